From an optimization exercise on the open Yosys and OpenROAD flow, aimed at small area, a short achievable clock period and few clock cycles per item; shortcuts taken in it are not production practice.
The RTL was checked by simulation tests, not by an equivalence proof against the original design.
Order is by start time. A run may have started before the one above it ended, and the first run may already hold edits.
Not every run is shown, and edits may drop behaviour that the tests do not exercise.
Power figures rest on the tool's default switching activity, not on a simulated workload.

[design.v]
module gobang_move_sequencer #(
   parameter int BOARD_N = 15,
   parameter int WIN_LEN = 5
) (
   input  logic                         clk,
   input  logic                         rst_n,
   input  logic                         new_game,
   input  logic                         move_valid,
   output logic                         move_ready,
   input  logic [3:0]                   move_row,
   input  logic [3:0]                   move_col,
   output logic                         result_valid,
   output logic [1:0]                   result_code,
   output logic                         winner,
   output logic                         turn,
   output logic                         game_over,
   output logic [7:0]                   move_count,
   output logic [BOARD_N*BOARD_N-1:0]   board_black,
   output logic [BOARD_N*BOARD_N-1:0]   board_white
);
   localparam int CELLS = BOARD_N * BOARD_N;
   localparam int MAXSTEP = WIN_LEN - 1;
   localparam logic [1:0] S_IDLE   = 2'd0;
   localparam logic [1:0] S_CHECK  = 2'd1;
   localparam logic [1:0] S_SCAN   = 2'd2;
   localparam logic [1:0] S_RESULT = 2'd3;
   localparam logic [CELLS-1:0] ONE_HOT0 = CELLS'(1);
   localparam logic [4:0]        N5       = 5'(BOARD_N);
   localparam logic [8:0]        N9       = 9'(BOARD_N);
   localparam logic signed [5:0] N6       = 6'(BOARD_N);
   localparam logic [8:0]        CELLS9   = 9'(CELLS);
   localparam logic [3:0]        MAXK     = 4'(MAXSTEP);
   localparam logic [4:0]        WIN5     = 5'(WIN_LEN);
   logic [1:0]       state_q, state_d;
   logic [3:0]       row_q, row_d;
   logic [3:0]       col_q, col_d;
   logic [1:0]       dir_q, dir_d;
   logic             side_q, side_d;
   logic [3:0]       k_q, k_d;
   logic [4:0]       run_q, run_d;
   logic             win_q, win_d;
   logic             rej_q, rej_d;
   logic             result_valid_q, result_valid_d;
   logic [1:0]       result_code_q, result_code_d;
   logic             winner_q, winner_d;
   logic             turn_q, turn_d;
   logic             over_q, over_d;
   logic [8:0]       count_q, count_d;
   logic [CELLS-1:0] black_q, black_d;
   logic [CELLS-1:0] white_q, white_d;
   logic signed [5:0] k_s, off_r, off_c, cell_r, cell_c;
   logic              cell_inb;
   logic [8:0]        scan_idx;
   logic [CELLS-1:0]  scan_mask;
   logic [CELLS-1:0]  mine;
   logic              hit;
   logic [4:0]        run_inc;
   logic              side_done;
   logic              dir_win;
   always_comb begin
      k_s   = $signed({2'b00, k_q});
      off_r = 6'sd0;
      off_c = 6'sd0;
      case (dir_q)
         2'd0:    off_c = k_s;
         2'd1:    off_r = k_s;
         2'd2:    begin off_r = k_s; off_c = k_s;  end
         default: begin off_r = k_s; off_c = -k_s; end
      endcase
      if (side_q) begin
         off_r = -off_r;
         off_c = -off_c;
      end
      cell_r    = $signed({2'b00, row_q}) + off_r;
      cell_c    = $signed({2'b00, col_q}) + off_c;
      cell_inb  = !cell_r[5] && !cell_c[5] && (cell_r < N6) && (cell_c < N6);
      scan_idx  = {3'b000, cell_r} * N9 + {3'b000, cell_c};
      scan_mask = ONE_HOT0 << scan_idx;
      mine      = turn_q ? white_q : black_q;
      hit       = cell_inb && |(mine & scan_mask);
      run_inc   = run_q + {4'b0000, hit};
      side_done = !hit || (k_q == MAXK);
      dir_win   = (run_inc >= WIN5);
   end
   logic [8:0]       chk_idx;
   logic [CELLS-1:0] chk_mask;
   logic             chk_oob;
   logic             chk_occ;
   always_comb begin
      chk_idx  = {5'b00000, row_q} * N9 + {5'b00000, col_q};
      chk_mask = ONE_HOT0 << chk_idx;
      chk_oob  = ({1'b0, row_q} >= N5) || ({1'b0, col_q} >= N5);
      chk_occ  = |((black_q | white_q) & chk_mask);
   end
   assign move_ready = (state_q == S_IDLE) && !over_q;
   always_comb begin
      state_d        = state_q;
      row_d          = row_q;
      col_d          = col_q;
      dir_d          = dir_q;
      side_d         = side_q;
      k_d            = k_q;
      run_d          = run_q;
      win_d          = win_q;
      rej_d          = rej_q;
      result_valid_d = 1'b0;
      result_code_d  = result_code_q;
      winner_d       = winner_q;
      turn_d         = turn_q;
      over_d         = over_q;
      count_d        = count_q;
      black_d        = black_q;
      white_d        = white_q;
      case (state_q)
         S_IDLE: begin
            if (move_valid && move_ready) begin
               row_d   = move_row;
               col_d   = move_col;
               state_d = S_CHECK;
            end
         end
         S_CHECK: begin
            win_d = 1'b0;
            rej_d = chk_oob || chk_occ;
            if (chk_oob || chk_occ) begin
               state_d = S_RESULT;
            end else begin
               if (turn_q) white_d = white_q | chk_mask;
               else        black_d = black_q | chk_mask;
               count_d = count_q + 9'd1;
               dir_d   = 2'd0;
               run_d   = 5'd1;
               side_d  = 1'b0;
               k_d     = 4'd1;
               state_d = S_SCAN;
            end
         end
         S_SCAN: begin
            run_d = run_inc;
            if (!side_done) begin
               k_d = k_q + 4'd1;
            end else if (!side_q) begin
               side_d = 1'b1;
               k_d    = 4'd1;
            end else if (dir_win) begin
               win_d   = 1'b1;
               state_d = S_RESULT;
            end else if (dir_q == 2'd3) begin
               state_d = S_RESULT;
            end else begin
               dir_d  = dir_q + 2'd1;
               run_d  = 5'd1;
               side_d = 1'b0;
               k_d    = 4'd1;
            end
         end
         default: begin
            result_valid_d = 1'b1;
            state_d        = S_IDLE;
            if (rej_q) begin
               result_code_d = 2'd3;
            end else if (win_q) begin
               result_code_d = 2'd1;
               winner_d      = turn_q;
               over_d        = 1'b1;
            end else if (count_q == CELLS9) begin
               result_code_d = 2'd2;
               over_d        = 1'b1;
            end else begin
               result_code_d = 2'd0;
               turn_d        = ~turn_q;
            end
         end
      endcase
      if (new_game) begin
         state_d        = S_IDLE;
         dir_d          = 2'd0;
         side_d         = 1'b0;
         k_d            = 4'd0;
         run_d          = 5'd0;
         win_d          = 1'b0;
         rej_d          = 1'b0;
         result_valid_d = 1'b0;
         result_code_d  = 2'd0;
         winner_d       = 1'b0;
         turn_d         = 1'b0;
         over_d         = 1'b0;
         count_d        = 9'd0;
         black_d        = '0;
         white_d        = '0;
      end
   end
   always_ff @(posedge clk or negedge rst_n) begin
      if (!rst_n) begin
         state_q        <= S_IDLE;
         row_q          <= 4'd0;
         col_q          <= 4'd0;
         dir_q          <= 2'd0;
         side_q         <= 1'b0;
         k_q            <= 4'd0;
         run_q          <= 5'd0;
         win_q          <= 1'b0;
         rej_q          <= 1'b0;
         result_valid_q <= 1'b0;
         result_code_q  <= 2'd0;
         winner_q       <= 1'b0;
         turn_q         <= 1'b0;
         over_q         <= 1'b0;
         count_q        <= 9'd0;
         black_q        <= '0;
         white_q        <= '0;
      end else begin
         state_q        <= state_d;
         row_q          <= row_d;
         col_q          <= col_d;
         dir_q          <= dir_d;
         side_q         <= side_d;
         k_q            <= k_d;
         run_q          <= run_d;
         win_q          <= win_d;
         rej_q          <= rej_d;
         result_valid_q <= result_valid_d;
         result_code_q  <= result_code_d;
         winner_q       <= winner_d;
         turn_q         <= turn_d;
         over_q         <= over_d;
         count_q        <= count_d;
         black_q        <= black_d;
         white_q        <= white_d;
      end
   end
   assign result_valid = result_valid_q;
   assign result_code  = result_code_q;
   assign winner       = winner_q;
   assign turn         = turn_q;
   assign game_over    = over_q;
   assign move_count   = count_q[7:0];
   assign board_black  = black_q;
   assign board_white  = white_q;
endmodule
[run.sh]
#!/bin/bash
# synth_recipe.tcl (not shown) runs the flow's synth.tcl, then flattens the netlist and writes it again
# the make line also repeats each setting of config.mk as NAME=value (left out here)
make -C /OpenROAD-flow-scripts/flow DESIGN_CONFIG=/design/flow/config.mk WORK_HOME=/design/flow/orfs CLKGATE_MAP_FILE= SYNTH_SCRIPT=/design/flow/synth_recipe.tcl finish
[config.mk]
export PLATFORM = sky130hd
export DESIGN_NAME = gobang_move_sequencer
export DESIGN_NICKNAME = gobang_move_sequencer
export VERILOG_FILES = /design/flow/design.v
export SDC_FILE = /design/flow/constraint.sdc
export NUM_CORES = 4
export LEC_CHECK = 0
export CAP_MARGIN = 20
export CORE_MARGIN = 2
export CORE_UTILIZATION = 40
export SLEW_MARGIN = 20
[constraint.sdc]
create_clock -name core_clock -period 12.0 [get_ports {clk}]
set_input_delay 2.4000 -clock core_clock [delete_from_list [all_inputs] [get_ports {clk}]]
set_output_delay 2.4000 -clock core_clock [all_outputs]
set_load 0.01 [all_outputs]
==> results of run 1 <==
==> logic make-up (layout without fill, tap and decap cells) <==
group | Yosys count | after routing | share of synthesized area, %
simple gates | 1133 | 1133 | 18.2
compound gates | 977 | 977 | 20.7
flops | 489 | 489 | 42.1
buf+inv | 333 | 739 | 5.00
mux | 226 | 226 | 8.86
fa+ha+maj | 81 | 81 | 4.05
xor+xnor | 35 | 35 | 1.14
other cells | 0 | 11 | 0
==> synth_stat cells, types with 20 or more instances <==
master / instances
inv_1: 71
o21ai_0: 120
a31oi_1: 84
o22ai_1: 47
nand2b_1: 27
a21oi_1: 454
mux2i_1: 155
nor4_1: 43
o2111ai_1: 29
ha_1: 59
mux2_2: 50
nand2_1: 106
mux4_2: 20
buf_2: 56
fa_1: 22
clkbuf_1: 153
nand3_1: 61
o211ai_1: 52
nand4_1: 26
buf_4: 31
nor2_1: 616
dfrtp_1: 489
nor3_1: 115
nor2b_1: 20
==> layer usage <==
layer / vias to the layer above / wire [um]
li1: 12657 / -
met1: 15780 / 65600
met2: 2466 / 73800
met3: 563 / 20800
met4: 11 / 10800
met5: - / 275
==> per-stage QoR <==
stage                     hold slack [ns]  setup slack (ns)  instance area, um^2  utilization (%)  cells
final                               0.505              1.45                36600             51.0   4641
after global routing                0.539             0.709                36500             50.9   4630
after CTS                           0.510              1.61                36500             50.9   4630
after detailed placement            0.497              1.70                34700             48.4   4531
after floorplan                     0.464              3.56                29100                -   3274
after global placement              0.488              1.74                34700             48.4   4529
==> state kept, by name, indices dropped and copies added (netlist names), 4 cells and up <==
name     cells
run_q        5
row_q        4
col_q        4
k_q          4
white_q    225
count_q      9
black_q    225
==> area by class of cell <==
| cell class | instances | area [um^2] | area share [%] |
|---|---|---|---|
| clock buffer | 76 | 1540 | 4.22 |
| sequential | 489 | 12200 | 33.5 |
| timing repair buffer | 568 | 5490 | 15.0 |
| tap | 950 | 1190 | 3.25 |
| clock inverter | 23 | 254 | 0.694 |
| antenna | 11 | 27.5 | 0.0753 |
| inverter | 72 | 270 | 0.739 |
| multi-input combinational | 2452 | 15600 | 42.5 |
==> worst max-delay path by stage <==
| stage | startpoint | endpoint | slack [ns] | cells past startpoint |
|---|---|---|---|---|
| after floorplan | dir_q[0] | dir_q[0] | 3.56 | 36 |
| after global placement | dir_q[0] | dir_q[0] | 1.74 | 38 |
| after detailed placement | dir_q[0] | dir_q[0] | 1.70 | 38 |
| after CTS | dir_q[0] | dir_q[0] | 1.61 | 38 |
| after global routing | dir_q[0] | dir_q[0] | 0.71 | 38 |
| final | dir_q[0] | dir_q[0] | 1.45 | 38 |
==> worst max-delay path, delay by kind of cell, from the launching register on <==
| family | cells | cell delay [ns] |
|---|---|---|
| xor gates and xnor gates | 2 | 0.62 |
| and+or+nand+nor | 17 | 3.71 |
| adders and majority gates | 9 | 3.26 |
| DFF | 1 | 0.40 |
| AOI/OAI and AO/OA | 6 | 1.58 |
| muxes | 1 | 0.27 |
| buffers and inverters | 3 | 0.58 |
==> placed cells by master (no fill, tap or decap), types with 16 or more instances in the layout <==
cell type,instances
a211oi_1,17
a21oi_1,453
a31oi_1,84
and2_1,16
buf_4,88
clkbuf_16,54
clkdlybuf4s50_1,474
dfrtp_1,488
fa_1,21
ha_1,57
inv_1,71
mux2_2,50
mux2i_1,155
mux4_2,20
nand2_1,106
nand2b_1,27
nand3_1,61
nand4_1,26
nor2_1,614
nor2b_1,20
nor3_1,111
nor4_1,42
o2111ai_1,29
o211ai_1,52
o21ai_0,119
o22ai_1,47
o31ai_1,16
==> flow_metrics.tcl, run 1 <==
set metrics [dict create \
    fp.dieW_um 274 \
    cts_buffers 53 \
    vias_per_cell 6.78 \
    fillers 6867 \
    final_nets 3729 \
    syn_avg_cell_area_um2 8.89 \
    whs_path_depth 1 \
    final_max_slew_viol_count 0 \
    final.period_utilization_pct 87.9 \
    max_slew_margin_pct 15.4 \
    tightest_slew_ns 1.24 \
    dieArea_um2 74900 \
    drtIter0Drc 5130 \
    synth.top_cell.area_share_pct 42.1 \
    rows 98 \
    ys_types 102 \
    fin_skew_ns 0.0397 \
    num_vias 31477 \
    rsz0062_at_grt "no" \
    netlist_instances 3274 \
    syn_nets 3367 \
    cp-start-kind "flop" \
    cts_tree "done" \
    place.gp.congestion 1.07 \
    synth_edf_count 0 \
    hpwl_um 129000 \
    grt_most_used_layer "met2" \
    worst_setup_path_end_kind "flop" \
    start_util_pct 40.6 \
    antenna_found_initial 9 \
    clk_latency_ns 0.63 \
    wl_per_cell_um 36.9 \
    cts_setup_buffers 0 \
    path_clk_slew_ns 0.06 \
    reg2reg_slack_ns 1.45 \
    yosysTopAreaCell "dfrtp_1" \
    cap_viol_max_count 0 \
    drive_gt1_share_pct 8.99 \
    dr.pass1.iters 6 \
    met3_usage_pct 13.9 \
    hp-class "reg2reg" \
    grt_pass1_wl_um 237000 \
    critPathArrivalTime_ns 11.04 \
    grt_usage_pct 44.8 \
    outcome "finished clean" \
    reg2reg_depth 38 \
    cpMostUsedCell "ha_1" \
    gr-total-overflow 0 \
    max_freq_mhz 94.8 \
    slowest_stage "a2111oi_0" \
    reg2reg_from "dir_q[0]" \
    drc 0 \
    wl_um 171000 \
    r2r-end "dir_q[0]" \
    grt_util_met1_pct 58.6 \
    synthesis.area_um2 29100 \
    postCtsHoldBufs 0 \
    ctsResizeCount 0 \
    crit_required_ns 12.49 \
    ys_ff_latch 489 \
    clock-sinks 489 \
    portBuffers 476 \
    max_stage_delay_ns 0.91 \
    area_delta_synth_final_pct 25.7 \
    grt_pass1_vias 29593 \
    fin_setup_tns_ns 0 \
    period_minus_slack_ns 10.55 \
    io_pins 477 \
    setup_violations 0 \
    ys_top_cells_by_area "dfrtp_1 42%, nor2_1 7.9%, a21oi_1 7.8%, mux2i_1 5.3%, ha_1 2.5%" \
    synth_warnings 1 \
    synth_seq_area_share_pct 42.1 \
    die-height_um 274 \
    synthArstFlopShare_pct 100 \
    worstPathMaxFanout 15 \
    min_from "rej_q" \
    core-area_um2 71700 \
    hold_end "rej_q" \
    synth_top_flop_cell "dfrtp_1" \
    grt_max_degree 153 \
    timing_worst_setup_path_type "reg2reg" \
    grt_use_met2_pct 66.7 \
    drtAntennaViolNets 0 \
    h-tree-depth 2 \
    hold_viol 0 \
    clock_path_buffers 3 \
    root_buffer "clkbuf_16" \
]
Testbench counts, summed over its fixed seeds: cycles 59,770, moves 5,091.
Power of run 1 is left out: the tool's default activity adds up to more than one toggle a clock period on the data nets, which glitch-free logic cannot reach.
==> run 2, diff against run 1 <==
==> design.v (replaced) <==
module gobang_move_sequencer #(
   parameter int BOARD_N = 15,
   parameter int WIN_LEN = 5
) (
   input  logic                         clk,
   input  logic                         rst_n,
   input  logic                         new_game,
   input  logic                         move_valid,
   output logic                         move_ready,
   input  logic [3:0]                   move_row,
   input  logic [3:0]                   move_col,
   output logic                         result_valid,
   output logic [1:0]                   result_code,
   output logic                         winner,
   output logic                         turn,
   output logic                         game_over,
   output logic [7:0]                   move_count,
   output logic [BOARD_N*BOARD_N-1:0]   board_black,
   output logic [BOARD_N*BOARD_N-1:0]   board_white
);
   localparam int N     = BOARD_N;
   localparam int CELLS = N * N;
   localparam int W     = WIN_LEN;
   localparam int ND    = 2 * N - 1;      
   logic             result_valid_q;
   logic [1:0]       result_code_q;
   logic             winner_q;
   logic             turn_q;
   logic             over_q;
   logic [7:0]       count_q;
   logic [CELLS-1:0] black_q;
   logic [CELLS-1:0] white_q;
   logic [N-1:0]  rsel, csel;         
   logic [ND-1:0] dsel;               
   logic [ND-1:0] asel;               
   always_comb begin
      for (int i = 0; i < N; i++) begin
         rsel[i] = (move_row == 4'(i));
         csel[i] = (move_col == 4'(i));
      end
      dsel = '0;
      asel = '0;
      for (int i = 0; i < N; i++)
         for (int j = 0; j < N; j++) begin
            dsel[j - i + N - 1] = dsel[j - i + N - 1] | (rsel[i] & csel[j]);
            asel[i + j]         = asel[i + j]         | (rsel[i] & csel[j]);
         end
   end
   logic [N-1:0] row_b, row_w;
   logic         occ, legal;
   always_comb begin
      row_b = '0;
      row_w = '0;
      for (int i = 0; i < N; i++)
         for (int j = 0; j < N; j++) begin
            row_b[j] = row_b[j] | (rsel[i] & black_q[i*N + j]);
            row_w[j] = row_w[j] | (rsel[i] & white_q[i*N + j]);
         end
      occ   = |(csel & (row_b | row_w));
      legal = (|rsel) && (|csel) && !occ;
   end
   logic [CELLS-1:0] mine;
   logic [N-1:0]     line_h, line_v, line_d, line_a;
   logic [N-1:0]     new_h, new_v, new_d, new_a;
   logic             win_h, win_v, win_d, win_a, win;
   always_comb begin
      mine   = turn_q ? white_q : black_q;
      line_h = turn_q ? row_w : row_b;
      line_v = '0;
      line_d = '0;
      line_a = '0;
      for (int i = 0; i < N; i++)
         for (int j = 0; j < N; j++) begin
            line_v[i] = line_v[i] | (csel[j] & mine[i*N + j]);
            if (j - i >= -(N - W) && j - i <= N - W)
               line_d[i] = line_d[i] | (dsel[j - i + N - 1] & mine[i*N + j]);
            if (i + j >= W - 1 && i + j <= 2*N - 1 - W)
               line_a[i] = line_a[i] | (asel[i + j] & mine[i*N + j]);
         end
      new_h = line_h | csel;
      new_v = line_v | rsel;
      new_d = line_d | rsel;
      new_a = line_a | rsel;
      win_h = 1'b0;
      win_v = 1'b0;
      win_d = 1'b0;
      win_a = 1'b0;
      for (int k = 0; k + W <= N; k++) begin
         win_h = win_h | (&new_h[k +: W]);
         win_v = win_v | (&new_v[k +: W]);
         win_d = win_d | (&new_d[k +: W]);
         win_a = win_a | (&new_a[k +: W]);
      end
      win = win_h | win_v | win_d | win_a;
   end
   logic take, place;
   logic [N-1:0] cb, cw;              
   assign move_ready = !over_q;
   assign take       = move_valid && !over_q && !new_game;
   assign place      = take && legal;
   assign cb         = csel & {N{place && !turn_q}};
   assign cw         = csel & {N{place &&  turn_q}};
   always_ff @(posedge clk or negedge rst_n) begin
      if (!rst_n) begin
         result_valid_q <= 1'b0;
         result_code_q  <= 2'd0;
         winner_q       <= 1'b0;
         turn_q         <= 1'b0;
         over_q         <= 1'b0;
         count_q        <= 8'd0;
      end else if (new_game) begin
         result_valid_q <= 1'b0;
         result_code_q  <= 2'd0;
         winner_q       <= 1'b0;
         turn_q         <= 1'b0;
         over_q         <= 1'b0;
         count_q        <= 8'd0;
      end else begin
         result_valid_q <= take;
         if (take) begin
            if (!legal) begin
               result_code_q <= 2'd3;
            end else begin
               count_q <= count_q + 8'd1;
               if (win) begin
                  result_code_q <= 2'd1;
                  winner_q      <= turn_q;
                  over_q        <= 1'b1;
               end else if (count_q == 8'(CELLS - 1)) begin
                  result_code_q <= 2'd2;
                  over_q        <= 1'b1;
               end else begin
                  result_code_q <= 2'd0;
                  turn_q        <= !turn_q;
               end
            end
         end
      end
   end
   always_ff @(posedge clk or negedge rst_n) begin
      if (!rst_n) begin
         black_q <= '0;
         white_q <= '0;
      end else begin
         for (int i = 0; i < N; i++)
            for (int j = 0; j < N; j++) begin
               black_q[i*N + j] <= (black_q[i*N + j] && !new_game) || (rsel[i] && cb[j]);
               white_q[i*N + j] <= (white_q[i*N + j] && !new_game) || (rsel[i] && cw[j]);
            end
      end
   end
   assign result_valid = result_valid_q;
   assign result_code  = result_code_q;
   assign winner       = winner_q;
   assign turn         = turn_q;
   assign game_over    = over_q;
   assign move_count   = count_q;
   assign board_black  = black_q;
   assign board_white  = white_q;
endmodule
==> run 2 against run 1 <==
Against the previous run:
- now fails the layout checks on capacitance limit
- core utilization decreased by 0.78 points
- wire length rose by 63%
- worst hold slack improved by 0.065 ns
- clock skew is 0.0075 ns lower
- clock-buffer cell count down 9
- cell count grew 7.9%
- first-iteration DRC count is 110% higher
- critical path type is now in2reg
==> flow_metrics.tcl, run 2 <==
set metrics [dict create \
    ctsResizeCount 0 \
    fin_skew_ns 0.0323 \
    worstPathMaxFanout 32 \
    ir_drop_mv 0.139 \
    synthArstFlopShare_pct 100 \
    io_pins 477 \
    tightest_slew_ns 1.48 \
    r2r-end "black_q[190]" \
    synth_common_cells "512 x o22ai_1, 464 x dfrtp_1, 461 x nor2_1" \
    timing_worst_setup_path_type "in2reg" \
    drive_gt1_share_pct 10.7 \
    synth_seq_area_share_pct 37.9 \
    final_max_slew_viol_count 1 \
    drc 0 \
    area_delta_synth_final_pct 24.4 \
    hold_viol 0 \
    grt_usage_pct 69.1 \
    ys_top_cells_by_area "dfrtp_1 38%, o22ai_1 10%, mux2i_1 8.3%, nor2_1 5.6%, a21oi_1 3.9%" \
    cts_buffers 48 \
    hpwl_um 208000 \
    clock-sinks 464 \
    p_per_area_nw_per_um2 96.8 \
    rows 101 \
    ys_types 98 \
    top_regs "black_q (225), white_q (225), count_q (8)" \
    worstSetupStartpoint "move_row[2]" \
    failed_checks "capacitance limit" \
    critPathArrivalTime_ns 9.80 \
    hp-class "reg2reg" \
    syn_nets 3554 \
    setup_violations 0 \
    vias_per_cell 8.40 \
    die-height_um 281 \
    h-tree-depth 2 \
    num_vias 42039 \
    netlist_instances 3540 \
    wl_um 280000 \
    final_area_um2 38100 \
    crit_required_ns 12.58 \
    final_nets 3891 \
    synth_warnings 1 \
    reg2reg_slack_ns 5.45 \
    synth_edf_count 0 \
    cp-start-kind "input pin" \
    dr.pass1.iters 17 \
    max_freq_mhz 108 \
    ys_ff_latch 464 \
    clk_latency_ns 0.70 \
    period_minus_slack_ns 9.22 \
    path_clk_slew_ns 0.07 \
    antenna_found_initial 51 \
    synth_top_flop_cell "dfrtp_1" \
    fin_setup_tns_ns 0 \
    cts_setup_buffers 0 \
    max_slew_margin_pct -1.29 \
    yosysMostFrequentCell "o22ai_1" \
    synth.top_cell.area_share_pct 37.9 \
    dieArea_um2 78900 \
    grt_max_degree 184 \
    reg2reg_depth 11 \
    placed_area_um2 36300 \
    drtAntennaViolNets 0 \
    wl_per_cell_um 55.9 \
    outcome "failed layout checks" \
    core-area_um2 75900 \
    grt_pass1_vias 37423 \
    final_common_cell "o22ai_1" \
    final.period_utilization_pct 76.8 \
    gr-total-overflow 0 \
    cts_tree "done" \
    reg2reg_from "white_q[46]" \
    portBuffers 476 \
    mostFrequentLayoutCells "512 x o22ai_1, 466 x clkdlybuf4s50_1, 463 x dfrtp_1" \
    root_buffer "clkbuf_16" \
    start_util_pct 40.4 \
    grt_pass1_wl_um 361000 \
    worst_setup_path_end_kind "flop" \
    yosysTopAreaCell "dfrtp_1" \
    cellLeakagePower_nw 14.2 \
    cap_viol_max_count 1 \
    fp.dieW_um 281 \
    synthesis.area_um2 30700 \
    clock_path_buffers 3 \
    crit_path_end "turn_q" \
    rsz0062_at_grt "no" \
    place.gp.congestion 1.30 \
    postCtsHoldBufs 0 \
    drtIter0Drc 10897 \
    syn_avg_cell_area_um2 8.66 \
]
-- run 2: worst max-delay path: stages --
cell and delay [ns]:
buf_4 0.54, buf_4 0.49, nand4b_2 0.74, buf_4 0.46
nor2_1 0.16, a2111oi_0 0.56, and3_1 1.18, o22ai_1 0.23
or4_1 0.57, o41ai_2 0.67, nor4_1 0.16, a211o_1 0.37
a211o_1 0.44, or3_1 0.41, mux2_4 0.30
-- run 2: worst min-delay path by stage --
stage,start,slack [ns],to,cells past startpoint
2_1_floorplan,white_q[121],0.56,white_q[121],2
3_3_place_gp,count_q[7],0.56,count_q[7],2
3_5_place_dp,count_q[7],0.56,count_q[7],2
4_1_cts,count_q[7],0.57,count_q[7],2
5_1_grt,count_q[7],0.59,count_q[7],2
6_report,count_q[7],0.57,count_q[7],2
-- run 2: power breakdown --
| part | switching, mW | total, mW | internal [mW] | leakage (nW) |
|---|---|---|---|---|
| clock network | 0.742 | 1.60 | 0.858 | 0.795 |
| logic | 0.388 | 0.506 | 0.117 | 6.89 |
| registers | 0.0166 | 1.58 | 1.57 | 6.48 |
-- run 2: area by class of cell --
class	instances	area (um^2)
clock inverter	20	231
clock buffer	67	1380
multi-input combinational	2473	16500
sequential	464	11600
fill	6989	37800
inverter	253	950
tap	1030	1290
antenna	62	155
timing repair buffer	637	6030
-- run 2: cells by family (layout without fill, tap and decap cells) --
group                    after synthesis  after routing  synth area share (%)
AO/OA/AOI/OAI                       1231           1231                  26.3
XOR/XNOR                               5              5                 0.143
adder cells (fa/ha/maj)                2              2                0.0816
buffers and inverters                603            977                  9.27
flip-flops                           464            464                  37.9
multiplexers                         291            291                  9.93
other                                  0             62                     0
AND/OR/NAND/NOR                      944            944                  16.4
-- run 2: per-layer routing --
metal  up-vias  track usage (%)  wire length, um
met5         -             20.3             1910
met4        58             62.1            35200
met3      2216             50.7            52800
met2      5582             84.3            98400
met1     20094             74.9            91300
li1      14089                -                -
-- run 2: per-stage QoR --
stage | std cells | hold WS (ns) | total power [mW] | util [%] | setup slack (ns)
2_1_floorplan | 3540 | 0.557 | 1.87 | - | 5.98
3_3_place_gp | 4852 | 0.556 | 2.06 | 47.7 | 2.37
3_5_place_dp | 4853 | 0.556 | 2.06 | 47.8 | 2.52
4_1_cts | 4940 | 0.570 | 3.59 | 49.9 | 3.18
5_1_grt | 4959 | 0.592 | 3.70 | 50.1 | 3.24
6_report | 5006 | 0.570 | 3.69 | 50.2 | 2.78
Testbench counts for the RTL of run 2, summed over its fixed seeds: cycles 5,179, moves 5,091.
==> run 3, diff against run 2 <==
--- a/config.mk
+++ b/config.mk
@@ -8,4 +8,5 @@
 export CAP_MARGIN = 20
 export CORE_MARGIN = 2
-export CORE_UTILIZATION = 40
+export CORE_UTILIZATION = 55
+export SETUP_SLACK_MARGIN = 5
 export SLEW_MARGIN = 20
==> run 3 against run 2 <==
Against the previous run:
- the run now fails in global routing
- area after synthesis stayed put
- synthesized cell count did not move
==> flow_metrics.tcl, run 3 <==
set metrics [dict create \
    yosysMostFrequentCell "o22ai_1" \
    yosysTopAreaCell "dfrtp_1" \
    synthArstFlopShare_pct 100 \
    outcome "stopped before the end" \
    ys_ff_latch 464 \
    grt_usage_pct 86.8 \
    clock_path_buffers 3 \
    io_pins 477 \
    cts_buffers 49 \
    place_inst 4497 \
    grt_pass1_wl_um 354000 \
    synth_top_flop_cell "dfrtp_1" \
    syn_avg_cell_area_um2 8.66 \
    pre_cts_ws_ns 3.08 \
    synth.top_cell.area_share_pct 37.9 \
    synth_common_cells "512 x o22ai_1, 464 x dfrtp_1, 461 x nor2_1" \
    synthesis.area_um2 30700 \
    grt_pass1_vias 42407 \
    netlist_instances 3540 \
    start_util_pct 55.6 \
    rows 86 \
    synth_warnings 1 \
    root_buffer "clkbuf_16" \
    grt_max_degree 173 \
    synth_edf_count 0 \
    postCtsHoldBufs 0 \
    clock-sinks 464 \
    ys_top_cells_by_area "dfrtp_1 38%, o22ai_1 10%, mux2i_1 8.3%, nor2_1 5.6%, a21oi_1 3.9%" \
    fp.dieW_um 240 \
    h-tree-depth 2 \
    gr-total-overflow 531 \
    syn_nets 3554 \
    place.gp.congestion 1.65 \
    synth_seq_area_share_pct 37.9 \
    error "[ERROR GRT-0116] Global routing finished with congestion. Check the congestion regions in the DRC Viewer." \
    die-height_um 240 \
    failed_stage "global routing" \
    portBuffers 476 \
    hpwl_um 155000 \
    ys_types 98 \
]
## run 3: stage by stage
step                      cell area (um^2)  hold slack [ns]  utilization, %
after floorplan                      30700            0.557               -
after CTS                            37400            0.577            67.8
after global placement               35300            0.553            64.0
after detailed placement             35300            0.559            64.1
## run 3: kinds of logic after synthesis
family	after synthesis	share of synthesized area, %
AO/OA/AOI/OAI	1231	26.3
buffers and inverters	603	9.27
XOR/XNOR	5	0.143
flip-flops	464	37.9
AND/OR/NAND/NOR	944	16.4
multiplexers	291	9.93
adder cells (fa/ha/maj)	2	0.0816
## run 3: how the worst max path moves through the flow
stage,end,slack [ns],from
CTS,turn_q,4.85,move_row[0]
detailed placement,turn_q,3.08,move_row[2]
floorplan,turn_q,5.98,move_row[3]
global placement,turn_q,2.52,move_row[2]
## run 3: routing by layer
metal,track usage [%],overflow
met3,81.2,58
met5,72.1,18
met4,80.4,193
met2,95.0,208
met1,87.2,54
## run 3: what timing repair did
item,in CTS
resized for setup,84
setup buffers,1
setup endpoints to repair,456
hold endpoints to repair,0
cloned,4
pin swaps,4
==> run 4, diff against run 3 <==
--- a/config.mk
+++ b/config.mk
@@ -8,5 +8,5 @@
 export CAP_MARGIN = 20
 export CORE_MARGIN = 2
-export CORE_UTILIZATION = 55
+export CORE_UTILIZATION = 40
 export SETUP_SLACK_MARGIN = 5
 export SLEW_MARGIN = 20
==> run 4 against run 3 <==
Against the previous run:
- now clean on timing, DRC and antenna
- area after synthesis stayed put
- synthesized cell count stayed put
==> flow_metrics.tcl, run 4 <==
set metrics [dict create \
    place_inst 4853 \
    h-tree-depth 2 \
    final_max_slew_viol_count 0 \
    synth_warnings 1 \
    ir_drop_mv 0.139 \
    intPower_mw 2.56 \
    setup_violations 0 \
    critPathArrivalTime_ns 7.96 \
    outcome "finished clean" \
    clk_latency_ns 0.69 \
    netlist_instances 3540 \
    yosysTopAreaCell "dfrtp_1" \
    grt_pass1_wl_um 364000 \
    root_buffer "clkbuf_16" \
    drtAntennaViolNets 0 \
    worst_setup_path_end_kind "flop" \
    fin_ws_ns 4.62 \
    vias_per_cell 8.43 \
    antenna_found_initial 55 \
    io_pins 477 \
    p_per_area_nw_per_um2 95.0 \
    cellLeakagePower_nw 14.6 \
    fin_setup_tns_ns 0 \
    mostFrequentLayoutCells "512 x o22ai_1, 466 x clkdlybuf4s50_1, 463 x dfrtp_1" \
    worstPathMaxFanout 25 \
    hp-class "reg2reg" \
    stdcell_count 5055 \
    drive_gt1_share_pct 12.8 \
    fin_skew_ns 0.0289 \
    fp.dieW_um 281 \
    drt-met1-wl_um 91000 \
    pwr-share-clk_pct 43.0 \
    postCtsHoldBufs 0 \
    dr.pass1.iters 17 \
    rows 101 \
    switching_share_pct 31.2 \
    place.gp.congestion 1.30 \
    synth_common_cells "512 x o22ai_1, 464 x dfrtp_1, 461 x nor2_1" \
    crit_required_ns 12.58 \
    final_area_um2 39100 \
    top_layer "met5" \
    seqPwrFrac_pct 42.6 \
    max_stage_delay_ns 0.57 \
    ys_types 98 \
    timing_worst_setup_path_type "in2reg" \
    tightest_slew_ns 1.37 \
    p_comb_share_pct 14.4 \
    crit_chain "buf_4 -> nand4bb_4 -> buf_4 -> nor2_1 -> nor3_2 -> buf_4 -> and3_4 -> o22ai_1 -> or4_1 -> o41ai_4 -> nor4_1 -> a211o_1 -> a211o_1 -> or3_1 -> mux2_4" \
    synth.top_cell.area_share_pct 37.9 \
    die-height_um 281 \
    grt_pass1_vias 37729 \
    cts_tree "done" \
    clock-sinks 464 \
    placed_area_um2 36300 \
    cpMostUsedCell "buf_4" \
    hold_viol 0 \
    path_clk_slew_ns 0.07 \
    wl_met2_um 99300 \
    cap_viol_max_count 0 \
    synth_edf_count 0 \
    wl_per_cell_um 55.9 \
    synth_seq_area_share_pct 37.9 \
    rsz0062_at_grt "yes" \
    clock_path_buffers 3 \
    drtIter0Drc 11511 \
    period_minus_slack_ns 7.38 \
    dieArea_um2 78900 \
    utilization_pct 51.5 \
    synthArstFlopShare_pct 100 \
    final-seq-area_um2 11600 \
    gr-total-overflow 0 \
    top_regs "black_q (225), white_q (225), count_q (8)" \
    power.switching_mw 1.16 \
    area_delta_synth_final_pct 27.7 \
    cts_buffers 48 \
    num_vias 42605 \
    crit_buf_inv 3 \
    pre_cts_ws_ns 2.52 \
    start_util_pct 40.4 \
    max_freq_mhz 136 \
    synth_top_flop_cell "dfrtp_1" \
    yosysMostFrequentCell "o22ai_1" \
    hpwl_um 208000 \
    max_slew_margin_pct 8.29 \
    syn_nets 3554 \
    grt_max_degree 184 \
    syn_avg_cell_area_um2 8.66 \
    dr_wl_met3_um 54600 \
    portBuffers 476 \
    ys_ff_latch 464 \
    crit_family "simple AND/OR/NAND/NOR gates" \
    wl_um 283000 \
    fillers 6860 \
    synthesis.area_um2 30700 \
    final.period_utilization_pct 61.5 \
    multiInputGateArea_um2 17000 \
    drc 0 \
    final_common_cell "o22ai_1" \
    final_nets 3922 \
    slowest_stage "nor3_2" \
    grt_usage_pct 69.7 \
    cp-start-kind "input pin" \
    ys_top_cells_by_area "dfrtp_1 38%, o22ai_1 10%, mux2i_1 8.3%, nor2_1 5.6%, a21oi_1 3.9%" \
    core-area_um2 75900 \
]
## run 4: cell counts after synthesis
Identical to the previous run, type by type.
## run 4: power groups by stage
stage / combinational (mW) / clock [mW] / sequential, mW
detailed placement: 0.453 / 0 / 1.61
CTS: 0.471 / 1.56 / 1.58
floorplan: 0.265 / 0 / 1.60
global route: 0.512 / 1.63 / 1.58
global placement: 0.452 / 0 / 1.61
finish: 0.534 / 1.60 / 1.58
## run 4: cells by family after synthesis
family | synth area share [%]
mux | 9.93
buf+inv | 9.27
simple gates | 16.4
flops | 37.9
compound gates | 26.3
fa+ha+maj | 0.0816
xor+xnor | 0.143
## run 4: layer usage
metal / GRT usage, % / up-vias
li1: - / 14230
met1: 74.1 / 20351
met2: 84.7 / 5797
met3: 53.5 / 2173
met4: 62.9 / 54
met5: 21.2 / -
## run 4: worst register-to-register path, cell delays in order, from the launching register on
cell and delay, ns:
dfrtp_4 0.83, buf_4 0.76, mux2i_1 0.95, o22ai_1 0.23, nor4_1 0.62, nand3_1 0.60
o22ai_1 0.35, nor2_1 0.08, a22oi_1 0.21, o211ai_1 0.12, a211o_1 0.39, or3_1 0.42
mux2_4 0.30
## run 4: cell type report
class                   instances  area share, %
multi-input cells            2478           43.6
flip-flops and latches        464           29.7
repair buffers                663           16.4
clock buffers                  67           3.53
well taps                    1030           3.29
inverters                     253           2.43
clock inverters                20          0.592
diodes                         80          0.512
## run 4: worst paths after layout
kind	start	endpoint	slack, ns	depth (start not counted)
max	move_col[0]	turn_q	4.62	15
max reg2reg	turn_q	turn_q	6.02	12
min	count_q[7]	count_q[7]	0.57	2
max in group asynchronous	rst_n	count_q[5]	8.37	4
min in group asynchronous	rst_n	white_q[113]	1.67	1
min reg2reg	count_q[7]	count_q[7]	0.57	2
## run 4: stage by stage
stage	hold WS (ns)	total power, mW
floorplan	0.557	1.87
global placement	0.556	2.06
detailed placement	0.556	2.06
CTS	0.570	3.61
global route	0.592	3.72
finish	0.566	3.72
## run 4: timing repair
action / 4_1_cts / 5_1_grt
setup buffers: 13 / 14
cloned: 4 / 1
setup endpoints to repair: 430 / 423
gates resized for setup: 118 / 50
pin swaps: 9 / 12
endpoints found under the hold margin: 0 / 0
==> run 5, diff against run 4 <==
==> flow/run.sh (new file) <==
#!/bin/bash
# Standard ORFS layout, with the port buffers made from the smallest buffer cell.
set -euo pipefail
export BUFFER_PORTS_ARGS="-buffer_cell sky130_fd_sc_hd__buf_1"
bash standard.sh > flow.log 2>&1
==> standard.sh (new file) <==
#!/bin/bash
# synth_recipe.tcl (not shown) runs the flow's synth.tcl, then flattens the netlist and writes it again
# the make line also repeats each setting of config.mk as NAME=value (left out here)
make -C /OpenROAD-flow-scripts/flow DESIGN_CONFIG=/design/flow/config.mk WORK_HOME=/design/flow/orfs CLKGATE_MAP_FILE= SYNTH_SCRIPT=/design/flow/synth_recipe.tcl "${@:-finish}"
--- a/config.mk
+++ b/config.mk
@@ -9,4 +9,3 @@
 export CORE_MARGIN = 2
 export CORE_UTILIZATION = 40
-export SETUP_SLACK_MARGIN = 5
 export SLEW_MARGIN = 20
removed: run.sh
==> run 5 against run 4 <==
Against the previous run:
- power is 0.13% lower
- largest power group unchanged
- sequential power hardly changed
- area after synthesis stayed put
- largest cell class unchanged
- wire length is 5.6% lower
- final area is 9.9% lower
- synthesized cell count stayed put
==> flow_metrics.tcl, run 5 <==
set metrics [dict create \
    die-height_um 281 \
    cap_viol_max_count 0 \
    grt_max_degree 180 \
    drc 0 \
    yosys.area_share.simple_pct 16.4 \
    seqPwrFrac_pct 42.8 \
    rows 101 \
    yosysMostFrequentCell "o22ai_1" \
    hpwl_um 200000 \
    cp-start-kind "input pin" \
    synth_comb_area_leader "compound AO/OA/AOI/OAI gates" \
    ys_top_cells_by_area "dfrtp_1 38%, o22ai_1 10%, mux2i_1 8.3%, nor2_1 5.6%, a21oi_1 3.9%" \
    wl_um 267000 \
    h-tree-depth 2 \
    top_regs "black_q (225), white_q (225), count_q (8)" \
    synth_seq_area_share_pct 37.9 \
    utilization_pct 46.4 \
    gr-total-overflow 0 \
    mostFrequentLayoutCells "512 x o22ai_1, 470 x buf_1, 463 x dfrtp_1" \
    clock_path_buffers 3 \
    drtAntennaViolNets 0 \
    placed_area_um2 33300 \
    multiInputGateArea_um2 16500 \
    worst_setup_path_end_kind "flop" \
    fin_ws_ns 2.94 \
    fillers 7485 \
    cts_tree "done" \
    setup_violations 0 \
    synth_common_cells "512 x o22ai_1, 464 x dfrtp_1, 461 x nor2_1" \
    muxShareOfSynthArea_pct 9.93 \
    postCtsHoldBufs 0 \
    fin_skew_ns 0.0661 \
    pwr-share-clk_pct 44.2 \
    dr.pass1.iters 22 \
    max_slew_margin_pct 7.17 \
    ys_types 98 \
    dieArea_um2 78900 \
    place_inst 4844 \
    fin_setup_tns_ns 0 \
    syn_nets 3554 \
    vias_per_cell 8.22 \
    crit_required_ns 12.53 \
    synth_fa_ha_area_share_pct 0.0816 \
    core-area_um2 75900 \
    p_per_area_nw_per_um2 105 \
    fp.dieW_um 281 \
    intPower_mw 2.59 \
    grt_usage_pct 65.6 \
    critPathArrivalTime_ns 9.59 \
    hp-class "reg2reg" \
    rsz0062_at_grt "no" \
    clk_latency_ns 0.70 \
    hold_viol 0 \
    root_buffer "clkbuf_16" \
    wl_per_cell_um 53.2 \
    start_util_pct 40.4 \
    synthXorXnorAreaFrac_pct 0.143 \
    p_comb_share_pct 13.1 \
    grt_pass1_wl_um 344000 \
    portBuffers 476 \
    synthArstFlopShare_pct 100 \
    path_clk_slew_ns 0.07 \
    power.switching_mw 1.12 \
    final_nets 3881 \
    grt_pass1_vias 35642 \
    yosysTopAreaCell "dfrtp_1" \
    cellLeakagePower_nw 13.1 \
    period_minus_slack_ns 9.06 \
    ctsResizeCount 0 \
    cts_setup_buffers 0 \
    pre_cts_ws_ns 2.91 \
    tightest_slew_ns 1.38 \
    antenna_found_initial 53 \
    final.period_utilization_pct 75.5 \
    cts_buffers 49 \
    netlist_instances 3540 \
    max_freq_mhz 110 \
    final_common_cell "o22ai_1" \
    stdcell_count 5015 \
    ys_ff_latch 464 \
    final_area_um2 35200 \
    synth_edf_count 0 \
    hold_ws_ns 0.581 \
    ir_drop_mv 0.141 \
    final_max_slew_viol_count 0 \
    synth_top_flop_cell "dfrtp_1" \
    finalPower_mw 3.71 \
    io_pins 477 \
    drtIter0Drc 9040 \
    switching_share_pct 30.3 \
    synth.top_cell.area_share_pct 37.9 \
    synthesis.area_um2 30700 \
    syn_avg_cell_area_um2 8.66 \
    outcome "finished clean" \
    synth_warnings 1 \
    synth_compound_area_share_pct 26.3 \
    clock-sinks 464 \
    drive_gt1_share_pct 10.4 \
    place.gp.congestion 1.23 \
    timing_worst_setup_path_type "in2reg" \
    worstPathMaxFanout 41 \
    num_vias 41220 \
    final-seq-area_um2 11600 \
    area_delta_synth_final_pct 15.0 \
]
==> run 5: cell counts after synthesis <==
No cell type changed its count.
==> run 5: power by group through the flow <==
stage / clock network (mW) / logic, mW / registers, mW
3_5_place_dp: 0 / 0.440 / 1.61
2_1_floorplan: 0 / 0.265 / 1.60
3_3_place_gp: 0 / 0.441 / 1.61
4_1_cts: 1.62 / 0.440 / 1.59
5_1_grt: 1.68 / 0.469 / 1.59
6_report: 1.64 / 0.485 / 1.59
==> run 5: worst paths after layout <==
check / cells past startpoint / slack [ns] / to / startpoint
max reg2reg: 14 / 5.26 / turn_q / turn_q
max in group asynchronous: 3 / 7.86 / count_q[6] / rst_n
max: 14 / 2.94 / turn_q / move_row[0]
min in group asynchronous: 1 / 1.79 / white_q[98] / rst_n
min: 2 / 0.58 / white_q[149] / white_q[149]
min reg2reg: 2 / 0.58 / white_q[149] / white_q[149]
==> run 5: critical path, cell delays in order <==
cell and delay [ns]:
clkbuf_4 0.68, or4b_1 0.94, buf_4 0.49, nor2_1 0.12, nor4_1 1.12, and3_1 0.63, buf_4 0.30, o22ai_1 0.08
or4_1 0.43, o31ai_1 0.66, o21ai_0 0.38, a211o_1 0.52, or3_1 0.42, mux2_4 0.30
==> run 5: layer usage <==
| layer | wire (um) | global-route usage, % | up-vias |
|---|---|---|---|
| met5 | 428 | 4.94 | - |
| met4 | 32100 | 58.7 | 22 |
| met3 | 48400 | 45.0 | 1851 |
| met2 | 96900 | 81.4 | 5224 |
| met1 | 89100 | 73.4 | 19994 |
| li1 | - | - | 14129 |
==> run 5: layout make-up <==
cell class / count / area share [%]
Tap cell: 1030 / 3.66
Sequential cell: 464 / 33.0
Inverter: 253 / 2.69
Clock buffer: 67 / 3.95
Antenna cell: 78 / 0.554
Clock inverter: 24 / 0.831
Timing Repair Buffer: 626 / 8.51
Multi-Input combinational cell: 2473 / 46.9
==> run 5: kinds of logic after synthesis <==
family	Yosys count
xor gates and xnor gates	5
buffers and inverters	603
DFF	464
muxes	291
and+or+nand+nor	944
adders and majority gates	2
AOI/OAI and AO/OA	1231
==> run 6, diff against run 5 <==
==> run.sh (new file) <==
#!/bin/bash
# synth_recipe.tcl (not shown) runs the flow's synth.tcl, then flattens the netlist and writes it again
# the make line also repeats each setting of config.mk as NAME=value (left out here)
make -C /OpenROAD-flow-scripts/flow DESIGN_CONFIG=/design/flow/config.mk WORK_HOME=/design/flow/orfs CLKGATE_MAP_FILE= SYNTH_SCRIPT=/design/flow/synth_recipe.tcl finish
--- a/config.mk
+++ b/config.mk
@@ -6,6 +6,7 @@
 export NUM_CORES = 4
 export LEC_CHECK = 0
-export CAP_MARGIN = 20
+export CAP_MARGIN = 35
 export CORE_MARGIN = 2
-export CORE_UTILIZATION = 40
-export SLEW_MARGIN = 20
+export CORE_UTILIZATION = 35
+export PLACE_DENSITY = 0.5
+export SLEW_MARGIN = 35
removed: flow/run.sh
removed: standard.sh
==> run 6 against run 5 <==
Against the previous run:
- clock-buffer cell count shrank 1
- still clean
- largest cell class unchanged
- clock skew shrank 0.018 ns
- global-route usage shrank 3.9 points
- flip-flop and latch count is the same
- worst hold slack lost 0.0045 ns
- via count shrank 1.8%
==> flow_metrics.tcl, run 6 <==
set metrics [dict create \
    yosysMostFrequentCell "o22ai_1" \
    fp.dieW_um 300 \
    hold_viol 0 \
    whs_path_depth 2 \
    portBuffers 476 \
    ir_drop_mv 0.166 \
    dr.pass1.iters 13 \
    hold_end "white_q[216]" \
    start_util_pct 35.3 \
    max_freq_mhz 114 \
    final_nets 3915 \
    path_clk_slew_ns 0.07 \
    synthArstFlopShare_pct 100 \
    cp-start-kind "input pin" \
    worstSetupStartpoint "move_row[0]" \
    cap_viol_max_count 0 \
    rows 108 \
    clk_latency_ns 0.72 \
    antenna_found_initial 45 \
    cts_tree "done" \
    reg2reg_slack_ns 5.79 \
    drtAntennaViolNets 0 \
    grt_util_met1_pct 70.1 \
    period_minus_slack_ns 8.80 \
    rsz0062_at_grt "no" \
    root_buffer "clkbuf_16" \
    top_regs "black_q (225), white_q (225), count_q (8)" \
    final_max_slew_viol_count 0 \
    drive_gt1_share_pct 11.9 \
    cts_buffers 49 \
    met3_usage_pct 36.4 \
    fin_setup_tns_ns 0 \
    num_vias 40473 \
    ys_ff_latch 464 \
    outcome "finished clean" \
    hold_ws_ns 0.576 \
    ys_top_cells_by_area "dfrtp_1 38%, o22ai_1 10%, mux2i_1 8.3%, nor2_1 5.6%, a21oi_1 3.9%" \
    r2r-end "turn_q" \
    ys_types 98 \
    io_pins 477 \
    synth_top_flop_cell "dfrtp_1" \
    synth.top_cell.area_share_pct 37.9 \
    h-tree-depth 2 \
    synth_warnings 1 \
    drc 0 \
    final_area_um2 38900 \
    final.period_utilization_pct 73.3 \
    finalPower_mw 3.83 \
    p_per_area_nw_per_um2 98.4 \
    reg2reg_depth 12 \
    grt_max_degree 164 \
    ctsResizeCount 0 \
    hp-class "reg2reg" \
    pre_cts_ws_ns 2.98 \
    mostFrequentLayoutCells "512 x o22ai_1, 470 x clkdlybuf4s50_1, 463 x dfrtp_1" \
    grt_most_used_layer "met2" \
    place.gp.congestion 1.22 \
    grt_use_met2_pct 80.4 \
    wl_um 287000 \
    timing_worst_setup_path_type "in2reg" \
    synthesis.area_um2 30700 \
    fin_skew_ns 0.0483 \
    reg2reg_from "turn_q" \
    grt_pass1_vias 36479 \
    dieArea_um2 90000 \
    crit_required_ns 12.57 \
    gr-total-overflow 0 \
    stdcell_count 5133 \
    worst_setup_path_end_kind "flop" \
    clock-sinks 464 \
    postCtsHoldBufs 0 \
    grt_usage_pct 61.8 \
    tightest_slew_ns 1.21 \
    hpwl_um 219000 \
    core-area_um2 86800 \
    synth_common_cells "512 x o22ai_1, 464 x dfrtp_1, 461 x nor2_1" \
    final_common_cell "o22ai_1" \
    yosysTopAreaCell "dfrtp_1" \
    synth_edf_count 0 \
    area_delta_synth_final_pct 26.8 \
    setup_violations 0 \
    min_from "white_q[216]" \
    vias_per_cell 7.88 \
    cts_setup_buffers 0 \
    place_inst 4998 \
    die-height_um 300 \
    grt_pass1_wl_um 367000 \
    worstPathMaxFanout 34 \
    netlist_instances 3540 \
    drtIter0Drc 7597 \
    syn_nets 3554 \
    clock_path_buffers 3 \
    max_slew_margin_pct 19.2 \
    synth_seq_area_share_pct 37.9 \
    cellLeakagePower_nw 14.4 \
    utilization_pct 44.8 \
    placed_area_um2 36800 \
    syn_avg_cell_area_um2 8.66 \
    fin_ws_ns 3.20 \
    wl_per_cell_um 56.0 \
    critPathArrivalTime_ns 9.37 \
]
==> run 6: final cells by class <==
| class | instances | area, um^2 |
|---|---|---|
| inverters | 253 | 950 |
| flip-flops and latches | 464 | 11600 |
| fillers | 8531 | 47900 |
| multi-input cells | 2473 | 16700 |
| repair buffers | 660 | 6330 |
| diodes | 39 | 97.6 |
| clock inverters | 23 | 344 |
| well taps | 1155 | 1450 |
| clock buffers | 66 | 1420 |
==> run 6: worst max-delay path by stage <==
stage / to
2_1_floorplan: turn_q
3_3_place_gp: turn_q
3_5_place_dp: turn_q
4_1_cts: turn_q
5_1_grt: turn_q
6_report: turn_q
==> run 6: routing by layer <==
metal / wire [um] / up-vias
met5: 563 / -
met4: 33200 / 32
met3: 47900 / 1608
met2: 107000 / 4906
met1: 98300 / 19810
li1: - / 14117
==> run 6: cells by family (layout without fill, tap and decap cells) <==
| family | Yosys count | in the layout | synth area share (%) |
|---|---|---|---|
| DFF | 464 | 464 | 37.9 |
| AOI/OAI and AO/OA | 1231 | 1231 | 26.3 |
| adders and majority gates | 2 | 2 | 0.0816 |
| other | 0 | 39 | 0 |
| xor gates and xnor gates | 5 | 5 | 0.143 |
| buffers and inverters | 603 | 1002 | 9.27 |
| muxes | 291 | 291 | 9.93 |
| and+or+nand+nor | 944 | 944 | 16.4 |
==> run 6: critical path: stages <==
cell	delay [ns]
buf_4	0.45
buf_4	0.53
or4b_1	0.89
buf_4	0.58
nor2_1	0.13
nor4_1	0.85
and3_1	0.81
o22ai_1	0.18
or4_1	0.47
nor4_2	0.42
o32ai_1	0.18
o2111ai_1	0.15
o211ai_1	0.40
or3_1	0.53
mux2_4	0.30
==> run 6: report_power, final <==
part,leakage (nW),internal [mW],switching [mW]
Sequential,6.48,1.57,0.0168
Clock,0.863,0.987,0.741
Combinational,7.11,0.127,0.387
Total,14.4,2.68,1.15
==> run 7, diff against run 6 <==
--- a/design.v
+++ b/design.v
@@ -99,6 +99,6 @@
    assign take       = move_valid && !over_q && !new_game;
    assign place      = take && legal;
-   assign cb         = csel & {N{place && !turn_q}};
-   assign cw         = csel & {N{place &&  turn_q}};
+   assign cb         = csel & {N{take && !turn_q}};
+   assign cw         = csel & {N{take &&  turn_q}};
    always_ff @(posedge clk or negedge rst_n) begin
       if (!rst_n) begin
@@ -145,6 +145,6 @@
          for (int i = 0; i < N; i++)
             for (int j = 0; j < N; j++) begin
-               black_q[i*N + j] <= (black_q[i*N + j] && !new_game) || (rsel[i] && cb[j]);
-               white_q[i*N + j] <= (white_q[i*N + j] && !new_game) || (rsel[i] && cw[j]);
+               black_q[i*N + j] <= (black_q[i*N + j] && !new_game) || (rsel[i] && cb[j] && !white_q[i*N + j]);
+               white_q[i*N + j] <= (white_q[i*N + j] && !new_game) || (rsel[i] && cw[j] && !black_q[i*N + j]);
             end
       end
==> flow/run.sh (new file) <==
#!/bin/bash
# Standard ORFS layout, with the port buffers made from the smallest buffer cell.
set -euo pipefail
export BUFFER_PORTS_ARGS="-buffer_cell sky130_fd_sc_hd__buf_1"
bash standard.sh > flow.log 2>&1
==> standard.sh (new file) <==
#!/bin/bash
# synth_recipe.tcl (not shown) runs the flow's synth.tcl, then flattens the netlist and writes it again
# the make line also repeats each setting of config.mk as NAME=value (left out here)
make -C /OpenROAD-flow-scripts/flow DESIGN_CONFIG=/design/flow/config.mk WORK_HOME=/design/flow/orfs CLKGATE_MAP_FILE= SYNTH_SCRIPT=/design/flow/synth_recipe.tcl "${@:-finish}"
--- a/config.mk
+++ b/config.mk
@@ -6,7 +6,7 @@
 export NUM_CORES = 4
 export LEC_CHECK = 0
-export CAP_MARGIN = 35
+export CAP_MARGIN = 30
 export CORE_MARGIN = 2
-export CORE_UTILIZATION = 35
-export PLACE_DENSITY = 0.5
-export SLEW_MARGIN = 35
+export CORE_UTILIZATION = 40
+export SETUP_SLACK_MARGIN = 5
+export SLEW_MARGIN = 30
removed: run.sh
==> run 7 against run 6 <==
Against the previous run:
- first-iteration DRC count is 20% higher
- worst hold slack got worse by 0.059 ns
- cell count is 1.8% lower
- final area shrank 4.1%
- setup slack improved by 1.6 ns
- power fell by 0.71%
- critical path type unchanged
- still clean on timing, DRC and antenna
- clock skew increased by 0.013 ns
==> flow_metrics.tcl, run 7 <==
set metrics [dict create \
    outcome "finished clean" \
    p_comb_share_pct 14.4 \
    gr-total-overflow 0 \
    crit_buf_inv 4 \
    drtAntennaViolNets 0 \
    hp-class "reg2reg" \
    ir_drop_mv 0.147 \
    crit_required_ns 12.55 \
    grt_usage_pct 61.1 \
    setup_violations 0 \
    cts_tree "done" \
    io_pins 477 \
    utilization_pct 48.0 \
    crit_chain "buf_1 -> buf_8 -> or4bb_2 -> clkbuf_8 -> buf_12 -> nor2_1 -> nor3_1 -> nand3_1 -> a222oi_1 -> nand2_1 -> nor2_2 -> o31ai_1 -> a221o_1 -> nand4b_2 -> nor3_1 -> mux2_1" \
    clk_latency_ns 0.67 \
    portBuffers 476 \
    ys_types 91 \
    top_regs "black_q (225), white_q (225), count_q (8)" \
    synthArstFlopShare_pct 100 \
    cp-start-kind "input pin" \
    rows 102 \
    synth_edf_count 0 \
    wl_per_cell_um 51.4 \
    place.gp.congestion 1.15 \
    syn_nets 3609 \
    p_per_area_nw_per_um2 102 \
    dr.pass1.iters 11 \
    slowest_stage "nor3_1" \
    drc 0 \
    mostFrequentLayoutCells "477 x inv_1, 470 x buf_1, 463 x dfrtp_1" \
    timing_worst_setup_path_type "in2reg" \
    cpMostUsedCell "nor3_1" \
    switching_share_pct 30.9 \
    synthesis.area_um2 31500 \
    start_util_pct 40.6 \
    pwr-share-clk_pct 43.8 \
    hold_viol 0 \
    fin_setup_tns_ns 0 \
    fp.dieW_um 285 \
    yosysTopAreaCell "dfrtp_1" \
    tightest_slew_ns 1.30 \
    seqPwrFrac_pct 41.7 \
    cts_buffers 52 \
    hpwl_um 186000 \
    max_stage_delay_ns 0.85 \
    placed_area_um2 34700 \
    intPower_mw 2.63 \
    cellLeakagePower_nw 12.9 \
    final_common_cell "inv_1" \
    postCtsHoldBufs 0 \
    finalPower_mw 3.80 \
    synth_top_flop_cell "dfrtp_1" \
    syn_avg_cell_area_um2 8.77 \
    root_buffer "clkbuf_16" \
    final_area_um2 37300 \
    dieArea_um2 81100 \
    worst_setup_path_end_kind "flop" \
    max_freq_mhz 138 \
    ys_ff_latch 464 \
    ys_top_cells_by_area "dfrtp_1 37%, o32ai_1 13%, o22ai_1 6.2%, mux2i_1 5.9%, inv_1 5.7%" \
    power.switching_mw 1.17 \
    die-height_um 285 \
    max_slew_margin_pct 12.9 \
    period_minus_slack_ns 7.24 \
    fillers 7412 \
    grt_pass1_wl_um 340000 \
    yosysMostFrequentCell "inv_1" \
    clock-sinks 464 \
    grt_pass1_vias 37101 \
    synth.top_cell.area_share_pct 36.8 \
    h-tree-depth 2 \
    rsz0062_at_grt "yes" \
    final_nets 3952 \
    wl_um 259000 \
    synth_seq_area_share_pct 36.8 \
    path_clk_slew_ns 0.06 \
    core-area_um2 77700 \
    final_max_slew_viol_count 0 \
    drtIter0Drc 9086 \
    netlist_instances 3595 \
    synth_warnings 1 \
    drive_gt1_share_pct 11.8 \
    final.period_utilization_pct 60.3 \
    critPathArrivalTime_ns 7.79 \
    worstPathMaxFanout 32 \
    area_delta_synth_final_pct 18.3 \
    synth_common_cells "477 x inv_1, 464 x dfrtp_1, 456 x o32ai_1" \
    hold_ws_ns 0.517 \
    fin_skew_ns 0.0615 \
    cap_viol_max_count 0 \
    crit_family "simple AND/OR/NAND/NOR gates" \
    num_vias 41160 \
    clock_path_buffers 3 \
    vias_per_cell 8.16 \
    grt_max_degree 189 \
    antenna_found_initial 35 \
]
## run 7: changes by cell type after synthesis, sizes merged, moves of 60 or more
cell / previous run / this run
a21oi: 240 / 80
a31oi: 76 / 16
clkbuf: 137 / 212
inv: 252 / 477
mux2i: 253 / 185
nand2: 109 / 195
nor2: 462 / 129
o22ai: 522 / 311
o32ai: 8 / 456
## run 7: final cells by class
type | count | area (um^2) | area share (%)
diodes | 28 | 70.1 | 0.188
clock buffers | 71 | 1480 | 3.98
clock inverters | 19 | 245 | 0.658
inverters | 479 | 1800 | 4.83
multi-input cells | 2280 | 17300 | 46.3
flip-flops and latches | 464 | 11600 | 31.1
well taps | 1040 | 1300 | 3.49
repair buffers | 661 | 3530 | 9.45
## run 7: final timing paths
path,slack (ns),end,from,depth (start not counted)
worst max-delay path,4.76,turn_q,move_col[2],16
max in group asynchronous,7.85,white_q[199],rst_n,4
worst min-delay path,0.52,white_q[175],black_q[175],1
worst max register to register,5.52,turn_q,turn_q,13
worst min register to register,0.52,white_q[175],black_q[175],1
min in group asynchronous,1.83,black_q[72],rst_n,1
## run 7: worst reg2reg max path: stages (launching register included)
cell,delay [ns]
dfrtp_4,0.84
buf_12,0.53
buf_4,1.01
mux2i_1,0.83
o22ai_1,0.18
nor4_1,0.59
nand2_1,0.21
o2111a_1,0.29
o21ai_0,0.36
o31ai_1,0.18
a221o_1,0.29
nand4b_2,0.40
nor3_1,0.31
mux2_1,0.34
## run 7: cells by family (layout without fill, tap and decap cells)
kind of cell             Yosys count  count (layout)  share of synthesized area, %
multiplexers                     227             227                          7.62
adder cells (fa/ha/maj)            2               2                        0.0793
flip-flops                       464             464                          36.8
AO/OA/AOI/OAI                   1371            1371                          32.6
XOR/XNOR                           7               7                         0.194
AND/OR/NAND/NOR                  669             673                          11.5
other                              0              28                             0
buffers and inverters            855            1230                          11.2
## run 7: power by group through the flow
stage | clock [mW] | combinational (mW) | sequential, mW
floorplan | 0 | 0.261 | 1.60
global placement | 0 | 0.479 | 1.61
detailed placement | 0 | 0.480 | 1.61
CTS | 1.65 | 0.489 | 1.58
global route | 1.71 | 0.532 | 1.58
finish | 1.67 | 0.548 | 1.59
## run 7: per-layer routing
layer | wire length [um] | track usage (%) | up-vias
met5 | 509 | 2.27 | -
li1 | - | - | 14734
met3 | 45400 | 34.8 | 1584
met4 | 28400 | 48.4 | 32
met2 | 95900 | 79.3 | 4849
met1 | 88800 | 72.6 | 19961
## run 7: through the flow
step                cells  worst slack (ns)
global placement     4901              3.26
detailed placement   4903              3.33
CTS                  5002              4.89
global route         5015              4.97
floorplan            3595              5.94
finish               5042              4.76
## run 7: timing repair
item / 4_1_cts / 5_1_grt
setup buffers: 8 / 6
setup endpoints to repair: 6 / 10
resized for setup: 60 / 79
gates cloned: 1 / 3
pin swaps: 4 / 9
Testbench counts for the RTL of run 7, summed over its fixed seeds: cycles 5,179, moves 5,091.
==> run 8, diff against run 7 <==
==> flow/run.sh (replaced) <==
#!/bin/bash
# Standard ORFS layout, with the port buffers made from the smallest buffer cell
# and timing repair aiming 7 ns below the clock period.
set -euo pipefail
export BUFFER_PORTS_ARGS="-buffer_cell sky130_fd_sc_hd__buf_1"
export SETUP_SLACK_MARGIN=7
bash standard.sh > flow.log 2>&1
--- a/config.mk
+++ b/config.mk
@@ -9,4 +9,3 @@
 export CORE_MARGIN = 2
 export CORE_UTILIZATION = 40
-export SETUP_SLACK_MARGIN = 5
 export SLEW_MARGIN = 30
==> run 8 against run 7 <==
Against the previous run:
- the flow now stops in global routing
- synthesized cell count unchanged
- area after synthesis is the same
==> flow_metrics.tcl, run 8 <==
set metrics [dict create \
    outcome "stopped before the end" \
    failed_stage "global routing" \
    error "[ERROR GRT-0232] Routing congestion too high. Check the congestion heatmap in the GUI." \
    hpwl_um 179000 \
    ys_ff_latch 464 \
    syn_nets 3609 \
    start_util_pct 40.6 \
    netlist_instances 3595 \
    cts_buffers 51 \
    grt_max_degree 179 \
    root_buffer "clkbuf_16" \
    io_pins 477 \
    synth_seq_area_share_pct 36.8 \
    yosysMostFrequentCell "inv_1" \
    clock-sinks 464 \
    yosysTopAreaCell "dfrtp_1" \
    synth_common_cells "477 x inv_1, 464 x dfrtp_1, 456 x o32ai_1" \
    synth_warnings 1 \
    fp.dieW_um 285 \
    synthArstFlopShare_pct 100 \
    gr-total-overflow 3 \
    die-height_um 285 \
    synth_edf_count 0 \
    ys_types 91 \
    syn_avg_cell_area_um2 8.77 \
    place_inst 4919 \
    h-tree-depth 2 \
    portBuffers 476 \
    synth_top_flop_cell "dfrtp_1" \
    rows 102 \
    synthesis.area_um2 31500 \
    ys_top_cells_by_area "dfrtp_1 37%, o32ai_1 13%, o22ai_1 6.2%, mux2i_1 5.9%, inv_1 5.7%" \
    clock_path_buffers 3 \
    grt_usage_pct 66.8 \
    synth.top_cell.area_share_pct 36.8 \
    place.gp.congestion 1.22 \
]
## run 8: cell families after synthesis
group / synth area share (%)
AOI/OAI and AO/OA: 32.6
DFF: 36.8
xor gates and xnor gates: 0.194
and+or+nand+nor: 11.5
adders and majority gates: 0.0793
muxes: 7.62
buffers and inverters: 11.2
## run 8: per-stage QoR
stage | area [um^2] | setup WS (ns) | hold slack (ns)
after CTS | 41800 | 6.21 | 0.517
after detailed placement | 35100 | 3.68 | 0.502
after global placement | 35000 | 3.65 | 0.502
after floorplan | 32300 | 6.33 | 0.534
## run 8: routing by layer
layer	overflow	global-route usage, %
met4	0	52.1
met5	0	28.0
met3	0	50.4
met2	2	82.9
met1	1	72.8
## run 8: worst max path at each step
stage | start | endpoint | cells after the start
after detailed placement | move_row[2] | turn_q | 15
after floorplan | move_row[0] | turn_q | 14
after global placement | move_row[2] | turn_q | 15
after CTS | move_row[2] | turn_q | 17
## run 8: what timing repair did
action | in CTS
endpoints found under the setup margin | 113
gates resized for setup | 397
setup buffers | 200
pin swaps | 72
hold buffers | 0
gates cloned | 53
==> run 9, diff against run 8 <==
--- a/design.v
+++ b/design.v
@@ -34,15 +34,34 @@
    logic [ND-1:0] dsel;               
    logic [ND-1:0] asel;               
+   logic [3:0] rh, rl, ch, cl;
+   logic [6:0] dh, dl;                
+   logic [6:0] sh, sl;                
    always_comb begin
+      for (int a = 0; a < 4; a++) begin
+         rh[a] = (move_row[3:2] == 2'(a));
+         rl[a] = (move_row[1:0] == 2'(a));
+         ch[a] = (move_col[3:2] == 2'(a));
+         cl[a] = (move_col[1:0] == 2'(a));
+      end
       for (int i = 0; i < N; i++) begin
-         rsel[i] = (move_row == 4'(i));
-         csel[i] = (move_col == 4'(i));
+         rsel[i] = rh[i / 4] & rl[i % 4];
+         csel[i] = ch[i / 4] & cl[i % 4];
       end
+      dh = '0; dl = '0; sh = '0; sl = '0;
+      for (int a = 0; a < 4; a++)
+         for (int b = 0; b < 4; b++) begin
+            dh[b - a + 3] = dh[b - a + 3] | (rh[a] & ch[b]);
+            dl[b - a + 3] = dl[b - a + 3] | (rl[a] & cl[b]);
+            sh[a + b]     = sh[a + b]     | (rh[a] & ch[b]);
+            sl[a + b]     = sl[a + b]     | (rl[a] & cl[b]);
+         end
       dsel = '0;
       asel = '0;
-      for (int i = 0; i < N; i++)
-         for (int j = 0; j < N; j++) begin
-            dsel[j - i + N - 1] = dsel[j - i + N - 1] | (rsel[i] & csel[j]);
-            asel[i + j]         = asel[i + j]         | (rsel[i] & csel[j]);
+      for (int x = 0; x < 7; x++)
+         for (int y = 0; y < 7; y++) begin
+            if (4*x + y - 15 + N - 1 >= 0 && 4*x + y - 15 + N - 1 < ND)
+               dsel[4*x + y - 15 + N - 1] = dsel[4*x + y - 15 + N - 1] | (dh[x] & dl[y]);
+            if (4*x + y < ND)
+               asel[4*x + y] = asel[4*x + y] | (sh[x] & sl[y]);
          end
    end
==> flow/run.sh (replaced) <==
#!/bin/bash
# Standard ORFS layout, with the port buffers made from the smallest buffer cell
# and timing repair aiming 6 ns below the clock period.
set -euo pipefail
export BUFFER_PORTS_ARGS="-buffer_cell sky130_fd_sc_hd__buf_1"
export SETUP_SLACK_MARGIN=6
bash standard.sh > flow.log 2>&1
--- a/config.mk
+++ b/config.mk
@@ -8,4 +8,5 @@
 export CAP_MARGIN = 30
 export CORE_MARGIN = 2
-export CORE_UTILIZATION = 40
+export CORE_UTILIZATION = 35
+export PLACE_DENSITY = 0.5
 export SLEW_MARGIN = 30
==> run 9 against run 8 <==
Against the previous run:
- the run now finishes clean
- area after synthesis fell by 5.2%
- synthesized cell count fell by 9.5%
==> flow_metrics.tcl, run 9 <==
set metrics [dict create \
    outcome "finished clean" \
    synthesis.area_um2 29900 \
    postCtsHoldBufs 0 \
    power.switching_mw 1.18 \
    multiInputGateArea_um2 16000 \
    wl_met2_um 102000 \
    top_layer "met5" \
    cap_viol_max_count 0 \
    clk_latency_ns 0.66 \
    slowest_stage "or4_4" \
    cp-start-kind "input pin" \
    fin_setup_tns_ns 0 \
    drtAntennaViolNets 0 \
    synth_top_flop_cell "dfrtp_1" \
    vias_per_cell 7.71 \
    num_vias 38583 \
    start_util_pct 35.2 \
    synthXorXnorAreaFrac_pct 0.586 \
    muxShareOfSynthArea_pct 10.0 \
    synth_warnings 1 \
    synthArstFlopShare_pct 100 \
    drc 0 \
    final-seq-area_um2 11600 \
    final.period_utilization_pct 51.5 \
    worst_setup_path_end_kind "flop" \
    pwr-share-clk_pct 42.4 \
    p_per_area_nw_per_um2 103 \
    synth_compound_area_share_pct 30.4 \
    core-area_um2 84900 \
    fin_ws_ns 5.82 \
    io_pins 477 \
    drt-met1-wl_um 93000 \
    fillers 8389 \
    max_freq_mhz 162 \
    ys_top_cells_by_area "dfrtp_1 39%, o32ai_1 14%, mux2i_1 8.8%, o22ai_1 5.8%, inv_1 5.8%" \
    synth_edf_count 0 \
    die-height_um 296 \
    switching_share_pct 30.2 \
    tightest_slew_ns 1.19 \
    wl_um 263000 \
    place_inst 4689 \
    cts_tree "done" \
    ys_types 98 \
    stdcell_count 5003 \
    critPathArrivalTime_ns 6.75 \
    clock_path_buffers 3 \
    fp.dieW_um 296 \
    max_slew_margin_pct 20.5 \
    crit_chain "buf_4 -> buf_16 -> nand4b_1 -> buf_4 -> o22ai_1 -> nor4_1 -> nand2_1 -> a21boi_1 -> a32oi_1 -> or4_1 -> nand4b_1 -> or4_4 -> or3b_1 -> a211oi_2" \
    synth.top_cell.area_share_pct 38.8 \
    wl_per_cell_um 52.6 \
    gr-total-overflow 0 \
    synth_fa_ha_area_share_pct 0.0837 \
    yosys.area_share.simple_pct 9.62 \
    ys_ff_latch 464 \
    top_regs "black_q (225), white_q (225), count_q (8)" \
    path_clk_slew_ns 0.06 \
    syn_avg_cell_area_um2 9.19 \
    setup_violations 0 \
    drtIter0Drc 7393 \
    final_max_slew_viol_count 0 \
    cellLeakagePower_nw 13.8 \
    area_delta_synth_final_pct 27.3 \
    timing_worst_setup_path_type "in2reg" \
    final_area_um2 38100 \
    fin_skew_ns 0.0359 \
    dieArea_um2 87800 \
    hold_ws_ns 0.534 \
    root_buffer "clkbuf_16" \
    grt_max_degree 191 \
    cts_buffers 51 \
    yosysMostFrequentCell "dfrtp_1" \
    grt_pass1_vias 33182 \
    dr_wl_met3_um 39900 \
    period_minus_slack_ns 6.18 \
    antenna_found_initial 37 \
    dr.pass1.iters 14 \
    ir_drop_mv 0.120 \
    syn_nets 3269 \
    intPower_mw 2.73 \
    drive_gt1_share_pct 16.1 \
    place.gp.congestion 1.16 \
    rsz0062_at_grt "yes" \
    grt_usage_pct 56.7 \
    synth_common_cells "464 x dfrtp_1, 461 x o32ai_1, 460 x inv_1" \
    netlist_instances 3255 \
    final_nets 3804 \
    hold_viol 0 \
    yosysTopAreaCell "dfrtp_1" \
    seqPwrFrac_pct 40.7 \
    mostFrequentLayoutCells "466 x buf_1, 463 x dfrtp_1, 461 x o32ai_1" \
    placed_area_um2 32900 \
    hpwl_um 182000 \
    grt_pass1_wl_um 330000 \
    crit_required_ns 12.57 \
    portBuffers 476 \
    rows 107 \
    h-tree-depth 2 \
    p_comb_share_pct 17.0 \
    utilization_pct 44.9 \
    clock-sinks 464 \
    max_stage_delay_ns 0.67 \
    synth_comb_area_leader "compound AO/OA/AOI/OAI gates" \
    synth_seq_area_share_pct 38.8 \
    hp-class "reg2reg" \
    final_common_cell "buf_1" \
    pre_cts_ws_ns 3.58 \
    finalPower_mw 3.90 \
    worstPathMaxFanout 19 \
]
-- run 9: changes by cell type after synthesis, sizes merged, moves of 32 or more --
cell	before	now
a21oi	80	34
mux2i	185	263
nand2	195	142
o21ai	143	107
o22ai	311	279
buf	164	110
-- run 9: final timing paths --
check                             from          endpoint  slack (ns)  depth (start not counted)
min reg2reg                 white_q[1]        black_q[1]        0.53                          1
min in group asynchronous        rst_n       white_q[54]        1.83                          1
max in group asynchronous        rst_n      black_q[174]        7.81                          4
min                         white_q[1]        black_q[1]        0.53                          1
max                        move_col[1]  result_code_q[1]        5.82                         14
max reg2reg                     turn_q  result_code_q[1]        6.00                         13
-- run 9: cell type report --
| type | count | area share (%) |
|---|---|---|
| multi-input cells | 2026 | 41.9 |
| flip-flops and latches | 464 | 30.5 |
| repair buffers | 786 | 14.5 |
| inverters | 461 | 4.56 |
| clock buffers | 72 | 3.91 |
| well taps | 1144 | 3.76 |
| clock inverters | 18 | 0.578 |
| diodes | 32 | 0.210 |
-- run 9: power by group through the flow --
stage,Clock (mW),Combinational [mW],Sequential [mW]
3_3_place_gp,0,0.486,1.62
4_1_cts,1.65,0.547,1.59
3_5_place_dp,0,0.485,1.62
5_1_grt,1.71,0.646,1.59
2_1_floorplan,0,0.280,1.60
6_report,1.65,0.663,1.59
-- run 9: logic make-up (layout without fill, tap and decap cells) --
kind of cell / after synthesis / after routing
adder cells (fa/ha/maj): 2 / 2
flip-flops: 464 / 464
AND/OR/NAND/NOR: 545 / 546
buffers and inverters: 766 / 1337
other: 0 / 32
multiplexers: 290 / 290
XOR/XNOR: 14 / 14
AO/OA/AOI/OAI: 1174 / 1174
-- run 9: per-layer routing --
| metal | global-route usage [%] | up-vias |
|---|---|---|
| li1 | - | 13766 |
| met4 | 46.4 | 34 |
| met1 | 66.9 | 19206 |
| met5 | 0.443 | - |
| met2 | 76.4 | 4178 |
| met3 | 28.4 | 1399 |
-- run 9: timing repair --
| action | CTS | global route |
|---|---|---|
| gates cloned | 12 | 23 |
| setup buffers | 60 | 93 |
| setup endpoints to repair | 13 | 7 |
| resized for setup | 163 | 99 |
| pin swaps | 27 | 42 |
-- run 9: worst max-delay path: cells and delay by family --
kind	cells	cell delay (ns)
AOI/OAI and AO/OA	4	0.92
buffers and inverters	3	0.87
and+or+nand+nor	7	2.52
Testbench counts for the RTL of run 9, summed over its fixed seeds: cycles 5,179, moves 5,091.
==> run 10, diff against run 9 <==
--- a/design.v
+++ b/design.v
@@ -164,6 +164,6 @@
          for (int i = 0; i < N; i++)
             for (int j = 0; j < N; j++) begin
-               black_q[i*N + j] <= (black_q[i*N + j] && !new_game) || (rsel[i] && cb[j] && !white_q[i*N + j]);
-               white_q[i*N + j] <= (white_q[i*N + j] && !new_game) || (rsel[i] && cw[j] && !black_q[i*N + j]);
+               black_q[i*N + j] <= (black_q[i*N + j] || (rsel[i] && cb[j])) && !white_q[i*N + j] && !new_game;
+               white_q[i*N + j] <= (white_q[i*N + j] || (rsel[i] && cw[j])) && !black_q[i*N + j] && !new_game;
             end
       end
==> flow/run.sh (replaced) <==
#!/bin/bash
# Standard ORFS layout, with the port buffers made from the smallest buffer cell
# and timing repair aiming 6.3 ns below the clock period.
set -euo pipefail
export BUFFER_PORTS_ARGS="-buffer_cell sky130_fd_sc_hd__buf_1"
export SETUP_SLACK_MARGIN=6.3
bash standard.sh > flow.log 2>&1
==> run 10 against run 9 <==
Against the previous run:
- combinational power shrank 16%
- worst hold slack got worse by 0.019 ns
- global-route usage up 0.34 points
- sequential share of layout area increased by 1.7 points
- critical path depth unchanged
- largest power group unchanged
- clock-buffer cell count unchanged
- sequential power hardly changed
- cell count fell by 1.4%
- setup slack gained 0.37 ns
- largest cell class unchanged
- still clean on timing, DRC and antenna
==> flow_metrics.tcl, run 10 <==
set metrics [dict create \
    vias_per_cell 7.75 \
    area_delta_synth_final_pct 20.8 \
    ir_drop_mv 0.129 \
    yosysTopAreaCell "dfrtp_1" \
    synth.top_cell.area_share_pct 38.9 \
    yosysMostFrequentCell "a21oi_1" \
    synth_top_flop_cell "dfrtp_1" \
    hold_viol 0 \
    final_area_um2 36100 \
    placed_area_um2 32800 \
    die-height_um 296 \
    top_regs "black_q (225), white_q (225), count_q (8)" \
    drc 0 \
    wl_met2_um 98200 \
    fillers 8641 \
    root_buffer "clkbuf_16" \
    hp-class "reg2reg" \
    dieArea_um2 87700 \
    final_nets 3747 \
    timing_worst_setup_path_type "in2reg" \
    synthArstFlopShare_pct 100 \
    dr.pass1.iters 10 \
    ys_types 111 \
    power.switching_mw 1.16 \
    grt_pass1_wl_um 333000 \
    worstPathMaxFanout 34 \
    cts_tree "done" \
    path_clk_slew_ns 0.06 \
    fp.dieW_um 296 \
    synth_common_cells "507 x a21oi_1, 494 x nor3_1, 464 x dfrtp_1" \
    switching_share_pct 30.7 \
    num_vias 38240 \
    hold_ws_ns 0.516 \
    cellLeakagePower_nw 13.5 \
    hpwl_um 187000 \
    mostFrequentLayoutCells "507 x a21oi_1, 491 x nor3_1, 467 x buf_1" \
    worst_setup_path_end_kind "flop" \
    seqPwrFrac_pct 41.8 \
    grt_max_degree 207 \
    critPathArrivalTime_ns 6.42 \
    rsz0062_at_grt "yes" \
    pwr-share-clk_pct 43.5 \
    io_pins 477 \
    final_max_slew_viol_count 0 \
    clk_latency_ns 0.71 \
    intPower_mw 2.62 \
    clock_path_buffers 3 \
    ys_ff_latch 464 \
    cp-start-kind "input pin" \
    start_util_pct 35.2 \
    wl_um 258000 \
    synthesis.area_um2 29900 \
    outcome "finished clean" \
    wl_per_cell_um 52.3 \
    max_slew_margin_pct 18.8 \
    crit_required_ns 12.61 \
    cap_viol_max_count 0 \
    rows 107 \
    cts_buffers 52 \
    syn_nets 3339 \
    drt-met1-wl_um 91900 \
    core-area_um2 84900 \
    final.period_utilization_pct 48.4 \
    antenna_found_initial 35 \
    dr_wl_met3_um 40500 \
    fin_skew_ns 0.0429 \
    synth_edf_count 0 \
    place.gp.congestion 1.22 \
    gr-total-overflow 0 \
    tightest_slew_ns 1.18 \
    synth_seq_area_share_pct 38.9 \
    top_layer "met5" \
    netlist_instances 3325 \
    h-tree-depth 2 \
    fin_setup_tns_ns 0 \
    p_per_area_nw_per_um2 105 \
    drtAntennaViolNets 0 \
    portBuffers 476 \
    setup_violations 0 \
    p_comb_share_pct 14.7 \
    syn_avg_cell_area_um2 8.99 \
    ys_top_cells_by_area "dfrtp_1 39%, mux2i_1 8.9%, a21oi_1 8.5%, nor3_1 8.3%, o22ai_1 5.0%" \
    drtIter0Drc 7235 \
    drive_gt1_share_pct 14.2 \
    max_freq_mhz 172 \
    period_minus_slack_ns 5.81 \
    synth_warnings 1 \
    grt_pass1_vias 34036 \
    clock-sinks 464 \
    grt_usage_pct 57.0 \
    final_common_cell "a21oi_1" \
]
-- run 10: cell types whose count changed after synthesis, moves of 37 or more --
| cell | previous run | this run |
|---|---|---|
| a21oi_1 | 33 | 507 |
| inv_1 | 460 | 20 |
| nand2_1 | 141 | 90 |
| nor3_1 | 36 | 494 |
| o21ai_0 | 107 | 52 |
| o22ai_1 | 278 | 241 |
| o32ai_1 | 461 | 19 |
-- run 10: metrics by stage --
| step | util [%] | setup WS (ns) | power [mW] | instances |
|---|---|---|---|---|
| after floorplan | - | 6.71 | 1.87 | 3325 |
| after global placement | 38.5 | 4.54 | 2.08 | 4733 |
| after detailed placement | 38.7 | 4.37 | 2.08 | 4743 |
| after CTS | 41.7 | 6.31 | 3.72 | 4891 |
| after global routing | 42.5 | 6.22 | 3.82 | 4916 |
| final | 42.5 | 6.19 | 3.78 | 4933 |
-- run 10: timing repair --
item | in CTS | in global routing
gates resized for setup | 65 | 71
pin swaps | 24 | 16
hold buffers | 0 | 0
cloned | 2 | 3
endpoints found under the setup margin | 13 | 13
setup buffers | 56 | 14
hold endpoints to repair | 0 | 0
-- run 10: metal layers --
layer / vias to the layer above / track usage, %
met2: 4115 / 75.0
met4: 34 / 44.9
met5: - / 2.83
li1: 13820 / -
met1: 19050 / 69.2
met3: 1221 / 28.9
-- run 10: critical path: stages --
cell,delay [ns]
clkbuf_4,0.17
clkbuf_8,0.39
nor4bb_4,0.12
buf_4,0.30
a221oi_2,0.58
o211ai_1,0.24
o21ai_0,0.43
a21oi_1,0.18
o211ai_1,0.27
a21oi_1,0.17
nor4_4,0.40
nand2_1,0.11
or3_1,0.35
a21oi_1,0.15
-- run 10: power groups by stage --
stage	clock network (mW)	logic [mW]	registers (mW)
final	1.64	0.556	1.58
after global routing	1.69	0.547	1.58
after CTS	1.64	0.499	1.58
after detailed placement	0	0.468	1.61
after global placement	0	0.470	1.61
after floorplan	0	0.272	1.60
-- run 10: final cells by class --
| cell class | instances | area (um^2) | share of cell area [%] |
|---|---|---|---|
| antenna | 20 | 50.0 | 0.139 |
| clock buffer | 72 | 1480 | 4.09 |
| clock inverter | 18 | 219 | 0.607 |
| inverter | 21 | 78.8 | 0.218 |
| multi-input combinational | 2524 | 17400 | 48.1 |
| sequential | 464 | 11600 | 32.2 |
| tap | 1144 | 1430 | 3.96 |
| timing repair buffer | 670 | 3860 | 10.7 |
-- run 10: logic make-up (layout without fill, tap and decap cells) --
group,Yosys count,after routing,share of synthesized area (%)
buffers and inverters,339,781,5.76
and+or+nand+nor,1048,1048,19.1
adders and majority gates,2,2,0.0837
xor gates and xnor gates,13,14,0.620
muxes,309,309,10.6
AOI/OAI and AO/OA,1150,1151,25.0
DFF,464,464,38.9
other,0,20,0
-- run 10: path summary, 6_finish.rpt --
kind | start | slack (ns) | depth (start not counted) | end
min in group asynchronous | rst_n | 1.67 | 1 | black_q[167]
hold / removal | black_q[11] | 0.52 | 1 | white_q[11]
setup / recovery | move_row[1] | 6.19 | 14 | turn_q
max in group asynchronous | rst_n | 8.29 | 4 | white_q[75]
hold reg to reg | black_q[11] | 0.52 | 1 | white_q[11]
setup reg to reg | turn_q | 6.34 | 14 | turn_q
Testbench counts for the RTL of run 10, summed over its fixed seeds: cycles 5,179, moves 5,091.
==> run 11, diff against run 10 <==
==> flow/run.sh (replaced) <==
#!/bin/bash
# Standard ORFS layout, with the port buffers made from the smallest buffer cell
# and timing repair aiming 7 ns below the clock period.
set -euo pipefail
export BUFFER_PORTS_ARGS="-buffer_cell sky130_fd_sc_hd__buf_1"
export SETUP_SLACK_MARGIN=7
bash standard.sh > flow.log 2>&1
==> run 11 against run 10 <==
Against the previous run:
- sequential share of layout area shrank 2.5 points
- cell count grew 3.2%
- maximum frequency up 9.4%
- critical endpoint unchanged
- sequential power about the same
- core utilization grew 3.6 points
- critical path type unchanged
- combinational power up about 20%
- first-iteration DRC count up 7.3%
==> flow_metrics.tcl, run 11 <==
set metrics [dict create \
    rsz0062_at_grt "yes" \
    antenna_found_initial 39 \
    fp.dieW_um 296 \
    portBuffers 476 \
    yosysTopAreaCell "dfrtp_1" \
    drtAntennaViolNets 0 \
    period_minus_slack_ns 5.31 \
    synthesis.area_um2 29900 \
    final_max_slew_viol_count 0 \
    max_stage_delay_ns 0.54 \
    place.gp.congestion 1.17 \
    cts_buffers 51 \
    slowest_stage "nand3b_1" \
    outcome "finished clean" \
    hpwl_um 188000 \
    num_vias 40360 \
    hp-class "reg2reg" \
    start_util_pct 35.2 \
    tightest_slew_ns 1.28 \
    wl_um 273000 \
    clk_latency_ns 0.69 \
    dieArea_um2 87700 \
    cap_viol_max_count 0 \
    p_per_area_nw_per_um2 98.5 \
    syn_nets 3339 \
    timing_worst_setup_path_type "in2reg" \
    ys_ff_latch 464 \
    wl_per_cell_um 53.7 \
    cts_tree "done" \
    drive_gt1_share_pct 20.8 \
    cp-start-kind "input pin" \
    max_slew_margin_pct 12.5 \
    worstPathMaxFanout 15 \
    final.period_utilization_pct 44.3 \
    finalPower_mw 3.86 \
    path_clk_slew_ns 0.06 \
    h-tree-depth 2 \
    crit_family "compound AO/OA/AOI/OAI gates" \
    clock-sinks 464 \
    fin_setup_tns_ns 0 \
    ir_drop_mv 0.120 \
    area_delta_synth_final_pct 31.1 \
    synth_common_cells "507 x a21oi_1, 494 x nor3_1, 464 x dfrtp_1" \
    reg2reg_slack_ns 6.80 \
    drc 0 \
    fillers 8434 \
    synth_edf_count 0 \
    dr.pass1.iters 13 \
    grt_usage_pct 60.3 \
    synth_warnings 1 \
    root_buffer "clkbuf_16" \
    core-area_um2 84900 \
    max_freq_mhz 188 \
    synth_top_flop_cell "dfrtp_1" \
    gr-total-overflow 0 \
    ys_types 111 \
    rows 107 \
    vias_per_cell 7.93 \
    fin_skew_ns 0.0526 \
    ys_top_cells_by_area "dfrtp_1 39%, mux2i_1 8.9%, a21oi_1 8.5%, nor3_1 8.3%, o22ai_1 5.0%" \
    drtIter0Drc 7761 \
    cpMostUsedCell "a21oi_1" \
    netlist_instances 3325 \
    crit_required_ns 12.59 \
    synth_seq_area_share_pct 38.9 \
    grt_pass1_vias 35756 \
    mostFrequentLayoutCells "499 x a21oi_1, 488 x nor3_1, 466 x buf_1" \
    top_regs "black_q (225), white_q (225), count_q (8)" \
    yosysMostFrequentCell "a21oi_1" \
    final_nets 3890 \
    synth.top_cell.area_share_pct 38.9 \
    cellLeakagePower_nw 14.8 \
    final_common_cell "a21oi_1" \
    grt_max_degree 215 \
    critPathArrivalTime_ns 5.90 \
    worst_setup_path_end_kind "flop" \
    io_pins 477 \
    hold_viol 0 \
    crit_buf_inv 2 \
    crit_chain "buf_8 -> buf_16 -> nand3b_1 -> a21oi_1 -> a2111oi_4 -> o211ai_1 -> o22a_1 -> a21boi_1 -> o221ai_2 -> a21oi_2 -> nor4_4 -> nand2_1 -> or3_1 -> a21oi_1" \
    grt_pass1_wl_um 350000 \
    setup_violations 0 \
    syn_avg_cell_area_um2 8.99 \
    clock_path_buffers 3 \
    synthArstFlopShare_pct 100 \
    postCtsHoldBufs 0 \
    die-height_um 296 \
]
-- run 11: changes by cell type in the layout (fill, tap and decap cells not counted), sizes merged, moves of 3 or more --
cell    before  now
buf        662  786
diode       20   39
clkbuf      78   94
clkinv      16    3
bufbuf       2    9
bufinv       2    5
-- run 11: path summary, 6_finish.rpt --
path	depth (start not counted)	start	end
worst min register to register	1	white_q[4]	black_q[4]
min in group asynchronous	1	rst_n	black_q[167]
max in group asynchronous	3	rst_n	black_q[154]
worst max register to register	13	turn_q	turn_q
worst max-delay path	14	move_row[2]	turn_q
worst min-delay path	1	white_q[4]	black_q[4]
-- run 11: routing by layer --
metal / global-route usage, % / part of all wire (%) / up-vias
met1: 69.3 / 35 / 19963
met2: 77.2 / 37 / 4631
met5: 7.15 / 0.32 / -
met4: 50.5 / 11 / 28
li1: - / - / 14151
met3: 36.7 / 17 / 1587
-- run 11: power by group --
group / total [mW] / internal, mW / switching (mW)
Clock: 1.61 / 0.924 / 0.690
Sequential: 1.58 / 1.57 / 0.00874
Combinational: 0.669 / 0.213 / 0.456
-- run 11: kinds of logic (layout without fill, tap and decap cells) --
| family | count (synthesis) | after routing | share of synthesized area [%] |
|---|---|---|---|
| AO/OA/AOI/OAI | 1150 | 1150 | 25.0 |
| AND/OR/NAND/NOR | 1048 | 1049 | 19.1 |
| flip-flops | 464 | 464 | 38.9 |
| buffers and inverters | 339 | 920 | 5.76 |
| multiplexers | 309 | 309 | 10.6 |
| XOR/XNOR | 13 | 13 | 0.620 |
| adder cells (fa/ha/maj) | 2 | 2 | 0.0837 |
| other | 0 | 39 | 0 |
-- run 11: area by class of cell --
cell class,count,area (um^2),area share [%]
multi-input combinational,2523,18400,47.1
sequential,464,11600,29.6
timing repair buffer,815,5890,15.0
tap,1144,1430,3.65
clock buffer,74,1420,3.63
clock inverter,10,198,0.505
antenna,39,97.6,0.249
inverter,21,82.6,0.211
-- run 11: stage by stage --
stage          setup WS (ns)  hold slack, ns  instance area (um^2)  instances  util [%]
2_1_floorplan           6.80           0.517                 30100       3325         -
3_3_place_gp            4.74           0.528                 32900       4733      38.7
3_5_place_dp            4.67           0.533                 33100       4742      39.0
4_1_cts                 6.86           0.541                 38000       5004      44.8
5_1_grt                 6.69           0.546                 39100       5054      46.0
6_report                6.69           0.556                 39200       5090      46.2
-- run 11: timing repair --
action	CTS	global route
endpoints found under the hold margin	0	0
endpoints found under the setup margin	13	13
pin swaps	88	33
cloned	31	3
resized for setup	262	105
setup buffers	147	39
-- run 11: worst register-to-register path: stages, from the launching register on --
cell,delay [ns]
dfrtp_4,0.62
buf_4,0.67
buf_6,0.57
mux2i_1,0.81
o221ai_1,0.32
a22o_1,0.33
nor4_4,0.34
a21oi_1,0.12
o211ai_1,0.19
nand2_1,0.11
a2111oi_4,0.47
nand2_1,0.11
or3_1,0.32
a21oi_1,0.14
==> run 12, diff against run 11 <==
--- a/config.mk
+++ b/config.mk
@@ -6,4 +6,5 @@
 export NUM_CORES = 4
 export LEC_CHECK = 0
+export ABC_AREA = 1
 export CAP_MARGIN = 30
 export CORE_MARGIN = 2
==> run 12 against run 11 <==
Against the previous run:
- still clean
- cell count increased by 36%
- first-iteration DRC count shrank 8.8%
- maximum frequency increased by 5.2%
- worst hold slack got worse by 0.11 ns
- die area grew 5.5%
- non-clock buffer count shrank 165
- setup slack improved by 0.26 ns
- power fell by 2.9%
- clock power increased by 6%
==> flow_metrics.tcl, run 12 <==
set metrics [dict create \
    die-height_um 304 \
    antenna_found_initial 40 \
    cts_tree "done" \
    synth_warnings 1 \
    drtAntennaViolNets 0 \
    grt_pass1_vias 36822 \
    synth_seq_area_share_pct 36.8 \
    cellLeakagePower_nw 18.4 \
    synth_common_cells "1870 x nand2_1, 923 x nor2_1, 734 x o21ai_0" \
    yosysTopAreaCell "dfrtp_1" \
    root_buffer "clkbuf_16" \
    cap_viol_max_count 0 \
    switching_share_pct 30.0 \
    stdcell_count 6916 \
    grt_max_degree 199 \
    synth.top_cell.area_share_pct 36.8 \
    placed_area_um2 34600 \
    synth_compound_area_share_pct 14.8 \
    place.gp.congestion 1.16 \
    grt_pass1_wl_um 326000 \
    crit_chain "buf_4 -> inv_2 -> nor2_4 -> nand2_4 -> buf_16 -> o211ai_1 -> nor2_1 -> nand3_1 -> nor3_2 -> o21ai_2 -> nor2_1 -> nand2_1 -> nor2_4 -> buf_12 -> nand2_8 -> nand2_8 -> buf_4 -> nand2_1 -> o21ai_0" \
    wl_um 252000 \
    hold_viol 0 \
    timing_worst_setup_path_type "in2reg" \
    tightest_slew_ns 1.21 \
    final_nets 5685 \
    final.period_utilization_pct 42.1 \
    start_util_pct 35.2 \
    final_common_cell "nand2_1" \
    yosys.area_share.simple_pct 39.4 \
    power.switching_mw 1.13 \
    ys_ff_latch 464 \
    fp.dieW_um 304 \
    hpwl_um 183000 \
    path_clk_slew_ns 0.06 \
    fin_setup_tns_ns 0 \
    drive_gt1_share_pct 9.93 \
    reg2reg_from "turn_q" \
    dr.pass1.iters 9 \
    clock-sinks 464 \
    mostFrequentLayoutCells "1721 x nand2_1, 844 x nor2_1, 711 x o21ai_0" \
    rsz0062_at_grt "no" \
    max_slew_margin_pct 19.5 \
    worstSetupStartpoint "move_row[2]" \
    crit_path_end "count_q[4]" \
    multiInputGateArea_um2 18700 \
    area_delta_synth_final_pct 23.9 \
    fillers 9875 \
    io_pins 477 \
    cp-start-kind "input pin" \
    h-tree-depth 2 \
    drc 0 \
    ys_top_cells_by_area "dfrtp_1 37%, nand2_1 22%, o21ai_0 12%, nor2_1 11%, inv_1 5.2%" \
    worst_setup_path_end_kind "flop" \
    dieArea_um2 92500 \
    postCtsHoldBufs 0 \
    crit_required_ns 12.54 \
    period_minus_slack_ns 5.05 \
    p_per_area_nw_per_um2 95.9 \
    final_area_um2 39100 \
    max_freq_mhz 198 \
    seqPwrFrac_pct 42.1 \
    muxShareOfSynthArea_pct 0 \
    syn_avg_cell_area_um2 6.02 \
    reg2reg_depth 19 \
    fin_skew_ns 0.0256 \
    core-area_um2 89600 \
    portBuffers 476 \
    max_stage_delay_ns 0.86 \
    place_inst 6710 \
    vias_per_cell 6.16 \
    hp-class "reg2reg" \
    synth_top_flop_cell "dfrtp_1" \
    final_max_slew_viol_count 0 \
    slowest_stage "o211ai_1" \
    final-seq-area_um2 11600 \
    ys_types 39 \
    top_regs "black_q (225), white_q (225), count_q (8)" \
    num_vias 42601 \
    setup_violations 0 \
    netlist_instances 5239 \
    worstPathMaxFanout 22 \
    clock_path_buffers 3 \
    synth_comb_area_leader "simple AND/OR/NAND/NOR gates" \
    cts_buffers 53 \
    synthXorXnorAreaFrac_pct 0.111 \
    grt_usage_pct 51.7 \
    critPathArrivalTime_ns 5.59 \
    reg2reg_slack_ns 7.30 \
    pwr-share-clk_pct 45.3 \
    p_comb_share_pct 12.6 \
    syn_nets 5253 \
    wl_per_cell_um 36.4 \
    rows 110 \
    synthArstFlopShare_pct 100 \
    intPower_mw 2.62 \
    synthesis.area_um2 31500 \
    yosysMostFrequentCell "nand2_1" \
    drtIter0Drc 7075 \
    r2r-end "turn_q" \
    gr-total-overflow 0 \
    outcome "finished clean" \
    ir_drop_mv 0.111 \
    clk_latency_ns 0.67 \
    synth_fa_ha_area_share_pct 0.0793 \
    synth_edf_count 0 \
]
-- run 12: cell types whose count changed in the layout (fill, tap and decap cells not counted), moves of 90 or more --
cell     before   now
o22ai_1     225    55
o21ai_0      46   711
nand2_2       2    92
nor3_1      488    40
nand3_1      30   206
nand2_1      82  1721
inv_1        18   431
a21oi_1     499    57
nor2_1      113   844
buf_4       217   102
mux2i_1     240     0
-- run 12: critical path: cells and delay by family --
family / cells / cell delay [ns]
compound gates: 3 / 1.14
simple gates: 11 / 1.25
buf+inv: 5 / 0.72
-- run 12: kinds of logic after synthesis --
family | count (synthesis)
AND/OR/NAND/NOR | 3154
adder cells (fa/ha/maj) | 2
flip-flops | 464
AO/OA/AOI/OAI | 895
XOR/XNOR | 4
buffers and inverters | 720
-- run 12: how the worst min path moves through the flow --
| stage | from | to | slack, ns | cells past startpoint |
|---|---|---|---|---|
| 3_3_place_gp | black_q[55] | white_q[55] | 0.43 | 1 |
| 4_1_cts | black_q[222] | white_q[222] | 0.45 | 1 |
| 2_1_floorplan | white_q[101] | black_q[101] | 0.48 | 1 |
| 3_5_place_dp | black_q[222] | white_q[222] | 0.44 | 1 |
| 5_1_grt | black_q[153] | white_q[153] | 0.47 | 1 |
| 6_report | black_q[222] | white_q[222] | 0.45 | 1 |
-- run 12: through the flow --
stage	util, %	setup WS, ns	hold slack (ns)	power [mW]
after floorplan	-	7.56	0.481	1.78
after global placement	38.6	5.15	0.434	1.98
after detailed placement	38.6	5.19	0.436	1.98
after CTS	41.6	6.92	0.446	3.67
after global routing	43.5	6.95	0.465	3.80
final	43.6	6.95	0.447	3.75
-- run 12: cell type report --
class,count,area share [%]
multi-input combinational,4057,47.9
sequential,464,29.7
timing repair buffer,650,9.69
inverter,445,4.36
clock buffer,76,3.82
tap,1176,3.77
clock inverter,20,0.589
antenna,28,0.179
-- run 12: power groups by stage --
stage | Combinational [mW] | Sequential, mW | Clock [mW]
3_3_place_gp | 0.373 | 1.61 | 0
4_1_cts | 0.398 | 1.58 | 1.70
3_5_place_dp | 0.374 | 1.61 | 0
6_report | 0.473 | 1.58 | 1.70
5_1_grt | 0.470 | 1.58 | 1.75
2_1_floorplan | 0.183 | 1.60 | 0
-- run 12: repair_timing --
item	4_1_cts	5_1_grt
pin swaps	16	53
gates cloned	0	10
setup buffers	22	48
setup endpoints to repair	61	13
gates resized for setup	229	271
-- run 12: routing by layer --
metal,GRT usage (%),up-vias,share of wire [%]
li1,-,17468,-
met1,66.1,20490,37
met2,69.6,3714,39
met3,20.8,907,15
met4,38.1,22,9.1
met5,0,-,0.12
==> run 13, diff against run 12 <==
==> flow/run.sh (replaced) <==
#!/bin/bash
# Standard ORFS layout, with the port buffers made from the smallest buffer cell
# and timing repair aiming 7.6 ns below the clock period.
set -euo pipefail
export BUFFER_PORTS_ARGS="-buffer_cell sky130_fd_sc_hd__buf_1"
export SETUP_SLACK_MARGIN=7.6
bash standard.sh > flow.log 2>&1
==> run 13 against run 12 <==
Against the previous run:
- still clean
- non-clock buffer count rose by 116
- global-route usage up 2.9 points
- maximum frequency increased by 3.3%
- critical path depth is 2 higher
- first-iteration DRC count increased by 9.1%
- via count up 3.8%
- largest cell class unchanged
- highest routed layer unchanged
==> flow_metrics.tcl, run 13 <==
set metrics [dict create \
    outcome "finished clean" \
    synth_comb_area_leader "simple AND/OR/NAND/NOR gates" \
    p_per_area_nw_per_um2 92.6 \
    dr.pass1.iters 8 \
    max_slew_margin_pct 18.4 \
    die-height_um 304 \
    worst_setup_path_end_kind "flop" \
    drc 0 \
    place.gp.congestion 1.21 \
    utilization_pct 46.4 \
    ys_ff_latch 464 \
    crit_chain "buf_12 -> clkinvlp_4 -> nor2_4 -> buf_12 -> nand2_8 -> buf_12 -> o211ai_1 -> nor2_2 -> nand2_2 -> nor3_2 -> o21ai_1 -> nor3_2 -> nand2_2 -> nor2_4 -> buf_12 -> nand2_8 -> nand2_8 -> nand2_4 -> nand2_1 -> nand2_1 -> nand2_1" \
    final.period_utilization_pct 40.7 \
    portBuffers 476 \
    placed_area_um2 34700 \
    synth_common_cells "1870 x nand2_1, 923 x nor2_1, 734 x o21ai_0" \
    wl_um 265000 \
    timing_worst_setup_path_type "in2reg" \
    netlist_instances 5239 \
    yosysMostFrequentCell "nand2_1" \
    hold_viol 0 \
    crit_required_ns 12.55 \
    cts_tree "done" \
    synth_warnings 1 \
    cellLeakagePower_nw 20.0 \
    vias_per_cell 6.28 \
    cap_viol_max_count 0 \
    path_clk_slew_ns 0.07 \
    synth_top_flop_cell "dfrtp_1" \
    max_freq_mhz 205 \
    gr-total-overflow 0 \
    h-tree-depth 2 \
    clk_latency_ns 0.69 \
    synthArstFlopShare_pct 100 \
    final_nets 5810 \
    clock-sinks 464 \
    finalPower_mw 3.85 \
    cts_buffers 55 \
    hp-class "reg2reg" \
    synth.top_cell.area_share_pct 36.8 \
    rsz0062_at_grt "yes" \
    final_max_slew_viol_count 0 \
    setup_violations 0 \
    ir_drop_mv 0.100 \
    max_stage_delay_ns 0.83 \
    drtIter0Drc 7717 \
    area_delta_synth_final_pct 31.7 \
    antenna_found_initial 46 \
    synth_fa_ha_area_share_pct 0.0793 \
    fin_setup_tns_ns 0 \
    grt_usage_pct 54.6 \
    cp-start-kind "input pin" \
    grt_pass1_vias 38761 \
    io_pins 477 \
    place_inst 6715 \
    clock_path_buffers 3 \
    fin_ws_ns 7.11 \
    top_regs "black_q (225), white_q (225), count_q (8)" \
    start_util_pct 35.2 \
    hpwl_um 183000 \
    synth_compound_area_share_pct 14.8 \
    hold_ws_ns 0.447 \
    fp.dieW_um 304 \
    dieArea_um2 92500 \
    synth_edf_count 0 \
    muxShareOfSynthArea_pct 0 \
    drive_gt1_share_pct 13.6 \
    pre_cts_ws_ns 5.09 \
    root_buffer "clkbuf_16" \
    rows 110 \
    fin_skew_ns 0.0382 \
    yosys.area_share.simple_pct 39.4 \
    ys_top_cells_by_area "dfrtp_1 37%, nand2_1 22%, o21ai_0 12%, nor2_1 11%, inv_1 5.2%" \
    grt_pass1_wl_um 345000 \
    cpMostUsedCell "buf_12" \
    slowest_stage "o211ai_1" \
    core-area_um2 89600 \
    tightest_slew_ns 1.21 \
    yosysTopAreaCell "dfrtp_1" \
    stdcell_count 7044 \
    syn_avg_cell_area_um2 6.02 \
    synthXorXnorAreaFrac_pct 0.111 \
    syn_nets 5253 \
    drtAntennaViolNets 0 \
    critPathArrivalTime_ns 5.43 \
    final_area_um2 41500 \
    period_minus_slack_ns 4.89 \
    mostFrequentLayoutCells "1681 x nand2_1, 834 x nor2_1, 698 x o21ai_0" \
    synth_seq_area_share_pct 36.8 \
    grt_max_degree 175 \
    wl_per_cell_um 37.6 \
    ys_types 39 \
    synthesis.area_um2 31500 \
    worstPathMaxFanout 7 \
    num_vias 44214 \
    postCtsHoldBufs 0 \
    final_common_cell "nand2_1" \
]
## run 13: final timing paths
path,from,end,slack (ns),cells past startpoint
setup / recovery,move_row[3],over_q,7.11,21
hold / removal,black_q[133],white_q[133],0.45,1
setup reg to reg,turn_q,winner_q,7.35,20
hold reg to reg,black_q[133],white_q[133],0.45,1
max in group asynchronous,rst_n,black_q[40],8.10,3
min in group asynchronous,rst_n,white_q[114],1.81,1
## run 13: cell type report
cell class | count | area [um^2]
multi-input combinational | 4064 | 19500
clock inverter | 19 | 151
sequential | 464 | 11600
antenna | 31 | 77.6
inverter | 445 | 1740
timing repair buffer | 766 | 5400
tap | 1176 | 1470
clock buffer | 79 | 1600
fill | 9772 | 48100
## run 13: metal layers
layer / share of wire (%) / vias to the layer above / track usage [%]
met4: 10 / 24 / 43.2
met2: 38 / 4065 / 72.6
met5: 0.12 / - / 0.0517
met1: 37 / 21234 / 69.1
li1: - / 17745 / -
met3: 15 / 1146 / 22.4
## run 13: cells by family (layout without fill, tap and decap cells)
group / Yosys count / count (layout)
and+or+nand+nor: 3154 / 3163
adders and majority gates: 2 / 2
buffers and inverters: 720 / 1309
AOI/OAI and AO/OA: 895 / 895
other: 0 / 31
xor gates and xnor gates: 4 / 4
DFF: 464 / 464
## run 13: what timing repair did
action                                 4_1_cts  5_1_grt
setup buffers                              111       54
pin swaps                                   83      100
endpoints found under the hold margin        0        0
gates cloned                                26        8
setup endpoints to repair                  443       83
resized for setup                          493      234
## run 13: where the power goes
| part | internal, mW | total, mW | switching, mW |
|---|---|---|---|
| Sequential | 1.57 | 1.58 | 0.0123 |
| Clock | 0.944 | 1.71 | 0.765 |
| Combinational | 0.131 | 0.560 | 0.428 |
| Total | 2.64 | 3.85 | 1.21 |
## run 13: worst max-delay path, delay by kind of cell
family	cells	cell delay (ns)
and+or+nand+nor	14	1.30
AOI/OAI and AO/OA	2	1.04
buffers and inverters	5	0.68
==> run 14, diff against run 13 <==
==> flow/run.sh (replaced) <==
#!/bin/bash
# Standard ORFS layout, with the port buffers made from the smallest buffer cell
# and timing repair aiming 7 ns below the clock period.
set -euo pipefail
export BUFFER_PORTS_ARGS="-buffer_cell sky130_fd_sc_hd__buf_1"
export SETUP_SLACK_MARGIN=7
bash standard.sh > flow.log 2>&1
--- a/config.mk
+++ b/config.mk
@@ -9,5 +9,5 @@
 export CAP_MARGIN = 30
 export CORE_MARGIN = 2
-export CORE_UTILIZATION = 35
-export PLACE_DENSITY = 0.5
+export CORE_UTILIZATION = 40
+export PLACE_DENSITY = 0.55
 export SLEW_MARGIN = 30
==> run 14 against run 13 <==
Against the previous run:
- worst hold slack worse by 0.0018 ns
- clock-buffer cell count decreased by 5
- critical path depth is 1 higher
- die area down 12%
- flip-flop and latch count stayed put
- combinational power is 16% lower
- power is 3.0% lower
- setup slack got worse by 0.22 ns
- critical path type unchanged
- largest power group unchanged
- highest routed layer unchanged
==> flow_metrics.tcl, run 14 <==
set metrics [dict create \
    cellLeakagePower_nw 18.1 \
    finalPower_mw 3.73 \
    dieArea_um2 81100 \
    ys_top_cells_by_area "dfrtp_1 37%, nand2_1 22%, o21ai_0 12%, nor2_1 11%, inv_1 5.2%" \
    clk_latency_ns 0.66 \
    met3_usage_pct 30.8 \
    die-height_um 285 \
    yosysMostFrequentCell "nand2_1" \
    fin_setup_tns_ns 0 \
    cts_tree "done" \
    drc 0 \
    wl_um 243000 \
    synth_warnings 1 \
    hold_viol 0 \
    cts_buffers 52 \
    fp.dieW_um 285 \
    core-area_um2 77700 \
    cp-start-kind "input pin" \
    synth_edf_count 0 \
    grt_pass1_wl_um 319000 \
    gr-total-overflow 0 \
    dr.pass1.iters 13 \
    drtAntennaViolNets 0 \
    worstPathMaxFanout 21 \
    fin_skew_ns 0.0299 \
    max_freq_mhz 196 \
    place.gp.congestion 1.22 \
    root_buffer "clkbuf_16" \
    syn_nets 5253 \
    ys_ff_latch 464 \
    cpMostUsedCell "nand2_1" \
    ys_types 39 \
    crit_required_ns 12.57 \
    grt_use_met2_pct 75.3 \
    synth.top_cell.area_share_pct 36.8 \
    clock-sinks 464 \
    final_max_slew_viol_count 0 \
    place_inst 6576 \
    synthArstFlopShare_pct 100 \
    final_common_cell "nand2_1" \
    ir_drop_mv 0.125 \
    synth_common_cells "1870 x nand2_1, 923 x nor2_1, 734 x o21ai_0" \
    synth_seq_area_share_pct 36.8 \
    grt_util_met1_pct 68.2 \
    area_delta_synth_final_pct 21.6 \
    rsz0062_at_grt "yes" \
    grt_most_used_layer "met2" \
    final.period_utilization_pct 42.6 \
    max_slew_margin_pct 10.6 \
    stdcell_count 6766 \
    crit_family "simple AND/OR/NAND/NOR gates" \
    grt_pass1_vias 37658 \
    top_regs "black_q (225), white_q (225), count_q (8)" \
    tightest_slew_ns 1.33 \
    placed_area_um2 34500 \
    start_util_pct 40.6 \
    clock_path_buffers 3 \
    path_clk_slew_ns 0.06 \
    slowest_stage "nor2_2" \
    mostFrequentLayoutCells "1753 x nand2_1, 865 x nor2_1, 715 x o21ai_0" \
    rows 102 \
    worst_setup_path_end_kind "flop" \
    period_minus_slack_ns 5.11 \
    cap_viol_max_count 0 \
    final_nets 5662 \
    p_per_area_nw_per_um2 97.3 \
    portBuffers 476 \
    timing_worst_setup_path_type "in2reg" \
    hp-class "reg2reg" \
    grt_max_degree 190 \
    num_vias 43460 \
    max_stage_delay_ns 0.32 \
    critPathArrivalTime_ns 5.67 \
    grt_usage_pct 57.2 \
    synth_top_flop_cell "dfrtp_1" \
    setup_violations 0 \
    drtIter0Drc 8292 \
    crit_chain "buf_2 -> inv_1 -> nor2_1 -> buf_4 -> nand2_1 -> buf_12 -> buf_16 -> o21ai_1 -> nor2_2 -> nand2_2 -> nor3_1 -> o21ai_0 -> nor3_1 -> nand2_1 -> nor2_4 -> buf_12 -> nand2_4 -> nand2_8 -> nand2_1 -> nand2_1 -> nand2_1 -> nor2_1" \
    outcome "finished clean" \
    crit_buf_inv 6 \
    io_pins 477 \
    final_area_um2 38400 \
    h-tree-depth 2 \
    fillers 8280 \
    vias_per_cell 6.42 \
    wl_per_cell_um 35.9 \
    synthesis.area_um2 31500 \
    hpwl_um 173000 \
    antenna_found_initial 37 \
    syn_avg_cell_area_um2 6.02 \
    netlist_instances 5239 \
    drive_gt1_share_pct 8.44 \
    yosysTopAreaCell "dfrtp_1" \
]
-- run 14: cell counts after synthesis --
Identical to the previous run, type by type.
-- run 14: routing by layer --
metal / part of all wire (%) / wire length, um
met1: 34 / 83300
met2: 38 / 92600
met3: 17 / 42100
met4: 10 / 24200
met5: 0.15 / 376
-- run 14: cell type report --
type / count / area, um^2 / area share, %
multi-input cells: 4057 / 18400 / 47.8
repair buffers: 627 / 3540 / 9.24
diodes: 38 / 95.1 / 0.248
flip-flops and latches: 464 / 11600 / 30.3
repair inverters: 1 / 5.00 / 0.0130
inverters: 445 / 1720 / 4.48
clock inverters: 20 / 224 / 0.584
clock buffers: 74 / 1510 / 3.93
well taps: 1040 / 1300 / 3.39
-- run 14: logic make-up after synthesis --
family	count (synthesis)	synth area share, %
AOI/OAI and AO/OA	895	14.8
xor gates and xnor gates	4	0.111
adders and majority gates	2	0.0793
buffers and inverters	720	8.84
DFF	464	36.8
and+or+nand+nor	3154	39.4
-- run 14: path summary, 6_finish.rpt --
check / startpoint / to / slack, ns / depth (start not counted)
min in group asynchronous: rst_n / white_q[112] / 1.87 / 1
hold / removal: black_q[61] / white_q[61] / 0.45 / 1
setup / recovery: move_row[0] / count_q[3] / 6.89 / 22
max in group asynchronous: rst_n / black_q[201] / 7.98 / 4
setup reg to reg: turn_q / winner_q / 7.15 / 18
hold reg to reg: black_q[61] / white_q[61] / 0.45 / 1
-- run 14: power breakdown --
group | switching [mW] | internal [mW]
clock network | 0.722 | 0.957
logic | 0.389 | 0.0838
registers | 0.0121 | 1.57
-- run 14: repair_timing --
| item | 4_1_cts | 5_1_grt |
|---|---|---|
| gates cloned | 2 | 6 |
| hold buffers | 0 | 0 |
| setup buffers | 15 | 32 |
| gates resized for setup | 158 | 222 |
| pin swaps | 10 | 38 |
| endpoints found under the setup margin | 70 | 26 |
-- run 14: per-stage QoR --
step / util [%] / worst slack, ns / hold slack, ns
after global routing: 49.3 / 6.97 / 0.456
after global placement: 44.2 / 5.11 / 0.436
final: 49.4 / 6.89 / 0.445
after CTS: 47.5 / 7.00 / 0.446
after floorplan: - / 7.56 / 0.481
after detailed placement: 44.3 / 5.12 / 0.441
==> run 15, diff against run 14 <==
--- a/design.v
+++ b/design.v
@@ -164,6 +164,6 @@
          for (int i = 0; i < N; i++)
             for (int j = 0; j < N; j++) begin
-               black_q[i*N + j] <= (black_q[i*N + j] || (rsel[i] && cb[j])) && !white_q[i*N + j] && !new_game;
-               white_q[i*N + j] <= (white_q[i*N + j] || (rsel[i] && cw[j])) && !black_q[i*N + j] && !new_game;
+               black_q[i*N + j] <= (black_q[i*N + j] && !new_game) || (rsel[i] && cb[j] && !white_q[i*N + j]);
+               white_q[i*N + j] <= (white_q[i*N + j] && !new_game) || (rsel[i] && cw[j] && !black_q[i*N + j]);
             end
       end
--- a/config.mk
+++ b/config.mk
@@ -9,5 +9,5 @@
 export CAP_MARGIN = 30
 export CORE_MARGIN = 2
-export CORE_UTILIZATION = 40
-export PLACE_DENSITY = 0.55
+export CORE_UTILIZATION = 35
+export PLACE_DENSITY = 0.5
 export SLEW_MARGIN = 30
==> run 15 against run 14 <==
Against the previous run:
- core utilization shrank 5.4 points
- flip-flop and latch count unchanged
- setup slack improved by 0.047 ns
- largest cell class unchanged
- area after synthesis down 4.8%
- sequential power about the same
- combinational power up 7.0%
- still clean
- first-iteration DRC count decreased by 20%
- die area rose by 8.6%
==> flow_metrics.tcl, run 15 <==
set metrics [dict create \
    synth_common_cells "1483 x nand2_1, 491 x inv_1, 464 x dfrtp_1" \
    final_nets 4843 \
    area_delta_synth_final_pct 24.5 \
    stdcell_count 6025 \
    grt_usage_pct 53.3 \
    max_freq_mhz 198 \
    outcome "finished clean" \
    synth_seq_area_share_pct 38.7 \
    tightest_slew_ns 1.24 \
    hp-class "reg2reg" \
    crit_chain "clkbuf_4 -> inv_2 -> nor2_4 -> buf_12 -> nand2_1 -> nand4_1 -> clkbuf_16 -> nand2_4 -> o21ai_0 -> inv_1 -> nand3_1 -> nor2_1 -> nand2_1 -> nand3_1 -> nand2_1 -> nand3_1 -> nand2_1 -> inv_1 -> nand4_1 -> nand2_1 -> nand2_1 -> nand2_1" \
    drc 0 \
    top_regs "black_q (225), white_q (225), count_q (8)" \
    syn_avg_cell_area_um2 6.88 \
    fin_setup_tns_ns 0 \
    synth_top_flop_cell "dfrtp_1" \
    cap_viol_max_count 0 \
    switching_share_pct 30.9 \
    rows 107 \
    syn_nets 4380 \
    grt_max_degree 158 \
    ys_types 41 \
    io_pins 477 \
    min_from "black_q[145]" \
    intPower_mw 2.70 \
    drtIter0Drc 6648 \
    antenna_found_initial 23 \
    ir_drop_mv 0.102 \
    r2r-end "over_q" \
    mostFrequentLayoutCells "1386 x nand2_1, 481 x inv_1, 466 x buf_1" \
    netlist_instances 4366 \
    final_max_slew_viol_count 0 \
    cpMostUsedCell "nand2_1" \
    crit_family "simple AND/OR/NAND/NOR gates" \
    p_comb_share_pct 13.0 \
    synthesis.area_um2 30000 \
    slowest_stage "nor2_1" \
    wl_um 251000 \
    grt_pass1_wl_um 323000 \
    grt_pass1_vias 35890 \
    setup_violations 0 \
    h-tree-depth 2 \
    reg2reg_depth 20 \
    yosysTopAreaCell "dfrtp_1" \
    crit_buf_inv 6 \
    final_area_um2 37400 \
    vias_per_cell 6.70 \
    cts_buffers 54 \
    final.period_utilization_pct 42.2 \
    worst_setup_path_end_kind "flop" \
    wl_per_cell_um 41.6 \
    crit_required_ns 12.60 \
    max_slew_margin_pct 16.7 \
    final_common_cell "nand2_1" \
    max_stage_delay_ns 0.35 \
    placed_area_um2 33300 \
    synth_warnings 1 \
    cellLeakagePower_nw 15.8 \
    synth_edf_count 0 \
    timing_worst_setup_path_type "in2reg" \
    drtAntennaViolNets 0 \
    critPathArrivalTime_ns 5.66 \
    fp.dieW_um 297 \
    hold_end "white_q[145]" \
    pwr-share-clk_pct 46.5 \
    drive_gt1_share_pct 10.5 \
    reg2reg_from "turn_q" \
    start_util_pct 35.3 \
    dr.pass1.iters 9 \
    reg2reg_slack_ns 7.16 \
    path_clk_slew_ns 0.06 \
    gr-total-overflow 0 \
    cp-start-kind "input pin" \
    worstPathMaxFanout 23 \
    die-height_um 297 \
    seqPwrFrac_pct 40.5 \
    finalPower_mw 3.90 \
    fin_skew_ns 0.0453 \
    num_vias 40358 \
    rsz0062_at_grt "yes" \
    whs_path_depth 1 \
    yosysMostFrequentCell "nand2_1" \
    place_inst 5844 \
    ys_ff_latch 464 \
    place.gp.congestion 1.13 \
    portBuffers 476 \
    root_buffer "clkbuf_16" \
    power.switching_mw 1.21 \
    clock-sinks 464 \
    dieArea_um2 88100 \
    clk_latency_ns 0.69 \
    p_per_area_nw_per_um2 104 \
    core-area_um2 85000 \
    clock_path_buffers 3 \
    period_minus_slack_ns 5.06 \
    hold_viol 0 \
    cts_tree "done" \
    synthArstFlopShare_pct 100 \
    synth.top_cell.area_share_pct 38.7 \
    ys_top_cells_by_area "dfrtp_1 39%, nand2_1 19%, o32ai_1 10%, inv_1 6.1%, o21ai_0 4.7%" \
    hpwl_um 182000 \
    postCtsHoldBufs 0 \
]
==> run 15: changes by cell type after synthesis, moves of 26 or more <==
| cell | change |
|---|---|
| nor2_1 | -561 |
| o31ai_1 | +101 |
| nand2_1 | -387 |
| o32ai_1 | +349 |
| o22ai_1 | +43 |
| o21ai_0 | -453 |
| inv_1 | +52 |
| buf_1 | -41 |
| buf_2 | +26 |
==> run 15: how the worst max path moves through the flow <==
stage                            from         end  slack (ns)  depth (start not counted)
after floorplan           move_col[0]      turn_q        7.56                         23
after global placement    move_row[2]  count_q[6]        5.18                         21
after detailed placement  move_row[2]  count_q[5]        5.21                         21
after CTS                 move_row[2]  count_q[5]        7.00                         21
after global routing      move_col[2]      turn_q        6.95                         26
final                     move_row[1]    winner_q        6.94                         22
==> run 15: metrics by stage <==
step	utilization, %	setup WS [ns]	hold slack, ns
2_1_floorplan	-	7.56	0.504
3_3_place_gp	39.1	5.18	0.473
3_5_place_dp	39.2	5.21	0.474
4_1_cts	42.3	7.00	0.482
5_1_grt	43.9	6.95	0.501
6_report	43.9	6.94	0.485
==> run 15: kinds of logic after synthesis <==
family	count (synthesis)	synth area share, %
AND/OR/NAND/NOR	2189	29.3
buffers and inverters	765	9.98
adder cells (fa/ha/maj)	2	0.0834
AO/OA/AOI/OAI	944	21.9
XOR/XNOR	2	0.0584
flip-flops	464	38.7
==> run 15: repair_timing <==
item | 4_1_cts | 5_1_grt
gates resized for setup | 161 | 187
setup buffers | 9 | 45
pin swaps | 8 | 31
cloned | 4 | 14
setup endpoints to repair | 14 | 13
==> run 15: power groups by stage <==
stage / clock [mW] / sequential (mW) / combinational (mW)
5_1_grt: 1.86 / 1.58 / 0.501
6_report: 1.82 / 1.58 / 0.506
4_1_cts: 1.80 / 1.58 / 0.424
3_5_place_dp: 0 / 1.61 / 0.401
2_1_floorplan: 0 / 1.60 / 0.199
3_3_place_gp: 0 / 1.61 / 0.399
==> run 15: per-layer routing <==
metal,global-route usage [%],part of all wire (%),vias up
li1,-,-,15737
met1,67.1,36,19602
met2,73.9,39,3885
met3,19.9,15,1112
met4,39.6,9.7,22
met5,0,0.054,-
==> run 15: layout make-up <==
class | instances | area [um^2]
diodes | 10 | 25.0
clock buffers | 81 | 1550
clock inverters | 17 | 315
fillers | 9077 | 47700
inverters | 497 | 1900
multi-input cells | 3139 | 16500
flip-flops and latches | 464 | 11600
well taps | 1144 | 1430
repair buffers | 673 | 4050
==> run 15: worst register-to-register path: stages, from the launching register on <==
cell and delay [ns]:
dfrtp_4 0.72, buf_12 0.51, buf_6 0.76, o21ai_0 0.59, nand2_1 0.21, nand4_1 0.10
or2_2 0.31, nor2_1 0.27, nor2_1 0.07, nand2_1 0.07, nand2_1 0.05, nand3_1 0.18
nand2_1 0.10, nor2_1 0.11, nand2_1 0.05, nor2_1 0.17, nand3_2 0.19, nand2_1 0.12
nand2_1 0.05, nand2_1 0.05, nand2_1 0.05
Testbench counts for the RTL of run 15, summed over its fixed seeds: cycles 5,179, moves 5,091.
==> run 16, diff against run 15 <==
--- a/config.mk
+++ b/config.mk
@@ -9,5 +9,5 @@
 export CAP_MARGIN = 30
 export CORE_MARGIN = 2
-export CORE_UTILIZATION = 35
-export PLACE_DENSITY = 0.5
+export CORE_UTILIZATION = 40
+export PLACE_DENSITY = 0.55
 export SLEW_MARGIN = 30
==> run 16 against run 15 <==
Against the previous run:
- critical endpoint is now count_q[2]
- worst hold slack better by 0.00075 ns
- maximum frequency increased by 0.42%
- setup slack better by 0.021 ns
- largest cell class unchanged
- critical path depth down 4
- core utilization up 4.9 points
==> flow_metrics.tcl, run 16 <==
set metrics [dict create \
    outcome "finished clean" \
    grt_pass1_wl_um 302000 \
    worst_setup_path_end_kind "flop" \
    clk_latency_ns 0.68 \
    intPower_mw 2.69 \
    rsz0062_at_grt "yes" \
    critPathArrivalTime_ns 5.60 \
    reg2reg_depth 19 \
    mostFrequentLayoutCells "1399 x nand2_1, 485 x inv_1, 466 x buf_1" \
    cellLeakagePower_nw 15.3 \
    switching_share_pct 30.2 \
    fp.dieW_um 278 \
    synthesis.area_um2 30000 \
    hp-class "reg2reg" \
    synth_warnings 1 \
    worstPathMaxFanout 39 \
    cpMostUsedCell "nor2_1" \
    cts_tree "done" \
    dieArea_um2 77200 \
    final_max_slew_viol_count 0 \
    path_clk_slew_ns 0.06 \
    syn_nets 4380 \
    synthArstFlopShare_pct 100 \
    seqPwrFrac_pct 41.0 \
    antenna_found_initial 18 \
    syn_avg_cell_area_um2 6.88 \
    gr-total-overflow 0 \
    netlist_instances 4366 \
    synth_seq_area_share_pct 38.7 \
    num_vias 40087 \
    synth_top_flop_cell "dfrtp_1" \
    crit_required_ns 12.56 \
    fin_skew_ns 0.0332 \
    synth_edf_count 0 \
    cap_viol_max_count 0 \
    portBuffers 476 \
    final_nets 4791 \
    grt_usage_pct 56.6 \
    synth.top_cell.area_share_pct 38.7 \
    ys_ff_latch 464 \
    crit_buf_inv 3 \
    crit_chain "buf_2 -> nor2_4 -> nand2_4 -> buf_12 -> o22ai_1 -> nor2_1 -> nand4_1 -> o21ai_1 -> o21ai_0 -> nor2_1 -> nand2_1 -> nor2_4 -> nand2_2 -> nand2_4 -> buf_4 -> nand3_1 -> nand2_1 -> nor2_1" \
    dr.pass1.iters 9 \
    clock-sinks 464 \
    crit_cells 18 \
    cts_buffers 53 \
    yosysMostFrequentCell "nand2_1" \
    period_minus_slack_ns 5.04 \
    drc 0 \
    yosysTopAreaCell "dfrtp_1" \
    r2r-end "over_q" \
    crit_path_end "count_q[2]" \
    p_per_area_nw_per_um2 106 \
    power.switching_mw 1.16 \
    drtIter0Drc 7540 \
    postCtsHoldBufs 0 \
    finalPower_mw 3.86 \
    tightest_slew_ns 1.30 \
    clock_path_buffers 3 \
    synth_common_cells "1483 x nand2_1, 491 x inv_1, 464 x dfrtp_1" \
    die-height_um 278 \
    worstSetupStartpoint "move_row[0]" \
    ys_top_cells_by_area "dfrtp_1 39%, nand2_1 19%, o32ai_1 10%, inv_1 6.1%, o21ai_0 4.7%" \
    fin_setup_tns_ns 0 \
    placed_area_um2 32800 \
    core-area_um2 74300 \
    cp-start-kind "input pin" \
    max_freq_mhz 198 \
    final_common_cell "nand2_1" \
    root_buffer "clkbuf_16" \
    setup_violations 0 \
    start_util_pct 40.4 \
    hold_ws_ns 0.485 \
    slowest_stage "nor2_1" \
    area_delta_synth_final_pct 21.0 \
    ys_types 41 \
    wl_per_cell_um 39.4 \
    max_slew_margin_pct 12.6 \
    place.gp.congestion 1.17 \
    pwr-share-clk_pct 47.0 \
    wl_um 228000 \
    crit_family "simple AND/OR/NAND/NOR gates" \
    grt_max_degree 172 \
    final_area_um2 36300 \
    timing_worst_setup_path_type "in2reg" \
    ir_drop_mv 0.116 \
    max_stage_delay_ns 0.46 \
    rows 100 \
    h-tree-depth 2 \
    io_pins 477 \
    drtAntennaViolNets 0 \
    reg2reg_from "turn_q" \
    p_comb_share_pct 12.0 \
    drive_gt1_share_pct 8.97 \
    hold_viol 0 \
    hpwl_um 166000 \
    reg2reg_slack_ns 7.16 \
    final.period_utilization_pct 42.0 \
    top_regs "black_q (225), white_q (225), count_q (8)" \
    grt_pass1_vias 35919 \
    vias_per_cell 6.91 \
]
run 16: cell types whose count changed in the layout (fill, tap and decap cells not counted), moves of 11 or more:
cell      delta
buf_4       -36
nor2_1      +15
nand2_1     +13
clkbuf_1    -11
nor2_2      -11
run 16: what timing repair did:
item,CTS,global route
cloned,1,3
endpoints found under the setup margin,85,19
setup buffers,16,25
resized for setup,153,140
pin swaps,5,21
run 16: worst min-delay path by stage:
| stage | startpoint | cells after the start | end |
|---|---|---|---|
| after floorplan | winner_q | 2 | winner_q |
| after global placement | white_q[139] | 1 | black_q[139] |
| after detailed placement | black_q[145] | 1 | white_q[145] |
| after CTS | black_q[3] | 1 | white_q[3] |
| after global routing | black_q[145] | 1 | white_q[145] |
| final | black_q[3] | 1 | white_q[3] |
run 16: layout make-up:
class                   instances  area, um^2
well taps                     969        1210
clock buffers                  79        1620
clock inverters                17         264
flip-flops and latches        464       11600
diodes                         11        27.5
multi-input cells            3137       16300
fillers                      7840       38000
inverters                     497        1890
repair buffers                624        3390
run 16: cell families after synthesis:
family,share of synthesized area (%)
compound gates,21.9
xor+xnor,0.0584
fa+ha+maj,0.0834
buf+inv,9.98
flops,38.7
simple gates,29.3
run 16: metrics by stage:
stage	std cells	setup WS, ns	utilization [%]
after floorplan	4366	7.56	-
after global placement	5643	5.29	44.1
after detailed placement	5645	5.30	44.2
after CTS	5758	7.00	47.7
after global routing	5788	6.87	48.8
final	5798	6.96	48.9
run 16: layer usage:
layer,wire [um],up-vias,GRT usage (%)
met5,107,-,0.188
met4,23600,12,44.2
met3,38100,1222,27.5
met2,87100,4032,75.5
met1,79400,19181,68.9
li1,-,15640,-
run 16: power groups by stage:
stage / logic, mW / registers (mW) / clock network, mW
2_1_floorplan: 0.199 / 1.60 / 0
3_3_place_gp: 0.378 / 1.61 / 0
3_5_place_dp: 0.381 / 1.61 / 0
4_1_cts: 0.401 / 1.58 / 1.79
5_1_grt: 0.459 / 1.58 / 1.86
6_report: 0.462 / 1.58 / 1.81
==> run 17, diff against run 16 <==
--- a/design.v
+++ b/design.v
@@ -118,6 +118,6 @@
    assign take       = move_valid && !over_q && !new_game;
    assign place      = take && legal;
-   assign cb         = csel & {N{take && !turn_q}};
-   assign cw         = csel & {N{take &&  turn_q}};
+   assign cb         = csel & {N{place && !turn_q}};
+   assign cw         = csel & {N{place &&  turn_q}};
    always_ff @(posedge clk or negedge rst_n) begin
       if (!rst_n) begin
@@ -164,6 +164,6 @@
          for (int i = 0; i < N; i++)
             for (int j = 0; j < N; j++) begin
-               black_q[i*N + j] <= (black_q[i*N + j] && !new_game) || (rsel[i] && cb[j] && !white_q[i*N + j]);
-               white_q[i*N + j] <= (white_q[i*N + j] && !new_game) || (rsel[i] && cw[j] && !black_q[i*N + j]);
+               black_q[i*N + j] <= (black_q[i*N + j] && !new_game) || (rsel[i] && cb[j]);
+               white_q[i*N + j] <= (white_q[i*N + j] && !new_game) || (rsel[i] && cw[j]);
             end
       end
--- a/config.mk
+++ b/config.mk
@@ -9,5 +9,5 @@
 export CAP_MARGIN = 30
 export CORE_MARGIN = 2
-export CORE_UTILIZATION = 40
-export PLACE_DENSITY = 0.55
+export CORE_UTILIZATION = 35
+export PLACE_DENSITY = 0.5
 export SLEW_MARGIN = 30
==> run 17 against run 16 <==
Against the previous run:
- maximum frequency shrank 3.2%
- area after synthesis down 3.6%
- clock skew up 0.0070 ns
- power increased by 1.9%
- via count is 0.38% higher
- core utilization down 1.9 points
- register-to-register slack better by 0.25 ns
- clock-buffer cell count is 4 lower
- global-route usage fell by 1.5 points
- critical path type unchanged
- highest routed layer unchanged
==> flow_metrics.tcl, run 17 <==
set metrics [dict create \
    outcome "finished clean" \
    cts_buffers 54 \
    dieArea_um2 85000 \
    clock-sinks 464 \
    multiInputGateArea_um2 16700 \
    pwr-share-clk_pct 45.7 \
    hp-class "reg2reg" \
    drc 0 \
    yosysMostFrequentCell "nand2_1" \
    reg2reg_slack_ns 7.41 \
    timing_worst_setup_path_type "in2reg" \
    synth_common_cells "1649 x nand2_1, 464 x dfrtp_1, 430 x inv_1" \
    final_nets 5002 \
    final_common_cell "nand2_1" \
    io_pins 477 \
    setup_violations 0 \
    ys_types 38 \
    place.gp.congestion 1.08 \
    cp-start-kind "input pin" \
    wl_per_cell_um 40.7 \
    syn_nets 4462 \
    drtIter0Drc 7720 \
    fin_skew_ns 0.0401 \
    tightest_slew_ns 1.21 \
    rsz0062_at_grt "yes" \
    grt_pass1_vias 35592 \
    wl_um 248000 \
    crit_path_end "black_q[217]" \
    period_minus_slack_ns 5.20 \
    synthArstFlopShare_pct 100 \
    root_buffer "clkbuf_16" \
    hold_viol 0 \
    path_clk_slew_ns 0.07 \
    power.switching_mw 1.23 \
    area_delta_synth_final_pct 33.2 \
    worstPathMaxFanout 8 \
    clk_latency_ns 0.66 \
    worst_setup_path_end_kind "flop" \
    yosysTopAreaCell "dfrtp_1" \
    fin_setup_tns_ns 0 \
    die-height_um 292 \
    ys_top_cells_by_area "dfrtp_1 40%, nand2_1 21%, o22ai_1 8.2%, o21ai_0 6.2%, inv_1 5.6%" \
    intPower_mw 2.70 \
    synth_edf_count 0 \
    top_regs "black_q (225), white_q (225), count_q (8)" \
    drive_gt1_share_pct 13.4 \
    r2r-end "winner_q" \
    rows 105 \
    p_per_area_nw_per_um2 102 \
    grt_max_degree 184 \
    h-tree-depth 2 \
    final_max_slew_viol_count 0 \
    max_freq_mhz 192 \
    grt_usage_pct 55.1 \
    critPathArrivalTime_ns 5.75 \
    clock_path_buffers 3 \
    synth_warnings 1 \
    antenna_found_initial 12 \
    dr.pass1.iters 8 \
    ys_ff_latch 464 \
    cap_viol_max_count 0 \
    max_slew_margin_pct 18.5 \
    num_vias 40240 \
    grt_pass1_wl_um 317000 \
    reg2reg_depth 22 \
    p_comb_share_pct 14.1 \
    synthesis.area_um2 28900 \
    ir_drop_mv 0.120 \
    fillers 8772 \
    synth_seq_area_share_pct 40.1 \
    vias_per_cell 6.59 \
    portBuffers 476 \
    seqPwrFrac_pct 40.1 \
    final-seq-area_um2 11600 \
    core-area_um2 82000 \
    netlist_instances 4448 \
    drtAntennaViolNets 0 \
    synth.top_cell.area_share_pct 40.1 \
    finalPower_mw 3.93 \
    cellLeakagePower_nw 17.1 \
    hpwl_um 171000 \
    mostFrequentLayoutCells "1534 x nand2_1, 466 x buf_1, 463 x dfrtp_1" \
    final.period_utilization_pct 43.4 \
    crit_required_ns 12.54 \
    worstSetupStartpoint "move_row[3]" \
    synth_top_flop_cell "dfrtp_1" \
    fp.dieW_um 292 \
    cts_tree "done" \
    switching_share_pct 31.3 \
    start_util_pct 35.3 \
    reg2reg_from "turn_q" \
    gr-total-overflow 0 \
    syn_avg_cell_area_um2 6.50 \
]
[run 17: cell count changes in the layout (fill, tap and decap cells not counted), moves of 16 or more]
cell	change
o21ai_0	+39
o21ai_1	+93
buf_4	+58
o32ai_1	-349
nor2_2	+16
o22ai_1	+247
nor2_4	+22
inv_1	-60
o31ai_1	-103
nand2_8	+47
nand3_1	-19
nand2_1	+135
buf_12	+21
o22ai_2	+22
[run 17: cell type report]
cell class / instances / area share, %
Multi-Input combinational cell: 3288 / 43.4
Clock buffer: 75 / 4.08
Sequential cell: 464 / 30.1
Timing Repair Buffer: 737 / 13.6
Clock inverter: 24 / 0.773
Tap cell: 1070 / 3.47
Antenna cell: 8 / 0.0520
Inverter: 443 / 4.48
[run 17: repair_timing]
item                       CTS  global route
pin swaps                   36            73
hold buffers                 0             0
setup endpoints to repair  463           461
gates cloned                33            12
setup buffers               43            96
resized for setup          406           225
[run 17: metal layers]
layer	global-route usage, %	vias to the layer above	part of all wire (%)
met1	70.9	19440	37
met2	73.5	4009	38
li1	-	15652	-
met5	0.851	-	0.11
met3	25.2	1118	16
met4	35.5	21	9.1
[run 17: metrics by stage]
stage | hold slack (ns) | std cells | setup WS [ns] | utilization, % | instance area [um^2]
3_5_place_dp | 0.514 | 5817 | 4.36 | 38.9 | 31900
5_1_grt | 0.555 | 6101 | 6.88 | 47.0 | 38500
4_1_cts | 0.535 | 5992 | 6.95 | 44.7 | 36600
3_3_place_gp | 0.499 | 5817 | 4.38 | 38.8 | 31800
6_report | 0.530 | 6109 | 6.80 | 47.0 | 38500
2_1_floorplan | 0.535 | 4448 | 7.20 | - | 28900
[run 17: worst min-delay path by stage]
stage / startpoint / end / slack, ns / depth (start not counted)
after CTS: winner_q / winner_q / 0.54 / 2
after floorplan: winner_q / winner_q / 0.53 / 2
after global routing: winner_q / winner_q / 0.56 / 2
after global placement: winner_q / winner_q / 0.50 / 2
after detailed placement: winner_q / winner_q / 0.51 / 2
final: winner_q / winner_q / 0.53 / 2
[run 17: cells by family after synthesis]
family          count (synthesis)  share of synthesized area [%]
xor+xnor                        1                         0.0303
flops                         464                           40.1
fa+ha+maj                       2                         0.0865
compound gates                907                           17.8
simple gates                 2363                           32.5
buf+inv                       711                           9.42
[run 17: worst max-delay path: stages]
cell and delay [ns]:
buf_12 0.13, clkinv_8 0.06, nor2_4 0.06, buf_6 0.13, nand2_8 0.10, buf_16 0.15
o21ai_1 0.06, nor2_1 0.20, nand4_1 0.41, nor2_1 0.27, nand2_1 0.08, nand2_1 0.07
nand2_2 0.08, nor2_4 0.14, nand2_2 0.08, nor2_4 0.24, nand2_4 0.13, nor2_4 0.18
buf_12 0.20, buf_16 0.20, nand2_8 0.17, o22ai_1 0.19
[run 17: power by group through the flow]
| stage | clock (mW) | sequential, mW | combinational (mW) |
|---|---|---|---|
| after floorplan | 0 | 1.60 | 0.180 |
| after global placement | 0 | 1.61 | 0.383 |
| after detailed placement | 0 | 1.61 | 0.380 |
| after CTS | 1.77 | 1.58 | 0.465 |
| after global routing | 1.84 | 1.58 | 0.547 |
| final | 1.80 | 1.58 | 0.555 |
Testbench counts for the RTL of run 17, summed over its fixed seeds: cycles 5,179, moves 5,091.
==> run 18, diff against run 17 <==
--- a/design.v
+++ b/design.v
@@ -118,6 +118,6 @@
    assign take       = move_valid && !over_q && !new_game;
    assign place      = take && legal;
-   assign cb         = csel & {N{place && !turn_q}};
-   assign cw         = csel & {N{place &&  turn_q}};
+   assign cb         = csel & {N{take && !turn_q}};
+   assign cw         = csel & {N{take &&  turn_q}};
    always_ff @(posedge clk or negedge rst_n) begin
       if (!rst_n) begin
@@ -164,6 +164,6 @@
          for (int i = 0; i < N; i++)
             for (int j = 0; j < N; j++) begin
-               black_q[i*N + j] <= (black_q[i*N + j] && !new_game) || (rsel[i] && cb[j]);
-               white_q[i*N + j] <= (white_q[i*N + j] && !new_game) || (rsel[i] && cw[j]);
+               black_q[i*N + j] <= (black_q[i*N + j] && !new_game) || (rsel[i] && cb[j] && !white_q[i*N + j]);
+               white_q[i*N + j] <= (white_q[i*N + j] && !new_game) || (rsel[i] && cw[j] && !black_q[i*N + j]);
             end
       end
--- a/config.mk
+++ b/config.mk
@@ -9,5 +9,5 @@
 export CAP_MARGIN = 30
 export CORE_MARGIN = 2
-export CORE_UTILIZATION = 35
-export PLACE_DENSITY = 0.5
+export CORE_UTILIZATION = 46
+export PLACE_DENSITY = 0.62
 export SLEW_MARGIN = 30
==> run 18 against run 17 <==
Against the previous run:
- global-route usage up 8.4 points
- clock power is 5% higher
- synthesized cell count is 1.8% lower
- non-clock buffer count shrank 73
- power up 0.55%
- combinational power decreased by 13%
- critical path type unchanged
==> flow_metrics.tcl, run 18 <==
set metrics [dict create \
    die-height_um 259 \
    antenna_found_initial 20 \
    crit_chain "clkbuf_2 -> inv_1 -> nand2_1 -> nor2_1 -> buf_6 -> clkinvlp_4 -> nor2_1 -> nor2_1 -> nand3_2 -> o21a_1 -> nand2_1 -> nand2_1 -> nand2_1 -> nand2_1 -> nor2_1 -> nand2_1 -> nor2_2 -> nand3_4 -> nand2_1 -> nand2_1 -> nand2_1 -> nand2_1" \
    synth_edf_count 0 \
    grt_pass1_wl_um 295000 \
    cp-start-kind "input pin" \
    final_common_cell "nand2_1" \
    p_comb_share_pct 12.2 \
    final_max_slew_viol_count 0 \
    portBuffers 476 \
    cts_tree "done" \
    drc 0 \
    drtIter0Drc 9746 \
    fp.dieW_um 259 \
    wl_per_cell_um 39.8 \
    synth_comb_area_leader "simple AND/OR/NAND/NOR gates" \
    mostFrequentLayoutCells "1389 x nand2_1, 482 x inv_1, 466 x buf_1" \
    switching_share_pct 30.0 \
    area_delta_synth_final_pct 23.5 \
    setup_violations 0 \
    outcome "finished clean" \
    postCtsHoldBufs 0 \
    p_per_area_nw_per_um2 107 \
    grt_usage_pct 63.5 \
    h-tree-depth 2 \
    ys_ff_latch 464 \
    drtAntennaViolNets 0 \
    intPower_mw 2.77 \
    core-area_um2 64500 \
    clk_latency_ns 0.66 \
    vias_per_cell 7.38 \
    cpMostUsedCell "nand2_1" \
    tightest_slew_ns 1.32 \
    power.switching_mw 1.18 \
    seqPwrFrac_pct 40.0 \
    period_minus_slack_ns 5.06 \
    synth_top_flop_cell "dfrtp_1" \
    dr.pass1.iters 17 \
    max_freq_mhz 198 \
    hold_viol 0 \
    multiInputGateArea_um2 16400 \
    synth_fa_ha_area_share_pct 0.0834 \
    dieArea_um2 67300 \
    final-seq-area_um2 11600 \
    hpwl_um 160000 \
    fin_setup_tns_ns 0 \
    synthesis.area_um2 30000 \
    clock_path_buffers 3 \
    ir_drop_mv 0.130 \
    timing_worst_setup_path_type "in2reg" \
    ys_top_cells_by_area "dfrtp_1 39%, nand2_1 19%, o32ai_1 10%, inv_1 6.1%, o21ai_0 4.7%" \
    wl_um 228000 \
    synthArstFlopShare_pct 100 \
    ys_types 41 \
    yosysTopAreaCell "dfrtp_1" \
    final_nets 4831 \
    worstPathMaxFanout 17 \
    crit_required_ns 12.56 \
    yosys.area_share.simple_pct 29.3 \
    netlist_instances 4366 \
    place.gp.congestion 1.17 \
    crit_family "simple AND/OR/NAND/NOR gates" \
    synth_warnings 1 \
    syn_avg_cell_area_um2 6.88 \
    grt_max_degree 193 \
    fin_ws_ns 6.94 \
    grt_pass1_vias 36249 \
    worstSetupStartpoint "move_col[1]" \
    cellLeakagePower_nw 15.7 \
    synth_common_cells "1483 x nand2_1, 491 x inv_1, 464 x dfrtp_1" \
    pwr-share-clk_pct 47.8 \
    fillers 6228 \
    yosysMostFrequentCell "nand2_1" \
    worst_setup_path_end_kind "flop" \
    syn_nets 4380 \
    num_vias 42311 \
    io_pins 477 \
    cap_viol_max_count 0 \
    slowest_stage "clkinvlp_4" \
    synth.top_cell.area_share_pct 38.7 \
    synth_compound_area_share_pct 21.9 \
    fin_skew_ns 0.0506 \
    pre_cts_ws_ns 5.36 \
    clock-sinks 464 \
    critPathArrivalTime_ns 5.62 \
    rsz0062_at_grt "no" \
    rows 93 \
    root_buffer "clkbuf_16" \
    drive_gt1_share_pct 10.1 \
    synthXorXnorAreaFrac_pct 0.0584 \
    reg2reg_from "turn_q" \
    min_from "black_q[63]" \
    start_util_pct 46.6 \
    crit_buf_inv 4 \
    max_stage_delay_ns 0.41 \
    final.period_utilization_pct 42.2 \
    synth_seq_area_share_pct 38.7 \
    cts_buffers 53 \
    muxShareOfSynthArea_pct 0 \
    gr-total-overflow 0 \
    max_slew_margin_pct 11.1 \
    hp-class "reg2reg" \
    path_clk_slew_ns 0.06 \
    top_regs "black_q (225), white_q (225), count_q (8)" \
]
-- run 18: cell count changes after synthesis, moves of 46 or more --
cell	before	now
o21ai_0	360	281
o31ai_1	1	104
o32ai_1	0	349
o22ai_1	379	106
o21ai_1	78	13
nor2_1	408	362
inv_1	430	491
nand2_1	1649	1483
-- run 18: final cells by class --
type                    count  share of cell area [%]
clock inverters            34                    1.50
well taps                 855                    2.88
clock buffers              64                    3.88
inverters                 497                    5.13
diodes                     18                   0.121
repair buffers            664                    10.9
multi-input cells        3137                    44.2
flip-flops and latches    464                    31.3
-- run 18: worst register-to-register path, delay by kind of cell (launching register included) --
kind                   cells  cell delay, ns
buffers and inverters      2            1.06
AND/OR/NAND/NOR           17            2.14
AO/OA/AOI/OAI              1            0.78
flip-flops                 1            0.79
-- run 18: timing repair --
item / 4_1_cts / 5_1_grt
gates cloned: 0 / 18
pin swaps: 5 / 32
resized for setup: 143 / 178
hold endpoints to repair: 0 / 0
setup endpoints to repair: 32 / 13
setup buffers: 11 / 57
-- run 18: path summary, 6_finish.rpt --
check,slack [ns],cells past startpoint,end
min in group asynchronous,1.75,1,white_q[66]
min,0.49,1,white_q[63]
max,6.94,22,turn_q
min reg2reg,0.49,1,white_q[63]
max reg2reg,7.12,20,turn_q
max in group asynchronous,8.21,3,turn_q
-- run 18: logic make-up (layout without fill, tap and decap cells) --
family | Yosys count | count (layout)
XOR/XNOR | 2 | 2
AO/OA/AOI/OAI | 944 | 944
adder cells (fa/ha/maj) | 2 | 2
other | 0 | 18
flip-flops | 464 | 464
buffers and inverters | 765 | 1259
AND/OR/NAND/NOR | 2189 | 2189
-- run 18: power groups by stage --
stage | Sequential, mW | Combinational [mW] | Clock (mW)
finish | 1.58 | 0.483 | 1.89
global route | 1.58 | 0.475 | 1.91
CTS | 1.58 | 0.383 | 1.85
detailed placement | 1.61 | 0.366 | 0
global placement | 1.61 | 0.365 | 0
floorplan | 1.60 | 0.199 | 0
-- run 18: routing by layer --
layer  global-route usage, %  part of all wire (%)  vias to the layer above  wire (um)
met5                    1.07                  0.18                        -        407
met4                    56.7                    13                       16      29500
met3                    36.2                    19                     1794      43600
met2                    82.7                    36                     5193      82500
met1                    72.8                    32                    19577      72000
li1                        -                     -                    15731          -
-- run 18: metrics by stage --
step	hold slack, ns	power, mW	std cells	cell area (um^2)	util (%)
after floorplan	0.504	1.80	4366	30000	-
after global placement	0.467	1.98	5526	32600	50.6
after detailed placement	0.477	1.98	5530	32700	50.7
after CTS	0.488	3.81	5639	35300	54.8
after global routing	0.507	3.97	5717	37000	57.5
final	0.491	3.95	5733	37100	57.5
Testbench counts for the RTL of run 18, summed over its fixed seeds: cycles 5,179, moves 5,091.
==> run 19, diff against run 18 <==
--- a/config.mk
+++ b/config.mk
@@ -9,5 +9,6 @@
 export CAP_MARGIN = 30
 export CORE_MARGIN = 2
-export CORE_UTILIZATION = 46
-export PLACE_DENSITY = 0.62
+export CORE_UTILIZATION = 40
+export GPL_ROUTABILITY_DRIVEN = 0
+export PLACE_DENSITY = 0.55
 export SLEW_MARGIN = 30
==> run 19 against run 18 <==
Against the previous run:
- sequential share of layout area up 0.52 points
- setup slack worse by 0.13 ns
- largest power group unchanged
- power down 5.1%
- synthesized cell count unchanged
- register-to-register slack better by 0.13 ns
- critical path depth down 3
- sequential power about the same
- area after synthesis unchanged
==> flow_metrics.tcl, run 19 <==
set metrics [dict create \
    crit_buf_inv 3 \
    root_buffer "clkbuf_16" \
    portBuffers 476 \
    grt_usage_pct 54.0 \
    period_minus_slack_ns 5.18 \
    hp-class "reg2reg" \
    ir_drop_mv 0.0976 \
    outcome "finished clean" \
    worst_setup_path_end_kind "flop" \
    p_per_area_nw_per_um2 103 \
    crit_chain "clkbuf_4 -> clkinvlp_4 -> nand2_4 -> nor2_2 -> nand2_1 -> o21ai_0 -> nor2_1 -> nand2_1 -> o21ai_0 -> nand3_1 -> nand2_1 -> inv_1 -> nor2_1 -> nor2_2 -> nor2_1 -> nand4_1 -> nand2_1 -> nand2_1 -> nand2_1" \
    mostFrequentLayoutCells "1392 x nand2_1, 483 x inv_1, 468 x buf_1" \
    cts_buffers 52 \
    postCtsHoldBufs 0 \
    h-tree-depth 2 \
    vias_per_cell 7.10 \
    grt_util_met1_pct 62.1 \
    drive_gt1_share_pct 9.17 \
    crit_required_ns 12.50 \
    io_pins 477 \
    met3_usage_pct 31.9 \
    syn_nets 4380 \
    fin_setup_tns_ns 0 \
    tightest_slew_ns 1.27 \
    clk_latency_ns 0.65 \
    netlist_instances 4366 \
    syn_avg_cell_area_um2 6.88 \
    drtIter0Drc 10135 \
    dr.pass1.iters 28 \
    fp.dieW_um 278 \
    dieArea_um2 77200 \
    cellLeakagePower_nw 15.4 \
    final_max_slew_viol_count 0 \
    rsz0062_at_grt "yes" \
    top_regs "black_q (225), white_q (225), count_q (8)" \
    clock_path_buffers 3 \
    synthArstFlopShare_pct 100 \
    yosysTopAreaCell "dfrtp_1" \
    timing_worst_setup_path_type "in2reg" \
    grt_most_used_layer "met2" \
    final_nets 4794 \
    ys_types 41 \
    cts_tree "done" \
    synth_common_cells "1483 x nand2_1, 491 x inv_1, 464 x dfrtp_1" \
    cp-start-kind "input pin" \
    final_area_um2 36500 \
    synth_seq_area_share_pct 38.7 \
    wl_per_cell_um 38.3 \
    grt_max_degree 174 \
    synth_warnings 1 \
    final.period_utilization_pct 43.2 \
    clock-sinks 464 \
    die-height_um 278 \
    synth.top_cell.area_share_pct 38.7 \
    yosysMostFrequentCell "nand2_1" \
    rows 100 \
    setup_violations 0 \
    start_util_pct 40.4 \
    cap_viol_max_count 0 \
    grt_pass1_vias 35439 \
    fillers 7697 \
    placed_area_um2 32700 \
    crit_family "simple AND/OR/NAND/NOR gates" \
    final_common_cell "nand2_1" \
    path_clk_slew_ns 0.06 \
    synth_edf_count 0 \
    ys_ff_latch 464 \
    fin_skew_ns 0.0311 \
    synthesis.area_um2 30000 \
    cpMostUsedCell "nand2_1" \
    max_slew_margin_pct 14.2 \
    gr-total-overflow 0 \
    drc 0 \
    core-area_um2 74300 \
    antenna_found_initial 26 \
    wl_um 222000 \
    slowest_stage "nor2_2" \
    ys_top_cells_by_area "dfrtp_1 39%, nand2_1 19%, o32ai_1 10%, inv_1 6.1%, o21ai_0 4.7%" \
    hpwl_um 153000 \
    hold_viol 0 \
    num_vias 41250 \
    grt_pass1_wl_um 290000 \
    critPathArrivalTime_ns 5.69 \
    worstPathMaxFanout 10 \
    max_freq_mhz 193 \
    synth_top_flop_cell "dfrtp_1" \
    grt_use_met2_pct 71.2 \
    area_delta_synth_final_pct 21.5 \
    drtAntennaViolNets 0 \
    max_stage_delay_ns 0.68 \
]
[run 19: per-stage QoR]
| stage | std cells | power (mW) | utilization (%) | hold slack, ns | setup slack [ns] |
|---|---|---|---|---|---|
| 4_1_cts | 5727 | 3.64 | 47.0 | 0.483 | 6.99 |
| 3_5_place_dp | 5628 | 1.97 | 44.0 | 0.478 | 5.51 |
| 2_1_floorplan | 4366 | 1.80 | - | 0.504 | 7.56 |
| 3_3_place_gp | 5627 | 1.97 | 43.9 | 0.469 | 5.54 |
| 5_1_grt | 5795 | 3.80 | 49.0 | 0.493 | 6.87 |
| 6_report | 5810 | 3.75 | 49.1 | 0.481 | 6.82 |
[run 19: logic make-up after synthesis]
kind of cell	after synthesis	synth area share, %
simple gates	2189	29.3
compound gates	944	21.9
buf+inv	765	9.98
flops	464	38.7
xor+xnor	2	0.0584
fa+ha+maj	2	0.0834
[run 19: final timing paths]
path | start | to | slack [ns] | depth (start not counted)
worst max register to register | turn_q | winner_q | 7.25 | 19
max in group asynchronous | rst_n | turn_q | 8.19 | 5
worst min-delay path | white_q[109] | black_q[109] | 0.48 | 1
worst min register to register | white_q[109] | black_q[109] | 0.48 | 1
worst max-delay path | move_row[1] | winner_q | 6.82 | 19
min in group asynchronous | rst_n | white_q[67] | 1.79 | 2
[run 19: final cells by class]
cell class              count  area (um^2)  area share (%)
inverters                 497         1900            5.20
diodes                     21         52.6           0.144
repair buffers            625         3540            9.72
multi-input cells        3140        16400            44.9
well taps                 969         1210            3.32
clock buffers              75         1530            4.19
flip-flops and latches    464        11600            31.8
clock inverters            19          244           0.669
[run 19: metal layers]
| layer | wire length, um | part of all wire (%) |
|---|---|---|
| met5 | 955 | 0.43 |
| met4 | 24200 | 11 |
| met3 | 40800 | 18 |
| met2 | 83500 | 38 |
| met1 | 72900 | 33 |
[run 19: repair_timing]
action,4_1_cts,5_1_grt
pin swaps,1,30
setup buffers,4,49
setup endpoints to repair,13,46
cloned,1,10
gates resized for setup,122,166
[run 19: report_power, final]
part | switching (mW) | internal [mW] | total, mW
registers | 0.0150 | 1.57 | 1.58
clock network | 0.727 | 0.973 | 1.70
logic | 0.380 | 0.0885 | 0.469
==> run 20, diff against run 19 <==
--- a/config.mk
+++ b/config.mk
@@ -7,8 +7,7 @@
 export LEC_CHECK = 0
 export ABC_AREA = 1
-export CAP_MARGIN = 30
+export CAP_MARGIN = 20
 export CORE_MARGIN = 2
 export CORE_UTILIZATION = 40
-export GPL_ROUTABILITY_DRIVEN = 0
 export PLACE_DENSITY = 0.55
-export SLEW_MARGIN = 30
+export SLEW_MARGIN = 20
==> run 20 against run 19 <==
Against the previous run:
- synthesized cell count is the same
- clock-buffer cell count down 2
- clock power up 7%
- critical endpoint is now turn_q
- die area stayed put
- critical path depth rose by 2
- setup slack gained 0.14 ns
- sequential share of layout area rose by 0.058 points
- final area decreased by 0.18%
- wire length is 3.2% higher
- power up 3.1%
- sequential power is essentially flat
==> flow_metrics.tcl, run 20 <==
set metrics [dict create \
    clock_path_buffers 3 \
    mostFrequentLayoutCells "1403 x nand2_1, 482 x inv_1, 466 x buf_1" \
    start_util_pct 40.4 \
    tightest_slew_ns 1.34 \
    crit_chain "clkbuf_2 -> inv_2 -> nor2_4 -> nand2_2 -> buf_4 -> clkinv_4 -> nand2_1 -> and2_0 -> nand4_1 -> o22ai_1 -> nand2_1 -> nand3_1 -> nand2_1 -> nor2_1 -> nand2_1 -> nor2_2 -> nand3_2 -> nand2_1 -> nand2_1 -> nand2_1 -> nand2_1" \
    cp-start-kind "input pin" \
    max_stage_delay_ns 0.31 \
    ys_ff_latch 464 \
    timing_worst_setup_path_type "in2reg" \
    max_slew_margin_pct 9.44 \
    yosysTopAreaCell "dfrtp_1" \
    gr-total-overflow 0 \
    synthesis.area_um2 30000 \
    crit_buf_inv 4 \
    dr.pass1.iters 10 \
    drtAntennaViolNets 0 \
    synth_fa_ha_area_share_pct 0.0834 \
    utilization_pct 49.0 \
    ys_types 41 \
    top_regs "black_q (225), white_q (225), count_q (8)" \
    path_clk_slew_ns 0.07 \
    grt_util_met1_pct 68.6 \
    final_nets 4805 \
    core-area_um2 74300 \
    grt_max_degree 172 \
    cap_viol_max_count 0 \
    die-height_um 278 \
    wl_um 229000 \
    synth.top_cell.area_share_pct 38.7 \
    clock-sinks 464 \
    whs_path_depth 1 \
    crit_family "simple AND/OR/NAND/NOR gates" \
    rsz0062_at_grt "yes" \
    yosys.area_share.simple_pct 29.3 \
    grt_usage_pct 56.7 \
    fin_skew_ns 0.0191 \
    period_minus_slack_ns 5.05 \
    grt_pass1_wl_um 303000 \
    h-tree-depth 2 \
    dieArea_um2 77200 \
    synth_comb_area_leader "simple AND/OR/NAND/NOR gates" \
    final_common_cell "nand2_1" \
    grt_use_met2_pct 75.1 \
    fp.dieW_um 278 \
    drtIter0Drc 8017 \
    hold_viol 0 \
    slowest_stage "buf_4" \
    fin_setup_tns_ns 0 \
    cpMostUsedCell "nand2_1" \
    postCtsHoldBufs 0 \
    syn_nets 4380 \
    area_delta_synth_final_pct 21.3 \
    synthXorXnorAreaFrac_pct 0.0584 \
    grt_most_used_layer "met2" \
    io_pins 477 \
    yosysMostFrequentCell "nand2_1" \
    crit_cells 21 \
    finalPower_mw 3.87 \
    root_buffer "clkbuf_16" \
    antenna_found_initial 15 \
    rows 100 \
    muxShareOfSynthArea_pct 0 \
    wl_per_cell_um 39.5 \
    drc 0 \
    portBuffers 476 \
    final_max_slew_viol_count 0 \
    hp-class "reg2reg" \
    synth_common_cells "1483 x nand2_1, 491 x inv_1, 464 x dfrtp_1" \
    synth_edf_count 0 \
    critPathArrivalTime_ns 5.62 \
    netlist_instances 4366 \
    fillers 7866 \
    synth_top_flop_cell "dfrtp_1" \
    worst_setup_path_end_kind "flop" \
    drive_gt1_share_pct 9.21 \
    p_per_area_nw_per_um2 106 \
    grt_pass1_vias 36048 \
    num_vias 40399 \
    final_area_um2 36400 \
    cts_buffers 53 \
    synth_seq_area_share_pct 38.7 \
    crit_required_ns 12.57 \
    synthArstFlopShare_pct 100 \
    cellLeakagePower_nw 15.4 \
    outcome "finished clean" \
    reg2reg_depth 19 \
    place.gp.congestion 1.17 \
    ir_drop_mv 0.117 \
    syn_avg_cell_area_um2 6.88 \
    reg2reg_slack_ns 7.12 \
    hpwl_um 165000 \
    vias_per_cell 6.95 \
    clk_latency_ns 0.68 \
    ys_top_cells_by_area "dfrtp_1 39%, nand2_1 19%, o32ai_1 10%, inv_1 6.1%, o21ai_0 4.7%" \
    setup_violations 0 \
    met3_usage_pct 29.1 \
    worstPathMaxFanout 10 \
    cts_tree "done" \
    placed_area_um2 32800 \
    max_freq_mhz 198 \
    synth_compound_area_share_pct 21.9 \
    final.period_utilization_pct 42.0 \
    synth_warnings 1 \
]
## run 20: repair_timing
action / in CTS / in global routing
gates resized for setup: 155 / 131
setup buffers: 14 / 36
gates cloned: 2 / 6
pin swaps: 6 / 19
setup endpoints to repair: 95 / 21
## run 20: final cells by class
cell class                 count  area [um^2]  share of cell area, %
antenna                        8         20.0                 0.0550
sequential                   464        11600                   31.9
inverter                     497         1890                   5.19
timing repair buffer         637         3510                   9.65
clock inverter                25          363                  0.996
clock buffer                  73         1540                   4.23
multi-input combinational   3138        16300                   44.6
tap                          969         1210                   3.33
## run 20: worst paths after layout
| path | startpoint | to |
|---|---|---|
| min in group asynchronous | rst_n | white_q[70] |
| max reg2reg | turn_q | turn_q |
| max | move_col[2] | turn_q |
| min | white_q[40] | black_q[40] |
| min reg2reg | white_q[40] | black_q[40] |
| max in group asynchronous | rst_n | black_q[161] |
## run 20: through the flow
step	hold slack [ns]	instances	worst slack, ns
finish	0.481	5811	6.95
global route	0.498	5803	6.92
CTS	0.483	5757	7.00
detailed placement	0.474	5643	5.22
global placement	0.472	5643	5.29
floorplan	0.504	4366	7.56
## run 20: cell families (layout without fill, tap and decap cells)
| family | count (synthesis) | count (layout) |
|---|---|---|
| compound gates | 944 | 944 |
| xor+xnor | 2 | 2 |
| other cells | 0 | 8 |
| fa+ha+maj | 2 | 2 |
| flops | 464 | 464 |
| buf+inv | 765 | 1232 |
| simple gates | 2189 | 2190 |
## run 20: report_power, final
part / switching (mW) / leakage (nW) / internal (mW)
sequential: 0.0141 / 6.48 / 1.57
clock: 0.783 / 0.920 / 1.04
combinational: 0.381 / 7.96 / 0.0845
## run 20: routing by layer
metal  vias up  wire, um
li1      15669         -
met1     19334     78600
met2      4151     87000
met3      1229     39800
met4        16     23900
met5         -       200
==> run 21, diff against run 20 <==
==> flow/run.sh (replaced) <==
#!/bin/bash
# Standard ORFS layout, with the port buffers made from the smallest buffer cell
# and timing repair aiming 7.3 ns below the clock period.
set -euo pipefail
export BUFFER_PORTS_ARGS="-buffer_cell sky130_fd_sc_hd__buf_1"
export SETUP_SLACK_MARGIN=7.3
bash standard.sh > flow.log 2>&1
--- a/config.mk
+++ b/config.mk
@@ -7,7 +7,7 @@
 export LEC_CHECK = 0
 export ABC_AREA = 1
-export CAP_MARGIN = 20
+export CAP_MARGIN = 30
 export CORE_MARGIN = 2
 export CORE_UTILIZATION = 40
 export PLACE_DENSITY = 0.55
-export SLEW_MARGIN = 20
+export SLEW_MARGIN = 30
==> run 21 against run 20 <==
Against the previous run:
- register-to-register slack better by 0.21 ns
- area after synthesis is the same
- combinational power up 18%
- non-clock buffer count increased by 102
- synthesized cell count did not move
- clock skew up 0.014 ns
- clock power hardly changed
- sequential power about the same
- wire length increased by 5.8%
- cell count increased by 1.9%
- largest cell class unchanged
- largest power group unchanged
- highest routed layer unchanged
==> flow_metrics.tcl, run 21 <==
set metrics [dict create \
    outcome "finished clean" \
    final_area_um2 39100 \
    die-height_um 278 \
    critPathArrivalTime_ns 5.52 \
    final_common_cell "nand2_1" \
    clock-sinks 464 \
    r2r-end "over_q" \
    period_minus_slack_ns 4.97 \
    fp.dieW_um 278 \
    rows 100 \
    pre_cts_ws_ns 5.30 \
    worstPathMaxFanout 8 \
    cts_buffers 53 \
    grt_max_degree 172 \
    synth_edf_count 0 \
    hold_viol 0 \
    power.switching_mw 1.21 \
    ys_types 41 \
    max_freq_mhz 201 \
    final_nets 4908 \
    cp-start-kind "input pin" \
    placed_area_um2 32800 \
    synth_warnings 1 \
    p_per_area_nw_per_um2 101 \
    ys_top_cells_by_area "dfrtp_1 39%, nand2_1 19%, o32ai_1 10%, inv_1 6.1%, o21ai_0 4.7%" \
    multiInputGateArea_um2 17100 \
    whs_path_depth 1 \
    start_util_pct 40.4 \
    yosysTopAreaCell "dfrtp_1" \
    hpwl_um 166000 \
    synth_common_cells "1483 x nand2_1, 491 x inv_1, 464 x dfrtp_1" \
    p_comb_share_pct 13.9 \
    switching_share_pct 30.7 \
    vias_per_cell 7.12 \
    dr.pass1.iters 12 \
    cap_viol_max_count 0 \
    netlist_instances 4366 \
    num_vias 42174 \
    utilization_pct 52.6 \
    rsz0062_at_grt "yes" \
    synthesis.area_um2 30000 \
    syn_nets 4380 \
    clock_path_buffers 3 \
    reg2reg_slack_ns 7.33 \
    drtAntennaViolNets 0 \
    fin_setup_tns_ns 0 \
    cellLeakagePower_nw 16.7 \
    gr-total-overflow 0 \
    synth.top_cell.area_share_pct 38.7 \
    clk_latency_ns 0.69 \
    final.period_utilization_pct 41.4 \
    final_max_slew_viol_count 0 \
    drive_gt1_share_pct 13.4 \
    postCtsHoldBufs 0 \
    drc 0 \
    min_from "black_q[3]" \
    mostFrequentLayoutCells "1353 x nand2_1, 475 x inv_1, 466 x buf_1" \
    seqPwrFrac_pct 40.1 \
    timing_worst_setup_path_type "in2reg" \
    h-tree-depth 2 \
    reg2reg_from "turn_q" \
    grt_pass1_wl_um 312000 \
    drtIter0Drc 8693 \
    hold_end "white_q[3]" \
    ir_drop_mv 0.116 \
    antenna_found_initial 18 \
    fillers 7540 \
    root_buffer "clkbuf_16" \
    max_slew_margin_pct 15.4 \
    synth_top_flop_cell "dfrtp_1" \
    wl_um 243000 \
    top_regs "black_q (225), white_q (225), count_q (8)" \
    dieArea_um2 77200 \
    ys_ff_latch 464 \
    reg2reg_depth 19 \
    setup_violations 0 \
    syn_avg_cell_area_um2 6.88 \
    fin_ws_ns 7.03 \
    grt_usage_pct 58.6 \
    hp-class "reg2reg" \
    area_delta_synth_final_pct 30.1 \
    synth_seq_area_share_pct 38.7 \
    yosysMostFrequentCell "nand2_1" \
    tightest_slew_ns 1.26 \
    path_clk_slew_ns 0.06 \
    grt_pass1_vias 36612 \
    place.gp.congestion 1.17 \
    worst_setup_path_end_kind "flop" \
    pwr-share-clk_pct 46.0 \
    intPower_mw 2.74 \
    core-area_um2 74300 \
    crit_required_ns 12.55 \
    wl_per_cell_um 41.0 \
    final-seq-area_um2 11600 \
    portBuffers 476 \
    io_pins 477 \
    cts_tree "done" \
    synthArstFlopShare_pct 100 \
    fin_skew_ns 0.0329 \
    hold_ws_ns 0.483 \
]
run 21: through the flow:
stage | instances | power [mW]
6_report | 5923 | 3.95
5_1_grt | 5904 | 3.98
4_1_cts | 5814 | 3.82
3_5_place_dp | 5645 | 1.99
3_3_place_gp | 5643 | 1.99
2_1_floorplan | 4366 | 1.80
run 21: final cells by class:
| type | count | share of cell area (%) |
|---|---|---|
| Multi-Input combinational cell | 3139 | 43.7 |
| Sequential cell | 464 | 29.7 |
| Timing Repair Buffer | 739 | 13.6 |
| Inverter | 497 | 4.91 |
| Clock buffer | 79 | 4.16 |
| Tap cell | 969 | 3.10 |
| Clock inverter | 17 | 0.676 |
| Antenna cell | 19 | 0.122 |
run 21: logic make-up after synthesis:
family	after synthesis	synth area share (%)
xor gates and xnor gates	2	0.0584
AOI/OAI and AO/OA	944	21.9
adders and majority gates	2	0.0834
buffers and inverters	765	9.98
DFF	464	38.7
and+or+nand+nor	2189	29.3
run 21: what timing repair did:
| action | in CTS | in global routing |
|---|---|---|
| pin swaps | 25 | 58 |
| cloned | 17 | 25 |
| setup buffers | 56 | 64 |
| endpoints found under the setup margin | 101 | 136 |
| gates resized for setup | 280 | 253 |
run 21: layer usage:
metal,share of wire (%),vias up,track usage (%)
li1,-,15896,-
met1,34,20059,69.6
met2,37,4679,76.7
met3,18,1519,32.7
met4,11,21,46.4
met5,0.17,-,1.69
run 21: worst max path at each step:
| stage | slack (ns) | from | cells after the start | end |
|---|---|---|---|---|
| after floorplan | 7.56 | move_col[0] | 23 | turn_q |
| after global placement | 5.29 | move_row[0] | 21 | count_q[6] |
| after detailed placement | 5.30 | move_row[0] | 21 | count_q[6] |
| after CTS | 7.27 | new_game | 6 | white_q[127] |
| after global routing | 7.04 | move_row[3] | 23 | turn_q |
| final | 7.03 | move_row[3] | 23 | over_q |
run 21: critical path, cell delays in order:
cell     delay, ns
buf_4         0.17
nor2_4        0.05
buf_12        0.14
buf_12        0.14
nand2_8       0.15
buf_12        0.20
nor2_1        0.08
nor2_2        0.53
nand2_2       0.12
o21ai_0       0.20
nand3_1       0.16
nand2_2       0.13
inv_1         0.06
nand2_1       0.09
nand2_1       0.07
nand3_2       0.15
nand2_2       0.09
nor2_4        0.13
nand3_4       0.12
nand2_1       0.10
nand2_1       0.05
nand2_1       0.05
nand2_1       0.07
run 21: power by group through the flow:
| stage | combinational (mW) | clock (mW) | sequential, mW |
|---|---|---|---|
| after detailed placement | 0.381 | 0 | 1.61 |
| final | 0.551 | 1.82 | 1.58 |
| after CTS | 0.441 | 1.79 | 1.58 |
| after global routing | 0.539 | 1.86 | 1.58 |
| after global placement | 0.378 | 0 | 1.61 |
| after floorplan | 0.199 | 0 | 1.60 |

-- afterwards: timing with drivers on the ports --
In the flow no input, the clock included, has a driving cell. The finished layouts below were timed again as built, in two steps.
Step 1, drivers: a clkbuf_16 drives clk and a buf_2 each remaining input, both assumed.
Step 2 moves the port delays by t, midway between the first and last clock arrival at a register: inputs arrive t later, outputs are due t later. That takes back most of the time a late clock gives input paths.
Slacks: no drivers / after step 1 / after step 2; pairs: no drivers / after step 1.
| run | shift t [ns] | setup slack, ns | worst setup path at the end | clock arrival spread, ns | worst data-port slew with drivers (ns) |
|---|---|---|---|---|---|
| run 1 | 0.685 | 1.451 / 1.451 / 1.451 | register to register | 0.040 / 0.039 | 0.06 |
| run 2 | 0.762 | 2.782 / 2.835 / 2.073 | input to register | 0.032 / 0.033 | 0.05 |
| run 4 | 0.754 | 4.621 / 4.672 / 3.918 | input to register | 0.028 / 0.029 | 0.05 |
| run 5 | 0.745 | 2.941 / 2.992 / 2.247 | input to register | 0.066 / 0.066 | 0.04 |
| run 6 | 0.776 | 3.200 / 3.249 / 2.473 | input to register | 0.048 / 0.049 | 0.05 |
| run 7 | 0.715 | 4.761 / 4.811 / 4.096 | input to register | 0.069 / 0.068 | 0.06 |
| run 9 | 0.716 | 5.820 / 5.655 / 4.939 | input to register | 0.044 / 0.044 | 0.35 |
| run 10 | 0.760 | 6.188 / 6.242 / 5.482 | input to register | 0.050 / 0.049 | 0.06 |
| run 11 | 0.747 | 6.687 / 6.503 / 5.756 | input to register | 0.059 / 0.058 | 0.31 |
| run 12 | 0.734 | 6.949 / 6.967 / 6.232 | input to register | 0.029 / 0.029 | 0.07 |
| run 13 | 0.755 | 7.113 / 7.061 / 6.306 | input to register | 0.039 / 0.040 | 0.13 |
| run 14 | 0.722 | 6.894 / 6.918 / 6.196 | input to register | 0.029 / 0.030 | 0.07 |
| run 15 | 0.738 | 6.941 / 6.992 / 6.254 | input to register | 0.050 / 0.051 | 0.06 |
| run 16 | 0.737 | 6.962 / 6.984 / 6.247 | input to register | 0.038 / 0.038 | 0.06 |
| run 17 | 0.721 | 6.797 / 6.620 / 5.899 | input to register | 0.041 / 0.040 | 0.28 |
| run 18 | 0.712 | 6.942 / 6.992 / 6.281 | input to register | 0.050 / 0.051 | 0.04 |
| run 19 | 0.704 | 6.816 / 6.863 / 6.160 | input to register | 0.036 / 0.035 | 0.05 |
| run 20 | 0.746 | 6.954 / 7.003 / 6.258 | input to register | 0.027 / 0.027 | 0.06 |
| run 21 | 0.746 | 7.030 / 7.075 / 6.330 | input to register | 0.038 / 0.039 | 0.05 |
The setup slack of run 11, which loses most, moves by -0.184 ns with the drivers and by -0.931 ns with both steps.
